This design comes from an exercise in tuning for small area on the open sky130 flow, not from production work.
Where RTL was checked, it was by simulation tests only, not by an equivalence proof against the original.
Order is by start time. A run may have started before the one above it ended, and the first run may already hold edits.
The series may have gaps, and a smaller design here may also do less where the tests do not look.
Only the layout flow was run in runs 1 and 3; the RTL was not checked for function there.

### design/flow/design.v
package sqvs_pkg;
  localparam int unsigned CfgIdxW = 3;
  localparam int unsigned QuotW   = 18;
  localparam int unsigned DivW    = 13;
  localparam int unsigned NumW      = 31;
  localparam int unsigned DivBits   = 30;
  localparam int unsigned DivBps    = 3;
  localparam int unsigned DivStages = 10;
  typedef enum logic [CfgIdxW-1:0] {
    REG_MAT_XX  = 3'd0,
    REG_MAT_XY  = 3'd1,
    REG_MAT_YX  = 3'd2,
    REG_MAT_YY  = 3'd3,
    REG_TRANS_X = 3'd4,
    REG_TRANS_Y = 3'd5,
    REG_ATLAS_W = 3'd6,
    REG_ATLAS_H = 3'd7
  } cfg_reg_t;
  localparam logic signed [20:0] PosMin = -21'sd1048576;
  localparam logic signed [20:0] PosMax = 21'sd1048575;
  localparam logic signed [17:0] TexMin = -18'sd131072;
  localparam logic signed [17:0] TexMax = 18'sd131071;
  typedef struct packed {
    logic              mirror;
    logic signed [16:0] xl;
    logic signed [16:0] xr;
    logic signed [16:0] yb;
    logic signed [16:0] yt;
    logic [7:0]         red;
    logic [7:0]         green;
    logic [7:0]         blue;
    logic [7:0]         alpha;
  } quad_t;
  typedef struct packed {
    logic signed [NumW-1:0] sl;
    logic signed [NumW-1:0] sr;
    logic signed [NumW-1:0] tt;
    logic signed [NumW-1:0] tb;
  } tex_num_t;
  typedef struct packed {
    logic signed [17:0] sl;
    logic signed [17:0] sr;
    logic signed [17:0] tt;
    logic signed [17:0] tb;
  } tex_coord_t;
endpackage
module sqvs_xform (
  input  logic               clk,
  input  logic signed [16:0] x,
  input  logic signed [16:0] y,
  input  logic signed [31:0] ax,
  input  logic signed [31:0] ay,
  input  logic signed [31:0] tr,
  output logic signed [20:0] pos
);
  logic signed [48:0] px_r, py_r;
  logic signed [31:0] tr_r;
  logic signed [50:0] sum_r;
  logic signed [34:0] q_r;
  always_ff @(posedge clk) begin
    px_r  <= x * ax;
    py_r  <= y * ay;
    tr_r  <= tr;
    sum_r <= 51'(px_r) + 51'(py_r) + 51'(tr_r);
    q_r   <= 35'((sum_r + (sum_r[50] ? 51'sd65535 : 51'sd0)) >>> 16);
  end
  always_comb begin
    if (q_r > 35'(sqvs_pkg::PosMax))      pos = sqvs_pkg::PosMax;
    else if (q_r < 35'(sqvs_pkg::PosMin)) pos = sqvs_pkg::PosMin;
    else                                  pos = q_r[20:0];
  end
endmodule
module sqvs_div (
  input  logic                                clk,
  input  logic                                rst_n,
  input  logic                                in_vld,
  input  logic signed [sqvs_pkg::NumW-1:0]    num,
  input  logic [sqvs_pkg::DivW-1:0]           den,
  output logic                                out_vld,
  output logic signed [sqvs_pkg::QuotW-1:0]   quo
);
  localparam int unsigned NB  = sqvs_pkg::DivBits;
  localparam int unsigned BPS = sqvs_pkg::DivBps;
  localparam int unsigned NS  = sqvs_pkg::DivStages;
  localparam int unsigned DW  = sqvs_pkg::DivW;
  localparam int unsigned NW  = sqvs_pkg::NumW;
  logic [NB-1:0] mag0;
  logic [DW-1:0] den0;
  assign mag0 = num[NW-1] ? NB'(-num) : NB'(num);
  assign den0 = (den == '0) ? DW'(1) : den;
  logic          vld_r [NS];
  logic [NB-1:0] q_r   [NS];
  logic [DW:0]   rem_r [NS];
  logic [DW-1:0] den_r [NS];
  logic          neg_r [NS];
  for (genvar s = 0; s < NS; s++) begin : g_st
    logic          vld_in, neg_in;
    logic [NB-1:0] q_in, q_nxt;
    logic [DW:0]   r_in, r_nxt;
    logic [DW-1:0] d_in;
    if (s == 0) begin : g_head
      assign vld_in = in_vld;
      assign q_in   = mag0;
      assign r_in   = '0;
      assign d_in   = den0;
      assign neg_in = num[NW-1];
    end else begin : g_tail
      assign vld_in = vld_r[s-1];
      assign q_in   = q_r[s-1];
      assign r_in   = rem_r[s-1];
      assign d_in   = den_r[s-1];
      assign neg_in = neg_r[s-1];
    end
    always_comb begin
      logic [DW+1:0] t;
      q_nxt = q_in;
      r_nxt = r_in;
      for (int b = 0; b < BPS; b++) begin
        t = {r_nxt, q_nxt[NB-1]};
        q_nxt = {q_nxt[NB-2:0], 1'b0};
        if (t >= {2'b0, d_in}) begin
          t = t - {2'b0, d_in};
          q_nxt[0] = 1'b1;
        end
        r_nxt = t[DW:0];
      end
    end
    always_ff @(posedge clk) begin
      if (!rst_n) vld_r[s] <= 1'b0;
      else        vld_r[s] <= vld_in;
      q_r[s]   <= q_nxt;
      rem_r[s] <= r_nxt;
      den_r[s] <= d_in;
      neg_r[s] <= neg_in;
    end
  end
  logic [NB-1:0] q;
  assign q = q_r[NS-1];
  always_comb begin
    if (neg_r[NS-1]) quo = (q > NB'(131072)) ? sqvs_pkg::TexMin : 18'(-$signed({1'b0, q}));
    else             quo = (q > NB'(131071)) ? sqvs_pkg::TexMax : 18'(q);
  end
  assign out_vld = vld_r[NS-1];
endmodule
module sprite_quad_vertex_setup (
  input  logic               clk,
  input  logic               rst_n,
  input  logic               start,
  output logic               busy,
  input  logic               in_func,
  input  logic [11:0]        in_src_x,
  input  logic [11:0]        in_src_y,
  input  logic [12:0]        in_src_w,
  input  logic [12:0]        in_src_h,
  input  logic signed [15:0] in_dst_x,
  input  logic signed [15:0] in_dst_y,
  input  logic signed [15:0] in_dst_w,
  input  logic signed [15:0] in_dst_h,
  input  logic [31:0]        in_color_rgba,
  input  logic               cfg_valid,
  output logic               cfg_ready,
  input  logic [2:0]         cfg_index,
  input  logic [31:0]        cfg_data,
  output logic               out_strobe,
  output logic [1:0]         out_corner,
  output logic signed [20:0] out_screen_x,
  output logic signed [20:0] out_screen_y,
  output logic signed [17:0] out_tex_s,
  output logic signed [17:0] out_tex_t,
  output logic [7:0]         out_red,
  output logic [7:0]         out_green,
  output logic [7:0]         out_blue,
  output logic [7:0]         out_alpha,
  output logic               out_last
);
  localparam int unsigned DivLat = sqvs_pkg::DivStages;
  localparam int unsigned XfLat  = 3;
  logic signed [31:0] mat_xx_r, mat_xy_r, mat_yx_r, mat_yy_r, trans_x_r, trans_y_r;
  logic [12:0]        atlas_w_r, atlas_h_r;
  assign cfg_ready = 1'b1;
  always_ff @(posedge clk) begin
    if (!rst_n) begin
      mat_xx_r <= 32'sd65536; mat_xy_r <= '0; mat_yx_r <= '0; mat_yy_r <= 32'sd65536;
      trans_x_r <= '0; trans_y_r <= '0; atlas_w_r <= 13'd1024; atlas_h_r <= 13'd1024;
    end else if (cfg_valid) begin
      case (cfg_index)
        sqvs_pkg::REG_MAT_XX:  mat_xx_r  <= cfg_data;
        sqvs_pkg::REG_MAT_XY:  mat_xy_r  <= cfg_data;
        sqvs_pkg::REG_MAT_YX:  mat_yx_r  <= cfg_data;
        sqvs_pkg::REG_MAT_YY:  mat_yy_r  <= cfg_data;
        sqvs_pkg::REG_TRANS_X: trans_x_r <= cfg_data;
        sqvs_pkg::REG_TRANS_Y: trans_y_r <= cfg_data;
        sqvs_pkg::REG_ATLAS_W: atlas_w_r <= cfg_data[12:0];
        sqvs_pkg::REG_ATLAS_H: atlas_h_r <= cfg_data[12:0];
        default: ;
      endcase
    end
  end
  logic accept;
  logic [1:0] hold_r, hold_nxt;
  assign busy   = (hold_r != 2'd0);
  assign accept = start && !busy;
  always_comb hold_nxt = accept ? 2'd3 : (busy ? hold_r - 2'd1 : 2'd0);
  always_ff @(posedge clk) begin
    if (!rst_n) hold_r <= '0;
    else        hold_r <= hold_nxt;
  end
  logic                s0_vld_r;
  sqvs_pkg::quad_t     s0_q_r;
  sqvs_pkg::tex_num_t  s0_n_r;
  always_ff @(posedge clk) begin
    if (!rst_n) s0_vld_r <= 1'b0;
    else        s0_vld_r <= accept;
    if (accept) begin
      s0_q_r.mirror <= in_func;
      s0_q_r.xl     <= 17'(in_dst_x);
      s0_q_r.xr     <= 17'(in_dst_x) + 17'(in_dst_w);
      s0_q_r.yb     <= 17'(in_dst_y);
      s0_q_r.yt     <= 17'(in_dst_y) + 17'(in_dst_h);
      s0_q_r.red    <= 8'((16'(in_color_rgba[31:24]) * 16'(in_color_rgba[7:0])) >> 8);
      s0_q_r.green  <= 8'((16'(in_color_rgba[23:16]) * 16'(in_color_rgba[7:0])) >> 8);
      s0_q_r.blue   <= 8'((16'(in_color_rgba[15:8])  * 16'(in_color_rgba[7:0])) >> 8);
      s0_q_r.alpha  <= in_color_rgba[7:0];
      s0_n_r.sl <= $signed({18'b0, in_src_x, 1'b1}) <<< 15;
      s0_n_r.sr <= ($signed({18'b0, in_src_x, 1'b0}) + $signed({17'b0, in_src_w, 1'b0})
                    - 31'sd1) <<< 15;
      s0_n_r.tt <= $signed({18'b0, in_src_y, 1'b1}) <<< 15;
      s0_n_r.tb <= ($signed({18'b0, in_src_y, 1'b0}) + $signed({17'b0, in_src_h, 1'b0})
                    - 31'sd1) <<< 15;
    end
  end
  sqvs_pkg::tex_coord_t tc;
  logic [3:0] dv;
  sqvs_div u_div_sl (.clk, .rst_n, .in_vld(s0_vld_r), .num(s0_n_r.sl), .den(atlas_w_r),
                     .out_vld(dv[0]), .quo(tc.sl));
  sqvs_div u_div_sr (.clk, .rst_n, .in_vld(s0_vld_r), .num(s0_n_r.sr), .den(atlas_w_r),
                     .out_vld(dv[1]), .quo(tc.sr));
  sqvs_div u_div_tt (.clk, .rst_n, .in_vld(s0_vld_r), .num(s0_n_r.tt), .den(atlas_h_r),
                     .out_vld(dv[2]), .quo(tc.tt));
  sqvs_div u_div_tb (.clk, .rst_n, .in_vld(s0_vld_r), .num(s0_n_r.tb), .den(atlas_h_r),
                     .out_vld(dv[3]), .quo(tc.tb));
  logic [100:0] q_dly_r [DivLat];
  always_ff @(posedge clk) begin
    q_dly_r[0] <= s0_q_r;
    for (int i = 1; i < DivLat; i++) q_dly_r[i] <= q_dly_r[i-1];
  end
  sqvs_pkg::quad_t      iq_r;
  sqvs_pkg::tex_coord_t itc_r;
  logic [1:0]           k_r;
  logic                 iss_r;
  always_ff @(posedge clk) begin
    if (!rst_n) begin
      iss_r <= 1'b0; k_r <= '0;
    end else if (dv[0]) begin
      iss_r <= 1'b1; k_r <= '0;
    end else if (iss_r) begin
      k_r <= k_r + 2'd1;
      if (k_r == 2'd3) iss_r <= 1'b0;
    end
    if (dv[0]) begin
      iq_r  <= q_dly_r[DivLat-1];
      itc_r <= tc;
    end
  end
  logic               right, top;
  logic signed [16:0] vx, vy;
  assign right = k_r[0];
  assign top   = k_r[1];
  assign vx = (right ^ iq_r.mirror) ? iq_r.xr : iq_r.xl;
  assign vy = top ? iq_r.yt : iq_r.yb;
  logic signed [20:0] pos_x, pos_y;
  sqvs_xform u_xf_x (.clk, .x(vx), .y(vy), .ax(mat_xx_r), .ay(mat_yx_r), .tr(trans_x_r),
                     .pos(pos_x));
  sqvs_xform u_xf_y (.clk, .x(vx), .y(vy), .ax(mat_xy_r), .ay(mat_yy_r), .tr(trans_y_r),
                     .pos(pos_y));
  logic [XfLat-1:0]   v_dly_r;
  logic [1:0]         k_dly_r  [XfLat];
  logic signed [17:0] s_dly_r  [XfLat];
  logic signed [17:0] t_dly_r  [XfLat];
  logic [31:0]        c_dly_r  [XfLat];
  always_ff @(posedge clk) begin
    if (!rst_n) v_dly_r <= '0;
    else        v_dly_r <= {v_dly_r[XfLat-2:0], iss_r};
    k_dly_r[0] <= k_r;
    s_dly_r[0] <= right ? itc_r.sr : itc_r.sl;
    t_dly_r[0] <= top ? itc_r.tt : itc_r.tb;
    c_dly_r[0] <= {iq_r.red, iq_r.green, iq_r.blue, iq_r.alpha};
    for (int i = 1; i < XfLat; i++) begin
      k_dly_r[i] <= k_dly_r[i-1];
      s_dly_r[i] <= s_dly_r[i-1];
      t_dly_r[i] <= t_dly_r[i-1];
      c_dly_r[i] <= c_dly_r[i-1];
    end
  end
  assign out_strobe   = v_dly_r[XfLat-1];
  assign out_corner   = k_dly_r[XfLat-1];
  assign out_screen_x = pos_x;
  assign out_screen_y = pos_y;
  assign out_tex_s    = s_dly_r[XfLat-1];
  assign out_tex_t    = t_dly_r[XfLat-1];
  assign out_red      = c_dly_r[XfLat-1][31:24];
  assign out_green    = c_dly_r[XfLat-1][23:16];
  assign out_blue     = c_dly_r[XfLat-1][15:8];
  assign out_alpha    = c_dly_r[XfLat-1][7:0];
  assign out_last     = out_strobe && (out_corner == 2'd3);
endmodule
### design/flow/config.mk
export PLATFORM = sky130hd
export DESIGN_NAME = sprite_quad_vertex_setup
export DESIGN_NICKNAME = sprite_quad_vertex_setup
export VERILOG_FILES = /design/flow/design.v
export SDC_FILE = /design/flow/constraint.sdc
export NUM_CORES = 4
export LEC_CHECK = 0
export CAP_MARGIN = 20
export CORE_MARGIN = 2
export CORE_UTILIZATION = 40
export PLACE_DENSITY = 0.6
export SLEW_MARGIN = 20
### design/flow/run.sh
#!/bin/bash
# synth_recipe.tcl (not shown) runs the flow's synth.tcl, then flattens the netlist and writes it again
# the make line also repeats each setting of config.mk as NAME=value (left out here)
make -C /OpenROAD-flow-scripts/flow DESIGN_CONFIG=/design/flow/config.mk WORK_HOME=/design/flow/orfs CLKGATE_MAP_FILE= SYNTH_SCRIPT=/design/flow/synth_recipe.tcl finish
### design/flow/constraint.sdc
create_clock -name core_clock -period 11.0 [get_ports {clk}]
set_input_delay 2.2000 -clock core_clock [delete_from_list [all_inputs] [get_ports {clk}]]
set_output_delay 2.2000 -clock core_clock [all_outputs]
set_load 0.01 [all_outputs]
==> results of run 1 <==
[critical path: cells and delay by family, from the launching register on]
family                   cells  cell delay (ns)
multiplexers                 2             0.77
AO/OA/AOI/OAI               14             3.83
adder cells (fa/ha/maj)      3             1.07
buffers and inverters        2             0.60
AND/OR/NAND/NOR             10             2.35
flip-flops                   1             0.58
[cell families (layout without fill, tap and decap cells)]
kind of cell / count (synthesis) / after routing
compound gates: 4831 / 4831
xor+xnor: 1520 / 1520
fa+ha+maj: 4609 / 4609
buf+inv: 4270 / 4728
flops: 3715 / 3715
mux: 927 / 927
other cells: 2 / 29
simple gates: 7047 / 7047
[state kept, by name (all words and copies together) (netlist names), 72 cells and up]
signal / cells
u_div_sl.q_r: 191
u_div_sl.rem_r: 126
u_div_tt.q_r: 191
itc_r: 72
q_dly_r: 990
c_dly_r: 96
u_div_sr.rem_r: 126
u_div_tt.rem_r: 126
iq_r: 99
s0_q_r: 99
u_div_sr.den_r: 117
u_div_tb.rem_r: 126
u_div_sr.q_r: 191
u_div_tb.den_r: 117
u_div_tb.q_r: 191
[per-stage QoR]
stage	utilization	instances	worst slack [ns]	cell area, µm²	hold slack (ns)
finish	0.443	35990	1.56	284000	0.226
global route	0.443	35979	0.531	284000	0.206
floorplan	-	26932	2.08	257000	0.310
detailed placement	0.421	35234	1.61	270000	0.312
global placement	0.421	35232	1.60	270000	0.310
CTS	0.443	35974	1.56	284000	0.201
[cell type report]
class	instances	share of cell area
multi-input cells	18947	0.577
flip-flops and latches	3715	0.273
inverters	3477	0.0460
clock buffers	530	0.0402
well taps	8584	0.0378
repair buffers	511	0.0165
clock inverters	210	0.00866
diodes	16	0.000141
[metal layers]
layer / share of wire / up-vias
li1: - / 89158
met1: 0.46 / 90553
met2: 0.45 / 4949
met3: 0.062 / 1040
met4: 0.034 / 12
met5: 0.00012 / -
[path summary, 6_finish.rpt]
check	to	slack, ns	cells past startpoint
max reg2reg	u_div_tt.rem_r[1][9]$_DFF_P_	1.56	31
min	u_div_sr.q_r[6][9]$_DFF_P_	0.23	0
max	u_div_tt.rem_r[1][9]$_DFF_P_	1.56	31
min reg2reg	u_div_sr.q_r[6][9]$_DFF_P_	0.23	0
[cells in the final DEF, fill, tap and decap left out, types with 771 or more instances in the layout]
cell / instances
sky130_fd_sc_hd__o21ai_0: 977
sky130_fd_sc_hd__and2_1: 798
sky130_fd_sc_hd__nor2_1: 1270
sky130_fd_sc_hd__ha_1: 2244
sky130_fd_sc_hd__mux2_2: 771
sky130_fd_sc_hd__inv_1: 3462
sky130_fd_sc_hd__nand2_1: 2704
sky130_fd_sc_hd__a21oi_1: 1461
sky130_fd_sc_hd__fa_1: 2365
sky130_fd_sc_hd__xnor2_1: 1071
sky130_fd_sc_hd__dfxtp_1: 3388
==> run_summary.xml, run 1 <==
<?xml version="1.0" encoding="UTF-8"?>
<metrics>
  <group name="run_status">
    <metric name="run_status" unit="">no timing/DRC/antenna violations</metric>
  </group>
  <group name="synthesis">
    <metric name="postSynth.asyncResetShare" unit="">0</metric>
    <metric name="synth-compound-area-share" unit="">0.119</metric>
    <metric name="yosys.area_share.adder" unit="">0.293</metric>
    <metric name="synth_top_area_share" unit="">0.264</metric>
    <metric name="synth_common_cells" unit="">3463 x sky130_fd_sc_hd__inv_1, 3391 x sky130_fd_sc_hd__dfxtp_1, 2704 x sky130_fd_sc_hd__nand2_1</metric>
    <metric name="ys_seq_area_frac" unit="">0.302</metric>
    <metric name="yosys.area_share.simple" unit="">0.131</metric>
    <metric name="synth.cell_area" unit="µm²">257000</metric>
    <metric name="ys_ff_latch" unit="">3715</metric>
    <metric name="post_synth_inst_count" unit="">26921</metric>
    <metric name="synth_cell_type_count" unit="">106</metric>
    <metric name="ys.warnings.count" unit="">13</metric>
    <metric name="yosys_most_used_dff" unit="">sky130_fd_sc_hd__dfxtp_1</metric>
    <metric name="synth_edf_count" unit="">324</metric>
    <metric name="synth.largest_area_cell" unit="">sky130_fd_sc_hd__dfxtp_1</metric>
    <metric name="yosys.cell_count.top_type" unit="">sky130_fd_sc_hd__inv_1</metric>
    <metric name="synth.avg_cell_area" unit="µm²">9.56</metric>
    <metric name="post_synth_main_area_contributors" unit="">sky130_fd_sc_hd__dfxtp_1 26%, sky130_fd_sc_hd__fa_1 18%, sky130_fd_sc_hd__ha_1 11%, sky130_fd_sc_hd__inv_1 5.1%, sky130_fd_sc_hd__nand2_1 3.9%</metric>
    <metric name="muxShareOfSynthArea" unit="">0.0400</metric>
    <metric name="synth_xor_xnor_area_share" unit="">0.0517</metric>
    <metric name="synth_comb_area_leader" unit="">adder cells</metric>
  </group>
  <group name="sta">
    <metric name="finalSetupTns" unit="ns">0</metric>
    <metric name="fmax" unit="GHz">0.106</metric>
    <metric name="skew" unit="ns">0.141</metric>
    <metric name="hold_viol_final" unit="">0</metric>
    <metric name="period_needed" unit="ns">9.44</metric>
    <metric name="setup_viol" unit="">0</metric>
    <metric name="final_max_slew_viol_count" unit="">0</metric>
    <metric name="slew-limit-headroom" unit="">0.197</metric>
    <metric name="grt_setup_unrepaired" unit="">false</metric>
    <metric name="post-route-period-util" unit="">0.859</metric>
    <metric name="worst_slew_pin_slew" unit="ns">1.20</metric>
  </group>
  <group name="floorplanning">
    <metric name="initial_util" unit="">0.401</metric>
    <metric name="die_area" unit="µm²">650000</metric>
    <metric name="num_io_pins" unit="">302</metric>
    <metric name="die_y" unit="µm">806</metric>
    <metric name="placement_rows" unit="">294</metric>
    <metric name="die_w" unit="µm">806</metric>
    <metric name="coreArea" unit="µm²">641000</metric>
  </group>
  <group name="clocking">
    <metric name="buffer_depth_of_the_longest_clock_path" unit="">4</metric>
    <metric name="clock_tree.root_cell" unit="">sky130_fd_sc_hd__clkbuf_16</metric>
    <metric name="holdBufCountCts" unit="">0</metric>
    <metric name="cts_setup_buffers" unit="">0</metric>
    <metric name="clk_latency" unit="ns">1.06</metric>
    <metric name="tritoncts" unit="">done</metric>
    <metric name="cts.clk_slew.worst_paths" unit="ns">0.06</metric>
    <metric name="post_cts.resized_instances" unit="">0</metric>
    <metric name="cts_inserted_buffers" unit="">399</metric>
    <metric name="cts_max_level" unit="">5</metric>
    <metric name="tritoncts_num_sinks" unit="">3715</metric>
  </group>
  <group name="grt">
    <metric name="global_route.usage.met3" unit="">0.0320</metric>
    <metric name="grt_pass1_vias" unit="">187833</metric>
    <metric name="grt_start_max_net_pins" unit="">120</metric>
    <metric name="grt_use_met1" unit="">0.291</metric>
    <metric name="grt_use_met2" unit="">0.340</metric>
    <metric name="globalRouteTotalUtil" unit="">0.210</metric>
    <metric name="grt-busiest-layer" unit="">met2</metric>
    <metric name="grt_pass1_wl" unit="µm">1080000</metric>
    <metric name="antenna_found_initial" unit="">68</metric>
    <metric name="final_global_route_overflow_total" unit="">0</metric>
  </group>
  <group name="setup_path">
    <metric name="library_cell_appearing_most_often_on_the_critical_path" unit="">sky130_fd_sc_hd__a21oi_1</metric>
    <metric name="timing.critical_path.arrival" unit="ns">10.28</metric>
    <metric name="worst_setup_path_startpoint" unit="">u_div_tb.den_r[0][1]$_DFF_P_</metric>
    <metric name="crit_path_start_kind" unit="">flop</metric>
    <metric name="r2r-start" unit="">u_div_tb.den_r[0][1]$_DFF_P_</metric>
    <metric name="worstPathRequired" unit="ns">11.84</metric>
    <metric name="path_class" unit="">flop to flop</metric>
    <metric name="worst_setup_path_end_kind" unit="">flop</metric>
    <metric name="critical-path-slowest-cell" unit="">sky130_fd_sc_hd__nor4bb_4</metric>
    <metric name="worst_path_largest_cell_delay" unit="ns">0.77</metric>
    <metric name="path_max_fanout" unit="">23</metric>
  </group>
  <group name="finish">
    <metric name="seqCellArea" unit="µm²">77600</metric>
    <metric name="layout.filler_cells" unit="">60988</metric>
    <metric name="final_layout_size_suffix_gt1_frac" unit="">0.0714</metric>
    <metric name="final_net_count" unit="">31846</metric>
    <metric name="multi_input_comb_area" unit="µm²">164000</metric>
    <metric name="flow.area_growth_from_synthesis" unit="%">10.3</metric>
  </group>
  <group name="worst_hold_path">
    <metric name="holdCritPathClass" unit="">flop to flop</metric>
    <metric name="worst_hold_startpoint" unit="">u_div_sr.q_r[5][6]$_DFF_P_</metric>
  </group>
  <group name="drt">
    <metric name="detail_route.drc_violations" unit="">0</metric>
    <metric name="final_antenna_net_count" unit="">0</metric>
    <metric name="route.vias.total" unit="">185712</metric>
    <metric name="drt-pass1-iter-count" unit="">8</metric>
    <metric name="first_iter_violations" unit="">12647</metric>
    <metric name="drt-vias-per-instance" unit="">5.16</metric>
    <metric name="wl_per_cell" unit="µm">19.2</metric>
    <metric name="detail_route.wirelength" unit="µm">693000</metric>
  </group>
  <group name="run">
    <metric name="max_cap_viol_count" unit="">0</metric>
  </group>
  <group name="placed_design">
    <metric name="dp_hpwl" unit="µm">537000</metric>
    <metric name="port_buffers" unit="">300</metric>
    <metric name="place_congestion" unit="">0.915</metric>
  </group>
</metrics>
Power of run 1 is not shown: the default activity estimate is doubtful for this run.
==> run 2, diff against run 1 <==
==> design/flow/design.v (replaced) <==
package sqvs_pkg;
  localparam int unsigned AccW = 50;    
  localparam logic [20:0] PosMax = 21'h0FFFFF;
  localparam logic [20:0] PosMin = 21'h100000;
endpackage
module sqvs_xform (
  input  logic               clk,
  input  logic               p1, p2, p3, p4,
  input  logic               mirror,
  input  logic signed [15:0] op,    
  input  logic signed [31:0] ca,    
  input  logic signed [31:0] cb,    
  input  logic signed [31:0] ct,    
  output logic        [20:0] pos
);
  localparam int unsigned AW = sqvs_pkg::AccW;
  localparam logic [AW-1:0] K = -(AW'(64'h2_0000_0000) * AW'(16'h5555));
  logic [AW-1:0] v_r, w_r, t_sum, s_sum;
  logic [20:0]   o_r, o2_r;
  function automatic logic [20:0] sat21(input logic [AW-1:0] x);
    logic ovp, ovn, corr;
    ovp  = ~x[AW-1] & (|x[AW-2:36]);
    ovn  =  x[AW-1] & ~(&x[AW-2:36]);
    corr =  x[AW-1] & (|x[15:0]);
    if (ovp)      sat21 = sqvs_pkg::PosMax;
    else if (ovn) sat21 = sqvs_pkg::PosMin;
    else          sat21 = x[36:16] + 21'(corr);
  endfunction
  function automatic logic [AW-1:0] bk_add(input logic [AW-1:0] x, input logic [AW-1:0] y);
    logic [63:0] g, p, gg, pp;
    logic [AW-1:0] r;
    g = '0; p = '0;
    g[AW-1:0] = x & y;
    p[AW-1:0] = x ^ y;
    gg = g; pp = p;
    for (int l = 0; l < 6; l++)
      for (int i = 0; i < 64; i++)
        if (((i + 1) % (2 << l)) == 0) begin
          gg[i] = gg[i] | (pp[i] & gg[i - (1 << l)]);
          pp[i] = pp[i] & pp[i - (1 << l)];
        end
    for (int l = 4; l >= 0; l--)
      for (int i = 0; i < 64; i++)
        if (((i + 1) % (2 << l)) == (1 << l) && i >= (2 << l)) begin
          gg[i] = gg[i] | (pp[i] & gg[i - (1 << l)]);
          pp[i] = pp[i] & pp[i - (1 << l)];
        end
    r[0] = p[0];
    for (int i = 1; i < AW; i++) r[i] = p[i] ^ gg[i-1];
    bk_add = r;
  endfunction
  logic               opn;
  logic        [31:0] mc;
  logic [AW-1:0]      a1, a2, negv;
  logic [AW-1:0]      rows [8];
  logic               cin;
  always_comb begin
    opn = p1 & mirror;
    mc  = (p1 | p3) ? ca : cb;
    a1  = p2 ? AW'(ct) : (p3 | p4) ? v_r : '0;
    cin = p3 & mirror;
    a2  = cin ? ~w_r : '0;
    negv = '0;
    for (int i = 0; i < 8; i++) begin
      logic xm, x0, x1, one, two, ng;
      logic [32:0] mag, r;
      xm  = (i == 0) ? 1'b0 : op[2*i-1];
      x0  = op[2*i];
      x1  = op[2*i+1];
      one = x0 ^ xm;
      two = (x1 & ~x0 & ~xm) | (~x1 & x0 & xm);
      ng  = x1 ^ opn;
      mag = one ? {mc[31], mc} : two ? {mc, 1'b0} : 33'd0;
      r   = mag ^ {33{ng}};
      rows[i] = AW'({~r[32], r}) << (2*i);
      negv[2*i] = ng;
    end
    t_sum = K + a1 + a2 + AW'(cin) + negv + rows[0] + rows[1] + rows[2] + rows[3]
          + rows[4] + rows[5] + rows[6] + rows[7];
    s_sum = bk_add(v_r, w_r);
  end
  always_ff @(posedge clk) begin
    v_r <= t_sum;
    if (p1) w_r <= t_sum;
    o_r  <= p3 ? sat21(t_sum) : p4 ? sat21(s_sum) : o2_r;
    o2_r <= p4 ? sat21(t_sum) : sat21(s_sum);
  end
  assign pos = o_r;
endmodule
module sqvs_div (
  input  logic        clk,
  input  logic        start,      
  input  logic [12:0] r0,         
  input  logic        b1,         
  input  logic [12:0] d,          
  output logic [16:0] q           
);
  logic [12:0] r_r;
  logic [13:0] q_r;
  function automatic logic [13:0] step(input logic [12:0] r, input logic b, input logic [12:0] dd);
    logic [13:0] t;
    t = {r, b};
    if (t >= {1'b0, dd}) step = {1'b1, 13'(t - {1'b0, dd})};
    else                 step = {1'b0, t[12:0]};
  endfunction
  logic [13:0] s1, s2, s3, s4, s5;
  logic [12:0] r4;
  always_comb begin
    s1 = step(r_r, 1'b0, d);
    s2 = step(s1[12:0], 1'b0, d);
    s3 = step(s2[12:0], 1'b0, d);
    s5 = step(r0, b1, d);
    r4 = start ? s5[12:0] : s3[12:0];
    s4 = step(r4, start, d);
    q  = {q_r, s1[13], s2[13], s3[13]};
  end
  always_ff @(posedge clk) begin
    r_r <= s4[12:0];
    if (start) q_r <= {12'b0, s5[13], s4[13]};
    else       q_r <= {q_r[9:0], s1[13], s2[13], s3[13], s4[13]};
  end
endmodule
module sprite_quad_vertex_setup (
  input  logic               clk,
  input  logic               rst_n,
  input  logic               start,
  output logic               busy,
  input  logic               in_func,
  input  logic [11:0]        in_src_x,
  input  logic [11:0]        in_src_y,
  input  logic [12:0]        in_src_w,
  input  logic [12:0]        in_src_h,
  input  logic signed [15:0] in_dst_x,
  input  logic signed [15:0] in_dst_y,
  input  logic signed [15:0] in_dst_w,
  input  logic signed [15:0] in_dst_h,
  input  logic [31:0]        in_color_rgba,
  input  logic               cfg_valid,
  output logic               cfg_ready,
  input  logic [2:0]         cfg_index,
  input  logic [31:0]        cfg_data,
  output logic               out_strobe,
  output logic [1:0]         out_corner,
  output logic signed [20:0] out_screen_x,
  output logic signed [20:0] out_screen_y,
  output logic signed [17:0] out_tex_s,
  output logic signed [17:0] out_tex_t,
  output logic [7:0]         out_red,
  output logic [7:0]         out_green,
  output logic [7:0]         out_blue,
  output logic [7:0]         out_alpha,
  output logic               out_last
);
  logic signed [31:0] mat_xx_r, mat_xy_r, mat_yx_r, mat_yy_r, trans_x_r, trans_y_r;
  logic [12:0]        atlas_w_r, atlas_h_r;
  logic [12:0]        cfg_atlas;
  assign cfg_ready = 1'b1;
  assign cfg_atlas = (cfg_data[12:0] == 13'd0) ? 13'd1 : cfg_data[12:0];
  logic [7:0]  cfg_we;
  logic [31:0] cd_z, cd_m;      
  logic [12:0] cd_a;            
  always_comb begin
    for (int i = 0; i < 8; i++) cfg_we[i] = ~rst_n | (cfg_valid & (cfg_index == 3'(i)));
    cd_z = rst_n ? cfg_data : 32'd0;
    cd_m = rst_n ? cfg_data : 32'd65536;
    cd_a = rst_n ? cfg_atlas : 13'd1024;
  end
  always_ff @(posedge clk) begin
    if (cfg_we[0]) mat_xx_r  <= cd_m;
    if (cfg_we[1]) mat_xy_r  <= cd_z;
    if (cfg_we[2]) mat_yx_r  <= cd_z;
    if (cfg_we[3]) mat_yy_r  <= cd_m;
    if (cfg_we[4]) trans_x_r <= cd_z;
    if (cfg_we[5]) trans_y_r <= cd_z;
    if (cfg_we[6]) atlas_w_r <= cd_a;
    if (cfg_we[7]) atlas_h_r <= cd_a;
  end
  logic       accept;
  logic [8:1] p;
  assign busy   = p[1] | p[2] | p[3];
  assign accept = start & ~busy;
  always_ff @(posedge clk) begin
    if (!rst_n) p <= '0;
    else        p <= {p[7:1], accept};
  end
  logic               mir_r;
  logic signed [15:0] opq0_r, opq1_r, opq2_r, opq3_r, opq4_r;
  logic [31:0]        col_r, col_o;
  logic [3:0]         sat_r;
  logic [1:0]         neg_r;
  logic [13:0] us, ut;
  logic        neg_s, neg_t;
  logic [13:0] vs, vt;
  logic [12:0] r0_sl, r0_sr, r0_tt, r0_tb;
  assign us    = 14'(in_src_x) + 14'(in_src_w);
  assign ut    = 14'(in_src_y) + 14'(in_src_h);
  assign neg_s = (us == 14'd0);
  assign neg_t = (ut == 14'd0);
  assign vs    = neg_s ? 14'd0 : us - 14'd1;
  assign vt    = neg_t ? 14'd0 : ut - 14'd1;
  assign r0_sl = 13'(in_src_x[11:1]);
  assign r0_tt = 13'(in_src_y[11:1]);
  assign r0_sr = vs[13:1];
  assign r0_tb = vt[13:1];
  logic [7:0] pm_r, pm_g, pm_b;
  assign pm_r = 8'((16'(in_color_rgba[31:24]) * 16'(in_color_rgba[7:0])) >> 8);
  assign pm_g = 8'((16'(in_color_rgba[23:16]) * 16'(in_color_rgba[7:0])) >> 8);
  assign pm_b = 8'((16'(in_color_rgba[15:8])  * 16'(in_color_rgba[7:0])) >> 8);
  always_ff @(posedge clk) begin
    if (accept) begin
      mir_r <= in_func;
      col_r <= {pm_r, pm_g, pm_b, in_color_rgba[7:0]};
      sat_r <= {r0_sl >= atlas_w_r, r0_sr >= atlas_w_r, r0_tt >= atlas_h_r, r0_tb >= atlas_h_r};
      neg_r <= {neg_s, neg_t};
    end
  end
  always_ff @(posedge clk) begin
    opq0_r <= opq1_r;
    opq1_r <= accept ? in_dst_w : opq2_r;
    opq2_r <= accept ? in_dst_y : opq3_r;
    opq3_r <= accept ? in_dst_x : opq4_r;
    opq4_r <= in_dst_h;
  end
  logic [16:0] q_sl, q_sr, q_tt, q_tb;
  sqvs_div u_div_sl (.clk, .start(accept), .r0(r0_sl), .b1(in_src_x[0]), .d(atlas_w_r), .q(q_sl));
  sqvs_div u_div_sr (.clk, .start(accept), .r0(r0_sr), .b1(vs[0]),       .d(atlas_w_r), .q(q_sr));
  sqvs_div u_div_tt (.clk, .start(accept), .r0(r0_tt), .b1(in_src_y[0]), .d(atlas_h_r), .q(q_tt));
  sqvs_div u_div_tb (.clk, .start(accept), .r0(r0_tb), .b1(vt[0]),       .d(atlas_h_r), .q(q_tb));
  logic [16:0] h_sl, h_sr, h_tt, h_tb;
  logic [1:0]  hneg;
  always_ff @(posedge clk) begin
    if (p[4]) begin
      h_sl  <= q_sl | {17{sat_r[3]}};
      h_sr  <= q_sr | {17{sat_r[2]}};
      h_tt  <= q_tt | {17{sat_r[1]}};
      h_tb  <= q_tb | {17{sat_r[0]}};
      hneg  <= neg_r;
      col_o <= col_r;
    end
  end
  logic [20:0] pos_x, pos_y;
  sqvs_xform u_xf_x (.clk, .p1(p[2]), .p2(p[3]), .p3(p[4]), .p4(p[5]), .mirror(mir_r),
                     .op(opq0_r),
                     .ca(mat_xx_r), .cb(mat_yx_r), .ct(trans_x_r), .pos(pos_x));
  sqvs_xform u_xf_y (.clk, .p1(p[2]), .p2(p[3]), .p3(p[4]), .p4(p[5]), .mirror(mir_r),
                     .op(opq0_r),
                     .ca(mat_xy_r), .cb(mat_yy_r), .ct(trans_y_r), .pos(pos_y));
  logic k0, k1;
  logic [17:0] s_sel, t_sel;
  logic        s_neg, t_neg;
  assign k0 = p[6] | p[8];
  assign k1 = p[7] | p[8];
  assign s_sel = {1'b0, k0 ? h_sr : h_sl};
  assign s_neg = k0 & hneg[1];
  assign t_sel = {1'b0, k1 ? h_tt : h_tb};
  assign t_neg = ~k1 & hneg[0];
  assign out_strobe   = p[5] | p[6] | p[7] | p[8];
  assign out_corner   = {k1, k0};
  assign out_last     = p[8];
  assign out_screen_x = pos_x;
  assign out_screen_y = pos_y;
  assign out_tex_s    = s_neg ? -s_sel : s_sel;
  assign out_tex_t    = t_neg ? -t_sel : t_sel;
  assign out_red      = col_o[31:24];
  assign out_green    = col_o[23:16];
  assign out_blue     = col_o[15:8];
  assign out_alpha    = col_o[7:0];
endmodule
==> run 2 against run 1 <==
Highest routed layer unchanged. Synthesized cell count fell by 65%. Still clean on timing, DRC and antenna. Setup slack got worse by 1.1 ns. Hold slack improved by 0.099 ns.
==> run_summary.xml, run 2 <==
<?xml version="1.0" encoding="UTF-8"?>
<metrics>
  <group name="run_status">
    <metric name="run_status" unit="">no timing/DRC/antenna violations</metric>
  </group>
  <group name="finish">
    <metric name="final-instance-count-excl-fill" unit="">12640</metric>
    <metric name="mostFrequentLayoutCell" unit="">sky130_fd_sc_hd__inv_1</metric>
    <metric name="final_layout_size_suffix_gt1_frac" unit="">0.0852</metric>
    <metric name="final_cell_mix" unit="">916 x sky130_fd_sc_hd__inv_1, 791 x sky130_fd_sc_hd__ha_1, 721 x sky130_fd_sc_hd__fa_1</metric>
    <metric name="final_net_count" unit="">11375</metric>
    <metric name="finalCoreUtilization" unit="">0.453</metric>
    <metric name="flow.area_growth_from_synthesis" unit="%">13.0</metric>
  </group>
  <group name="synthesis">
    <metric name="ys_seq_area_frac" unit="">0.243</metric>
    <metric name="yosys_most_used_dff" unit="">sky130_fd_sc_hd__edfxtp_1</metric>
    <metric name="synth_common_cells" unit="">917 x sky130_fd_sc_hd__inv_1, 791 x sky130_fd_sc_hd__ha_1, 721 x sky130_fd_sc_hd__fa_1</metric>
    <metric name="synth_cell_type_count" unit="">106</metric>
    <metric name="synth_edf_count" unit="">459</metric>
    <metric name="synth.cell_area" unit="µm²">88000</metric>
    <metric name="ys_ff_latch" unit="">839</metric>
    <metric name="ys.warnings.count" unit="">4</metric>
    <metric name="synth.avg_cell_area" unit="µm²">9.32</metric>
    <metric name="synth_top_area_share" unit="">0.164</metric>
    <metric name="post_synth_inst_count" unit="">9446</metric>
    <metric name="post_synth_main_area_contributors" unit="">sky130_fd_sc_hd__fa_1 16%, sky130_fd_sc_hd__edfxtp_1 16%, sky130_fd_sc_hd__ha_1 11%, sky130_fd_sc_hd__dfxtp_1 8.6%, sky130_fd_sc_hd__xnor2_1 6.3%</metric>
    <metric name="yosys.cell_count.top_type" unit="">sky130_fd_sc_hd__inv_1</metric>
    <metric name="synth.largest_area_cell" unit="">sky130_fd_sc_hd__fa_1</metric>
    <metric name="postSynth.asyncResetShare" unit="">0</metric>
  </group>
  <group name="placed_design">
    <metric name="place_congestion" unit="">0.945</metric>
    <metric name="port_buffers" unit="">300</metric>
    <metric name="dp_hpwl" unit="µm">218000</metric>
    <metric name="numPlacedInstances" unit="">12436</metric>
  </group>
  <group name="sta">
    <metric name="skew" unit="ns">0.0465</metric>
    <metric name="final_max_slew_viol_count" unit="">0</metric>
    <metric name="worst_hold_slack" unit="ns">0.325</metric>
    <metric name="slew-limit-headroom" unit="">0.295</metric>
    <metric name="fmax" unit="GHz">0.0950</metric>
    <metric name="hold_viol_final" unit="">0</metric>
    <metric name="post-route-period-util" unit="">0.957</metric>
    <metric name="setup_viol" unit="">0</metric>
    <metric name="worst_slew_pin_slew" unit="ns">1.05</metric>
    <metric name="period_needed" unit="ns">10.52</metric>
  </group>
  <group name="drt">
    <metric name="top_signal_layer_used" unit="">met5</metric>
    <metric name="dr_wl_met2" unit="µm">134000</metric>
    <metric name="wl_met3" unit="µm">18100</metric>
    <metric name="drt-pass1-iter-count" unit="">8</metric>
    <metric name="detail_route.wirelength" unit="µm">281000</metric>
    <metric name="route.vias.total" unit="">72337</metric>
    <metric name="final_antenna_net_count" unit="">0</metric>
    <metric name="detail_route.drc_violations" unit="">0</metric>
    <metric name="wl_per_cell" unit="µm">22.3</metric>
    <metric name="sum_of_routed_wire_segments_on_met1" unit="µm">116000</metric>
    <metric name="drt-vias-per-instance" unit="">5.72</metric>
    <metric name="first_iter_violations" unit="">5829</metric>
  </group>
  <group name="floorplanning">
    <metric name="coreArea" unit="µm²">219000</metric>
    <metric name="placement_rows" unit="">172</metric>
    <metric name="die_area" unit="µm²">224000</metric>
    <metric name="die_w" unit="µm">473</metric>
    <metric name="die_y" unit="µm">473</metric>
    <metric name="initial_util" unit="">0.401</metric>
    <metric name="num_io_pins" unit="">302</metric>
  </group>
  <group name="setup_path">
    <metric name="crit_path_start_kind" unit="">flop</metric>
    <metric name="worst_setup_path_end_kind" unit="">flop</metric>
    <metric name="library_cell_appearing_most_often_on_the_critical_path" unit="">sky130_fd_sc_hd__nor2_1</metric>
    <metric name="path_max_fanout" unit="">12</metric>
    <metric name="critical-path-top-delay-family" unit="">compound AO/OA/AOI/OAI gates</metric>
    <metric name="path_buf_inv" unit="">4</metric>
    <metric name="path_class" unit="">flop to flop</metric>
    <metric name="critical-path-slowest-cell" unit="">sky130_fd_sc_hd__or3b_4</metric>
    <metric name="worst_path_largest_cell_delay" unit="ns">0.51</metric>
    <metric name="worstPathRequired" unit="ns">11.64</metric>
    <metric name="timing.critical_path.arrival" unit="ns">11.16</metric>
  </group>
  <group name="grt">
    <metric name="grt_pass1_vias" unit="">73407</metric>
    <metric name="globalRouteTotalUtil" unit="">0.247</metric>
    <metric name="antenna_found_initial" unit="">20</metric>
    <metric name="grt_start_max_net_pins" unit="">170</metric>
    <metric name="final_global_route_overflow_total" unit="">0</metric>
    <metric name="grt_pass1_wl" unit="µm">432000</metric>
  </group>
  <group name="run">
    <metric name="max_cap_viol_count" unit="">0</metric>
  </group>
  <group name="clocking">
    <metric name="holdBufCountCts" unit="">0</metric>
    <metric name="cts_inserted_buffers" unit="">98</metric>
    <metric name="clock_tree.root_cell" unit="">sky130_fd_sc_hd__clkbuf_16</metric>
    <metric name="cts_max_level" unit="">3</metric>
    <metric name="clk_latency" unit="ns">0.78</metric>
    <metric name="tritoncts" unit="">done</metric>
    <metric name="buffer_depth_of_the_longest_clock_path" unit="">3</metric>
    <metric name="cts.clk_slew.worst_paths" unit="ns">0.06</metric>
    <metric name="tritoncts_num_sinks" unit="">839</metric>
  </group>
  <group name="worst_hold_path">
    <metric name="holdCritPathClass" unit="">flop to flop</metric>
  </group>
</metrics>
## run 2: area by class of cell
cell class / instances / area [µm²]
sequential: 839 / 21400
clock inverter: 52 / 724
clock buffer: 134 / 2890
tap: 2871 / 3590
timing repair buffer: 611 / 5570
multi-input combinational: 7202 / 61700
fill: 20818 / 120000
antenna: 6 / 15.0
inverter: 925 / 3480
## run 2: cell families after synthesis
| family | count (synthesis) | share of synthesized area |
|---|---|---|
| AOI/OAI and AO/OA | 2098 | 0.157 |
| xor gates and xnor gates | 994 | 0.0990 |
| other | 1 | 0.0000426 |
| DFF | 839 | 0.243 |
| muxes | 276 | 0.0334 |
| adders and majority gates | 1512 | 0.276 |
| and+or+nand+nor | 2321 | 0.130 |
| buffers and inverters | 1405 | 0.0613 |
## run 2: metal layers
layer,global-route usage,vias up
li1,-,33489
met1,0.312,35668
met2,0.418,2561
met3,0.0385,593
met4,0.105,26
met5,0,-
## run 2: what timing repair did
| item | CTS | global route |
|---|---|---|
| endpoints found under the setup margin | 19 | 40 |
| resized for setup | 2 | 18 |
| pin swaps | 0 | 1 |
| setup buffers | 0 | 11 |
## run 2: stage by stage
stage          instance area, µm²  setup slack [ns]  TNS, ns
2_1_floorplan               88000           0.00269        0
3_3_place_gp                95500            0.0314        0
3_5_place_dp                95600            -0.107    -1.07
4_1_cts                     99200            0.0825        0
5_1_grt                     99400           -0.0284   -0.153
6_report                    99400             0.478        0
## run 2: final timing paths
check	from	end	slack [ns]	cells after the start
worst max-delay path	atlas_w_r[0]$_DFFE_PP_	u_div_sr.r_r[12]$_DFF_P_	0.48	40
worst min-delay path	opq1_r[3]$_DFF_P_	opq0_r[3]$_DFF_P_	0.32	0
worst min register to register	opq1_r[3]$_DFF_P_	opq0_r[3]$_DFF_P_	0.32	0
worst max register to register	atlas_w_r[0]$_DFFE_PP_	u_div_sr.r_r[12]$_DFF_P_	0.48	40
Power of run 2 is not shown: default switching activity piles up to over one toggle a cycle in this logic, so the estimate is an artifact.
==> run 3, diff against run 2 <==
--- a/design/flow/design.v
+++ b/design/flow/design.v
@@ -7,24 +7,21 @@
   input  logic               clk,
   input  logic               p1, p2, p3, p4,
   input  logic               mirror,
-  input  logic signed [15:0] op,    
+  input  logic        [23:0] enc,   
   input  logic signed [31:0] ca,    
   input  logic signed [31:0] cb,    
   input  logic signed [31:0] ct,    
   output logic        [20:0] pos
 );
   localparam int unsigned AW = sqvs_pkg::AccW;
-  localparam logic [AW-1:0] K = -(AW'(64'h2_0000_0000) * AW'(16'h5555));
-  logic [AW-1:0] v_r, w_r, t_sum, s_sum;
-  logic [20:0]   o_r, o2_r;
-  function automatic logic [20:0] sat21(input logic [AW-1:0] x);
+  logic [AW-1:0] v_r, w_r, t_sum, s_sum, t_x, t_y;
+  logic [23:0]   o_r, o2_r;
+  function automatic logic [23:0] pre21(input logic [AW-1:0] x);
     logic ovp, ovn, corr;
     ovp  = ~x[AW-1] & (|x[AW-2:36]);
     ovn  =  x[AW-1] & ~(&x[AW-2:36]);
     corr =  x[AW-1] & (|x[15:0]);
-    if (ovp)      sat21 = sqvs_pkg::PosMax;
-    else if (ovn) sat21 = sqvs_pkg::PosMin;
-    else          sat21 = x[36:16] + 21'(corr);
+    pre21 = {ovp, ovn, corr, x[36:16]};
   endfunction
   function automatic logic [AW-1:0] bk_add(input logic [AW-1:0] x, input logic [AW-1:0] y);
     logic [63:0] g, p, gg, pp;
@@ -49,43 +46,752 @@
     for (int i = 1; i < AW; i++) r[i] = p[i] ^ gg[i-1];
     bk_add = r;
   endfunction
-  logic               opn;
   logic        [31:0] mc;
-  logic [AW-1:0]      a1, a2, negv;
-  logic [AW-1:0]      rows [8];
+  logic [AW-1:0]      a1, a2;
   logic               cin;
+  logic        [32:0] r0, r1, r2, r3, r4, r5, r6, r7;
+  function automatic logic [32:0] bpp(input logic [2:0] e, input logic [31:0] m);
+    logic [32:0] mag;
+    mag = (e[0] ? {m[31], m} : 33'd0) | (e[1] ? {m, 1'b0} : 33'd0);
+    bpp = mag ^ {33{e[2]}};
+  endfunction
   always_comb begin
-    opn = p1 & mirror;
     mc  = (p1 | p3) ? ca : cb;
     a1  = p2 ? AW'(ct) : (p3 | p4) ? v_r : '0;
     cin = p3 & mirror;
     a2  = cin ? ~w_r : '0;
-    negv = '0;
-    for (int i = 0; i < 8; i++) begin
-      logic xm, x0, x1, one, two, ng;
-      logic [32:0] mag, r;
-      xm  = (i == 0) ? 1'b0 : op[2*i-1];
-      x0  = op[2*i];
-      x1  = op[2*i+1];
-      one = x0 ^ xm;
-      two = (x1 & ~x0 & ~xm) | (~x1 & x0 & xm);
-      ng  = x1 ^ opn;
-      mag = one ? {mc[31], mc} : two ? {mc, 1'b0} : 33'd0;
-      r   = mag ^ {33{ng}};
-      rows[i] = AW'({~r[32], r}) << (2*i);
-      negv[2*i] = ng;
-    end
-    t_sum = K + a1 + a2 + AW'(cin) + negv + rows[0] + rows[1] + rows[2] + rows[3]
-          + rows[4] + rows[5] + rows[6] + rows[7];
+    r0 = bpp(enc[2:0], mc);
+    r1 = bpp(enc[5:3], mc);
+    r2 = bpp(enc[8:6], mc);
+    r3 = bpp(enc[11:9], mc);
+    r4 = bpp(enc[14:12], mc);
+    r5 = bpp(enc[17:15], mc);
+    r6 = bpp(enc[20:18], mc);
+    r7 = bpp(enc[23:21], mc);
+  end
+  logic s1, c2, s3, c4, s5, c6, s7, c8, s9, c10, s11, c12, s13, c14, s15, c16;
+  logic s17, c18, s19, c20, s21, c22, s23, c24, s25, c26, s27, c28, s29, c30, s31, c32;
+  logic s33, c34, s35, c36, s37, c38, s39, c40, s41, c42, s43, c44, s45, c46, s47, c48;
+  logic s49, c50, s51, c52, s53, c54, s55, c56, s57, c58, s59, c60, s61, c62, s63, c64;
+  logic s65, c66, s67, c68, s69, c70, s71, c72, s73, c74, s75, c76, s77, c78, s79, c80;
+  logic s81, c82, s83, c84, s85, c86, s87, c88, s89, c90, s91, c92, s93, c94, s95, c96;
+  logic s97, c98, s99, c100, s101, c102, s103, c104, s105, c106, s107, c108, s109, c110, s111, c112;
+  logic s113, c114, s115, c116, s117, c118, s119, c120, s121, c122, s123, c124, s125, c126, s127, c128;
+  logic s129, c130, s131, c132, s133, c134, s135, c136, s137, c138, s139, c140, s141, c142, s143, c144;
+  logic s145, c146, s147, c148, s149, c150, s151, c152, s153, c154, s155, c156, s157, c158, s159, c160;
+  logic s161, c162, s163, c164, s165, c166, s167, c168, s169, c170, s171, c172, s173, c174, s175, c176;
+  logic s177, c178, s179, c180, s181, c182, s183, c184, s185, c186, s187, c188, s189, c190, s191, c192;
+  logic s193, c194, s195, c196, s197, c198, s199, c200, s201, c202, s203, c204, s205, c206, s207, c208;
+  logic s209, c210, s211, c212, s213, c214, s215, c216, s217, c218, s219, c220, s221, c222, s223, c224;
+  logic s225, c226, s227, c228, s229, c230, s231, c232, s233, c234, s235, c236, s237, c238, s239, c240;
+  logic s241, c242, s243, c244, s245, c246, s247, c248, s249, c250, s251, c252, s253, c254, s255, c256;
+  logic s257, c258, s259, c260, s261, c262, s263, c264, s265, c266, s267, c268, s269, c270, s271, c272;
+  logic s273, c274, s275, c276, s277, c278, s279, c280, s281, c282, s283, c284, s285, c286, s287, c288;
+  logic s289, c290, s291, c292, s293, c294, s295, c296, s297, c298, s299, c300, s301, c302, s303, c304;
+  logic s305, c306, s307, c308, s309, c310, s311, c312, s313, c314, s315, c316, s317, c318, s319, c320;
+  logic s321, c322, s323, c324, s325, c326, s327, c328, s329, c330, s331, c332, s333, c334, s335, c336;
+  logic s337, c338, s339, c340, s341, c342, s343, c344, s345, c346, s347, c348, s349, c350, s351, c352;
+  logic s353, c354, s355, c356, s357, c358, s359, c360, s361, c362, s363, c364, s365, c366, s367, c368;
+  logic s369, c370, s371, c372, s373, c374, s375, c376, s377, c378, s379, c380, s381, c382, s383, c384;
+  logic s385, c386, s387, c388, s389, c390, s391, c392, s393, c394, s395, c396, s397, c398, s399, c400;
+  logic s401, c402, s403, c404, s405, c406, s407, c408, s409, c410, s411, c412, s413, c414, s415, c416;
+  logic s417, c418, s419, c420, s421, c422, s423, c424, s425, c426, s427, c428, s429, c430, s431, c432;
+  logic s433, c434, s435, c436, s437, c438, s439, c440, s441, c442, s443, c444, s445, c446, s447, c448;
+  logic s449, c450, s451, c452, s453, c454, s455, c456, s457, c458, s459, c460, s461, c462, s463, c464;
+  logic s465, c466, s467, c468, s469, c470, s471, c472, s473, c474, s475, c476, s477, c478, s479, c480;
+  logic s481, c482, s483, c484, s485, c486, s487, c488, s489, c490, s491, c492, s493, c494, s495, c496;
+  logic s497, c498, s499, c500, s501, c502, s503, c504, s505, c506, s507, c508, s509, c510, s511, c512;
+  logic s513, c514, s515, c516, s517, c518, s519, c520, s521, c522, s523, c524, s525, c526, s527, c528;
+  logic s529, c530, s531, c532, s533, c534, s535, c536, s537, c538, s539, c540, s541, c542, s543, c544;
+  logic s545, c546, s547, c548, s549, c550, s551, c552, s553, c554, s555, c556, s557, c558, s559, c560;
+  logic s561, c562, s563, c564, s565, c566, s567, c568, s569, c570, s571, c572, s573, c574, s575, c576;
+  logic s577, c578, s579, c580, s581, c582, s583, c584, s585, c586, s587, c588, s589, c590, s591, c592;
+  logic s593, c594, s595, c596, s597, c598, s599, c600, s601, c602, s603, c604, s605, c606, s607, c608;
+  logic s609, c610, s611, c612, s613, c614, s615, c616, s617, c618, s619, c620, s621, c622, s623, c624;
+  logic s625, c626, s627, c628, s629, c630, s631, c632, s633, c634, s635, c636, s637, c638, s639, c640;
+  logic s641, c642, s643, c644, s645, c646, s647, c648, s649, c650, s651, c652, s653, c654, s655, c656;
+  logic s657, c658, s659, c660, s661, c662, s663, c664;
+  assign s1 = r0[12] ^ r1[10];
+  assign c2 = r0[12] & r1[10];
+  assign s3 = r0[13] ^ r1[11];
+  assign c4 = r0[13] & r1[11];
+  assign s5 = r0[14] ^ r1[12] ^ r2[10];
+  assign c6 = (r0[14] & r1[12]) | (r2[10] & (r0[14] ^ r1[12]));
+  assign s7 = r3[8] ^ r4[6];
+  assign c8 = r3[8] & r4[6];
+  assign s9 = r0[15] ^ r1[13] ^ r2[11];
+  assign c10 = (r0[15] & r1[13]) | (r2[11] & (r0[15] ^ r1[13]));
+  assign s11 = r3[9] ^ r4[7];
+  assign c12 = r3[9] & r4[7];
+  assign s13 = r0[16] ^ r1[14] ^ r2[12];
+  assign c14 = (r0[16] & r1[14]) | (r2[12] & (r0[16] ^ r1[14]));
+  assign s15 = r3[10] ^ r4[8];
+  assign c16 = r3[10] & r4[8];
+  assign s17 = r0[17] ^ r1[15] ^ r2[13];
+  assign c18 = (r0[17] & r1[15]) | (r2[13] & (r0[17] ^ r1[15]));
+  assign s19 = r3[11] ^ r4[9];
+  assign c20 = r3[11] & r4[9];
+  assign s21 = r0[18] ^ r1[16] ^ r2[14];
+  assign c22 = (r0[18] & r1[16]) | (r2[14] & (r0[18] ^ r1[16]));
+  assign s23 = r3[12] ^ r4[10];
+  assign c24 = r3[12] & r4[10];
+  assign s25 = r0[19] ^ r1[17] ^ r2[15];
+  assign c26 = (r0[19] & r1[17]) | (r2[15] & (r0[19] ^ r1[17]));
+  assign s27 = r3[13] ^ r4[11];
+  assign c28 = r3[13] & r4[11];
+  assign s29 = r0[20] ^ r1[18] ^ r2[16];
+  assign c30 = (r0[20] & r1[18]) | (r2[16] & (r0[20] ^ r1[18]));
+  assign s31 = r3[14] ^ r4[12];
+  assign c32 = r3[14] & r4[12];
+  assign s33 = r0[21] ^ r1[19] ^ r2[17];
+  assign c34 = (r0[21] & r1[19]) | (r2[17] & (r0[21] ^ r1[19]));
+  assign s35 = r3[15] ^ r4[13];
+  assign c36 = r3[15] & r4[13];
+  assign s37 = r0[22] ^ r1[20] ^ r2[18];
+  assign c38 = (r0[22] & r1[20]) | (r2[18] & (r0[22] ^ r1[20]));
+  assign s39 = r3[16] ^ r4[14];
+  assign c40 = r3[16] & r4[14];
+  assign s41 = r0[23] ^ r1[21] ^ r2[19];
+  assign c42 = (r0[23] & r1[21]) | (r2[19] & (r0[23] ^ r1[21]));
+  assign s43 = r3[17] ^ r4[15];
+  assign c44 = r3[17] & r4[15];
+  assign s45 = r0[24] ^ r1[22] ^ r2[20];
+  assign c46 = (r0[24] & r1[22]) | (r2[20] & (r0[24] ^ r1[22]));
+  assign s47 = r3[18] ^ r4[16];
+  assign c48 = r3[18] & r4[16];
+  assign s49 = r0[25] ^ r1[23] ^ r2[21];
+  assign c50 = (r0[25] & r1[23]) | (r2[21] & (r0[25] ^ r1[23]));
+  assign s51 = r3[19] ^ r4[17];
+  assign c52 = r3[19] & r4[17];
+  assign s53 = r0[26] ^ r1[24] ^ r2[22];
+  assign c54 = (r0[26] & r1[24]) | (r2[22] & (r0[26] ^ r1[24]));
+  assign s55 = r3[20] ^ r4[18];
+  assign c56 = r3[20] & r4[18];
+  assign s57 = r0[27] ^ r1[25] ^ r2[23];
+  assign c58 = (r0[27] & r1[25]) | (r2[23] & (r0[27] ^ r1[25]));
+  assign s59 = r3[21] ^ r4[19];
+  assign c60 = r3[21] & r4[19];
+  assign s61 = r0[28] ^ r1[26] ^ r2[24];
+  assign c62 = (r0[28] & r1[26]) | (r2[24] & (r0[28] ^ r1[26]));
+  assign s63 = r3[22] ^ r4[20];
+  assign c64 = r3[22] & r4[20];
+  assign s65 = r0[29] ^ r1[27] ^ r2[25];
+  assign c66 = (r0[29] & r1[27]) | (r2[25] & (r0[29] ^ r1[27]));
+  assign s67 = r3[23] ^ r4[21];
+  assign c68 = r3[23] & r4[21];
+  assign s69 = r0[30] ^ r1[28] ^ r2[26];
+  assign c70 = (r0[30] & r1[28]) | (r2[26] & (r0[30] ^ r1[28]));
+  assign s71 = r3[24] ^ r4[22];
+  assign c72 = r3[24] & r4[22];
+  assign s73 = r0[31] ^ r1[29] ^ r2[27];
+  assign c74 = (r0[31] & r1[29]) | (r2[27] & (r0[31] ^ r1[29]));
+  assign s75 = r3[25] ^ r4[23];
+  assign c76 = r3[25] & r4[23];
+  assign s77 = r0[32] ^ r1[30] ^ r2[28];
+  assign c78 = (r0[32] & r1[30]) | (r2[28] & (r0[32] ^ r1[30]));
+  assign s79 = r3[26] ^ r4[24];
+  assign c80 = r3[26] & r4[24];
+  assign s81 = ~r0[32] ^ r1[31] ^ r2[29];
+  assign c82 = (~r0[32] & r1[31]) | (r2[29] & (~r0[32] ^ r1[31]));
+  assign s83 = r3[27] ^ r4[25] ^ r5[23];
+  assign c84 = (r3[27] & r4[25]) | (r5[23] & (r3[27] ^ r4[25]));
+  assign s85 = r1[32] ^ r2[30] ^ r3[28];
+  assign c86 = (r1[32] & r2[30]) | (r3[28] & (r1[32] ^ r2[30]));
+  assign s87 = r4[26] ^ r5[24];
+  assign c88 = r4[26] & r5[24];
+  assign s89 = ~r1[32] ^ r2[31] ^ r3[29];
+  assign c90 = (~r1[32] & r2[31]) | (r3[29] & (~r1[32] ^ r2[31]));
+  assign s91 = r2[32] ^ r3[30];
+  assign c92 = r2[32] & r3[30];
+  assign s93 = r0[6] ^ r1[4];
+  assign c94 = r0[6] & r1[4];
+  assign s95 = r0[7] ^ r1[5];
+  assign c96 = r0[7] & r1[5];
+  assign s97 = r0[8] ^ r1[6] ^ r2[4];
+  assign c98 = (r0[8] & r1[6]) | (r2[4] & (r0[8] ^ r1[6]));
+  assign s99 = r3[2] ^ r4[0];
+  assign c100 = r3[2] & r4[0];
+  assign s101 = r0[9] ^ r1[7] ^ r2[5];
+  assign c102 = (r0[9] & r1[7]) | (r2[5] & (r0[9] ^ r1[7]));
+  assign s103 = r3[3] ^ r4[1];
+  assign c104 = r3[3] & r4[1];
+  assign s105 = r0[10] ^ r1[8] ^ r2[6];
+  assign c106 = (r0[10] & r1[8]) | (r2[6] & (r0[10] ^ r1[8]));
+  assign s107 = r3[4] ^ r4[2] ^ r5[0];
+  assign c108 = (r3[4] & r4[2]) | (r5[0] & (r3[4] ^ r4[2]));
+  assign s109 = enc[17] ^ a1[10];
+  assign c110 = enc[17] & a1[10];
+  assign s111 = r0[11] ^ r1[9] ^ r2[7];
+  assign c112 = (r0[11] & r1[9]) | (r2[7] & (r0[11] ^ r1[9]));
+  assign s113 = r3[5] ^ r4[3] ^ r5[1];
+  assign c114 = (r3[5] & r4[3]) | (r5[1] & (r3[5] ^ r4[3]));
+  assign s115 = a1[11] ^ a2[11];
+  assign c116 = a1[11] & a2[11];
+  assign s117 = r2[8] ^ r3[6] ^ r4[4];
+  assign c118 = (r2[8] & r3[6]) | (r4[4] & (r2[8] ^ r3[6]));
+  assign s119 = r5[2] ^ r6[0] ^ enc[20];
+  assign c120 = (r5[2] & r6[0]) | (enc[20] & (r5[2] ^ r6[0]));
+  assign s121 = a1[12] ^ a2[12] ^ s1;
+  assign c122 = (a1[12] & a2[12]) | (s1 & (a1[12] ^ a2[12]));
+  assign s123 = r2[9] ^ r3[7] ^ r4[5];
+  assign c124 = (r2[9] & r3[7]) | (r4[5] & (r2[9] ^ r3[7]));
+  assign s125 = r5[3] ^ r6[1] ^ a1[13];
+  assign c126 = (r5[3] & r6[1]) | (a1[13] & (r5[3] ^ r6[1]));
+  assign s127 = a2[13] ^ c2 ^ s3;
+  assign c128 = (a2[13] & c2) | (s3 & (a2[13] ^ c2));
+  assign s129 = r5[4] ^ r6[2] ^ r7[0];
+  assign c130 = (r5[4] & r6[2]) | (r7[0] & (r5[4] ^ r6[2]));
+  assign s131 = enc[23] ^ a1[14] ^ a2[14];
+  assign c132 = (enc[23] & a1[14]) | (a2[14] & (enc[23] ^ a1[14]));
+  assign s133 = c4 ^ s5 ^ s7;
+  assign c134 = (c4 & s5) | (s7 & (c4 ^ s5));
+  assign s135 = r5[5] ^ r6[3] ^ r7[1];
+  assign c136 = (r5[5] & r6[3]) | (r7[1] & (r5[5] ^ r6[3]));
+  assign s137 = a1[15] ^ a2[15] ^ c6;
+  assign c138 = (a1[15] & a2[15]) | (c6 & (a1[15] ^ a2[15]));
+  assign s139 = c8 ^ s9 ^ s11;
+  assign c140 = (c8 & s9) | (s11 & (c8 ^ s9));
+  assign s141 = r5[6] ^ r6[4] ^ r7[2];
+  assign c142 = (r5[6] & r6[4]) | (r7[2] & (r5[6] ^ r6[4]));
+  assign s143 = a1[16] ^ a2[16] ^ c10;
+  assign c144 = (a1[16] & a2[16]) | (c10 & (a1[16] ^ a2[16]));
+  assign s145 = c12 ^ s13 ^ s15;
+  assign c146 = (c12 & s13) | (s15 & (c12 ^ s13));
+  assign s147 = r5[7] ^ r6[5] ^ r7[3];
+  assign c148 = (r5[7] & r6[5]) | (r7[3] & (r5[7] ^ r6[5]));
+  assign s149 = a1[17] ^ a2[17] ^ c14;
+  assign c150 = (a1[17] & a2[17]) | (c14 & (a1[17] ^ a2[17]));
+  assign s151 = c16 ^ s17 ^ s19;
+  assign c152 = (c16 & s17) | (s19 & (c16 ^ s17));
+  assign s153 = r5[8] ^ r6[6] ^ r7[4];
+  assign c154 = (r5[8] & r6[6]) | (r7[4] & (r5[8] ^ r6[6]));
+  assign s155 = a1[18] ^ a2[18] ^ c18;
+  assign c156 = (a1[18] & a2[18]) | (c18 & (a1[18] ^ a2[18]));
+  assign s157 = c20 ^ s21 ^ s23;
+  assign c158 = (c20 & s21) | (s23 & (c20 ^ s21));
+  assign s159 = r5[9] ^ r6[7] ^ r7[5];
+  assign c160 = (r5[9] & r6[7]) | (r7[5] & (r5[9] ^ r6[7]));
+  assign s161 = a1[19] ^ a2[19] ^ c22;
+  assign c162 = (a1[19] & a2[19]) | (c22 & (a1[19] ^ a2[19]));
+  assign s163 = c24 ^ s25 ^ s27;
+  assign c164 = (c24 & s25) | (s27 & (c24 ^ s25));
+  assign s165 = r5[10] ^ r6[8] ^ r7[6];
+  assign c166 = (r5[10] & r6[8]) | (r7[6] & (r5[10] ^ r6[8]));
+  assign s167 = a1[20] ^ a2[20] ^ c26;
+  assign c168 = (a1[20] & a2[20]) | (c26 & (a1[20] ^ a2[20]));
+  assign s169 = c28 ^ s29 ^ s31;
+  assign c170 = (c28 & s29) | (s31 & (c28 ^ s29));
+  assign s171 = r5[11] ^ r6[9] ^ r7[7];
+  assign c172 = (r5[11] & r6[9]) | (r7[7] & (r5[11] ^ r6[9]));
+  assign s173 = a1[21] ^ a2[21] ^ c30;
+  assign c174 = (a1[21] & a2[21]) | (c30 & (a1[21] ^ a2[21]));
+  assign s175 = c32 ^ s33 ^ s35;
+  assign c176 = (c32 & s33) | (s35 & (c32 ^ s33));
+  assign s177 = r5[12] ^ r6[10] ^ r7[8];
+  assign c178 = (r5[12] & r6[10]) | (r7[8] & (r5[12] ^ r6[10]));
+  assign s179 = a1[22] ^ a2[22] ^ c34;
+  assign c180 = (a1[22] & a2[22]) | (c34 & (a1[22] ^ a2[22]));
+  assign s181 = c36 ^ s37 ^ s39;
+  assign c182 = (c36 & s37) | (s39 & (c36 ^ s37));
+  assign s183 = r5[13] ^ r6[11] ^ r7[9];
+  assign c184 = (r5[13] & r6[11]) | (r7[9] & (r5[13] ^ r6[11]));
+  assign s185 = a1[23] ^ a2[23] ^ c38;
+  assign c186 = (a1[23] & a2[23]) | (c38 & (a1[23] ^ a2[23]));
+  assign s187 = c40 ^ s41 ^ s43;
+  assign c188 = (c40 & s41) | (s43 & (c40 ^ s41));
+  assign s189 = r5[14] ^ r6[12] ^ r7[10];
+  assign c190 = (r5[14] & r6[12]) | (r7[10] & (r5[14] ^ r6[12]));
+  assign s191 = a1[24] ^ a2[24] ^ c42;
+  assign c192 = (a1[24] & a2[24]) | (c42 & (a1[24] ^ a2[24]));
+  assign s193 = c44 ^ s45 ^ s47;
+  assign c194 = (c44 & s45) | (s47 & (c44 ^ s45));
+  assign s195 = r5[15] ^ r6[13] ^ r7[11];
+  assign c196 = (r5[15] & r6[13]) | (r7[11] & (r5[15] ^ r6[13]));
+  assign s197 = a1[25] ^ a2[25] ^ c46;
+  assign c198 = (a1[25] & a2[25]) | (c46 & (a1[25] ^ a2[25]));
+  assign s199 = c48 ^ s49 ^ s51;
+  assign c200 = (c48 & s49) | (s51 & (c48 ^ s49));
+  assign s201 = r5[16] ^ r6[14] ^ r7[12];
+  assign c202 = (r5[16] & r6[14]) | (r7[12] & (r5[16] ^ r6[14]));
+  assign s203 = a1[26] ^ a2[26] ^ c50;
+  assign c204 = (a1[26] & a2[26]) | (c50 & (a1[26] ^ a2[26]));
+  assign s205 = c52 ^ s53 ^ s55;
+  assign c206 = (c52 & s53) | (s55 & (c52 ^ s53));
+  assign s207 = r5[17] ^ r6[15] ^ r7[13];
+  assign c208 = (r5[17] & r6[15]) | (r7[13] & (r5[17] ^ r6[15]));
+  assign s209 = a1[27] ^ a2[27] ^ c54;
+  assign c210 = (a1[27] & a2[27]) | (c54 & (a1[27] ^ a2[27]));
+  assign s211 = c56 ^ s57 ^ s59;
+  assign c212 = (c56 & s57) | (s59 & (c56 ^ s57));
+  assign s213 = r5[18] ^ r6[16] ^ r7[14];
+  assign c214 = (r5[18] & r6[16]) | (r7[14] & (r5[18] ^ r6[16]));
+  assign s215 = a1[28] ^ a2[28] ^ c58;
+  assign c216 = (a1[28] & a2[28]) | (c58 & (a1[28] ^ a2[28]));
+  assign s217 = c60 ^ s61 ^ s63;
+  assign c218 = (c60 & s61) | (s63 & (c60 ^ s61));
+  assign s219 = r5[19] ^ r6[17] ^ r7[15];
+  assign c220 = (r5[19] & r6[17]) | (r7[15] & (r5[19] ^ r6[17]));
+  assign s221 = a1[29] ^ a2[29] ^ c62;
+  assign c222 = (a1[29] & a2[29]) | (c62 & (a1[29] ^ a2[29]));
+  assign s223 = c64 ^ s65 ^ s67;
+  assign c224 = (c64 & s65) | (s67 & (c64 ^ s65));
+  assign s225 = r5[20] ^ r6[18] ^ r7[16];
+  assign c226 = (r5[20] & r6[18]) | (r7[16] & (r5[20] ^ r6[18]));
+  assign s227 = a1[30] ^ a2[30] ^ c66;
+  assign c228 = (a1[30] & a2[30]) | (c66 & (a1[30] ^ a2[30]));
+  assign s229 = c68 ^ s69 ^ s71;
+  assign c230 = (c68 & s69) | (s71 & (c68 ^ s69));
+  assign s231 = r5[21] ^ r6[19] ^ r7[17];
+  assign c232 = (r5[21] & r6[19]) | (r7[17] & (r5[21] ^ r6[19]));
+  assign s233 = a1[31] ^ a2[31] ^ c70;
+  assign c234 = (a1[31] & a2[31]) | (c70 & (a1[31] ^ a2[31]));
+  assign s235 = c72 ^ s73 ^ s75;
+  assign c236 = (c72 & s73) | (s75 & (c72 ^ s73));
+  assign s237 = r5[22] ^ r6[20] ^ r7[18];
+  assign c238 = (r5[22] & r6[20]) | (r7[18] & (r5[22] ^ r6[20]));
+  assign s239 = a1[32] ^ a2[32] ^ c74;
+  assign c240 = (a1[32] & a2[32]) | (c74 & (a1[32] ^ a2[32]));
+  assign s241 = c76 ^ s77 ^ s79;
+  assign c242 = (c76 & s77) | (s79 & (c76 ^ s77));
+  assign s243 = r6[21] ^ r7[19] ^ a1[33];
+  assign c244 = (r6[21] & r7[19]) | (a1[33] & (r6[21] ^ r7[19]));
+  assign s245 = a2[33] ^ 1'b1 ^ c78;
+  assign c246 = (a2[33] & 1'b1) | (c78 & (a2[33] ^ 1'b1));
+  assign s247 = c80 ^ s81 ^ s83;
+  assign c248 = (c80 & s81) | (s83 & (c80 ^ s81));
+  assign s249 = r6[22] ^ r7[20] ^ a1[34];
+  assign c250 = (r6[22] & r7[20]) | (a1[34] & (r6[22] ^ r7[20]));
+  assign s251 = a2[34] ^ 1'b1 ^ c82;
+  assign c252 = (a2[34] & 1'b1) | (c82 & (a2[34] ^ 1'b1));
+  assign s253 = c84 ^ s85 ^ s87;
+  assign c254 = (c84 & s85) | (s87 & (c84 ^ s85));
+  assign s255 = r4[27] ^ r5[25] ^ r6[23];
+  assign c256 = (r4[27] & r5[25]) | (r6[23] & (r4[27] ^ r5[25]));
+  assign s257 = r7[21] ^ a1[35] ^ a2[35];
+  assign c258 = (r7[21] & a1[35]) | (a2[35] & (r7[21] ^ a1[35]));
+  assign s259 = c86 ^ c88 ^ s89;
+  assign c260 = (c86 & c88) | (s89 & (c86 ^ c88));
+  assign s261 = r4[28] ^ r5[26] ^ r6[24];
+  assign c262 = (r4[28] & r5[26]) | (r6[24] & (r4[28] ^ r5[26]));
+  assign s263 = r7[22] ^ a1[36] ^ a2[36];
+  assign c264 = (r7[22] & a1[36]) | (a2[36] & (r7[22] ^ a1[36]));
+  assign s265 = 1'b1 ^ c90 ^ s91;
+  assign c266 = (1'b1 & c90) | (s91 & (1'b1 ^ c90));
+  assign s267 = ~r2[32] ^ r3[31] ^ r4[29];
+  assign c268 = (~r2[32] & r3[31]) | (r4[29] & (~r2[32] ^ r3[31]));
+  assign s269 = r5[27] ^ r6[25] ^ r7[23];
+  assign c270 = (r5[27] & r6[25]) | (r7[23] & (r5[27] ^ r6[25]));
+  assign s271 = a1[37] ^ a2[37] ^ c92;
+  assign c272 = (a1[37] & a2[37]) | (c92 & (a1[37] ^ a2[37]));
+  assign s273 = r3[32] ^ r4[30] ^ r5[28];
+  assign c274 = (r3[32] & r4[30]) | (r5[28] & (r3[32] ^ r4[30]));
+  assign s275 = r6[26] ^ r7[24] ^ a1[38];
+  assign c276 = (r6[26] & r7[24]) | (a1[38] & (r6[26] ^ r7[24]));
+  assign s277 = a2[38] ^ 1'b1;
+  assign c278 = a2[38] & 1'b1;
+  assign s279 = ~r3[32] ^ r4[31] ^ r5[29];
+  assign c280 = (~r3[32] & r4[31]) | (r5[29] & (~r3[32] ^ r4[31]));
+  assign s281 = r6[27] ^ r7[25] ^ a1[39];
+  assign c282 = (r6[27] & r7[25]) | (a1[39] & (r6[27] ^ r7[25]));
+  assign s283 = r4[32] ^ r5[30] ^ r6[28];
+  assign c284 = (r4[32] & r5[30]) | (r6[28] & (r4[32] ^ r5[30]));
+  assign s285 = r7[26] ^ a1[40];
+  assign c286 = r7[26] & a1[40];
+  assign s287 = ~r4[32] ^ r5[31] ^ r6[29];
+  assign c288 = (~r4[32] & r5[31]) | (r6[29] & (~r4[32] ^ r5[31]));
+  assign s289 = r5[32] ^ r6[30];
+  assign c290 = r5[32] & r6[30];
+  assign s291 = r0[0] ^ enc[2];
+  assign c292 = r0[0] & enc[2];
+  assign s293 = r0[2] ^ r1[0];
+  assign c294 = r0[2] & r1[0];
+  assign s295 = r0[3] ^ r1[1];
+  assign c296 = r0[3] & r1[1];
+  assign s297 = r0[4] ^ r1[2] ^ r2[0];
+  assign c298 = (r0[4] & r1[2]) | (r2[0] & (r0[4] ^ r1[2]));
+  assign s299 = enc[8] ^ a1[4];
+  assign c300 = enc[8] & a1[4];
+  assign s301 = r0[5] ^ r1[3] ^ r2[1];
+  assign c302 = (r0[5] & r1[3]) | (r2[1] & (r0[5] ^ r1[3]));
+  assign s303 = a1[5] ^ a2[5];
+  assign c304 = a1[5] & a2[5];
+  assign s305 = r2[2] ^ r3[0] ^ enc[11];
+  assign c306 = (r2[2] & r3[0]) | (enc[11] & (r2[2] ^ r3[0]));
+  assign s307 = a1[6] ^ a2[6] ^ s93;
+  assign c308 = (a1[6] & a2[6]) | (s93 & (a1[6] ^ a2[6]));
+  assign s309 = r2[3] ^ r3[1] ^ a1[7];
+  assign c310 = (r2[3] & r3[1]) | (a1[7] & (r2[3] ^ r3[1]));
+  assign s311 = a2[7] ^ c94 ^ s95;
+  assign c312 = (a2[7] & c94) | (s95 & (a2[7] ^ c94));
+  assign s313 = enc[14] ^ a1[8] ^ a2[8];
+  assign c314 = (enc[14] & a1[8]) | (a2[8] & (enc[14] ^ a1[8]));
+  assign s315 = c96 ^ s97 ^ s99;
+  assign c316 = (c96 & s97) | (s99 & (c96 ^ s97));
+  assign s317 = a1[9] ^ a2[9] ^ c98;
+  assign c318 = (a1[9] & a2[9]) | (c98 & (a1[9] ^ a2[9]));
+  assign s319 = c100 ^ s101 ^ s103;
+  assign c320 = (c100 & s101) | (s103 & (c100 ^ s101));
+  assign s321 = a2[10] ^ c102 ^ c104;
+  assign c322 = (a2[10] & c102) | (c104 & (a2[10] ^ c102));
+  assign s323 = s105 ^ s107 ^ s109;
+  assign c324 = (s105 & s107) | (s109 & (s105 ^ s107));
+  assign s325 = c106 ^ c108 ^ c110;
+  assign c326 = (c106 & c108) | (c110 & (c106 ^ c108));
+  assign s327 = s111 ^ s113 ^ s115;
+  assign c328 = (s111 & s113) | (s115 & (s111 ^ s113));
+  assign s329 = c112 ^ c114 ^ c116;
+  assign c330 = (c112 & c114) | (c116 & (c112 ^ c114));
+  assign s331 = s117 ^ s119 ^ s121;
+  assign c332 = (s117 & s119) | (s121 & (s117 ^ s119));
+  assign s333 = c118 ^ c120 ^ c122;
+  assign c334 = (c118 & c120) | (c122 & (c118 ^ c120));
+  assign s335 = s123 ^ s125 ^ s127;
+  assign c336 = (s123 & s125) | (s127 & (s123 ^ s125));
+  assign s337 = c124 ^ c126 ^ c128;
+  assign c338 = (c124 & c126) | (c128 & (c124 ^ c126));
+  assign s339 = s129 ^ s131 ^ s133;
+  assign c340 = (s129 & s131) | (s133 & (s129 ^ s131));
+  assign s341 = c130 ^ c132 ^ c134;
+  assign c342 = (c130 & c132) | (c134 & (c130 ^ c132));
+  assign s343 = s135 ^ s137 ^ s139;
+  assign c344 = (s135 & s137) | (s139 & (s135 ^ s137));
+  assign s345 = c136 ^ c138 ^ c140;
+  assign c346 = (c136 & c138) | (c140 & (c136 ^ c138));
+  assign s347 = s141 ^ s143 ^ s145;
+  assign c348 = (s141 & s143) | (s145 & (s141 ^ s143));
+  assign s349 = c142 ^ c144 ^ c146;
+  assign c350 = (c142 & c144) | (c146 & (c142 ^ c144));
+  assign s351 = s147 ^ s149 ^ s151;
+  assign c352 = (s147 & s149) | (s151 & (s147 ^ s149));
+  assign s353 = c148 ^ c150 ^ c152;
+  assign c354 = (c148 & c150) | (c152 & (c148 ^ c150));
+  assign s355 = s153 ^ s155 ^ s157;
+  assign c356 = (s153 & s155) | (s157 & (s153 ^ s155));
+  assign s357 = c154 ^ c156 ^ c158;
+  assign c358 = (c154 & c156) | (c158 & (c154 ^ c156));
+  assign s359 = s159 ^ s161 ^ s163;
+  assign c360 = (s159 & s161) | (s163 & (s159 ^ s161));
+  assign s361 = c160 ^ c162 ^ c164;
+  assign c362 = (c160 & c162) | (c164 & (c160 ^ c162));
+  assign s363 = s165 ^ s167 ^ s169;
+  assign c364 = (s165 & s167) | (s169 & (s165 ^ s167));
+  assign s365 = c166 ^ c168 ^ c170;
+  assign c366 = (c166 & c168) | (c170 & (c166 ^ c168));
+  assign s367 = s171 ^ s173 ^ s175;
+  assign c368 = (s171 & s173) | (s175 & (s171 ^ s173));
+  assign s369 = c172 ^ c174 ^ c176;
+  assign c370 = (c172 & c174) | (c176 & (c172 ^ c174));
+  assign s371 = s177 ^ s179 ^ s181;
+  assign c372 = (s177 & s179) | (s181 & (s177 ^ s179));
+  assign s373 = c178 ^ c180 ^ c182;
+  assign c374 = (c178 & c180) | (c182 & (c178 ^ c180));
+  assign s375 = s183 ^ s185 ^ s187;
+  assign c376 = (s183 & s185) | (s187 & (s183 ^ s185));
+  assign s377 = c184 ^ c186 ^ c188;
+  assign c378 = (c184 & c186) | (c188 & (c184 ^ c186));
+  assign s379 = s189 ^ s191 ^ s193;
+  assign c380 = (s189 & s191) | (s193 & (s189 ^ s191));
+  assign s381 = c190 ^ c192 ^ c194;
+  assign c382 = (c190 & c192) | (c194 & (c190 ^ c192));
+  assign s383 = s195 ^ s197 ^ s199;
+  assign c384 = (s195 & s197) | (s199 & (s195 ^ s197));
+  assign s385 = c196 ^ c198 ^ c200;
+  assign c386 = (c196 & c198) | (c200 & (c196 ^ c198));
+  assign s387 = s201 ^ s203 ^ s205;
+  assign c388 = (s201 & s203) | (s205 & (s201 ^ s203));
+  assign s389 = c202 ^ c204 ^ c206;
+  assign c390 = (c202 & c204) | (c206 & (c202 ^ c204));
+  assign s391 = s207 ^ s209 ^ s211;
+  assign c392 = (s207 & s209) | (s211 & (s207 ^ s209));
+  assign s393 = c208 ^ c210 ^ c212;
+  assign c394 = (c208 & c210) | (c212 & (c208 ^ c210));
+  assign s395 = s213 ^ s215 ^ s217;
+  assign c396 = (s213 & s215) | (s217 & (s213 ^ s215));
+  assign s397 = c214 ^ c216 ^ c218;
+  assign c398 = (c214 & c216) | (c218 & (c214 ^ c216));
+  assign s399 = s219 ^ s221 ^ s223;
+  assign c400 = (s219 & s221) | (s223 & (s219 ^ s221));
+  assign s401 = c220 ^ c222 ^ c224;
+  assign c402 = (c220 & c222) | (c224 & (c220 ^ c222));
+  assign s403 = s225 ^ s227 ^ s229;
+  assign c404 = (s225 & s227) | (s229 & (s225 ^ s227));
+  assign s405 = c226 ^ c228 ^ c230;
+  assign c406 = (c226 & c228) | (c230 & (c226 ^ c228));
+  assign s407 = s231 ^ s233 ^ s235;
+  assign c408 = (s231 & s233) | (s235 & (s231 ^ s233));
+  assign s409 = c232 ^ c234 ^ c236;
+  assign c410 = (c232 & c234) | (c236 & (c232 ^ c234));
+  assign s411 = s237 ^ s239 ^ s241;
+  assign c412 = (s237 & s239) | (s241 & (s237 ^ s239));
+  assign s413 = c238 ^ c240 ^ c242;
+  assign c414 = (c238 & c240) | (c242 & (c238 ^ c240));
+  assign s415 = s243 ^ s245 ^ s247;
+  assign c416 = (s243 & s245) | (s247 & (s243 ^ s245));
+  assign s417 = c244 ^ c246 ^ c248;
+  assign c418 = (c244 & c246) | (c248 & (c244 ^ c246));
+  assign s419 = s249 ^ s251 ^ s253;
+  assign c420 = (s249 & s251) | (s253 & (s249 ^ s251));
+  assign s421 = c250 ^ c252 ^ c254;
+  assign c422 = (c250 & c252) | (c254 & (c250 ^ c252));
+  assign s423 = s255 ^ s257 ^ s259;
+  assign c424 = (s255 & s257) | (s259 & (s255 ^ s257));
+  assign s425 = c256 ^ c258 ^ c260;
+  assign c426 = (c256 & c258) | (c260 & (c256 ^ c258));
+  assign s427 = s261 ^ s263 ^ s265;
+  assign c428 = (s261 & s263) | (s265 & (s261 ^ s263));
+  assign s429 = c262 ^ c264 ^ c266;
+  assign c430 = (c262 & c264) | (c266 & (c262 ^ c264));
+  assign s431 = s267 ^ s269 ^ s271;
+  assign c432 = (s267 & s269) | (s271 & (s267 ^ s269));
+  assign s433 = c268 ^ c270 ^ c272;
+  assign c434 = (c268 & c270) | (c272 & (c268 ^ c270));
+  assign s435 = s273 ^ s275 ^ s277;
+  assign c436 = (s273 & s275) | (s277 & (s273 ^ s275));
+  assign s437 = a2[39] ^ c274 ^ c276;
+  assign c438 = (a2[39] & c274) | (c276 & (a2[39] ^ c274));
+  assign s439 = c278 ^ s279 ^ s281;
+  assign c440 = (c278 & s279) | (s281 & (c278 ^ s279));
+  assign s441 = a2[40] ^ 1'b1 ^ c280;
+  assign c442 = (a2[40] & 1'b1) | (c280 & (a2[40] ^ 1'b1));
+  assign s443 = c282 ^ s283 ^ s285;
+  assign c444 = (c282 & s283) | (s285 & (c282 ^ s283));
+  assign s445 = r7[27] ^ a1[41] ^ a2[41];
+  assign c446 = (r7[27] & a1[41]) | (a2[41] & (r7[27] ^ a1[41]));
+  assign s447 = c284 ^ c286 ^ s287;
+  assign c448 = (c284 & c286) | (s287 & (c284 ^ c286));
+  assign s449 = r7[28] ^ a1[42] ^ a2[42];
+  assign c450 = (r7[28] & a1[42]) | (a2[42] & (r7[28] ^ a1[42]));
+  assign s451 = 1'b1 ^ c288 ^ s289;
+  assign c452 = (1'b1 & c288) | (s289 & (1'b1 ^ c288));
+  assign s453 = ~r5[32] ^ r6[31] ^ r7[29];
+  assign c454 = (~r5[32] & r6[31]) | (r7[29] & (~r5[32] ^ r6[31]));
+  assign s455 = a1[43] ^ a2[43] ^ c290;
+  assign c456 = (a1[43] & a2[43]) | (c290 & (a1[43] ^ a2[43]));
+  assign s457 = r6[32] ^ r7[30] ^ a1[44];
+  assign c458 = (r6[32] & r7[30]) | (a1[44] & (r6[32] ^ r7[30]));
+  assign s459 = a2[44] ^ 1'b1;
+  assign c460 = a2[44] & 1'b1;
+  assign s461 = ~r6[32] ^ r7[31] ^ a1[45];
+  assign c462 = (~r6[32] & r7[31]) | (a1[45] & (~r6[32] ^ r7[31]));
+  assign s463 = r7[32] ^ a1[46];
+  assign c464 = r7[32] & a1[46];
+  assign s465 = a1[0] ^ a2[0];
+  assign c466 = a1[0] & a2[0];
+  assign s467 = r0[1] ^ a1[1] ^ a2[1];
+  assign c468 = (r0[1] & a1[1]) | (a2[1] & (r0[1] ^ a1[1]));
+  assign s469 = enc[5] ^ a1[2] ^ a2[2];
+  assign c470 = (enc[5] & a1[2]) | (a2[2] & (enc[5] ^ a1[2]));
+  assign s471 = a1[3] ^ a2[3] ^ c294;
+  assign c472 = (a1[3] & a2[3]) | (c294 & (a1[3] ^ a2[3]));
+  assign s473 = a2[4] ^ c296 ^ s297;
+  assign c474 = (a2[4] & c296) | (s297 & (a2[4] ^ c296));
+  assign s475 = c298 ^ c300 ^ s301;
+  assign c476 = (c298 & c300) | (s301 & (c298 ^ c300));
+  assign s477 = c302 ^ c304 ^ s305;
+  assign c478 = (c302 & c304) | (s305 & (c302 ^ c304));
+  assign s479 = c306 ^ c308 ^ s309;
+  assign c480 = (c306 & c308) | (s309 & (c306 ^ c308));
+  assign s481 = c310 ^ c312 ^ s313;
+  assign c482 = (c310 & c312) | (s313 & (c310 ^ c312));
+  assign s483 = c314 ^ c316 ^ s317;
+  assign c484 = (c314 & c316) | (s317 & (c314 ^ c316));
+  assign s485 = c318 ^ c320 ^ s321;
+  assign c486 = (c318 & c320) | (s321 & (c318 ^ c320));
+  assign s487 = c322 ^ c324 ^ s325;
+  assign c488 = (c322 & c324) | (s325 & (c322 ^ c324));
+  assign s489 = c326 ^ c328 ^ s329;
+  assign c490 = (c326 & c328) | (s329 & (c326 ^ c328));
+  assign s491 = c330 ^ c332 ^ s333;
+  assign c492 = (c330 & c332) | (s333 & (c330 ^ c332));
+  assign s493 = c334 ^ c336 ^ s337;
+  assign c494 = (c334 & c336) | (s337 & (c334 ^ c336));
+  assign s495 = c338 ^ c340 ^ s341;
+  assign c496 = (c338 & c340) | (s341 & (c338 ^ c340));
+  assign s497 = c342 ^ c344 ^ s345;
+  assign c498 = (c342 & c344) | (s345 & (c342 ^ c344));
+  assign s499 = c346 ^ c348 ^ s349;
+  assign c500 = (c346 & c348) | (s349 & (c346 ^ c348));
+  assign s501 = c350 ^ c352 ^ s353;
+  assign c502 = (c350 & c352) | (s353 & (c350 ^ c352));
+  assign s503 = c354 ^ c356 ^ s357;
+  assign c504 = (c354 & c356) | (s357 & (c354 ^ c356));
+  assign s505 = c358 ^ c360 ^ s361;
+  assign c506 = (c358 & c360) | (s361 & (c358 ^ c360));
+  assign s507 = c362 ^ c364 ^ s365;
+  assign c508 = (c362 & c364) | (s365 & (c362 ^ c364));
+  assign s509 = c366 ^ c368 ^ s369;
+  assign c510 = (c366 & c368) | (s369 & (c366 ^ c368));
+  assign s511 = c370 ^ c372 ^ s373;
+  assign c512 = (c370 & c372) | (s373 & (c370 ^ c372));
+  assign s513 = c374 ^ c376 ^ s377;
+  assign c514 = (c374 & c376) | (s377 & (c374 ^ c376));
+  assign s515 = c378 ^ c380 ^ s381;
+  assign c516 = (c378 & c380) | (s381 & (c378 ^ c380));
+  assign s517 = c382 ^ c384 ^ s385;
+  assign c518 = (c382 & c384) | (s385 & (c382 ^ c384));
+  assign s519 = c386 ^ c388 ^ s389;
+  assign c520 = (c386 & c388) | (s389 & (c386 ^ c388));
+  assign s521 = c390 ^ c392 ^ s393;
+  assign c522 = (c390 & c392) | (s393 & (c390 ^ c392));
+  assign s523 = c394 ^ c396 ^ s397;
+  assign c524 = (c394 & c396) | (s397 & (c394 ^ c396));
+  assign s525 = c398 ^ c400 ^ s401;
+  assign c526 = (c398 & c400) | (s401 & (c398 ^ c400));
+  assign s527 = c402 ^ c404 ^ s405;
+  assign c528 = (c402 & c404) | (s405 & (c402 ^ c404));
+  assign s529 = c406 ^ c408 ^ s409;
+  assign c530 = (c406 & c408) | (s409 & (c406 ^ c408));
+  assign s531 = c410 ^ c412 ^ s413;
+  assign c532 = (c410 & c412) | (s413 & (c410 ^ c412));
+  assign s533 = c414 ^ c416 ^ s417;
+  assign c534 = (c414 & c416) | (s417 & (c414 ^ c416));
+  assign s535 = c418 ^ c420 ^ s421;
+  assign c536 = (c418 & c420) | (s421 & (c418 ^ c420));
+  assign s537 = c422 ^ c424 ^ s425;
+  assign c538 = (c422 & c424) | (s425 & (c422 ^ c424));
+  assign s539 = c426 ^ c428 ^ s429;
+  assign c540 = (c426 & c428) | (s429 & (c426 ^ c428));
+  assign s541 = c430 ^ c432 ^ s433;
+  assign c542 = (c430 & c432) | (s433 & (c430 ^ c432));
+  assign s543 = c434 ^ c436 ^ s437;
+  assign c544 = (c434 & c436) | (s437 & (c434 ^ c436));
+  assign s545 = c438 ^ c440 ^ s441;
+  assign c546 = (c438 & c440) | (s441 & (c438 ^ c440));
+  assign s547 = c442 ^ c444 ^ s445;
+  assign c548 = (c442 & c444) | (s445 & (c442 ^ c444));
+  assign s549 = c446 ^ c448 ^ s449;
+  assign c550 = (c446 & c448) | (s449 & (c446 ^ c448));
+  assign s551 = c450 ^ c452 ^ s453;
+  assign c552 = (c450 & c452) | (s453 & (c450 ^ c452));
+  assign s553 = c454 ^ c456 ^ s457;
+  assign c554 = (c454 & c456) | (s457 & (c454 ^ c456));
+  assign s555 = a2[45] ^ c458 ^ c460;
+  assign c556 = (a2[45] & c458) | (c460 & (a2[45] ^ c458));
+  assign s557 = a2[46] ^ 1'b1 ^ c462;
+  assign c558 = (a2[46] & 1'b1) | (c462 & (a2[46] ^ 1'b1));
+  assign s559 = ~r7[32] ^ a1[47] ^ a2[47];
+  assign c560 = (~r7[32] & a1[47]) | (a2[47] & (~r7[32] ^ a1[47]));
+  assign s561 = a1[48] ^ a2[48];
+  assign c562 = a1[48] & a2[48];
+  assign s563 = a1[49] ^ a2[49];
+  assign c564 = a1[49] & a2[49];
+  assign s565 = cin ^ s291;
+  assign c566 = cin & s291;
+  assign s567 = c292 ^ c466 ^ s467;
+  assign c568 = (c292 & c466) | (s467 & (c292 ^ c466));
+  assign s569 = s293 ^ c468 ^ s469;
+  assign c570 = (s293 & c468) | (s469 & (s293 ^ c468));
+  assign s571 = s295 ^ c470 ^ s471;
+  assign c572 = (s295 & c470) | (s471 & (s295 ^ c470));
+  assign s573 = s299 ^ c472 ^ s473;
+  assign c574 = (s299 & c472) | (s473 & (s299 ^ c472));
+  assign s575 = s303 ^ c474 ^ s475;
+  assign c576 = (s303 & c474) | (s475 & (s303 ^ c474));
+  assign s577 = s307 ^ c476 ^ s477;
+  assign c578 = (s307 & c476) | (s477 & (s307 ^ c476));
+  assign s579 = s311 ^ c478 ^ s479;
+  assign c580 = (s311 & c478) | (s479 & (s311 ^ c478));
+  assign s581 = s315 ^ c480 ^ s481;
+  assign c582 = (s315 & c480) | (s481 & (s315 ^ c480));
+  assign s583 = s319 ^ c482 ^ s483;
+  assign c584 = (s319 & c482) | (s483 & (s319 ^ c482));
+  assign s585 = s323 ^ c484 ^ s485;
+  assign c586 = (s323 & c484) | (s485 & (s323 ^ c484));
+  assign s587 = s327 ^ c486 ^ s487;
+  assign c588 = (s327 & c486) | (s487 & (s327 ^ c486));
+  assign s589 = s331 ^ c488 ^ s489;
+  assign c590 = (s331 & c488) | (s489 & (s331 ^ c488));
+  assign s591 = s335 ^ c490 ^ s491;
+  assign c592 = (s335 & c490) | (s491 & (s335 ^ c490));
+  assign s593 = s339 ^ c492 ^ s493;
+  assign c594 = (s339 & c492) | (s493 & (s339 ^ c492));
+  assign s595 = s343 ^ c494 ^ s495;
+  assign c596 = (s343 & c494) | (s495 & (s343 ^ c494));
+  assign s597 = s347 ^ c496 ^ s497;
+  assign c598 = (s347 & c496) | (s497 & (s347 ^ c496));
+  assign s599 = s351 ^ c498 ^ s499;
+  assign c600 = (s351 & c498) | (s499 & (s351 ^ c498));
+  assign s601 = s355 ^ c500 ^ s501;
+  assign c602 = (s355 & c500) | (s501 & (s355 ^ c500));
+  assign s603 = s359 ^ c502 ^ s503;
+  assign c604 = (s359 & c502) | (s503 & (s359 ^ c502));
+  assign s605 = s363 ^ c504 ^ s505;
+  assign c606 = (s363 & c504) | (s505 & (s363 ^ c504));
+  assign s607 = s367 ^ c506 ^ s507;
+  assign c608 = (s367 & c506) | (s507 & (s367 ^ c506));
+  assign s609 = s371 ^ c508 ^ s509;
+  assign c610 = (s371 & c508) | (s509 & (s371 ^ c508));
+  assign s611 = s375 ^ c510 ^ s511;
+  assign c612 = (s375 & c510) | (s511 & (s375 ^ c510));
+  assign s613 = s379 ^ c512 ^ s513;
+  assign c614 = (s379 & c512) | (s513 & (s379 ^ c512));
+  assign s615 = s383 ^ c514 ^ s515;
+  assign c616 = (s383 & c514) | (s515 & (s383 ^ c514));
+  assign s617 = s387 ^ c516 ^ s517;
+  assign c618 = (s387 & c516) | (s517 & (s387 ^ c516));
+  assign s619 = s391 ^ c518 ^ s519;
+  assign c620 = (s391 & c518) | (s519 & (s391 ^ c518));
+  assign s621 = s395 ^ c520 ^ s521;
+  assign c622 = (s395 & c520) | (s521 & (s395 ^ c520));
+  assign s623 = s399 ^ c522 ^ s523;
+  assign c624 = (s399 & c522) | (s523 & (s399 ^ c522));
+  assign s625 = s403 ^ c524 ^ s525;
+  assign c626 = (s403 & c524) | (s525 & (s403 ^ c524));
+  assign s627 = s407 ^ c526 ^ s527;
+  assign c628 = (s407 & c526) | (s527 & (s407 ^ c526));
+  assign s629 = s411 ^ c528 ^ s529;
+  assign c630 = (s411 & c528) | (s529 & (s411 ^ c528));
+  assign s631 = s415 ^ c530 ^ s531;
+  assign c632 = (s415 & c530) | (s531 & (s415 ^ c530));
+  assign s633 = s419 ^ c532 ^ s533;
+  assign c634 = (s419 & c532) | (s533 & (s419 ^ c532));
+  assign s635 = s423 ^ c534 ^ s535;
+  assign c636 = (s423 & c534) | (s535 & (s423 ^ c534));
+  assign s637 = s427 ^ c536 ^ s537;
+  assign c638 = (s427 & c536) | (s537 & (s427 ^ c536));
+  assign s639 = s431 ^ c538 ^ s539;
+  assign c640 = (s431 & c538) | (s539 & (s431 ^ c538));
+  assign s641 = s435 ^ c540 ^ s541;
+  assign c642 = (s435 & c540) | (s541 & (s435 ^ c540));
+  assign s643 = s439 ^ c542 ^ s543;
+  assign c644 = (s439 & c542) | (s543 & (s439 ^ c542));
+  assign s645 = s443 ^ c544 ^ s545;
+  assign c646 = (s443 & c544) | (s545 & (s443 ^ c544));
+  assign s647 = s447 ^ c546 ^ s547;
+  assign c648 = (s447 & c546) | (s547 & (s447 ^ c546));
+  assign s649 = s451 ^ c548 ^ s549;
+  assign c650 = (s451 & c548) | (s549 & (s451 ^ c548));
+  assign s651 = s455 ^ c550 ^ s551;
+  assign c652 = (s455 & c550) | (s551 & (s455 ^ c550));
+  assign s653 = s459 ^ c552 ^ s553;
+  assign c654 = (s459 & c552) | (s553 & (s459 ^ c552));
+  assign s655 = s461 ^ c554 ^ s555;
+  assign c656 = (s461 & c554) | (s555 & (s461 ^ c554));
+  assign s657 = s463 ^ c556 ^ s557;
+  assign c658 = (s463 & c556) | (s557 & (s463 ^ c556));
+  assign s659 = c464 ^ c558 ^ s559;
+  assign c660 = (c464 & c558) | (s559 & (c464 ^ c558));
+  assign s661 = 1'b1 ^ c560 ^ s561;
+  assign c662 = (1'b1 & c560) | (s561 & (1'b1 ^ c560));
+  assign s663 = 1'b1 ^ c562 ^ s563;
+  assign c664 = (1'b1 & c562) | (s563 & (1'b1 ^ c562));
+  assign t_x = {c662, c660, c658, c656, c654, c652, c650, c648, c646, c644, c642, c640, c638, c636, c634, c632, c630, c628, c626, c624, c622, c620, c618, c616, c614, c612, c610, c608, c606, c604, c602, c600, c598, c596, c594, c592, c590, c588, c586, c584, c582, c580, c578, c576, c574, c572, c570, c568, c566, s465};
+  assign t_y = {s663, s661, s659, s657, s655, s653, s651, s649, s647, s645, s643, s641, s639, s637, s635, s633, s631, s629, s627, s625, s623, s621, s619, s617, s615, s613, s611, s609, s607, s605, s603, s601, s599, s597, s595, s593, s591, s589, s587, s585, s583, s581, s579, s577, s575, s573, s571, s569, s567, s565};
+  always_comb begin
+    t_sum = bk_add(t_x, t_y);
     s_sum = bk_add(v_r, w_r);
   end
   always_ff @(posedge clk) begin
     v_r <= t_sum;
     if (p1) w_r <= t_sum;
-    o_r  <= p3 ? sat21(t_sum) : p4 ? sat21(s_sum) : o2_r;
-    o2_r <= p4 ? sat21(t_sum) : sat21(s_sum);
+    o_r  <= p3 ? pre21(t_sum) : p4 ? pre21(s_sum) : o2_r;
+    o2_r <= p4 ? pre21(t_sum) : pre21(s_sum);
+  end
+  always_comb begin
+    if (o_r[23])      pos = sqvs_pkg::PosMax;
+    else if (o_r[22]) pos = sqvs_pkg::PosMin;
+    else              pos = o_r[20:0] + 21'(o_r[21]);
   end
-  assign pos = o_r;
 endmodule
 module sqvs_div (
   input  logic        clk,
@@ -184,7 +890,8 @@
     else        p <= {p[7:1], accept};
   end
   logic               mir_r;
-  logic signed [15:0] opq0_r, opq1_r, opq2_r, opq3_r, opq4_r;
+  logic signed [15:0] opq1_r, opq2_r, opq3_r, opq4_r;
+  logic        [23:0] enc_r;
   logic [31:0]        col_r, col_o;
   logic [3:0]         sat_r;
   logic [1:0]         neg_r;
@@ -202,20 +909,33 @@
   assign r0_tt = 13'(in_src_y[11:1]);
   assign r0_sr = vs[13:1];
   assign r0_tb = vt[13:1];
-  logic [7:0] pm_r, pm_g, pm_b;
-  assign pm_r = 8'((16'(in_color_rgba[31:24]) * 16'(in_color_rgba[7:0])) >> 8);
-  assign pm_g = 8'((16'(in_color_rgba[23:16]) * 16'(in_color_rgba[7:0])) >> 8);
-  assign pm_b = 8'((16'(in_color_rgba[15:8])  * 16'(in_color_rgba[7:0])) >> 8);
+  logic [7:0] pm_in, pm;
+  assign pm_in = p[1] ? col_r[31:24] : p[2] ? col_r[23:16] : col_r[15:8];
+  assign pm    = 8'((16'(pm_in) * 16'(col_r[7:0])) >> 8);
   always_ff @(posedge clk) begin
     if (accept) begin
       mir_r <= in_func;
-      col_r <= {pm_r, pm_g, pm_b, in_color_rgba[7:0]};
       sat_r <= {r0_sl >= atlas_w_r, r0_sr >= atlas_w_r, r0_tt >= atlas_h_r, r0_tb >= atlas_h_r};
       neg_r <= {neg_s, neg_t};
     end
+    if (accept)    col_r        <= in_color_rgba;
+    else if (p[1]) col_r[31:24] <= pm;
+    else if (p[2]) col_r[23:16] <= pm;
+    else if (p[3]) col_r[15:8]  <= pm;
   end
+  function automatic logic [23:0] booth_enc(input logic [15:0] x, input logic flip);
+    for (int i = 0; i < 8; i++) begin
+      logic xm, x0, x1;
+      xm = (i == 0) ? 1'b0 : x[2*i-1];
+      x0 = x[2*i];
+      x1 = x[2*i+1];
+      booth_enc[3*i]   = x0 ^ xm;
+      booth_enc[3*i+1] = (x1 & ~x0 & ~xm) | (~x1 & x0 & xm);
+      booth_enc[3*i+2] = x1 ^ flip;
+    end
+  endfunction
   always_ff @(posedge clk) begin
-    opq0_r <= opq1_r;
+    enc_r  <= booth_enc(opq1_r, p[1] & mir_r);
     opq1_r <= accept ? in_dst_w : opq2_r;
     opq2_r <= accept ? in_dst_y : opq3_r;
     opq3_r <= accept ? in_dst_x : opq4_r;
@@ -240,10 +960,10 @@
   end
   logic [20:0] pos_x, pos_y;
   sqvs_xform u_xf_x (.clk, .p1(p[2]), .p2(p[3]), .p3(p[4]), .p4(p[5]), .mirror(mir_r),
-                     .op(opq0_r),
+                     .enc(enc_r),
                      .ca(mat_xx_r), .cb(mat_yx_r), .ct(trans_x_r), .pos(pos_x));
   sqvs_xform u_xf_y (.clk, .p1(p[2]), .p2(p[3]), .p3(p[4]), .p4(p[5]), .mirror(mir_r),
-                     .op(opq0_r),
+                     .enc(enc_r),
                      .ca(mat_xy_r), .cb(mat_yy_r), .ct(trans_y_r), .pos(pos_y));
   logic k0, k1;
   logic [17:0] s_sel, t_sel;
--- a/design/flow/config.mk
+++ b/design/flow/config.mk
@@ -7,6 +7,6 @@
 export LEC_CHECK = 0
 export CAP_MARGIN = 20
 export CORE_MARGIN = 2
-export CORE_UTILIZATION = 40
-export PLACE_DENSITY = 0.6
+export CORE_UTILIZATION = 65
+export PLACE_DENSITY = 0.75
 export SLEW_MARGIN = 20
==> run 3 against run 2 <==
Still clean. Cell count is 17% lower. Fmax is 2.0% higher. Clock-buffer cell count is 3 lower. Synthesized cell count is 8.6% lower. Setup slack better by 0.20 ns. Register-to-register slack better by 0.20 ns. Die area is 42% lower. Global-route usage is 13 points higher. Utilization is 27 points higher. Critical path type unchanged. Critical endpoint is now u_div_tt.r_r[10]$_DFF_P_.
==> run_summary.xml, run 3 <==
<?xml version="1.0" encoding="UTF-8"?>
<metrics>
  <group name="run_status">
    <metric name="run_status" unit="">no timing/DRC/antenna violations</metric>
  </group>
  <group name="placed_design">
    <metric name="numPlacedInstances" unit="">10362</metric>
    <metric name="place_congestion" unit="">0.974</metric>
    <metric name="port_buffers" unit="">300</metric>
    <metric name="dp_hpwl" unit="µm">188000</metric>
  </group>
  <group name="clocking">
    <metric name="cts.clk_slew.worst_paths" unit="ns">0.06</metric>
    <metric name="cts_max_level" unit="">3</metric>
    <metric name="buffer_depth_of_the_longest_clock_path" unit="">3</metric>
    <metric name="clock_tree.root_cell" unit="">sky130_fd_sc_hd__clkbuf_16</metric>
    <metric name="tritoncts_num_sinks" unit="">859</metric>
    <metric name="holdBufCountCts" unit="">0</metric>
    <metric name="tritoncts" unit="">done</metric>
    <metric name="cts_inserted_buffers" unit="">93</metric>
    <metric name="clk_latency" unit="ns">0.75</metric>
  </group>
  <group name="floorplanning">
    <metric name="initial_util" unit="">0.657</metric>
    <metric name="die_y" unit="µm">361</metric>
    <metric name="placement_rows" unit="">130</metric>
    <metric name="die_area" unit="µm²">130000</metric>
    <metric name="coreArea" unit="µm²">126000</metric>
    <metric name="num_io_pins" unit="">302</metric>
    <metric name="die_w" unit="µm">361</metric>
  </group>
  <group name="synthesis">
    <metric name="ys_seq_area_frac" unit="">0.263</metric>
    <metric name="postSynth.asyncResetShare" unit="">0</metric>
    <metric name="yosys.cell_count.top_type" unit="">sky130_fd_sc_hd__inv_1</metric>
    <metric name="synth.largest_area_cell" unit="">sky130_fd_sc_hd__fa_1</metric>
    <metric name="synth.avg_cell_area" unit="µm²">9.58</metric>
    <metric name="synth_edf_count" unit="">459</metric>
    <metric name="post_synth_inst_count" unit="">8635</metric>
    <metric name="ys_ff_latch" unit="">859</metric>
    <metric name="yosys_most_used_dff" unit="">sky130_fd_sc_hd__edfxtp_1</metric>
    <metric name="synth_cell_type_count" unit="">94</metric>
    <metric name="synth.cell_area" unit="µm²">82700</metric>
    <metric name="synth_top_area_share" unit="">0.171</metric>
    <metric name="post_synth_main_area_contributors" unit="">sky130_fd_sc_hd__fa_1 17%, sky130_fd_sc_hd__edfxtp_1 17%, sky130_fd_sc_hd__ha_1 9.7%, sky130_fd_sc_hd__dfxtp_1 9.7%, sky130_fd_sc_hd__xnor2_1 6.6%</metric>
    <metric name="ys.warnings.count" unit="">3</metric>
    <metric name="synth_common_cells" unit="">978 x sky130_fd_sc_hd__inv_1, 707 x sky130_fd_sc_hd__fa_1, 643 x sky130_fd_sc_hd__ha_1</metric>
  </group>
  <group name="setup_path">
    <metric name="worst_path_largest_cell_delay" unit="ns">0.52</metric>
    <metric name="path_max_fanout" unit="">14</metric>
    <metric name="path_class" unit="">flop to flop</metric>
    <metric name="worstPathRequired" unit="ns">11.60</metric>
    <metric name="library_cell_appearing_most_often_on_the_critical_path" unit="">sky130_fd_sc_hd__o21ai_0</metric>
    <metric name="timing.critical_path.arrival" unit="ns">10.92</metric>
    <metric name="worst_setup_path_end_kind" unit="">flop</metric>
    <metric name="critical-path-slowest-cell" unit="">sky130_fd_sc_hd__fa_1</metric>
    <metric name="crit_path_start_kind" unit="">flop</metric>
    <metric name="critical-path-top-delay-family" unit="">compound AO/OA/AOI/OAI gates</metric>
    <metric name="path_buf_inv" unit="">5</metric>
  </group>
  <group name="finish">
    <metric name="mostFrequentLayoutCell" unit="">sky130_fd_sc_hd__inv_1</metric>
    <metric name="final-instance-count-excl-fill" unit="">10543</metric>
    <metric name="finalCoreUtilization" unit="">0.725</metric>
    <metric name="final_cell_mix" unit="">975 x sky130_fd_sc_hd__inv_1, 707 x sky130_fd_sc_hd__fa_1, 643 x sky130_fd_sc_hd__ha_1</metric>
    <metric name="final_net_count" unit="">10345</metric>
    <metric name="layout.filler_cells" unit="">9352</metric>
    <metric name="final_layout_size_suffix_gt1_frac" unit="">0.0801</metric>
    <metric name="flow.area_growth_from_synthesis" unit="%">10.4</metric>
  </group>
  <group name="drt">
    <metric name="drt-vias-per-instance" unit="">6.29</metric>
    <metric name="detail_route.wirelength" unit="µm">245000</metric>
    <metric name="route.vias.total" unit="">66351</metric>
    <metric name="wl_met3" unit="µm">20300</metric>
    <metric name="final_antenna_net_count" unit="">0</metric>
    <metric name="top_signal_layer_used" unit="">met5</metric>
    <metric name="detail_route.drc_violations" unit="">0</metric>
    <metric name="first_iter_violations" unit="">6202</metric>
    <metric name="sum_of_routed_wire_segments_on_met1" unit="µm">92900</metric>
    <metric name="dr_wl_met2" unit="µm">115000</metric>
    <metric name="wl_per_cell" unit="µm">23.3</metric>
    <metric name="drt-pass1-iter-count" unit="">7</metric>
  </group>
  <group name="grt">
    <metric name="final_global_route_overflow_total" unit="">0</metric>
    <metric name="antenna_found_initial" unit="">16</metric>
    <metric name="grt_start_max_net_pins" unit="">96</metric>
    <metric name="grt_pass1_wl" unit="µm">380000</metric>
    <metric name="grt_pass1_vias" unit="">67995</metric>
    <metric name="globalRouteTotalUtil" unit="">0.374</metric>
  </group>
  <group name="worst_hold_path">
    <metric name="holdCritPathClass" unit="">flop to flop</metric>
  </group>
  <group name="sta">
    <metric name="slew-limit-headroom" unit="">0.236</metric>
    <metric name="finalSetupTns" unit="ns">0</metric>
    <metric name="post-route-period-util" unit="">0.938</metric>
    <metric name="final_max_slew_viol_count" unit="">0</metric>
    <metric name="period_needed" unit="ns">10.32</metric>
    <metric name="worst_slew_pin_slew" unit="ns">1.14</metric>
    <metric name="hold_viol_final" unit="">0</metric>
    <metric name="fmax" unit="GHz">0.0969</metric>
    <metric name="skew" unit="ns">0.0500</metric>
    <metric name="grt_setup_unrepaired" unit="">false</metric>
    <metric name="setup_viol" unit="">0</metric>
  </group>
  <group name="run">
    <metric name="max_cap_viol_count" unit="">0</metric>
  </group>
</metrics>
[run 3: metal layers]
layer / vias up / global-route usage
met5: - / 0
met4: 24 / 0.229
met3: 868 / 0.0662
met2: 3018 / 0.619
met1: 32359 / 0.455
li1: 30082 / -
[run 3: path summary, 6_finish.rpt]
path	slack, ns	depth (start not counted)	startpoint	end
hold reg to reg	0.34	0	opq1_r[0]$_DFF_P_	enc_r[0]$_DFF_P_
hold / removal	0.34	0	opq1_r[0]$_DFF_P_	enc_r[0]$_DFF_P_
setup reg to reg	0.68	40	atlas_h_r[5]$_DFFE_PP_	u_div_tt.r_r[10]$_DFF_P_
setup / recovery	0.68	40	atlas_h_r[5]$_DFFE_PP_	u_div_tt.r_r[10]$_DFF_P_
[run 3: repair_timing]
action | in CTS | in global routing
hold endpoints to repair | 0 | 0
resized for setup | 0 | 4
setup buffers | 0 | 0
setup endpoints to repair | 0 | 35
[run 3: area by class of cell]
class	count	area, µm²	area share
flip-flops and latches	859	21800	0.239
inverters	984	3700	0.0405
repair buffers	503	4620	0.0507
clock buffers	131	2680	0.0294
multi-input cells	6368	55800	0.611
well taps	1650	2060	0.0226
clock inverters	45	589	0.00646
diodes	3	7.51	0.0000822
[run 3: kinds of logic after synthesis]
family                     synth area share
xor gates and xnor gates             0.0973
DFF                                   0.263
other                             0.0000453
buffers and inverters                0.0644
muxes                                0.0386
AOI/OAI and AO/OA                     0.154
and+or+nand+nor                       0.114
adders and majority gates             0.268
[run 3: worst register-to-register path: cells and delay by family, from the launching register on]
kind            cells  cell delay (ns)
simple gates        7             1.28
mux                 3             0.97
fa+ha+maj           4             1.46
compound gates     21             5.04
flops               1             0.36
buf+inv             5             1.08
[run 3: per-stage QoR]
step,hold WS [ns],setup slack (ns),area (µm²)
2_1_floorplan,0.331,0.000209,82700
3_3_place_gp,0.341,0.250,87900
3_5_place_dp,0.335,0.248,87900
4_1_cts,0.343,0.555,91200
5_1_grt,0.355,0.0224,91300
6_report,0.343,0.681,91300
Power of run 3 is left out for the same reason.
==> run 4, diff against run 3 <==
==> design/flow/design.v (replaced) <==
package sqvs_pkg;
  localparam int unsigned AccW = 50;    
  localparam logic [20:0] PosMax = 21'h0FFFFF;
  localparam logic [20:0] PosMin = 21'h100000;
endpackage
module sqvs_xform (
  input  logic               clk,
  input  logic               p1, p2, p3, p4,
  input  logic               mirror,
  input  logic        [23:0] enc,   
  input  logic signed [31:0] ca,    
  input  logic signed [31:0] cb,    
  input  logic signed [31:0] ct,    
  output logic        [20:0] pos
);
  localparam int unsigned AW = sqvs_pkg::AccW;
  logic [AW-1:0] v_r, w_r, t_sum, s_sum, t_x, t_y;
  logic [23:0]   o_r, o2_r;
  function automatic logic [23:0] pre21(input logic [AW-1:0] x);
    logic ovp, ovn, corr;
    ovp  = ~x[AW-1] & (|x[AW-2:36]);
    ovn  =  x[AW-1] & ~(&x[AW-2:36]);
    corr =  x[AW-1] & (|x[15:0]);
    pre21 = {ovp, ovn, corr, x[36:16]};
  endfunction
  function automatic logic [AW-1:0] bk_add(input logic [AW-1:0] x, input logic [AW-1:0] y);
    logic [63:0] g, p, gg, pp;
    logic [AW-1:0] r;
    g = '0; p = '0;
    g[AW-1:0] = x & y;
    p[AW-1:0] = x ^ y;
    gg = g; pp = p;
    for (int l = 0; l < 6; l++)
      for (int i = 0; i < 64; i++)
        if (((i + 1) % (2 << l)) == 0) begin
          gg[i] = gg[i] | (pp[i] & gg[i - (1 << l)]);
          pp[i] = pp[i] & pp[i - (1 << l)];
        end
    for (int l = 4; l >= 0; l--)
      for (int i = 0; i < 64; i++)
        if (((i + 1) % (2 << l)) == (1 << l) && i >= (2 << l)) begin
          gg[i] = gg[i] | (pp[i] & gg[i - (1 << l)]);
          pp[i] = pp[i] & pp[i - (1 << l)];
        end
    r[0] = p[0];
    for (int i = 1; i < AW; i++) r[i] = p[i] ^ gg[i-1];
    bk_add = r;
  endfunction
  logic        [31:0] mc;
  logic [AW-1:0]      a1, a2;
  logic               cin;
  logic        [32:0] r0, r1, r2, r3, r4, r5, r6, r7;
  function automatic logic [32:0] bpp(input logic [2:0] e, input logic [31:0] m);
    logic [32:0] mag;
    mag = (e[0] ? {m[31], m} : 33'd0) | (e[1] ? {m, 1'b0} : 33'd0);
    bpp = mag ^ {33{e[2]}};
  endfunction
  always_comb begin
    mc  = (p1 | p3) ? ca : cb;
    a1  = p2 ? AW'(ct) : (p3 | p4) ? v_r : '0;
    cin = p3 & mirror;
    a2  = cin ? ~w_r : '0;
    r0 = bpp(enc[2:0], mc);
    r1 = bpp(enc[5:3], mc);
    r2 = bpp(enc[8:6], mc);
    r3 = bpp(enc[11:9], mc);
    r4 = bpp(enc[14:12], mc);
    r5 = bpp(enc[17:15], mc);
    r6 = bpp(enc[20:18], mc);
    r7 = bpp(enc[23:21], mc);
  end
  logic s1, c2, s3, c4, s5, c6, s7, c8, s9, c10, s11, c12, s13, c14, s15, c16;
  logic s17, c18, s19, c20, s21, c22, s23, c24, s25, c26, s27, c28, s29, c30, s31, c32;
  logic s33, c34, s35, c36, s37, c38, s39, c40, s41, c42, s43, c44, s45, c46, s47, c48;
  logic s49, c50, s51, c52, s53, c54, s55, c56, s57, c58, s59, c60, s61, c62, s63, c64;
  logic s65, c66, s67, c68, s69, c70, s71, c72, s73, c74, s75, c76, s77, c78, s79, c80;
  logic s81, c82, s83, c84, s85, c86, s87, c88, s89, c90, s91, c92, s93, c94, s95, c96;
  logic s97, c98, s99, c100, s101, c102, s103, c104, s105, c106, s107, c108, s109, c110, s111, c112;
  logic s113, c114, s115, c116, s117, c118, s119, c120, s121, c122, s123, c124, s125, c126, s127, c128;
  logic s129, c130, s131, c132, s133, c134, s135, c136, s137, c138, s139, c140, s141, c142, s143, c144;
  logic s145, c146, s147, c148, s149, c150, s151, c152, s153, c154, s155, c156, s157, c158, s159, c160;
  logic s161, c162, s163, c164, s165, c166, s167, c168, s169, c170, s171, c172, s173, c174, s175, c176;
  logic s177, c178, s179, c180, s181, c182, s183, c184, s185, c186, s187, c188, s189, c190, s191, c192;
  logic s193, c194, s195, c196, s197, c198, s199, c200, s201, c202, s203, c204, s205, c206, s207, c208;
  logic s209, c210, s211, c212, s213, c214, s215, c216, s217, c218, s219, c220, s221, c222, s223, c224;
  logic s225, c226, s227, c228, s229, c230, s231, c232, s233, c234, s235, c236, s237, c238, s239, c240;
  logic s241, c242, s243, c244, s245, c246, s247, c248, s249, c250, s251, c252, s253, c254, s255, c256;
  logic s257, c258, s259, c260, s261, c262, s263, c264, s265, c266, s267, c268, s269, c270, s271, c272;
  logic s273, c274, s275, c276, s277, c278, s279, c280, s281, c282, s283, c284, s285, c286, s287, c288;
  logic s289, c290, s291, c292, s293, c294, s295, c296, s297, c298, s299, c300, s301, c302, s303, c304;
  logic s305, c306, s307, c308, s309, c310, s311, c312, s313, c314, s315, c316, s317, c318, s319, c320;
  logic s321, c322, s323, c324, s325, c326, s327, c328, s329, c330, s331, c332, s333, c334, s335, c336;
  logic s337, c338, s339, c340, s341, c342, s343, c344, s345, c346, s347, c348, s349, c350, s351, c352;
  logic s353, c354, s355, c356, s357, c358, s359, c360, s361, c362, s363, c364, s365, c366, s367, c368;
  logic s369, c370, s371, c372, s373, c374, s375, c376, s377, c378, s379, c380, s381, c382, s383, c384;
  logic s385, c386, s387, c388, s389, c390, s391, c392, s393, c394, s395, c396, s397, c398, s399, c400;
  logic s401, c402, s403, c404, s405, c406, s407, c408, s409, c410, s411, c412, s413, c414, s415, c416;
  logic s417, c418, s419, c420, s421, c422, s423, c424, s425, c426, s427, c428, s429, c430, s431, c432;
  logic s433, c434, s435, c436, s437, c438, s439, c440, s441, c442, s443, c444, s445, c446, s447, c448;
  logic s449, c450, s451, c452, s453, c454, s455, c456, s457, c458, s459, c460, s461, c462, s463, c464;
  logic s465, c466, s467, c468, s469, c470, s471, c472, s473, c474, s475, c476, s477, c478, s479, c480;
  logic s481, c482, s483, c484, s485, c486, s487, c488, s489, c490, s491, c492, s493, c494, s495, c496;
  logic s497, c498, s499, c500, s501, c502, s503, c504, s505, c506, s507, c508, s509, c510, s511, c512;
  logic s513, c514, s515, c516, s517, c518, s519, c520, s521, c522, s523, c524, s525, c526, s527, c528;
  logic s529, c530, s531, c532, s533, c534, s535, c536, s537, c538, s539, c540, s541, c542, s543, c544;
  logic s545, c546, s547, c548, s549, c550, s551, c552, s553, c554, s555, c556, s557, c558, s559, c560;
  logic s561, c562, s563, c564, s565, c566, s567, c568, s569, c570, s571, c572, s573, c574, s575, c576;
  logic s577, c578, s579, c580, s581, c582, s583, c584, s585, c586, s587, c588, s589, c590, s591, c592;
  logic s593, c594, s595, c596, s597, c598, s599, c600, s601, c602, s603, c604, s605, c606, s607, c608;
  logic s609, c610, s611, c612, s613, c614, s615, c616, s617, c618, s619, c620, s621, c622, s623, c624;
  logic s625, c626, s627, c628, s629, c630, s631, c632, s633, c634, s635, c636, s637, c638, s639, c640;
  logic s641, c642, s643, c644, s645, c646, s647, c648, s649, c650, s651, c652, s653, c654, s655, c656;
  logic s657, c658, s659, c660, s661, c662, s663, c664;
  sqvs_ha u_s1 (.a(r0[12]), .b(r1[10]), .s(s1), .co(c2));
  sqvs_ha u_s3 (.a(r0[13]), .b(r1[11]), .s(s3), .co(c4));
  sqvs_fa u_s5 (.a(r0[14]), .b(r1[12]), .c(r2[10]), .s(s5), .co(c6));
  sqvs_ha u_s7 (.a(r3[8]), .b(r4[6]), .s(s7), .co(c8));
  sqvs_fa u_s9 (.a(r0[15]), .b(r1[13]), .c(r2[11]), .s(s9), .co(c10));
  sqvs_ha u_s11 (.a(r3[9]), .b(r4[7]), .s(s11), .co(c12));
  sqvs_fa u_s13 (.a(r0[16]), .b(r1[14]), .c(r2[12]), .s(s13), .co(c14));
  sqvs_ha u_s15 (.a(r3[10]), .b(r4[8]), .s(s15), .co(c16));
  sqvs_fa u_s17 (.a(r0[17]), .b(r1[15]), .c(r2[13]), .s(s17), .co(c18));
  sqvs_ha u_s19 (.a(r3[11]), .b(r4[9]), .s(s19), .co(c20));
  sqvs_fa u_s21 (.a(r0[18]), .b(r1[16]), .c(r2[14]), .s(s21), .co(c22));
  sqvs_ha u_s23 (.a(r3[12]), .b(r4[10]), .s(s23), .co(c24));
  sqvs_fa u_s25 (.a(r0[19]), .b(r1[17]), .c(r2[15]), .s(s25), .co(c26));
  sqvs_ha u_s27 (.a(r3[13]), .b(r4[11]), .s(s27), .co(c28));
  sqvs_fa u_s29 (.a(r0[20]), .b(r1[18]), .c(r2[16]), .s(s29), .co(c30));
  sqvs_ha u_s31 (.a(r3[14]), .b(r4[12]), .s(s31), .co(c32));
  sqvs_fa u_s33 (.a(r0[21]), .b(r1[19]), .c(r2[17]), .s(s33), .co(c34));
  sqvs_ha u_s35 (.a(r3[15]), .b(r4[13]), .s(s35), .co(c36));
  sqvs_fa u_s37 (.a(r0[22]), .b(r1[20]), .c(r2[18]), .s(s37), .co(c38));
  sqvs_ha u_s39 (.a(r3[16]), .b(r4[14]), .s(s39), .co(c40));
  sqvs_fa u_s41 (.a(r0[23]), .b(r1[21]), .c(r2[19]), .s(s41), .co(c42));
  sqvs_ha u_s43 (.a(r3[17]), .b(r4[15]), .s(s43), .co(c44));
  sqvs_fa u_s45 (.a(r0[24]), .b(r1[22]), .c(r2[20]), .s(s45), .co(c46));
  sqvs_ha u_s47 (.a(r3[18]), .b(r4[16]), .s(s47), .co(c48));
  sqvs_fa u_s49 (.a(r0[25]), .b(r1[23]), .c(r2[21]), .s(s49), .co(c50));
  sqvs_ha u_s51 (.a(r3[19]), .b(r4[17]), .s(s51), .co(c52));
  sqvs_fa u_s53 (.a(r0[26]), .b(r1[24]), .c(r2[22]), .s(s53), .co(c54));
  sqvs_ha u_s55 (.a(r3[20]), .b(r4[18]), .s(s55), .co(c56));
  sqvs_fa u_s57 (.a(r0[27]), .b(r1[25]), .c(r2[23]), .s(s57), .co(c58));
  sqvs_ha u_s59 (.a(r3[21]), .b(r4[19]), .s(s59), .co(c60));
  sqvs_fa u_s61 (.a(r0[28]), .b(r1[26]), .c(r2[24]), .s(s61), .co(c62));
  sqvs_ha u_s63 (.a(r3[22]), .b(r4[20]), .s(s63), .co(c64));
  sqvs_fa u_s65 (.a(r0[29]), .b(r1[27]), .c(r2[25]), .s(s65), .co(c66));
  sqvs_ha u_s67 (.a(r3[23]), .b(r4[21]), .s(s67), .co(c68));
  sqvs_fa u_s69 (.a(r0[30]), .b(r1[28]), .c(r2[26]), .s(s69), .co(c70));
  sqvs_ha u_s71 (.a(r3[24]), .b(r4[22]), .s(s71), .co(c72));
  sqvs_fa u_s73 (.a(r0[31]), .b(r1[29]), .c(r2[27]), .s(s73), .co(c74));
  sqvs_ha u_s75 (.a(r3[25]), .b(r4[23]), .s(s75), .co(c76));
  sqvs_fa u_s77 (.a(r0[32]), .b(r1[30]), .c(r2[28]), .s(s77), .co(c78));
  sqvs_ha u_s79 (.a(r3[26]), .b(r4[24]), .s(s79), .co(c80));
  sqvs_fa u_s81 (.a(~r0[32]), .b(r1[31]), .c(r2[29]), .s(s81), .co(c82));
  sqvs_fa u_s83 (.a(r3[27]), .b(r4[25]), .c(r5[23]), .s(s83), .co(c84));
  sqvs_fa u_s85 (.a(r1[32]), .b(r2[30]), .c(r3[28]), .s(s85), .co(c86));
  sqvs_ha u_s87 (.a(r4[26]), .b(r5[24]), .s(s87), .co(c88));
  sqvs_fa u_s89 (.a(~r1[32]), .b(r2[31]), .c(r3[29]), .s(s89), .co(c90));
  sqvs_ha u_s91 (.a(r2[32]), .b(r3[30]), .s(s91), .co(c92));
  sqvs_ha u_s93 (.a(r0[6]), .b(r1[4]), .s(s93), .co(c94));
  sqvs_ha u_s95 (.a(r0[7]), .b(r1[5]), .s(s95), .co(c96));
  sqvs_fa u_s97 (.a(r0[8]), .b(r1[6]), .c(r2[4]), .s(s97), .co(c98));
  sqvs_ha u_s99 (.a(r3[2]), .b(r4[0]), .s(s99), .co(c100));
  sqvs_fa u_s101 (.a(r0[9]), .b(r1[7]), .c(r2[5]), .s(s101), .co(c102));
  sqvs_ha u_s103 (.a(r3[3]), .b(r4[1]), .s(s103), .co(c104));
  sqvs_fa u_s105 (.a(r0[10]), .b(r1[8]), .c(r2[6]), .s(s105), .co(c106));
  sqvs_fa u_s107 (.a(r3[4]), .b(r4[2]), .c(r5[0]), .s(s107), .co(c108));
  sqvs_ha u_s109 (.a(enc[17]), .b(a1[10]), .s(s109), .co(c110));
  sqvs_fa u_s111 (.a(r0[11]), .b(r1[9]), .c(r2[7]), .s(s111), .co(c112));
  sqvs_fa u_s113 (.a(r3[5]), .b(r4[3]), .c(r5[1]), .s(s113), .co(c114));
  sqvs_ha u_s115 (.a(a1[11]), .b(a2[11]), .s(s115), .co(c116));
  sqvs_fa u_s117 (.a(r2[8]), .b(r3[6]), .c(r4[4]), .s(s117), .co(c118));
  sqvs_fa u_s119 (.a(r5[2]), .b(r6[0]), .c(enc[20]), .s(s119), .co(c120));
  sqvs_fa u_s121 (.a(a1[12]), .b(a2[12]), .c(s1), .s(s121), .co(c122));
  sqvs_fa u_s123 (.a(r2[9]), .b(r3[7]), .c(r4[5]), .s(s123), .co(c124));
  sqvs_fa u_s125 (.a(r5[3]), .b(r6[1]), .c(a1[13]), .s(s125), .co(c126));
  sqvs_fa u_s127 (.a(a2[13]), .b(c2), .c(s3), .s(s127), .co(c128));
  sqvs_fa u_s129 (.a(r5[4]), .b(r6[2]), .c(r7[0]), .s(s129), .co(c130));
  sqvs_fa u_s131 (.a(enc[23]), .b(a1[14]), .c(a2[14]), .s(s131), .co(c132));
  sqvs_fa u_s133 (.a(c4), .b(s5), .c(s7), .s(s133), .co(c134));
  sqvs_fa u_s135 (.a(r5[5]), .b(r6[3]), .c(r7[1]), .s(s135), .co(c136));
  sqvs_fa u_s137 (.a(a1[15]), .b(a2[15]), .c(c6), .s(s137), .co(c138));
  sqvs_fa u_s139 (.a(c8), .b(s9), .c(s11), .s(s139), .co(c140));
  sqvs_fa u_s141 (.a(r5[6]), .b(r6[4]), .c(r7[2]), .s(s141), .co(c142));
  sqvs_fa u_s143 (.a(a1[16]), .b(a2[16]), .c(c10), .s(s143), .co(c144));
  sqvs_fa u_s145 (.a(c12), .b(s13), .c(s15), .s(s145), .co(c146));
  sqvs_fa u_s147 (.a(r5[7]), .b(r6[5]), .c(r7[3]), .s(s147), .co(c148));
  sqvs_fa u_s149 (.a(a1[17]), .b(a2[17]), .c(c14), .s(s149), .co(c150));
  sqvs_fa u_s151 (.a(c16), .b(s17), .c(s19), .s(s151), .co(c152));
  sqvs_fa u_s153 (.a(r5[8]), .b(r6[6]), .c(r7[4]), .s(s153), .co(c154));
  sqvs_fa u_s155 (.a(a1[18]), .b(a2[18]), .c(c18), .s(s155), .co(c156));
  sqvs_fa u_s157 (.a(c20), .b(s21), .c(s23), .s(s157), .co(c158));
  sqvs_fa u_s159 (.a(r5[9]), .b(r6[7]), .c(r7[5]), .s(s159), .co(c160));
  sqvs_fa u_s161 (.a(a1[19]), .b(a2[19]), .c(c22), .s(s161), .co(c162));
  sqvs_fa u_s163 (.a(c24), .b(s25), .c(s27), .s(s163), .co(c164));
  sqvs_fa u_s165 (.a(r5[10]), .b(r6[8]), .c(r7[6]), .s(s165), .co(c166));
  sqvs_fa u_s167 (.a(a1[20]), .b(a2[20]), .c(c26), .s(s167), .co(c168));
  sqvs_fa u_s169 (.a(c28), .b(s29), .c(s31), .s(s169), .co(c170));
  sqvs_fa u_s171 (.a(r5[11]), .b(r6[9]), .c(r7[7]), .s(s171), .co(c172));
  sqvs_fa u_s173 (.a(a1[21]), .b(a2[21]), .c(c30), .s(s173), .co(c174));
  sqvs_fa u_s175 (.a(c32), .b(s33), .c(s35), .s(s175), .co(c176));
  sqvs_fa u_s177 (.a(r5[12]), .b(r6[10]), .c(r7[8]), .s(s177), .co(c178));
  sqvs_fa u_s179 (.a(a1[22]), .b(a2[22]), .c(c34), .s(s179), .co(c180));
  sqvs_fa u_s181 (.a(c36), .b(s37), .c(s39), .s(s181), .co(c182));
  sqvs_fa u_s183 (.a(r5[13]), .b(r6[11]), .c(r7[9]), .s(s183), .co(c184));
  sqvs_fa u_s185 (.a(a1[23]), .b(a2[23]), .c(c38), .s(s185), .co(c186));
  sqvs_fa u_s187 (.a(c40), .b(s41), .c(s43), .s(s187), .co(c188));
  sqvs_fa u_s189 (.a(r5[14]), .b(r6[12]), .c(r7[10]), .s(s189), .co(c190));
  sqvs_fa u_s191 (.a(a1[24]), .b(a2[24]), .c(c42), .s(s191), .co(c192));
  sqvs_fa u_s193 (.a(c44), .b(s45), .c(s47), .s(s193), .co(c194));
  sqvs_fa u_s195 (.a(r5[15]), .b(r6[13]), .c(r7[11]), .s(s195), .co(c196));
  sqvs_fa u_s197 (.a(a1[25]), .b(a2[25]), .c(c46), .s(s197), .co(c198));
  sqvs_fa u_s199 (.a(c48), .b(s49), .c(s51), .s(s199), .co(c200));
  sqvs_fa u_s201 (.a(r5[16]), .b(r6[14]), .c(r7[12]), .s(s201), .co(c202));
  sqvs_fa u_s203 (.a(a1[26]), .b(a2[26]), .c(c50), .s(s203), .co(c204));
  sqvs_fa u_s205 (.a(c52), .b(s53), .c(s55), .s(s205), .co(c206));
  sqvs_fa u_s207 (.a(r5[17]), .b(r6[15]), .c(r7[13]), .s(s207), .co(c208));
  sqvs_fa u_s209 (.a(a1[27]), .b(a2[27]), .c(c54), .s(s209), .co(c210));
  sqvs_fa u_s211 (.a(c56), .b(s57), .c(s59), .s(s211), .co(c212));
  sqvs_fa u_s213 (.a(r5[18]), .b(r6[16]), .c(r7[14]), .s(s213), .co(c214));
  sqvs_fa u_s215 (.a(a1[28]), .b(a2[28]), .c(c58), .s(s215), .co(c216));
  sqvs_fa u_s217 (.a(c60), .b(s61), .c(s63), .s(s217), .co(c218));
  sqvs_fa u_s219 (.a(r5[19]), .b(r6[17]), .c(r7[15]), .s(s219), .co(c220));
  sqvs_fa u_s221 (.a(a1[29]), .b(a2[29]), .c(c62), .s(s221), .co(c222));
  sqvs_fa u_s223 (.a(c64), .b(s65), .c(s67), .s(s223), .co(c224));
  sqvs_fa u_s225 (.a(r5[20]), .b(r6[18]), .c(r7[16]), .s(s225), .co(c226));
  sqvs_fa u_s227 (.a(a1[30]), .b(a2[30]), .c(c66), .s(s227), .co(c228));
  sqvs_fa u_s229 (.a(c68), .b(s69), .c(s71), .s(s229), .co(c230));
  sqvs_fa u_s231 (.a(r5[21]), .b(r6[19]), .c(r7[17]), .s(s231), .co(c232));
  sqvs_fa u_s233 (.a(a1[31]), .b(a2[31]), .c(c70), .s(s233), .co(c234));
  sqvs_fa u_s235 (.a(c72), .b(s73), .c(s75), .s(s235), .co(c236));
  sqvs_fa u_s237 (.a(r5[22]), .b(r6[20]), .c(r7[18]), .s(s237), .co(c238));
  sqvs_fa u_s239 (.a(a1[32]), .b(a2[32]), .c(c74), .s(s239), .co(c240));
  sqvs_fa u_s241 (.a(c76), .b(s77), .c(s79), .s(s241), .co(c242));
  sqvs_fa u_s243 (.a(r6[21]), .b(r7[19]), .c(a1[33]), .s(s243), .co(c244));
  sqvs_fa u_s245 (.a(a2[33]), .b(1'b1), .c(c78), .s(s245), .co(c246));
  sqvs_fa u_s247 (.a(c80), .b(s81), .c(s83), .s(s247), .co(c248));
  sqvs_fa u_s249 (.a(r6[22]), .b(r7[20]), .c(a1[34]), .s(s249), .co(c250));
  sqvs_fa u_s251 (.a(a2[34]), .b(1'b1), .c(c82), .s(s251), .co(c252));
  sqvs_fa u_s253 (.a(c84), .b(s85), .c(s87), .s(s253), .co(c254));
  sqvs_fa u_s255 (.a(r4[27]), .b(r5[25]), .c(r6[23]), .s(s255), .co(c256));
  sqvs_fa u_s257 (.a(r7[21]), .b(a1[35]), .c(a2[35]), .s(s257), .co(c258));
  sqvs_fa u_s259 (.a(c86), .b(c88), .c(s89), .s(s259), .co(c260));
  sqvs_fa u_s261 (.a(r4[28]), .b(r5[26]), .c(r6[24]), .s(s261), .co(c262));
  sqvs_fa u_s263 (.a(r7[22]), .b(a1[36]), .c(a2[36]), .s(s263), .co(c264));
  sqvs_fa u_s265 (.a(1'b1), .b(c90), .c(s91), .s(s265), .co(c266));
  sqvs_fa u_s267 (.a(~r2[32]), .b(r3[31]), .c(r4[29]), .s(s267), .co(c268));
  sqvs_fa u_s269 (.a(r5[27]), .b(r6[25]), .c(r7[23]), .s(s269), .co(c270));
  sqvs_fa u_s271 (.a(a1[37]), .b(a2[37]), .c(c92), .s(s271), .co(c272));
  sqvs_fa u_s273 (.a(r3[32]), .b(r4[30]), .c(r5[28]), .s(s273), .co(c274));
  sqvs_fa u_s275 (.a(r6[26]), .b(r7[24]), .c(a1[38]), .s(s275), .co(c276));
  sqvs_ha u_s277 (.a(a2[38]), .b(1'b1), .s(s277), .co(c278));
  sqvs_fa u_s279 (.a(~r3[32]), .b(r4[31]), .c(r5[29]), .s(s279), .co(c280));
  sqvs_fa u_s281 (.a(r6[27]), .b(r7[25]), .c(a1[39]), .s(s281), .co(c282));
  sqvs_fa u_s283 (.a(r4[32]), .b(r5[30]), .c(r6[28]), .s(s283), .co(c284));
  sqvs_ha u_s285 (.a(r7[26]), .b(a1[40]), .s(s285), .co(c286));
  sqvs_fa u_s287 (.a(~r4[32]), .b(r5[31]), .c(r6[29]), .s(s287), .co(c288));
  sqvs_ha u_s289 (.a(r5[32]), .b(r6[30]), .s(s289), .co(c290));
  sqvs_ha u_s291 (.a(r0[0]), .b(enc[2]), .s(s291), .co(c292));
  sqvs_ha u_s293 (.a(r0[2]), .b(r1[0]), .s(s293), .co(c294));
  sqvs_ha u_s295 (.a(r0[3]), .b(r1[1]), .s(s295), .co(c296));
  sqvs_fa u_s297 (.a(r0[4]), .b(r1[2]), .c(r2[0]), .s(s297), .co(c298));
  sqvs_ha u_s299 (.a(enc[8]), .b(a1[4]), .s(s299), .co(c300));
  sqvs_fa u_s301 (.a(r0[5]), .b(r1[3]), .c(r2[1]), .s(s301), .co(c302));
  sqvs_ha u_s303 (.a(a1[5]), .b(a2[5]), .s(s303), .co(c304));
  sqvs_fa u_s305 (.a(r2[2]), .b(r3[0]), .c(enc[11]), .s(s305), .co(c306));
  sqvs_fa u_s307 (.a(a1[6]), .b(a2[6]), .c(s93), .s(s307), .co(c308));
  sqvs_fa u_s309 (.a(r2[3]), .b(r3[1]), .c(a1[7]), .s(s309), .co(c310));
  sqvs_fa u_s311 (.a(a2[7]), .b(c94), .c(s95), .s(s311), .co(c312));
  sqvs_fa u_s313 (.a(enc[14]), .b(a1[8]), .c(a2[8]), .s(s313), .co(c314));
  sqvs_fa u_s315 (.a(c96), .b(s97), .c(s99), .s(s315), .co(c316));
  sqvs_fa u_s317 (.a(a1[9]), .b(a2[9]), .c(c98), .s(s317), .co(c318));
  sqvs_fa u_s319 (.a(c100), .b(s101), .c(s103), .s(s319), .co(c320));
  sqvs_fa u_s321 (.a(a2[10]), .b(c102), .c(c104), .s(s321), .co(c322));
  sqvs_fa u_s323 (.a(s105), .b(s107), .c(s109), .s(s323), .co(c324));
  sqvs_fa u_s325 (.a(c106), .b(c108), .c(c110), .s(s325), .co(c326));
  sqvs_fa u_s327 (.a(s111), .b(s113), .c(s115), .s(s327), .co(c328));
  sqvs_fa u_s329 (.a(c112), .b(c114), .c(c116), .s(s329), .co(c330));
  sqvs_fa u_s331 (.a(s117), .b(s119), .c(s121), .s(s331), .co(c332));
  sqvs_fa u_s333 (.a(c118), .b(c120), .c(c122), .s(s333), .co(c334));
  sqvs_fa u_s335 (.a(s123), .b(s125), .c(s127), .s(s335), .co(c336));
  sqvs_fa u_s337 (.a(c124), .b(c126), .c(c128), .s(s337), .co(c338));
  sqvs_fa u_s339 (.a(s129), .b(s131), .c(s133), .s(s339), .co(c340));
  sqvs_fa u_s341 (.a(c130), .b(c132), .c(c134), .s(s341), .co(c342));
  sqvs_fa u_s343 (.a(s135), .b(s137), .c(s139), .s(s343), .co(c344));
  sqvs_fa u_s345 (.a(c136), .b(c138), .c(c140), .s(s345), .co(c346));
  sqvs_fa u_s347 (.a(s141), .b(s143), .c(s145), .s(s347), .co(c348));
  sqvs_fa u_s349 (.a(c142), .b(c144), .c(c146), .s(s349), .co(c350));
  sqvs_fa u_s351 (.a(s147), .b(s149), .c(s151), .s(s351), .co(c352));
  sqvs_fa u_s353 (.a(c148), .b(c150), .c(c152), .s(s353), .co(c354));
  sqvs_fa u_s355 (.a(s153), .b(s155), .c(s157), .s(s355), .co(c356));
  sqvs_fa u_s357 (.a(c154), .b(c156), .c(c158), .s(s357), .co(c358));
  sqvs_fa u_s359 (.a(s159), .b(s161), .c(s163), .s(s359), .co(c360));
  sqvs_fa u_s361 (.a(c160), .b(c162), .c(c164), .s(s361), .co(c362));
  sqvs_fa u_s363 (.a(s165), .b(s167), .c(s169), .s(s363), .co(c364));
  sqvs_fa u_s365 (.a(c166), .b(c168), .c(c170), .s(s365), .co(c366));
  sqvs_fa u_s367 (.a(s171), .b(s173), .c(s175), .s(s367), .co(c368));
  sqvs_fa u_s369 (.a(c172), .b(c174), .c(c176), .s(s369), .co(c370));
  sqvs_fa u_s371 (.a(s177), .b(s179), .c(s181), .s(s371), .co(c372));
  sqvs_fa u_s373 (.a(c178), .b(c180), .c(c182), .s(s373), .co(c374));
  sqvs_fa u_s375 (.a(s183), .b(s185), .c(s187), .s(s375), .co(c376));
  sqvs_fa u_s377 (.a(c184), .b(c186), .c(c188), .s(s377), .co(c378));
  sqvs_fa u_s379 (.a(s189), .b(s191), .c(s193), .s(s379), .co(c380));
  sqvs_fa u_s381 (.a(c190), .b(c192), .c(c194), .s(s381), .co(c382));
  sqvs_fa u_s383 (.a(s195), .b(s197), .c(s199), .s(s383), .co(c384));
  sqvs_fa u_s385 (.a(c196), .b(c198), .c(c200), .s(s385), .co(c386));
  sqvs_fa u_s387 (.a(s201), .b(s203), .c(s205), .s(s387), .co(c388));
  sqvs_fa u_s389 (.a(c202), .b(c204), .c(c206), .s(s389), .co(c390));
  sqvs_fa u_s391 (.a(s207), .b(s209), .c(s211), .s(s391), .co(c392));
  sqvs_fa u_s393 (.a(c208), .b(c210), .c(c212), .s(s393), .co(c394));
  sqvs_fa u_s395 (.a(s213), .b(s215), .c(s217), .s(s395), .co(c396));
  sqvs_fa u_s397 (.a(c214), .b(c216), .c(c218), .s(s397), .co(c398));
  sqvs_fa u_s399 (.a(s219), .b(s221), .c(s223), .s(s399), .co(c400));
  sqvs_fa u_s401 (.a(c220), .b(c222), .c(c224), .s(s401), .co(c402));
  sqvs_fa u_s403 (.a(s225), .b(s227), .c(s229), .s(s403), .co(c404));
  sqvs_fa u_s405 (.a(c226), .b(c228), .c(c230), .s(s405), .co(c406));
  sqvs_fa u_s407 (.a(s231), .b(s233), .c(s235), .s(s407), .co(c408));
  sqvs_fa u_s409 (.a(c232), .b(c234), .c(c236), .s(s409), .co(c410));
  sqvs_fa u_s411 (.a(s237), .b(s239), .c(s241), .s(s411), .co(c412));
  sqvs_fa u_s413 (.a(c238), .b(c240), .c(c242), .s(s413), .co(c414));
  sqvs_fa u_s415 (.a(s243), .b(s245), .c(s247), .s(s415), .co(c416));
  sqvs_fa u_s417 (.a(c244), .b(c246), .c(c248), .s(s417), .co(c418));
  sqvs_fa u_s419 (.a(s249), .b(s251), .c(s253), .s(s419), .co(c420));
  sqvs_fa u_s421 (.a(c250), .b(c252), .c(c254), .s(s421), .co(c422));
  sqvs_fa u_s423 (.a(s255), .b(s257), .c(s259), .s(s423), .co(c424));
  sqvs_fa u_s425 (.a(c256), .b(c258), .c(c260), .s(s425), .co(c426));
  sqvs_fa u_s427 (.a(s261), .b(s263), .c(s265), .s(s427), .co(c428));
  sqvs_fa u_s429 (.a(c262), .b(c264), .c(c266), .s(s429), .co(c430));
  sqvs_fa u_s431 (.a(s267), .b(s269), .c(s271), .s(s431), .co(c432));
  sqvs_fa u_s433 (.a(c268), .b(c270), .c(c272), .s(s433), .co(c434));
  sqvs_fa u_s435 (.a(s273), .b(s275), .c(s277), .s(s435), .co(c436));
  sqvs_fa u_s437 (.a(a2[39]), .b(c274), .c(c276), .s(s437), .co(c438));
  sqvs_fa u_s439 (.a(c278), .b(s279), .c(s281), .s(s439), .co(c440));
  sqvs_fa u_s441 (.a(a2[40]), .b(1'b1), .c(c280), .s(s441), .co(c442));
  sqvs_fa u_s443 (.a(c282), .b(s283), .c(s285), .s(s443), .co(c444));
  sqvs_fa u_s445 (.a(r7[27]), .b(a1[41]), .c(a2[41]), .s(s445), .co(c446));
  sqvs_fa u_s447 (.a(c284), .b(c286), .c(s287), .s(s447), .co(c448));
  sqvs_fa u_s449 (.a(r7[28]), .b(a1[42]), .c(a2[42]), .s(s449), .co(c450));
  sqvs_fa u_s451 (.a(1'b1), .b(c288), .c(s289), .s(s451), .co(c452));
  sqvs_fa u_s453 (.a(~r5[32]), .b(r6[31]), .c(r7[29]), .s(s453), .co(c454));
  sqvs_fa u_s455 (.a(a1[43]), .b(a2[43]), .c(c290), .s(s455), .co(c456));
  sqvs_fa u_s457 (.a(r6[32]), .b(r7[30]), .c(a1[44]), .s(s457), .co(c458));
  sqvs_ha u_s459 (.a(a2[44]), .b(1'b1), .s(s459), .co(c460));
  sqvs_fa u_s461 (.a(~r6[32]), .b(r7[31]), .c(a1[45]), .s(s461), .co(c462));
  sqvs_ha u_s463 (.a(r7[32]), .b(a1[46]), .s(s463), .co(c464));
  sqvs_ha u_s465 (.a(a1[0]), .b(a2[0]), .s(s465), .co(c466));
  sqvs_fa u_s467 (.a(r0[1]), .b(a1[1]), .c(a2[1]), .s(s467), .co(c468));
  sqvs_fa u_s469 (.a(enc[5]), .b(a1[2]), .c(a2[2]), .s(s469), .co(c470));
  sqvs_fa u_s471 (.a(a1[3]), .b(a2[3]), .c(c294), .s(s471), .co(c472));
  sqvs_fa u_s473 (.a(a2[4]), .b(c296), .c(s297), .s(s473), .co(c474));
  sqvs_fa u_s475 (.a(c298), .b(c300), .c(s301), .s(s475), .co(c476));
  sqvs_fa u_s477 (.a(c302), .b(c304), .c(s305), .s(s477), .co(c478));
  sqvs_fa u_s479 (.a(c306), .b(c308), .c(s309), .s(s479), .co(c480));
  sqvs_fa u_s481 (.a(c310), .b(c312), .c(s313), .s(s481), .co(c482));
  sqvs_fa u_s483 (.a(c314), .b(c316), .c(s317), .s(s483), .co(c484));
  sqvs_fa u_s485 (.a(c318), .b(c320), .c(s321), .s(s485), .co(c486));
  sqvs_fa u_s487 (.a(c322), .b(c324), .c(s325), .s(s487), .co(c488));
  sqvs_fa u_s489 (.a(c326), .b(c328), .c(s329), .s(s489), .co(c490));
  sqvs_fa u_s491 (.a(c330), .b(c332), .c(s333), .s(s491), .co(c492));
  sqvs_fa u_s493 (.a(c334), .b(c336), .c(s337), .s(s493), .co(c494));
  sqvs_fa u_s495 (.a(c338), .b(c340), .c(s341), .s(s495), .co(c496));
  sqvs_fa u_s497 (.a(c342), .b(c344), .c(s345), .s(s497), .co(c498));
  sqvs_fa u_s499 (.a(c346), .b(c348), .c(s349), .s(s499), .co(c500));
  sqvs_fa u_s501 (.a(c350), .b(c352), .c(s353), .s(s501), .co(c502));
  sqvs_fa u_s503 (.a(c354), .b(c356), .c(s357), .s(s503), .co(c504));
  sqvs_fa u_s505 (.a(c358), .b(c360), .c(s361), .s(s505), .co(c506));
  sqvs_fa u_s507 (.a(c362), .b(c364), .c(s365), .s(s507), .co(c508));
  sqvs_fa u_s509 (.a(c366), .b(c368), .c(s369), .s(s509), .co(c510));
  sqvs_fa u_s511 (.a(c370), .b(c372), .c(s373), .s(s511), .co(c512));
  sqvs_fa u_s513 (.a(c374), .b(c376), .c(s377), .s(s513), .co(c514));
  sqvs_fa u_s515 (.a(c378), .b(c380), .c(s381), .s(s515), .co(c516));
  sqvs_fa u_s517 (.a(c382), .b(c384), .c(s385), .s(s517), .co(c518));
  sqvs_fa u_s519 (.a(c386), .b(c388), .c(s389), .s(s519), .co(c520));
  sqvs_fa u_s521 (.a(c390), .b(c392), .c(s393), .s(s521), .co(c522));
  sqvs_fa u_s523 (.a(c394), .b(c396), .c(s397), .s(s523), .co(c524));
  sqvs_fa u_s525 (.a(c398), .b(c400), .c(s401), .s(s525), .co(c526));
  sqvs_fa u_s527 (.a(c402), .b(c404), .c(s405), .s(s527), .co(c528));
  sqvs_fa u_s529 (.a(c406), .b(c408), .c(s409), .s(s529), .co(c530));
  sqvs_fa u_s531 (.a(c410), .b(c412), .c(s413), .s(s531), .co(c532));
  sqvs_fa u_s533 (.a(c414), .b(c416), .c(s417), .s(s533), .co(c534));
  sqvs_fa u_s535 (.a(c418), .b(c420), .c(s421), .s(s535), .co(c536));
  sqvs_fa u_s537 (.a(c422), .b(c424), .c(s425), .s(s537), .co(c538));
  sqvs_fa u_s539 (.a(c426), .b(c428), .c(s429), .s(s539), .co(c540));
  sqvs_fa u_s541 (.a(c430), .b(c432), .c(s433), .s(s541), .co(c542));
  sqvs_fa u_s543 (.a(c434), .b(c436), .c(s437), .s(s543), .co(c544));
  sqvs_fa u_s545 (.a(c438), .b(c440), .c(s441), .s(s545), .co(c546));
  sqvs_fa u_s547 (.a(c442), .b(c444), .c(s445), .s(s547), .co(c548));
  sqvs_fa u_s549 (.a(c446), .b(c448), .c(s449), .s(s549), .co(c550));
  sqvs_fa u_s551 (.a(c450), .b(c452), .c(s453), .s(s551), .co(c552));
  sqvs_fa u_s553 (.a(c454), .b(c456), .c(s457), .s(s553), .co(c554));
  sqvs_fa u_s555 (.a(a2[45]), .b(c458), .c(c460), .s(s555), .co(c556));
  sqvs_fa u_s557 (.a(a2[46]), .b(1'b1), .c(c462), .s(s557), .co(c558));
  sqvs_fa u_s559 (.a(~r7[32]), .b(a1[47]), .c(a2[47]), .s(s559), .co(c560));
  sqvs_ha u_s561 (.a(a1[48]), .b(a2[48]), .s(s561), .co(c562));
  sqvs_ha u_s563 (.a(a1[49]), .b(a2[49]), .s(s563), .co(c564));
  sqvs_ha u_s565 (.a(cin), .b(s291), .s(s565), .co(c566));
  sqvs_fa u_s567 (.a(c292), .b(c466), .c(s467), .s(s567), .co(c568));
  sqvs_fa u_s569 (.a(s293), .b(c468), .c(s469), .s(s569), .co(c570));
  sqvs_fa u_s571 (.a(s295), .b(c470), .c(s471), .s(s571), .co(c572));
  sqvs_fa u_s573 (.a(s299), .b(c472), .c(s473), .s(s573), .co(c574));
  sqvs_fa u_s575 (.a(s303), .b(c474), .c(s475), .s(s575), .co(c576));
  sqvs_fa u_s577 (.a(s307), .b(c476), .c(s477), .s(s577), .co(c578));
  sqvs_fa u_s579 (.a(s311), .b(c478), .c(s479), .s(s579), .co(c580));
  sqvs_fa u_s581 (.a(s315), .b(c480), .c(s481), .s(s581), .co(c582));
  sqvs_fa u_s583 (.a(s319), .b(c482), .c(s483), .s(s583), .co(c584));
  sqvs_fa u_s585 (.a(s323), .b(c484), .c(s485), .s(s585), .co(c586));
  sqvs_fa u_s587 (.a(s327), .b(c486), .c(s487), .s(s587), .co(c588));
  sqvs_fa u_s589 (.a(s331), .b(c488), .c(s489), .s(s589), .co(c590));
  sqvs_fa u_s591 (.a(s335), .b(c490), .c(s491), .s(s591), .co(c592));
  sqvs_fa u_s593 (.a(s339), .b(c492), .c(s493), .s(s593), .co(c594));
  sqvs_fa u_s595 (.a(s343), .b(c494), .c(s495), .s(s595), .co(c596));
  sqvs_fa u_s597 (.a(s347), .b(c496), .c(s497), .s(s597), .co(c598));
  sqvs_fa u_s599 (.a(s351), .b(c498), .c(s499), .s(s599), .co(c600));
  sqvs_fa u_s601 (.a(s355), .b(c500), .c(s501), .s(s601), .co(c602));
  sqvs_fa u_s603 (.a(s359), .b(c502), .c(s503), .s(s603), .co(c604));
  sqvs_fa u_s605 (.a(s363), .b(c504), .c(s505), .s(s605), .co(c606));
  sqvs_fa u_s607 (.a(s367), .b(c506), .c(s507), .s(s607), .co(c608));
  sqvs_fa u_s609 (.a(s371), .b(c508), .c(s509), .s(s609), .co(c610));
  sqvs_fa u_s611 (.a(s375), .b(c510), .c(s511), .s(s611), .co(c612));
  sqvs_fa u_s613 (.a(s379), .b(c512), .c(s513), .s(s613), .co(c614));
  sqvs_fa u_s615 (.a(s383), .b(c514), .c(s515), .s(s615), .co(c616));
  sqvs_fa u_s617 (.a(s387), .b(c516), .c(s517), .s(s617), .co(c618));
  sqvs_fa u_s619 (.a(s391), .b(c518), .c(s519), .s(s619), .co(c620));
  sqvs_fa u_s621 (.a(s395), .b(c520), .c(s521), .s(s621), .co(c622));
  sqvs_fa u_s623 (.a(s399), .b(c522), .c(s523), .s(s623), .co(c624));
  sqvs_fa u_s625 (.a(s403), .b(c524), .c(s525), .s(s625), .co(c626));
  sqvs_fa u_s627 (.a(s407), .b(c526), .c(s527), .s(s627), .co(c628));
  sqvs_fa u_s629 (.a(s411), .b(c528), .c(s529), .s(s629), .co(c630));
  sqvs_fa u_s631 (.a(s415), .b(c530), .c(s531), .s(s631), .co(c632));
  sqvs_fa u_s633 (.a(s419), .b(c532), .c(s533), .s(s633), .co(c634));
  sqvs_fa u_s635 (.a(s423), .b(c534), .c(s535), .s(s635), .co(c636));
  sqvs_fa u_s637 (.a(s427), .b(c536), .c(s537), .s(s637), .co(c638));
  sqvs_fa u_s639 (.a(s431), .b(c538), .c(s539), .s(s639), .co(c640));
  sqvs_fa u_s641 (.a(s435), .b(c540), .c(s541), .s(s641), .co(c642));
  sqvs_fa u_s643 (.a(s439), .b(c542), .c(s543), .s(s643), .co(c644));
  sqvs_fa u_s645 (.a(s443), .b(c544), .c(s545), .s(s645), .co(c646));
  sqvs_fa u_s647 (.a(s447), .b(c546), .c(s547), .s(s647), .co(c648));
  sqvs_fa u_s649 (.a(s451), .b(c548), .c(s549), .s(s649), .co(c650));
  sqvs_fa u_s651 (.a(s455), .b(c550), .c(s551), .s(s651), .co(c652));
  sqvs_fa u_s653 (.a(s459), .b(c552), .c(s553), .s(s653), .co(c654));
  sqvs_fa u_s655 (.a(s461), .b(c554), .c(s555), .s(s655), .co(c656));
  sqvs_fa u_s657 (.a(s463), .b(c556), .c(s557), .s(s657), .co(c658));
  sqvs_fa u_s659 (.a(c464), .b(c558), .c(s559), .s(s659), .co(c660));
  sqvs_fa u_s661 (.a(1'b1), .b(c560), .c(s561), .s(s661), .co(c662));
  sqvs_fa u_s663 (.a(1'b1), .b(c562), .c(s563), .s(s663), .co(c664));
  assign t_x = {c662, c660, c658, c656, c654, c652, c650, c648, c646, c644, c642, c640, c638, c636, c634, c632, c630, c628, c626, c624, c622, c620, c618, c616, c614, c612, c610, c608, c606, c604, c602, c600, c598, c596, c594, c592, c590, c588, c586, c584, c582, c580, c578, c576, c574, c572, c570, c568, c566, s465};
  assign t_y = {s663, s661, s659, s657, s655, s653, s651, s649, s647, s645, s643, s641, s639, s637, s635, s633, s631, s629, s627, s625, s623, s621, s619, s617, s615, s613, s611, s609, s607, s605, s603, s601, s599, s597, s595, s593, s591, s589, s587, s585, s583, s581, s579, s577, s575, s573, s571, s569, s567, s565};
  always_comb begin
    t_sum = bk_add(t_x, t_y);
    s_sum = bk_add(v_r, w_r);
  end
  always_ff @(posedge clk) begin
    v_r <= t_sum;
    if (p1) w_r <= t_sum;
    o_r  <= p3 ? pre21(t_sum) : p4 ? pre21(s_sum) : o2_r;
    o2_r <= p4 ? pre21(t_sum) : pre21(s_sum);
  end
  always_comb begin
    if (o_r[23])      pos = sqvs_pkg::PosMax;
    else if (o_r[22]) pos = sqvs_pkg::PosMin;
    else              pos = o_r[20:0] + 21'(o_r[21]);
  end
endmodule
module sqvs_fa (input logic a, b, c, output logic s, co);
  assign s  = a ^ b ^ c;
  assign co = (a & b) | (c & (a ^ b));
endmodule
module sqvs_ha (input logic a, b, output logic s, co);
  assign s  = a ^ b;
  assign co = a & b;
endmodule
module sqvs_div (
  input  logic        clk,
  input  logic        start,      
  input  logic [12:0] r0,         
  input  logic        b1,         
  input  logic [12:0] d,          
  output logic [16:0] q           
);
  logic [12:0] r_r;
  logic [13:0] q_r;
  function automatic logic [13:0] step(input logic [12:0] r, input logic b, input logic [12:0] dd);
    logic [13:0] t;
    t = {r, b};
    if (t >= {1'b0, dd}) step = {1'b1, 13'(t - {1'b0, dd})};
    else                 step = {1'b0, t[12:0]};
  endfunction
  logic [13:0] s1, s2, s3, s4, s5;
  logic [12:0] r4;
  always_comb begin
    s1 = step(r_r, 1'b0, d);
    s2 = step(s1[12:0], 1'b0, d);
    s3 = step(s2[12:0], 1'b0, d);
    s5 = step(r0, b1, d);
    r4 = start ? s5[12:0] : s3[12:0];
    s4 = step(r4, start, d);
    q  = {q_r, s1[13], s2[13], s3[13]};
  end
  always_ff @(posedge clk) begin
    r_r <= s4[12:0];
    if (start) q_r <= {12'b0, s5[13], s4[13]};
    else       q_r <= {q_r[9:0], s1[13], s2[13], s3[13], s4[13]};
  end
endmodule
module sprite_quad_vertex_setup (
  input  logic               clk,
  input  logic               rst_n,
  input  logic               start,
  output logic               busy,
  input  logic               in_func,
  input  logic [11:0]        in_src_x,
  input  logic [11:0]        in_src_y,
  input  logic [12:0]        in_src_w,
  input  logic [12:0]        in_src_h,
  input  logic signed [15:0] in_dst_x,
  input  logic signed [15:0] in_dst_y,
  input  logic signed [15:0] in_dst_w,
  input  logic signed [15:0] in_dst_h,
  input  logic [31:0]        in_color_rgba,
  input  logic               cfg_valid,
  output logic               cfg_ready,
  input  logic [2:0]         cfg_index,
  input  logic [31:0]        cfg_data,
  output logic               out_strobe,
  output logic [1:0]         out_corner,
  output logic signed [20:0] out_screen_x,
  output logic signed [20:0] out_screen_y,
  output logic signed [17:0] out_tex_s,
  output logic signed [17:0] out_tex_t,
  output logic [7:0]         out_red,
  output logic [7:0]         out_green,
  output logic [7:0]         out_blue,
  output logic [7:0]         out_alpha,
  output logic               out_last
);
  logic signed [31:0] mat_xx_r, mat_xy_r, mat_yx_r, mat_yy_r, trans_x_r, trans_y_r;
  logic [12:0]        atlas_w_r, atlas_h_r;
  logic [12:0]        cfg_atlas;
  assign cfg_ready = 1'b1;
  assign cfg_atlas = (cfg_data[12:0] == 13'd0) ? 13'd1 : cfg_data[12:0];
  logic [7:0]  cfg_we;
  logic [31:0] cd_z, cd_m;      
  logic [12:0] cd_a;            
  always_comb begin
    for (int i = 0; i < 8; i++) cfg_we[i] = ~rst_n | (cfg_valid & (cfg_index == 3'(i)));
    cd_z = rst_n ? cfg_data : 32'd0;
    cd_m = rst_n ? cfg_data : 32'd65536;
    cd_a = rst_n ? cfg_atlas : 13'd1024;
  end
  always_ff @(posedge clk) begin
    if (cfg_we[0]) mat_xx_r  <= cd_m;
    if (cfg_we[1]) mat_xy_r  <= cd_z;
    if (cfg_we[2]) mat_yx_r  <= cd_z;
    if (cfg_we[3]) mat_yy_r  <= cd_m;
    if (cfg_we[4]) trans_x_r <= cd_z;
    if (cfg_we[5]) trans_y_r <= cd_z;
    if (cfg_we[6]) atlas_w_r <= cd_a;
    if (cfg_we[7]) atlas_h_r <= cd_a;
  end
  logic       accept;
  logic [8:1] p;
  assign busy   = p[1] | p[2] | p[3];
  assign accept = start & ~busy;
  always_ff @(posedge clk) begin
    if (!rst_n) p <= '0;
    else        p <= {p[7:1], accept};
  end
  logic               mir_r;
  logic signed [15:0] opq1_r, opq2_r, opq3_r, opq4_r;
  logic        [23:0] enc_r;
  logic [31:0]        col_r, col_o;
  logic [3:0]         sat_r;
  logic [1:0]         neg_r;
  logic [13:0] us, ut;
  logic        neg_s, neg_t;
  logic [13:0] vs, vt;
  logic [12:0] r0_sl, r0_sr, r0_tt, r0_tb;
  assign us    = 14'(in_src_x) + 14'(in_src_w);
  assign ut    = 14'(in_src_y) + 14'(in_src_h);
  assign neg_s = (us == 14'd0);
  assign neg_t = (ut == 14'd0);
  assign vs    = neg_s ? 14'd0 : us - 14'd1;
  assign vt    = neg_t ? 14'd0 : ut - 14'd1;
  assign r0_sl = 13'(in_src_x[11:1]);
  assign r0_tt = 13'(in_src_y[11:1]);
  assign r0_sr = vs[13:1];
  assign r0_tb = vt[13:1];
  logic [7:0] pm_in, pm;
  assign pm_in = p[1] ? col_r[31:24] : p[2] ? col_r[23:16] : col_r[15:8];
  assign pm    = 8'((16'(pm_in) * 16'(col_r[7:0])) >> 8);
  always_ff @(posedge clk) begin
    if (accept) begin
      mir_r <= in_func;
      sat_r <= {r0_sl >= atlas_w_r, r0_sr >= atlas_w_r, r0_tt >= atlas_h_r, r0_tb >= atlas_h_r};
      neg_r <= {neg_s, neg_t};
    end
    if (accept)    col_r        <= in_color_rgba;
    else if (p[1]) col_r[31:24] <= pm;
    else if (p[2]) col_r[23:16] <= pm;
    else if (p[3]) col_r[15:8]  <= pm;
  end
  function automatic logic [23:0] booth_enc(input logic [15:0] x, input logic flip);
    for (int i = 0; i < 8; i++) begin
      logic xm, x0, x1;
      xm = (i == 0) ? 1'b0 : x[2*i-1];
      x0 = x[2*i];
      x1 = x[2*i+1];
      booth_enc[3*i]   = x0 ^ xm;
      booth_enc[3*i+1] = (x1 & ~x0 & ~xm) | (~x1 & x0 & xm);
      booth_enc[3*i+2] = x1 ^ flip;
    end
  endfunction
  always_ff @(posedge clk) begin
    enc_r  <= booth_enc(opq1_r, p[1] & mir_r);
    opq1_r <= accept ? in_dst_w : opq2_r;
    opq2_r <= accept ? in_dst_y : opq3_r;
    opq3_r <= accept ? in_dst_x : opq4_r;
    opq4_r <= in_dst_h;
  end
  logic [16:0] q_sl, q_sr, q_tt, q_tb;
  sqvs_div u_div_sl (.clk, .start(accept), .r0(r0_sl), .b1(in_src_x[0]), .d(atlas_w_r), .q(q_sl));
  sqvs_div u_div_sr (.clk, .start(accept), .r0(r0_sr), .b1(vs[0]),       .d(atlas_w_r), .q(q_sr));
  sqvs_div u_div_tt (.clk, .start(accept), .r0(r0_tt), .b1(in_src_y[0]), .d(atlas_h_r), .q(q_tt));
  sqvs_div u_div_tb (.clk, .start(accept), .r0(r0_tb), .b1(vt[0]),       .d(atlas_h_r), .q(q_tb));
  logic [16:0] h_sl, h_sr, h_tt, h_tb;
  logic [1:0]  hneg;
  always_ff @(posedge clk) begin
    if (p[4]) begin
      h_sl  <= q_sl | {17{sat_r[3]}};
      h_sr  <= q_sr | {17{sat_r[2]}};
      h_tt  <= q_tt | {17{sat_r[1]}};
      h_tb  <= q_tb | {17{sat_r[0]}};
      hneg  <= neg_r;
      col_o <= col_r;
    end
  end
  logic [20:0] pos_x, pos_y;
  sqvs_xform u_xf_x (.clk, .p1(p[2]), .p2(p[3]), .p3(p[4]), .p4(p[5]), .mirror(mir_r),
                     .enc(enc_r),
                     .ca(mat_xx_r), .cb(mat_yx_r), .ct(trans_x_r), .pos(pos_x));
  sqvs_xform u_xf_y (.clk, .p1(p[2]), .p2(p[3]), .p3(p[4]), .p4(p[5]), .mirror(mir_r),
                     .enc(enc_r),
                     .ca(mat_xy_r), .cb(mat_yy_r), .ct(trans_y_r), .pos(pos_y));
  logic k0, k1;
  logic [17:0] s_sel, t_sel;
  logic        s_neg, t_neg;
  assign k0 = p[6] | p[8];
  assign k1 = p[7] | p[8];
  assign s_sel = {1'b0, k0 ? h_sr : h_sl};
  assign s_neg = k0 & hneg[1];
  assign t_sel = {1'b0, k1 ? h_tt : h_tb};
  assign t_neg = ~k1 & hneg[0];
  assign out_strobe   = p[5] | p[6] | p[7] | p[8];
  assign out_corner   = {k1, k0};
  assign out_last     = p[8];
  assign out_screen_x = pos_x;
  assign out_screen_y = pos_y;
  assign out_tex_s    = s_neg ? -s_sel : s_sel;
  assign out_tex_t    = t_neg ? -t_sel : t_sel;
  assign out_red      = col_o[31:24];
  assign out_green    = col_o[23:16];
  assign out_blue     = col_o[15:8];
  assign out_alpha    = col_o[7:0];
endmodule
--- a/design/flow/config.mk
+++ b/design/flow/config.mk
@@ -10,3 +10,5 @@
 export CORE_UTILIZATION = 65
 export PLACE_DENSITY = 0.75
 export SLEW_MARGIN = 20
+export SYNTH_HIERARCHICAL = 1
+export SYNTH_MINIMUM_KEEP_SIZE = 0
==> run 4 against run 3 <==
Hold slack gained 0.0031 ns. Synthesized area fell by 1.1%. Still clean on timing, DRC and antenna. Largest cell class unchanged. First-iteration DRC count up 8.7%. Utilization shrank 0.93 points. Design area down 1.8%. Fmax decreased by 2.1%. Register-to-register slack got worse by 0.22 ns. Die area is 1.1% lower. Critical endpoint is now u_div_tt.r_r[9]$_DFF_P_. Global-route usage increased by 0.79 points.
==> run_summary.xml, run 4 <==
<?xml version="1.0" encoding="UTF-8"?>
<metrics>
  <group name="synthesis">
    <metric name="synth_common_cells" unit="">743 x sky130_fd_sc_hd__xnor2_1, 727 x sky130_fd_sc_hd__fa_1, 639 x sky130_fd_sc_hd__ha_1</metric>
    <metric name="post_synth_inst_count" unit="">8122</metric>
    <metric name="synth.cell_area" unit="µm²">81800</metric>
    <metric name="ys_ff_latch" unit="">859</metric>
    <metric name="post_synth_main_area_contributors" unit="">sky130_fd_sc_hd__fa_1 18%, sky130_fd_sc_hd__edfxtp_1 17%, sky130_fd_sc_hd__dfxtp_1 9.8%, sky130_fd_sc_hd__ha_1 9.8%, sky130_fd_sc_hd__xnor2_1 8.0%</metric>
    <metric name="synth.avg_cell_area" unit="µm²">10.1</metric>
    <metric name="synth.largest_area_cell" unit="">sky130_fd_sc_hd__fa_1</metric>
    <metric name="ys_seq_area_frac" unit="">0.266</metric>
    <metric name="postSynth.asyncResetShare" unit="">0</metric>
    <metric name="ys.warnings.count" unit="">9</metric>
    <metric name="yosys.cell_count.top_type" unit="">sky130_fd_sc_hd__xnor2_1</metric>
    <metric name="synth_top_area_share" unit="">0.178</metric>
    <metric name="yosys_most_used_dff" unit="">sky130_fd_sc_hd__edfxtp_1</metric>
    <metric name="synth_edf_count" unit="">459</metric>
    <metric name="synth_cell_type_count" unit="">99</metric>
  </group>
  <group name="worst_hold_path">
    <metric name="worst_hold_startpoint" unit="">opq1_r[0]$_DFF_P_</metric>
    <metric name="holdCritPathClass" unit="">flop to flop</metric>
    <metric name="hold_path_depth" unit="">0</metric>
    <metric name="hold_path_end" unit="">enc_r[0]$_DFF_P_</metric>
  </group>
  <group name="run">
    <metric name="max_cap_viol_count" unit="">0</metric>
  </group>
  <group name="setup_path">
    <metric name="worstPathRequired" unit="ns">11.62</metric>
    <metric name="critical-path-slowest-cell" unit="">sky130_fd_sc_hd__a221o_2</metric>
    <metric name="worst_setup_path_end_kind" unit="">flop</metric>
    <metric name="crit-reg2reg-capture" unit="">u_div_tt.r_r[9]$_DFF_P_</metric>
    <metric name="reg2reg_setup_slack" unit="ns">0.46</metric>
    <metric name="path_class" unit="">flop to flop</metric>
    <metric name="path_max_fanout" unit="">14</metric>
    <metric name="crit_path_start_kind" unit="">flop</metric>
    <metric name="path_buf_inv" unit="">4</metric>
    <metric name="timing.critical_path.arrival" unit="ns">11.15</metric>
    <metric name="worst_path_largest_cell_delay" unit="ns">0.50</metric>
    <metric name="reg2reg_depth" unit="">38</metric>
    <metric name="critical-path-top-delay-family" unit="">compound AO/OA/AOI/OAI gates</metric>
    <metric name="r2r-start" unit="">atlas_h_r[7]$_DFFE_PP_</metric>
  </group>
  <group name="finish">
    <metric name="multi_input_comb_area" unit="µm²">57000</metric>
    <metric name="layout.filler_cells" unit="">9434</metric>
    <metric name="mostFrequentLayoutCell" unit="">sky130_fd_sc_hd__xnor2_1</metric>
    <metric name="final_cell_mix" unit="">743 x sky130_fd_sc_hd__xnor2_1, 727 x sky130_fd_sc_hd__fa_1, 639 x sky130_fd_sc_hd__ha_1</metric>
    <metric name="finalCoreUtilization" unit="">0.716</metric>
    <metric name="flow.area_growth_from_synthesis" unit="%">9.56</metric>
    <metric name="seqCellArea" unit="µm²">21900</metric>
    <metric name="final-instance-count-excl-fill" unit="">9998</metric>
    <metric name="final_net_count" unit="">9815</metric>
    <metric name="final_layout_size_suffix_gt1_frac" unit="">0.0811</metric>
  </group>
  <group name="sta">
    <metric name="slew-limit-headroom" unit="">0.248</metric>
    <metric name="worst_hold_slack" unit="ns">0.346</metric>
    <metric name="hold_viol_final" unit="">0</metric>
    <metric name="skew" unit="ns">0.0359</metric>
    <metric name="worst_slew_pin_slew" unit="ns">1.12</metric>
    <metric name="worst_slack" unit="ns">0.462</metric>
    <metric name="period_needed" unit="ns">10.54</metric>
    <metric name="setup_viol" unit="">0</metric>
    <metric name="fmax" unit="GHz">0.0949</metric>
    <metric name="post-route-period-util" unit="">0.958</metric>
    <metric name="final_max_slew_viol_count" unit="">0</metric>
  </group>
  <group name="drt">
    <metric name="drt-vias-per-instance" unit="">6.58</metric>
    <metric name="final_antenna_net_count" unit="">0</metric>
    <metric name="first_iter_violations" unit="">6744</metric>
    <metric name="wl_per_cell" unit="µm">24.9</metric>
    <metric name="detail_route.wirelength" unit="µm">249000</metric>
    <metric name="detail_route.drc_violations" unit="">0</metric>
    <metric name="route.vias.total" unit="">65818</metric>
    <metric name="drt-pass1-iter-count" unit="">9</metric>
  </group>
  <group name="clocking">
    <metric name="cts.clk_slew.worst_paths" unit="ns">0.07</metric>
    <metric name="cts_inserted_buffers" unit="">94</metric>
    <metric name="clock_tree.root_cell" unit="">sky130_fd_sc_hd__clkbuf_16</metric>
    <metric name="clk_latency" unit="ns">0.73</metric>
    <metric name="buffer_depth_of_the_longest_clock_path" unit="">3</metric>
    <metric name="tritoncts" unit="">done</metric>
    <metric name="cts_max_level" unit="">3</metric>
    <metric name="tritoncts_num_sinks" unit="">859</metric>
  </group>
  <group name="floorplanning">
    <metric name="die_y" unit="µm">359</metric>
    <metric name="initial_util" unit="">0.653</metric>
    <metric name="die_area" unit="µm²">129000</metric>
    <metric name="die_w" unit="µm">359</metric>
    <metric name="placement_rows" unit="">130</metric>
    <metric name="num_io_pins" unit="">302</metric>
    <metric name="coreArea" unit="µm²">125000</metric>
  </group>
  <group name="placed_design">
    <metric name="worst_slack_after_detailed_placement" unit="ns">0.373</metric>
    <metric name="place_congestion" unit="">0.968</metric>
    <metric name="dp_hpwl" unit="µm">185000</metric>
    <metric name="numPlacedInstances" unit="">9814</metric>
    <metric name="port_buffers" unit="">300</metric>
  </group>
  <group name="grt">
    <metric name="antenna_found_initial" unit="">12</metric>
    <metric name="grt_pass1_vias" unit="">67158</metric>
    <metric name="globalRouteTotalUtil" unit="">0.382</metric>
    <metric name="final_global_route_overflow_total" unit="">0</metric>
    <metric name="grt_start_max_net_pins" unit="">94</metric>
    <metric name="grt_pass1_wl" unit="µm">384000</metric>
  </group>
  <group name="run_status">
    <metric name="run_status" unit="">no timing/DRC/antenna violations</metric>
  </group>
</metrics>
[run 4: area by class of cell]
class | count | area share
clock buffer | 137 | 0.0303
tap | 1650 | 0.0230
multi-input combinational | 6448 | 0.635
timing repair buffer | 423 | 0.0442
sequential | 859 | 0.244
antenna | 3 | 0.0000837
inverter | 437 | 0.0185
clock inverter | 41 | 0.00476
[run 4: per-module statistics from Yosys, one instance, submodules excluded]
module	cell area, µm²	times used	cells	flops+latches
sqvs_ha	12.5	86	1	0
sqvs_xform	15000	2	1712	148
sqvs_fa	20.0	578	1	0
sqvs_div	4540	4	575	27
sprite_quad_vertex_setup	21100	1	1734	455
[run 4: stage by stage]
step	TNS (ns)	cell area, µm²
after floorplan	0	81900
after global placement	0	86400
after detailed placement	0	86400
after CTS	0	89500
after global routing	-0.0333	89600
final	0	89700
[run 4: cells by family (layout without fill, tap and decap cells)]
group / Yosys count / after routing / share of synthesized area
AO/OA/AOI/OAI: 1845 / 1845 / 0.159
flip-flops: 859 / 859 / 0.266
multiplexers: 305 / 305 / 0.0414
adder cells (fa/ha/maj): 1366 / 1366 / 0.276
buffers and inverters: 842 / 1038 / 0.0408
XOR/XNOR: 917 / 917 / 0.0981
other: 4 / 34 / 0.000183
AND/OR/NAND/NOR: 1984 / 1984 / 0.119
[run 4: worst max path at each step]
| stage | start | endpoint | slack [ns] | cells past startpoint |
|---|---|---|---|---|
| after floorplan | in_src_y[0] | u_div_tb.r_r[10]$_DFF_P_ | 1.27 | 35 |
| after global placement | in_src_x[0] | u_div_sr.r_r[11]$_DFF_P_ | 0.53 | 35 |
| after detailed placement | in_src_x[0] | u_div_sr.r_r[7]$_DFF_P_ | 0.37 | 35 |
| after CTS | atlas_h_r[8]$_DFFE_PP_ | u_div_tt.r_r[9]$_DFF_P_ | 0.50 | 39 |
| after global routing | atlas_w_r[9]$_DFFE_PP_ | u_div_sr.r_r[9]$_DFF_P_ | -0.01 | 41 |
| final | atlas_h_r[7]$_DFFE_PP_ | u_div_tt.r_r[9]$_DFF_P_ | 0.46 | 38 |
[run 4: routing by layer]
layer  GRT usage  vias up  wire (µm)
met3      0.0858      759      25200
met5           0        -         95
met1       0.494    32258      97200
met2       0.614     3712     114000
li1            -    29075          -
met4       0.174       14      12300
[run 4: repair_timing]
item,in CTS,in global routing
setup endpoints to repair,0,41
endpoints found under the hold margin,0,0
resized for setup,0,11
setup buffers,0,1
hold buffers,0,0
Power of run 4 is left out for the same reason.
==> run 5, diff against run 4 <==
==> design/flow/flow/run.sh (new file) <==
#!/bin/bash
# The standard layout (standard.sh), with one change: the port buffers that
# global placement adds to every input and output are buf_1 cells instead of the
# default delay buffer. The full make output goes to layout.log in the work folder.
set -euo pipefail
bash standard.sh "BUFFER_PORTS_ARGS=-buffer_cell sky130_fd_sc_hd__buf_1" finish > layout.log 2>&1
==> design/flow/standard.sh (new file) <==
#!/bin/bash
# synth_recipe.tcl (not shown) runs the flow's synth.tcl, then flattens the netlist and writes it again
# the make line also repeats each setting of config.mk as NAME=value (left out here)
make -C /OpenROAD-flow-scripts/flow DESIGN_CONFIG=/design/flow/config.mk WORK_HOME=/design/flow/orfs CLKGATE_MAP_FILE= SYNTH_SCRIPT=/design/flow/synth_recipe.tcl "${@:-finish}"
removed: design/flow/run.sh
==> run 5 against run 4 <==
Sequential share of layout area grew 0.53 points. First-iteration DRC count rose by 6.1%. Critical path depth is the same. Critical path type unchanged.
==> run_summary.xml, run 5 <==
<?xml version="1.0" encoding="UTF-8"?>
<metrics>
  <group name="grt">
    <metric name="globalRouteTotalUtil" unit="">0.385</metric>
    <metric name="grt_start_max_net_pins" unit="">89</metric>
    <metric name="grt_pass1_vias" unit="">67043</metric>
    <metric name="grt_pass1_wl" unit="µm">386000</metric>
    <metric name="antenna_found_initial" unit="">6</metric>
    <metric name="final_global_route_overflow_total" unit="">0</metric>
  </group>
  <group name="synthesis">
    <metric name="synth_top_area_share" unit="">0.178</metric>
    <metric name="post_synth_main_area_contributors" unit="">sky130_fd_sc_hd__fa_1 18%, sky130_fd_sc_hd__edfxtp_1 17%, sky130_fd_sc_hd__dfxtp_1 9.8%, sky130_fd_sc_hd__ha_1 9.8%, sky130_fd_sc_hd__xnor2_1 8.0%</metric>
    <metric name="ys_seq_area_frac" unit="">0.266</metric>
    <metric name="synth_common_cells" unit="">743 x sky130_fd_sc_hd__xnor2_1, 727 x sky130_fd_sc_hd__fa_1, 639 x sky130_fd_sc_hd__ha_1</metric>
    <metric name="synth.cell_area" unit="µm²">81800</metric>
    <metric name="synth_edf_count" unit="">459</metric>
    <metric name="synth.avg_cell_area" unit="µm²">10.1</metric>
    <metric name="ys_ff_latch" unit="">859</metric>
    <metric name="postSynth.asyncResetShare" unit="">0</metric>
    <metric name="yosys.cell_count.top_type" unit="">sky130_fd_sc_hd__xnor2_1</metric>
    <metric name="ys.warnings.count" unit="">9</metric>
    <metric name="synth.largest_area_cell" unit="">sky130_fd_sc_hd__fa_1</metric>
    <metric name="post_synth_inst_count" unit="">8122</metric>
    <metric name="yosys_most_used_dff" unit="">sky130_fd_sc_hd__edfxtp_1</metric>
    <metric name="synth_cell_type_count" unit="">99</metric>
  </group>
  <group name="clocking">
    <metric name="clk_latency" unit="ns">0.74</metric>
    <metric name="holdBufCountCts" unit="">0</metric>
    <metric name="tritoncts_num_sinks" unit="">859</metric>
    <metric name="cts_max_level" unit="">3</metric>
    <metric name="tritoncts" unit="">done</metric>
    <metric name="clock_tree.root_cell" unit="">sky130_fd_sc_hd__clkbuf_16</metric>
    <metric name="buffer_depth_of_the_longest_clock_path" unit="">3</metric>
    <metric name="cts_inserted_buffers" unit="">95</metric>
    <metric name="cts.clk_slew.worst_paths" unit="ns">0.07</metric>
  </group>
  <group name="drt">
    <metric name="first_iter_violations" unit="">7156</metric>
    <metric name="route.vias.total" unit="">65895</metric>
    <metric name="detail_route.wirelength" unit="µm">252000</metric>
    <metric name="drt-vias-per-instance" unit="">6.59</metric>
    <metric name="drt-pass1-iter-count" unit="">8</metric>
    <metric name="detail_route.drc_violations" unit="">0</metric>
    <metric name="final_antenna_net_count" unit="">0</metric>
    <metric name="wl_per_cell" unit="µm">25.2</metric>
  </group>
  <group name="placed_design">
    <metric name="place_congestion" unit="">0.975</metric>
    <metric name="port_buffers" unit="">300</metric>
    <metric name="dp_hpwl" unit="µm">187000</metric>
  </group>
  <group name="setup_path">
    <metric name="worst_setup_path_end_kind" unit="">flop</metric>
    <metric name="critical-path-slowest-cell" unit="">sky130_fd_sc_hd__a221o_1</metric>
    <metric name="path_max_fanout" unit="">14</metric>
    <metric name="worstPathRequired" unit="ns">11.60</metric>
    <metric name="path_class" unit="">flop to flop</metric>
    <metric name="timing.critical_path.arrival" unit="ns">11.06</metric>
    <metric name="path_buf_inv" unit="">4</metric>
    <metric name="critical-path-top-delay-family" unit="">compound AO/OA/AOI/OAI gates</metric>
    <metric name="crit_path_start_kind" unit="">flop</metric>
    <metric name="worst_path_largest_cell_delay" unit="ns">0.55</metric>
  </group>
  <group name="sta">
    <metric name="skew" unit="ns">0.0510</metric>
    <metric name="fmax" unit="GHz">0.0956</metric>
    <metric name="slew-limit-headroom" unit="">0.202</metric>
    <metric name="setup_viol" unit="">0</metric>
    <metric name="worst_slew_pin_slew" unit="ns">1.18</metric>
    <metric name="worst_hold_slack" unit="ns">0.402</metric>
    <metric name="period_needed" unit="ns">10.46</metric>
    <metric name="hold_viol_final" unit="">0</metric>
    <metric name="post-route-period-util" unit="">0.951</metric>
    <metric name="final_max_slew_viol_count" unit="">0</metric>
  </group>
  <group name="finish">
    <metric name="layout.filler_cells" unit="">9559</metric>
    <metric name="mostFrequentLayoutCell" unit="">sky130_fd_sc_hd__xnor2_1</metric>
    <metric name="final_layout_size_suffix_gt1_frac" unit="">0.0821</metric>
    <metric name="final_cell_mix" unit="">743 x sky130_fd_sc_hd__xnor2_1, 727 x sky130_fd_sc_hd__fa_1, 638 x sky130_fd_sc_hd__ha_1</metric>
    <metric name="flow.area_growth_from_synthesis" unit="%">7.24</metric>
    <metric name="final_net_count" unit="">9817</metric>
  </group>
  <group name="floorplanning">
    <metric name="die_w" unit="µm">359</metric>
    <metric name="placement_rows" unit="">130</metric>
    <metric name="initial_util" unit="">0.653</metric>
    <metric name="num_io_pins" unit="">302</metric>
    <metric name="die_y" unit="µm">359</metric>
    <metric name="coreArea" unit="µm²">125000</metric>
    <metric name="die_area" unit="µm²">129000</metric>
  </group>
  <group name="run">
    <metric name="max_cap_viol_count" unit="">0</metric>
  </group>
  <group name="run_status">
    <metric name="run_status" unit="">no timing/DRC/antenna violations</metric>
  </group>
  <group name="worst_hold_path">
    <metric name="holdCritPathClass" unit="">flop to flop</metric>
  </group>
</metrics>
==> run 5: worst paths after layout <==
kind | startpoint | endpoint | slack (ns) | cells after the start
worst max-delay path | atlas_w_r[1]$_DFFE_PP_ | u_div_sl.r_r[8]$_DFF_P_ | 0.54 | 38
worst min-delay path | opq1_r[0]$_DFF_P_ | enc_r[0]$_DFF_P_ | 0.40 | 0
worst max register to register | atlas_w_r[1]$_DFFE_PP_ | u_div_sl.r_r[8]$_DFF_P_ | 0.54 | 38
worst min register to register | opq1_r[0]$_DFF_P_ | enc_r[0]$_DFF_P_ | 0.40 | 0
==> run 5: routing by layer <==
| metal | global-route usage | wire, µm | up-vias |
|---|---|---|---|
| li1 | - | - | 29062 |
| met1 | 0.498 | 98500 | 32416 |
| met2 | 0.617 | 115000 | 3560 |
| met3 | 0.0828 | 24000 | 853 |
| met4 | 0.185 | 13900 | 4 |
| met5 | 0.000740 | 26 | - |
==> run 5: metrics by stage <==
| step | utilization | worst slack [ns] | area (µm²) | TNS (ns) | std cells |
|---|---|---|---|---|---|
| detailed placement | 0.675 | 0.439 | 84500 | 0 | 9814 |
| global route | 0.701 | -0.00972 | 87800 | -0.0285 | 9997 |
| global placement | 0.675 | 0.491 | 84500 | 0 | 9814 |
| CTS | 0.700 | 0.512 | 87700 | 0 | 9992 |
| finish | 0.701 | 0.541 | 87800 | 0 | 9998 |
| floorplan | - | 1.27 | 81900 | 0 | 8149 |
==> run 5: final cells by class <==
type                    count  area [µm²]  share of cell area
clock buffers             119        2610              0.0297
inverters                 437        1650              0.0188
flip-flops and latches    859       21900               0.249
repair buffers            424        2100              0.0239
diodes                      2        5.00           0.0000570
well taps                1650        2060              0.0235
multi-input cells        6448       57000               0.649
clock inverters            59         518             0.00590
==> run 5: kinds of logic (layout without fill, tap and decap cells) <==
family                     Yosys count  count (layout)  share of synthesized area
DFF                                859             859                      0.266
buffers and inverters              842            1039                     0.0408
xor gates and xnor gates           917             917                     0.0981
adders and majority gates         1366            1366                      0.276
other                                4              33                   0.000183
AOI/OAI and AO/OA                 1845            1845                      0.159
and+or+nand+nor                   1984            1984                      0.119
muxes                              305             305                     0.0414
==> run 5: timing repair <==
item	in CTS	in global routing
endpoints found under the setup margin	0	48
setup buffers	0	2
endpoints found under the hold margin	0	0
resized for setup	0	8
==> run 5: modules after synthesis (local to each module, per instance) <==
module                    flip-flops and latches  cells  copies in the design
sprite_quad_vertex_setup                     455   1734                     1
sqvs_div                                      27    575                     4
sqvs_fa                                        0      1                   578
sqvs_ha                                        0      1                    86
sqvs_xform                                   148   1712                     2
Power of run 5 is left out for the same reason.
==> run 6, diff against run 5 <==
--- a/design/flow/design.v
+++ b/design/flow/design.v
@@ -498,8 +498,7 @@
   end
   always_ff @(posedge clk) begin
     r_r <= s4[12:0];
-    if (start) q_r <= {12'b0, s5[13], s4[13]};
-    else       q_r <= {q_r[9:0], s1[13], s2[13], s3[13], s4[13]};
+    q_r <= {q_r[9:0], s1[13], s2[13], start ? s5[13] : s3[13], s4[13]};
   end
 endmodule
 module sprite_quad_vertex_setup (
--- a/design/flow/config.mk
+++ b/design/flow/config.mk
@@ -8,6 +8,8 @@
 export CAP_MARGIN = 20
 export CORE_MARGIN = 2
 export CORE_UTILIZATION = 65
+export CTS_BUF_LIST = sky130_fd_sc_hd__clkbuf_4 sky130_fd_sc_hd__clkbuf_8
+export CTS_CLUSTER_SIZE = 25
 export PLACE_DENSITY = 0.75
 export SLEW_MARGIN = 20
 export SYNTH_HIERARCHICAL = 1
==> run 6 against run 5 <==
Critical path type unchanged. Design area down 1.5%. Clock-buffer cell count up 101. Die area down 1.6%. Setup slack better by 0.14 ns. Critical endpoint is now u_div_sl.r_r[10]$_DFF_P_. Global-route usage down 1.8 points. Hold slack worse by 0.071 ns. Still clean.
==> run_summary.xml, run 6 <==
<?xml version="1.0" encoding="UTF-8"?>
<metrics>
  <group name="drt">
    <metric name="wl_per_cell" unit="µm">23.9</metric>
    <metric name="detail_route.drc_violations" unit="">0</metric>
    <metric name="final_antenna_net_count" unit="">0</metric>
    <metric name="drt-pass1-iter-count" unit="">7</metric>
    <metric name="route.vias.total" unit="">64025</metric>
    <metric name="drt-vias-per-instance" unit="">6.51</metric>
    <metric name="detail_route.wirelength" unit="µm">235000</metric>
    <metric name="first_iter_violations" unit="">6542</metric>
  </group>
  <group name="synthesis">
    <metric name="synth_cell_type_count" unit="">93</metric>
    <metric name="post_synth_main_area_contributors" unit="">sky130_fd_sc_hd__fa_1 18%, sky130_fd_sc_hd__edfxtp_1 17%, sky130_fd_sc_hd__dfxtp_1 9.9%, sky130_fd_sc_hd__ha_1 9.9%, sky130_fd_sc_hd__xnor2_1 8.1%</metric>
    <metric name="yosys_most_used_dff" unit="">sky130_fd_sc_hd__edfxtp_1</metric>
    <metric name="synth_common_cells" unit="">747 x sky130_fd_sc_hd__xnor2_1, 727 x sky130_fd_sc_hd__fa_1, 639 x sky130_fd_sc_hd__ha_1</metric>
    <metric name="postSynth.asyncResetShare" unit="">0</metric>
    <metric name="synth.avg_cell_area" unit="µm²">10.2</metric>
    <metric name="yosys.cell_count.top_type" unit="">sky130_fd_sc_hd__xnor2_1</metric>
    <metric name="synth.largest_area_cell" unit="">sky130_fd_sc_hd__fa_1</metric>
    <metric name="synth_edf_count" unit="">459</metric>
    <metric name="post_synth_inst_count" unit="">7894</metric>
    <metric name="synth_top_area_share" unit="">0.181</metric>
    <metric name="synth.cell_area" unit="µm²">80500</metric>
    <metric name="ys_ff_latch" unit="">859</metric>
    <metric name="ys_seq_area_frac" unit="">0.271</metric>
    <metric name="ys.warnings.count" unit="">9</metric>
  </group>
  <group name="sta">
    <metric name="skew" unit="ns">0.0513</metric>
    <metric name="slew-limit-headroom" unit="">0.228</metric>
    <metric name="hold_viol_final" unit="">0</metric>
    <metric name="worst_slew_pin_slew" unit="ns">1.16</metric>
    <metric name="period_needed" unit="ns">10.32</metric>
    <metric name="post-route-period-util" unit="">0.938</metric>
    <metric name="finalSetupTns" unit="ns">0</metric>
    <metric name="final_max_slew_viol_count" unit="">0</metric>
    <metric name="grt_setup_unrepaired" unit="">false</metric>
    <metric name="setup_viol" unit="">0</metric>
    <metric name="fmax" unit="GHz">0.0969</metric>
  </group>
  <group name="clocking">
    <metric name="cts_max_level" unit="">4</metric>
    <metric name="cts.clk_slew.worst_paths" unit="ns">0.06</metric>
    <metric name="cts_inserted_buffers" unit="">152</metric>
    <metric name="clk_latency" unit="ns">0.94</metric>
    <metric name="tritoncts_num_sinks" unit="">859</metric>
    <metric name="tritoncts" unit="">done</metric>
    <metric name="cts_setup_buffers" unit="">0</metric>
    <metric name="clock_tree.root_cell" unit="">sky130_fd_sc_hd__clkbuf_8</metric>
    <metric name="post_cts.resized_instances" unit="">0</metric>
    <metric name="buffer_depth_of_the_longest_clock_path" unit="">3</metric>
    <metric name="holdBufCountCts" unit="">0</metric>
  </group>
  <group name="setup_path">
    <metric name="worstPathRequired" unit="ns">11.78</metric>
    <metric name="timing.critical_path.arrival" unit="ns">11.10</metric>
    <metric name="path_max_fanout" unit="">23</metric>
    <metric name="path_class" unit="">flop to flop</metric>
    <metric name="crit_path_start_kind" unit="">flop</metric>
    <metric name="critical-path-slowest-cell" unit="">sky130_fd_sc_hd__a41o_1</metric>
    <metric name="worst_path_largest_cell_delay" unit="ns">0.67</metric>
    <metric name="worst_setup_path_end_kind" unit="">flop</metric>
  </group>
  <group name="finish">
    <metric name="mostFrequentLayoutCell" unit="">sky130_fd_sc_hd__xnor2_1</metric>
    <metric name="final_net_count" unit="">9619</metric>
    <metric name="final_layout_size_suffix_gt1_frac" unit="">0.0912</metric>
    <metric name="flow.area_growth_from_synthesis" unit="%">7.37</metric>
    <metric name="layout.filler_cells" unit="">9360</metric>
    <metric name="final_cell_mix" unit="">747 x sky130_fd_sc_hd__xnor2_1, 727 x sky130_fd_sc_hd__fa_1, 639 x sky130_fd_sc_hd__ha_1</metric>
  </group>
  <group name="placed_design">
    <metric name="place_congestion" unit="">0.965</metric>
    <metric name="dp_hpwl" unit="µm">173000</metric>
    <metric name="port_buffers" unit="">300</metric>
  </group>
  <group name="floorplanning">
    <metric name="die_w" unit="µm">356</metric>
    <metric name="die_y" unit="µm">356</metric>
    <metric name="coreArea" unit="µm²">123000</metric>
    <metric name="placement_rows" unit="">129</metric>
    <metric name="num_io_pins" unit="">302</metric>
    <metric name="initial_util" unit="">0.653</metric>
    <metric name="die_area" unit="µm²">127000</metric>
  </group>
  <group name="grt">
    <metric name="globalRouteTotalUtil" unit="">0.367</metric>
    <metric name="grt_pass1_vias" unit="">64599</metric>
    <metric name="grt_start_max_net_pins" unit="">157</metric>
    <metric name="grt_pass1_wl" unit="µm">362000</metric>
    <metric name="antenna_found_initial" unit="">5</metric>
    <metric name="final_global_route_overflow_total" unit="">0</metric>
  </group>
  <group name="worst_hold_path">
    <metric name="holdCritPathClass" unit="">flop to flop</metric>
  </group>
  <group name="run">
    <metric name="max_cap_viol_count" unit="">0</metric>
  </group>
  <group name="run_status">
    <metric name="run_status" unit="">no timing/DRC/antenna violations</metric>
  </group>
</metrics>
[run 6: changes by cell type after synthesis, moves of 24 or more]
cell                      previous run  this run
sky130_fd_sc_hd__nor3_1            134        86
sky130_fd_sc_hd__xor2_1            174       198
sky130_fd_sc_hd__a21oi_1           342       298
sky130_fd_sc_hd__nand2_1           565       597
sky130_fd_sc_hd__nor2_1            487       459
sky130_fd_sc_hd__nor2b_1           157       101
[run 6: kinds of logic after synthesis]
kind of cell,synth area share
muxes,0.0441
and+or+nand+nor,0.111
AOI/OAI and AO/OA,0.151
adders and majority gates,0.280
DFF,0.271
other,0.000186
xor gates and xnor gates,0.103
buffers and inverters,0.0404
[run 6: area by class of cell]
type | instances | area (µm²) | area share
Inverter | 429 | 1620 | 0.0187
Tap cell | 1637 | 2050 | 0.0237
Timing Repair Buffer | 385 | 1860 | 0.0215
Multi-Input combinational cell | 6240 | 55700 | 0.644
Clock buffer | 220 | 2730 | 0.0316
Sequential cell | 859 | 21900 | 0.253
Antenna cell | 4 | 10.0 | 0.000116
Clock inverter | 59 | 622 | 0.00719
[run 6: metal layers]
metal | GRT usage | wire, µm | vias to the layer above
li1 | - | - | 28258
met1 | 0.487 | 93500 | 31319
met2 | 0.575 | 106000 | 3669
met3 | 0.0833 | 23900 | 779
met4 | 0.167 | 11100 | 0
met5 | 0.00226 | 0 | -
[run 6: worst paths after layout]
path | start | end | slack, ns | cells after the start
hold reg to reg | u_div_sl.q_r[3]$_DFF_P_ | u_div_sl.q_r[7]$_DFF_P_ | 0.33 | 0
setup / recovery | atlas_w_r[7]$_DFFE_PP_ | u_div_sl.r_r[10]$_DFF_P_ | 0.68 | 38
hold / removal | u_div_sl.q_r[3]$_DFF_P_ | u_div_sl.q_r[7]$_DFF_P_ | 0.33 | 0
setup reg to reg | atlas_w_r[7]$_DFFE_PP_ | u_div_sl.r_r[10]$_DFF_P_ | 0.68 | 38
[run 6: stage by stage]
stage	cells	hold WS (ns)	worst slack (ns)	cell area, µm²	util
after detailed placement	9548	0.328	0.770	83100	0.674
final	9833	0.330	0.681	86500	0.701
after global routing	9830	0.342	0.0174	86500	0.701
after CTS	9827	0.326	0.838	86400	0.701
after floorplan	7921	0.323	1.41	80600	-
after global placement	9547	0.324	0.993	83000	0.673
[run 6: per-module statistics from Yosys (local to each module, per instance)]
module                    area [µm²]  copies in the design  flip-flops and latches  cells
sprite_quad_vertex_setup       21100                     1                     455   1734
sqvs_ha                         12.5                    86                       0      1
sqvs_xform                     15000                     2                     148   1712
sqvs_div                        4210                     4                      27    518
sqvs_fa                         20.0                   578                       0      1
[run 6: worst max-delay path, delay by kind of cell, from the launching register on]
kind                     cells  cell delay [ns]
AO/OA/AOI/OAI               17             4.43
adder cells (fa/ha/maj)      4             1.27
buffers and inverters        3             0.86
flip-flops                   1             0.41
multiplexers                 2             0.74
AND/OR/NAND/NOR             12             2.46
Power of run 6 is left out for the same reason.
==> run 7, diff against run 6 <==
--- a/design/flow/design.v
+++ b/design/flow/design.v
@@ -621,12 +621,12 @@
   sqvs_div u_div_sr (.clk, .start(accept), .r0(r0_sr), .b1(vs[0]),       .d(atlas_w_r), .q(q_sr));
   sqvs_div u_div_tt (.clk, .start(accept), .r0(r0_tt), .b1(in_src_y[0]), .d(atlas_h_r), .q(q_tt));
   sqvs_div u_div_tb (.clk, .start(accept), .r0(r0_tb), .b1(vt[0]),       .d(atlas_h_r), .q(q_tb));
-  logic [16:0] h_sl, h_sr, h_tt, h_tb;
+  logic [16:0] h_s0, h_s1, h_tt, h_tb;
   logic [1:0]  hneg;
   always_ff @(posedge clk) begin
+    h_s0 <= p[4] ? (q_sl | {17{sat_r[3]}}) : h_s1;
+    h_s1 <= p[4] ? (q_sr | {17{sat_r[2]}}) : h_s0;
     if (p[4]) begin
-      h_sl  <= q_sl | {17{sat_r[3]}};
-      h_sr  <= q_sr | {17{sat_r[2]}};
       h_tt  <= q_tt | {17{sat_r[1]}};
       h_tb  <= q_tb | {17{sat_r[0]}};
       hneg  <= neg_r;
@@ -645,7 +645,7 @@
   logic        s_neg, t_neg;
   assign k0 = p[6] | p[8];
   assign k1 = p[7] | p[8];
-  assign s_sel = {1'b0, k0 ? h_sr : h_sl};
+  assign s_sel = {1'b0, h_s0};
   assign s_neg = k0 & hneg[1];
   assign t_sel = {1'b0, k1 ? h_tt : h_tb};
   assign t_neg = ~k1 & hneg[0];
--- a/design/flow/config.mk
+++ b/design/flow/config.mk
@@ -8,8 +8,9 @@
 export CAP_MARGIN = 20
 export CORE_MARGIN = 2
 export CORE_UTILIZATION = 65
-export CTS_BUF_LIST = sky130_fd_sc_hd__clkbuf_4 sky130_fd_sc_hd__clkbuf_8
-export CTS_CLUSTER_SIZE = 25
+export CTS_BUF_LIST = sky130_fd_sc_hd__clkbuf_16
+export CTS_CLUSTER_DIAMETER = 100
+export CTS_CLUSTER_SIZE = 20
 export PLACE_DENSITY = 0.75
 export SLEW_MARGIN = 20
 export SYNTH_HIERARCHICAL = 1
==> run 7 against run 6 <==
Via count is 0.78% lower. Flip-flop and latch count unchanged. Largest cell class unchanged. Still clean. Synthesized cell count shrank 0.62%. Non-clock buffer count is 42 higher.
==> run_summary.xml, run 7 <==
<?xml version="1.0" encoding="UTF-8"?>
<metrics>
  <group name="run_status">
    <metric name="run_status" unit="">no timing/DRC/antenna violations</metric>
  </group>
  <group name="synthesis">
    <metric name="synth_xor_xnor_area_share" unit="">0.101</metric>
    <metric name="synth_edf_count" unit="">425</metric>
    <metric name="yosys.cell_count.top_type" unit="">sky130_fd_sc_hd__fa_1</metric>
    <metric name="ys.warnings.count" unit="">9</metric>
    <metric name="synth-compound-area-share" unit="">0.163</metric>
    <metric name="synth.largest_area_cell" unit="">sky130_fd_sc_hd__fa_1</metric>
    <metric name="post_synth_inst_count" unit="">7845</metric>
    <metric name="ys_seq_area_frac" unit="">0.269</metric>
    <metric name="synth_comb_area_leader" unit="">adder cells</metric>
    <metric name="yosys.area_share.adder" unit="">0.283</metric>
    <metric name="synth.avg_cell_area" unit="µm²">10.2</metric>
    <metric name="muxShareOfSynthArea" unit="">0.0375</metric>
    <metric name="yosys_most_used_dff" unit="">sky130_fd_sc_hd__dfxtp_1</metric>
    <metric name="synth_common_cells" unit="">727 x sky130_fd_sc_hd__fa_1, 726 x sky130_fd_sc_hd__xnor2_1, 639 x sky130_fd_sc_hd__ha_1</metric>
    <metric name="post_synth_main_area_contributors" unit="">sky130_fd_sc_hd__fa_1 18%, sky130_fd_sc_hd__edfxtp_1 16%, sky130_fd_sc_hd__dfxtp_1 11%, sky130_fd_sc_hd__ha_1 10%, sky130_fd_sc_hd__xnor2_1 8.0%</metric>
    <metric name="synth.cell_area" unit="µm²">79800</metric>
    <metric name="synth_cell_type_count" unit="">100</metric>
    <metric name="yosys.area_share.simple" unit="">0.108</metric>
    <metric name="postSynth.asyncResetShare" unit="">0</metric>
    <metric name="synth_top_area_share" unit="">0.182</metric>
    <metric name="ys_ff_latch" unit="">859</metric>
  </group>
  <group name="placed_design">
    <metric name="dp_hpwl" unit="µm">182000</metric>
    <metric name="place_congestion" unit="">0.976</metric>
    <metric name="port_buffers" unit="">300</metric>
    <metric name="dpl_cell_area" unit="µm²">82500</metric>
    <metric name="numPlacedInstances" unit="">9516</metric>
  </group>
  <group name="setup_path">
    <metric name="critical-path-slowest-cell" unit="">sky130_fd_sc_hd__a2111o_2</metric>
    <metric name="reg2reg_setup_slack" unit="ns">0.54</metric>
    <metric name="reg2reg_depth" unit="">36</metric>
    <metric name="timing.critical_path.arrival" unit="ns">11.03</metric>
    <metric name="path_class" unit="">flop to flop</metric>
    <metric name="r2r-start" unit="">atlas_w_r[11]$_DFFE_PP_</metric>
    <metric name="path_max_fanout" unit="">20</metric>
    <metric name="library_cell_appearing_most_often_on_the_critical_path" unit="">sky130_fd_sc_hd__a21oi_1</metric>
    <metric name="crit_path_start_kind" unit="">flop</metric>
    <metric name="worst_path_largest_cell_delay" unit="ns">0.66</metric>
    <metric name="crit-reg2reg-capture" unit="">u_div_sr.r_r[9]$_DFF_P_</metric>
    <metric name="worstPathRequired" unit="ns">11.58</metric>
    <metric name="worst_setup_path_end_kind" unit="">flop</metric>
  </group>
  <group name="drt">
    <metric name="drt-pass1-iter-count" unit="">8</metric>
    <metric name="wl_per_cell" unit="µm">25.3</metric>
    <metric name="first_iter_violations" unit="">6606</metric>
    <metric name="final_antenna_net_count" unit="">0</metric>
    <metric name="route.vias.total" unit="">63527</metric>
    <metric name="detail_route.drc_violations" unit="">0</metric>
    <metric name="detail_route.wirelength" unit="µm">243000</metric>
    <metric name="drt-vias-per-instance" unit="">6.60</metric>
  </group>
  <group name="sta">
    <metric name="fmax" unit="GHz">0.0956</metric>
    <metric name="setup_viol" unit="">0</metric>
    <metric name="slew-limit-headroom" unit="">0.204</metric>
    <metric name="worst_hold_slack" unit="ns">0.342</metric>
    <metric name="post-route-period-util" unit="">0.951</metric>
    <metric name="hold_viol_final" unit="">0</metric>
    <metric name="period_needed" unit="ns">10.46</metric>
    <metric name="final_max_slew_viol_count" unit="">0</metric>
    <metric name="worst_slew_pin_slew" unit="ns">1.19</metric>
    <metric name="skew" unit="ns">0.0329</metric>
  </group>
  <group name="finish">
    <metric name="final-instance-count-excl-fill" unit="">9626</metric>
    <metric name="final_cell_mix" unit="">727 x sky130_fd_sc_hd__fa_1, 726 x sky130_fd_sc_hd__xnor2_1, 639 x sky130_fd_sc_hd__ha_1</metric>
    <metric name="final_layout_size_suffix_gt1_frac" unit="">0.0671</metric>
    <metric name="postLayoutCellArea" unit="µm²">84300</metric>
    <metric name="finalCoreUtilization" unit="">0.692</metric>
    <metric name="final_net_count" unit="">9510</metric>
    <metric name="flow.area_growth_from_synthesis" unit="%">5.64</metric>
    <metric name="mostFrequentLayoutCell" unit="">sky130_fd_sc_hd__fa_1</metric>
  </group>
  <group name="clocking">
    <metric name="cts_inserted_buffers" unit="">52</metric>
    <metric name="buffer_depth_of_the_longest_clock_path" unit="">3</metric>
    <metric name="clk_latency" unit="ns">0.71</metric>
    <metric name="cts.clk_slew.worst_paths" unit="ns">0.10</metric>
    <metric name="cts_max_level" unit="">2</metric>
    <metric name="tritoncts" unit="">done</metric>
    <metric name="holdBufCountCts" unit="">0</metric>
    <metric name="tritoncts_num_sinks" unit="">859</metric>
    <metric name="clock_tree.root_cell" unit="">sky130_fd_sc_hd__clkbuf_16</metric>
  </group>
  <group name="grt">
    <metric name="grt_start_max_net_pins" unit="">71</metric>
    <metric name="antenna_found_initial" unit="">12</metric>
    <metric name="grt_pass1_wl" unit="µm">372000</metric>
    <metric name="grt_pass1_vias" unit="">63746</metric>
    <metric name="globalRouteTotalUtil" unit="">0.382</metric>
    <metric name="final_global_route_overflow_total" unit="">0</metric>
  </group>
  <group name="floorplanning">
    <metric name="num_io_pins" unit="">302</metric>
    <metric name="coreArea" unit="µm²">122000</metric>
    <metric name="die_w" unit="µm">354</metric>
    <metric name="die_area" unit="µm²">126000</metric>
    <metric name="initial_util" unit="">0.655</metric>
    <metric name="placement_rows" unit="">128</metric>
    <metric name="die_y" unit="µm">354</metric>
  </group>
  <group name="worst_hold_path">
    <metric name="hold_path_depth" unit="">0</metric>
    <metric name="worst_hold_startpoint" unit="">u_div_tb.q_r[9]$_DFF_P_</metric>
    <metric name="holdCritPathClass" unit="">flop to flop</metric>
    <metric name="hold_path_end" unit="">u_div_tb.q_r[13]$_DFF_P_</metric>
  </group>
  <group name="run">
    <metric name="max_cap_viol_count" unit="">0</metric>
  </group>
</metrics>
run 7: logic make-up after synthesis:
family | after synthesis
buffers and inverters | 813
multiplexers | 264
adder cells (fa/ha/maj) | 1366
other | 4
AO/OA/AOI/OAI | 1841
flip-flops | 859
XOR/XNOR | 921
AND/OR/NAND/NOR | 1777
run 7: cell type report:
class,count,area [µm²]
fill,9372,37600
sequential,859,21500
clock inverter,42,218
inverter,414,1560
clock buffer,53,1330
tap,1625,2030
antenna,2,5.00
timing repair buffer,427,2120
multi-input combinational,6204,55500
run 7: repair_timing:
| action | in CTS | in global routing |
|---|---|---|
| gates resized for setup | 0 | 18 |
| setup buffers | 0 | 11 |
| endpoints found under the hold margin | 0 | 0 |
| endpoints found under the setup margin | 0 | 56 |
run 7: how the worst max path moves through the flow:
stage / startpoint / endpoint / slack, ns / depth (start not counted)
after floorplan: in_src_x[0] / u_div_sr.r_r[10]$_DFF_P_ / 1.02 / 35
after global placement: atlas_h_r[1]$_DFFE_PP_ / u_div_tt.r_r[8]$_DFF_P_ / 0.46 / 37
after detailed placement: in_src_y[0] / u_div_tb.r_r[11]$_DFF_P_ / 0.31 / 32
after CTS: atlas_w_r[11]$_DFFE_PP_ / u_div_sl.r_r[11]$_DFF_P_ / 0.25 / 38
after global routing: atlas_w_r[11]$_DFFE_PP_ / u_div_sl.r_r[12]$_DFF_P_ / -0.03 / 38
final: atlas_w_r[11]$_DFFE_PP_ / u_div_sr.r_r[9]$_DFF_P_ / 0.54 / 36
run 7: modules after synthesis, one instance, submodules excluded:
module / times used / cells inside / flip-flops and latches / cell area, µm²
sprite_quad_vertex_setup: 1 / 1669 / 455 / 20600
sqvs_xform: 2 / 1708 / 148 / 14900
sqvs_div: 4 / 524 / 27 / 4200
sqvs_fa: 578 / 1 / 0 / 20.0
sqvs_ha: 86 / 1 / 0 / 12.5
run 7: worst max-delay path: cells and delay by family, from the launching register on:
family,cells,cell delay [ns]
flip-flops,1,0.50
AND/OR/NAND/NOR,5,1.00
buffers and inverters,3,0.67
multiplexers,2,0.70
AO/OA/AOI/OAI,22,5.91
adder cells (fa/ha/maj),4,1.50
run 7: metal layers:
| metal | wire, µm | vias to the layer above | share of wire | track usage |
|---|---|---|---|---|
| li1 | - | 28115 | - | - |
| met1 | 96700 | 31213 | 0.40 | 0.513 |
| met2 | 112000 | 3518 | 0.46 | 0.613 |
| met3 | 23600 | 679 | 0.097 | 0.0700 |
| met4 | 10900 | 2 | 0.045 | 0.154 |
| met5 | 13 | - | 0.000053 | 0 |
run 7: stage by stage:
step / setup TNS [ns] / setup WS (ns)
2_1_floorplan: 0 / 1.02
3_3_place_gp: 0 / 0.461
3_5_place_dp: 0 / 0.307
4_1_cts: 0 / 0.252
5_1_grt: -0.178 / -0.0278
6_report: 0 / 0.544
Power of run 7 is left out for the same reason.
==> run 8, diff against run 7 <==
--- a/design/flow/config.mk
+++ b/design/flow/config.mk
@@ -8,9 +8,6 @@
 export CAP_MARGIN = 20
 export CORE_MARGIN = 2
 export CORE_UTILIZATION = 65
-export CTS_BUF_LIST = sky130_fd_sc_hd__clkbuf_16
-export CTS_CLUSTER_DIAMETER = 100
-export CTS_CLUSTER_SIZE = 20
 export PLACE_DENSITY = 0.75
 export SLEW_MARGIN = 20
 export SYNTH_HIERARCHICAL = 1
==> run 8 against run 7 <==
Die area unchanged. Via count increased by 0.71%. Global-route usage rose by 0.41 points.
==> run_summary.xml, run 8 <==
<?xml version="1.0" encoding="UTF-8"?>
<metrics>
  <group name="finish">
    <metric name="final_layout_size_suffix_gt1_frac" unit="">0.0787</metric>
    <metric name="finalCoreUtilization" unit="">0.705</metric>
    <metric name="final_net_count" unit="">9552</metric>
    <metric name="final-instance-count-excl-fill" unit="">9708</metric>
    <metric name="final_cell_mix" unit="">727 x sky130_fd_sc_hd__fa_1, 726 x sky130_fd_sc_hd__xnor2_1, 639 x sky130_fd_sc_hd__ha_1</metric>
    <metric name="flow.area_growth_from_synthesis" unit="%">7.71</metric>
    <metric name="mostFrequentLayoutCell" unit="">sky130_fd_sc_hd__fa_1</metric>
    <metric name="layout.filler_cells" unit="">9176</metric>
  </group>
  <group name="grt">
    <metric name="final_global_route_overflow_total" unit="">0</metric>
    <metric name="grt_start_max_net_pins" unit="">71</metric>
    <metric name="globalRouteTotalUtil" unit="">0.386</metric>
    <metric name="grt_pass1_wl" unit="µm">376000</metric>
    <metric name="grt_pass1_vias" unit="">64441</metric>
    <metric name="antenna_found_initial" unit="">12</metric>
  </group>
  <group name="sta">
    <metric name="setup_viol" unit="">0</metric>
    <metric name="worst_hold_slack" unit="ns">0.341</metric>
    <metric name="skew" unit="ns">0.0265</metric>
    <metric name="final_max_slew_viol_count" unit="">0</metric>
    <metric name="hold_viol_final" unit="">0</metric>
    <metric name="finalSetupTns" unit="ns">0</metric>
    <metric name="slew-limit-headroom" unit="">0.203</metric>
    <metric name="post-route-period-util" unit="">0.949</metric>
    <metric name="fmax" unit="GHz">0.0958</metric>
    <metric name="worst_slew_pin_slew" unit="ns">1.16</metric>
    <metric name="period_needed" unit="ns">10.44</metric>
  </group>
  <group name="floorplanning">
    <metric name="placement_rows" unit="">128</metric>
    <metric name="die_w" unit="µm">354</metric>
    <metric name="initial_util" unit="">0.655</metric>
    <metric name="num_io_pins" unit="">302</metric>
    <metric name="coreArea" unit="µm²">122000</metric>
    <metric name="die_y" unit="µm">354</metric>
    <metric name="die_area" unit="µm²">126000</metric>
  </group>
  <group name="setup_path">
    <metric name="library_cell_appearing_most_often_on_the_critical_path" unit="">sky130_fd_sc_hd__a21oi_1</metric>
    <metric name="crit_path_start_kind" unit="">flop</metric>
    <metric name="critical-path-slowest-cell" unit="">sky130_fd_sc_hd__a2111o_2</metric>
    <metric name="worst_setup_path_end_kind" unit="">flop</metric>
    <metric name="timing.critical_path.arrival" unit="ns">11.04</metric>
    <metric name="worstPathRequired" unit="ns">11.60</metric>
    <metric name="reg2reg_setup_slack" unit="ns">0.56</metric>
    <metric name="reg2reg_depth" unit="">36</metric>
    <metric name="worst_path_largest_cell_delay" unit="ns">0.66</metric>
    <metric name="r2r-start" unit="">atlas_w_r[11]$_DFFE_PP_</metric>
    <metric name="path_class" unit="">flop to flop</metric>
    <metric name="crit-reg2reg-capture" unit="">u_div_sr.r_r[7]$_DFF_P_</metric>
    <metric name="path_max_fanout" unit="">20</metric>
  </group>
  <group name="synthesis">
    <metric name="yosys_most_used_dff" unit="">sky130_fd_sc_hd__dfxtp_1</metric>
    <metric name="synth_common_cells" unit="">727 x sky130_fd_sc_hd__fa_1, 726 x sky130_fd_sc_hd__xnor2_1, 639 x sky130_fd_sc_hd__ha_1</metric>
    <metric name="synth.cell_area" unit="µm²">79800</metric>
    <metric name="ys.warnings.count" unit="">9</metric>
    <metric name="yosys.cell_count.top_type" unit="">sky130_fd_sc_hd__fa_1</metric>
    <metric name="synth_edf_count" unit="">425</metric>
    <metric name="post_synth_inst_count" unit="">7845</metric>
    <metric name="ys_seq_area_frac" unit="">0.269</metric>
    <metric name="synth.largest_area_cell" unit="">sky130_fd_sc_hd__fa_1</metric>
    <metric name="post_synth_main_area_contributors" unit="">sky130_fd_sc_hd__fa_1 18%, sky130_fd_sc_hd__edfxtp_1 16%, sky130_fd_sc_hd__dfxtp_1 11%, sky130_fd_sc_hd__ha_1 10%, sky130_fd_sc_hd__xnor2_1 8.0%</metric>
    <metric name="postSynth.asyncResetShare" unit="">0</metric>
    <metric name="synth_top_area_share" unit="">0.182</metric>
    <metric name="ys_ff_latch" unit="">859</metric>
    <metric name="synth_cell_type_count" unit="">100</metric>
    <metric name="synth.avg_cell_area" unit="µm²">10.2</metric>
  </group>
  <group name="drt">
    <metric name="detail_route.drc_violations" unit="">0</metric>
    <metric name="route.vias.total" unit="">63977</metric>
    <metric name="drt-pass1-iter-count" unit="">7</metric>
    <metric name="final_antenna_net_count" unit="">0</metric>
    <metric name="first_iter_violations" unit="">6723</metric>
    <metric name="detail_route.wirelength" unit="µm">246000</metric>
    <metric name="drt-vias-per-instance" unit="">6.59</metric>
    <metric name="wl_per_cell" unit="µm">25.3</metric>
  </group>
  <group name="worst_hold_path">
    <metric name="hold_path_depth" unit="">0</metric>
    <metric name="worst_hold_startpoint" unit="">u_div_tb.q_r[7]$_DFF_P_</metric>
    <metric name="hold_path_end" unit="">u_div_tb.q_r[11]$_DFF_P_</metric>
    <metric name="holdCritPathClass" unit="">flop to flop</metric>
  </group>
  <group name="placed_design">
    <metric name="dp_hpwl" unit="µm">182000</metric>
    <metric name="numPlacedInstances" unit="">9516</metric>
    <metric name="port_buffers" unit="">300</metric>
    <metric name="place_congestion" unit="">0.976</metric>
  </group>
  <group name="clocking">
    <metric name="tritoncts" unit="">done</metric>
    <metric name="clock_tree.root_cell" unit="">sky130_fd_sc_hd__clkbuf_16</metric>
    <metric name="clk_latency" unit="ns">0.74</metric>
    <metric name="cts_max_level" unit="">3</metric>
    <metric name="buffer_depth_of_the_longest_clock_path" unit="">3</metric>
    <metric name="cts_inserted_buffers" unit="">95</metric>
    <metric name="tritoncts_num_sinks" unit="">859</metric>
    <metric name="cts.clk_slew.worst_paths" unit="ns">0.06</metric>
  </group>
  <group name="run_status">
    <metric name="run_status" unit="">no timing/DRC/antenna violations</metric>
  </group>
  <group name="run">
    <metric name="max_cap_viol_count" unit="">0</metric>
  </group>
</metrics>
[run 8: cell counts after synthesis]
No cell type changed its count.
[run 8: worst max-delay path by stage]
stage	startpoint	to	slack (ns)	cells after the start
after CTS	atlas_w_r[11]$_DFFE_PP_	u_div_sl.r_r[11]$_DFF_P_	0.27	38
final	atlas_w_r[11]$_DFFE_PP_	u_div_sr.r_r[7]$_DFF_P_	0.56	36
after global routing	atlas_w_r[11]$_DFFE_PP_	u_div_sr.r_r[9]$_DFF_P_	-0.02	38
after detailed placement	in_src_y[0]	u_div_tb.r_r[11]$_DFF_P_	0.31	32
after global placement	atlas_h_r[1]$_DFFE_PP_	u_div_tt.r_r[8]$_DFF_P_	0.46	37
after floorplan	in_src_x[0]	u_div_sr.r_r[10]$_DFF_P_	1.02	35
[run 8: critical path, delay by kind of cell, from the launching register on]
| kind | cells | cell delay, ns |
|---|---|---|
| compound gates | 22 | 5.96 |
| fa+ha+maj | 4 | 1.49 |
| buf+inv | 3 | 0.66 |
| flops | 1 | 0.48 |
| mux | 2 | 0.70 |
| simple gates | 5 | 0.99 |
[run 8: cells by family (layout without fill, tap and decap cells)]
logic type	count (synthesis)	after routing	share of synthesized area
other cells	4	36	0.000188
flops	859	859	0.269
fa+ha+maj	1366	1366	0.283
mux	264	264	0.0375
compound gates	1841	1841	0.163
buf+inv	813	1019	0.0392
simple gates	1777	1777	0.108
xor+xnor	921	921	0.101
[run 8: routing by layer]
layer | GRT usage | part of all wire | vias up
li1 | - | - | 28248
met1 | 0.511 | 0.40 | 31438
met2 | 0.620 | 0.46 | 3584
met3 | 0.0817 | 0.098 | 703
met4 | 0.155 | 0.045 | 4
met5 | 0 | 0.000085 | -
[run 8: through the flow]
stage	cell area (µm²)	worst slack, ns
6_report	86000	0.564
2_1_floorplan	79900	1.02
4_1_cts	85700	0.273
5_1_grt	86000	-0.0197
3_5_place_dp	82500	0.307
3_3_place_gp	82500	0.461
[run 8: Yosys stat by module, one instance, submodules excluded]
| module | cells | times used |
|---|---|---|
| sprite_quad_vertex_setup | 1669 | 1 |
| sqvs_fa | 1 | 578 |
| sqvs_xform | 1708 | 2 |
| sqvs_ha | 1 | 86 |
| sqvs_div | 524 | 4 |
[run 8: layout make-up]
type | instances | area, µm² | area share
timing repair buffer | 426 | 2110 | 0.0246
multi-input combinational | 6204 | 55500 | 0.646
clock inverter | 57 | 552 | 0.00642
sequential | 859 | 21500 | 0.250
antenna | 1 | 2.50 | 0.0000291
tap | 1625 | 2030 | 0.0237
clock buffer | 122 | 2660 | 0.0309
inverter | 414 | 1560 | 0.0182
[run 8: timing repair]
| item | in CTS | in global routing |
|---|---|---|
| setup buffers | 0 | 10 |
| hold buffers | 0 | 0 |
| setup endpoints to repair | 0 | 56 |
| gates resized for setup | 0 | 18 |
| endpoints found under the hold margin | 0 | 0 |
Power of run 8 is left out for the same reason.
==> run 9, diff against run 8 <==
--- a/design/flow/config.mk
+++ b/design/flow/config.mk
@@ -7,8 +7,11 @@
 export LEC_CHECK = 0
 export CAP_MARGIN = 20
 export CORE_MARGIN = 2
-export CORE_UTILIZATION = 65
-export PLACE_DENSITY = 0.75
+export CORE_UTILIZATION = 70
+export CTS_BUF_LIST = sky130_fd_sc_hd__clkbuf_16
+export CTS_CLUSTER_DIAMETER = 100
+export CTS_CLUSTER_SIZE = 20
+export PLACE_DENSITY = 0.8
 export SLEW_MARGIN = 20
 export SYNTH_HIERARCHICAL = 1
 export SYNTH_MINIMUM_KEEP_SIZE = 0
==> run 9 against run 8 <==
Fmax about the same. Clock skew rose by 0.028 ns. Hold slack got worse by 0.020 ns. Wire length fell by 1.6%. Non-clock buffer count fell by 16. Clock-buffer cell count is 66 lower. Design area down 2.1%. First-iteration DRC count up 17%. Utilization grew 4.0 points. Still clean on timing, DRC and antenna. Flip-flop and latch count stayed put. Synthesized area unchanged.
==> run_summary.xml, run 9 <==
<?xml version="1.0" encoding="UTF-8"?>
<metrics>
  <group name="drt">
    <metric name="top_signal_layer_used" unit="">met5</metric>
    <metric name="sum_of_routed_wire_segments_on_met1" unit="µm">92500</metric>
    <metric name="first_iter_violations" unit="">7867</metric>
    <metric name="route.vias.total" unit="">64683</metric>
    <metric name="drt-vias-per-instance" unit="">6.82</metric>
    <metric name="dr_wl_met2" unit="µm">111000</metric>
    <metric name="drt-pass1-iter-count" unit="">10</metric>
    <metric name="detail_route.drc_violations" unit="">0</metric>
    <metric name="final_antenna_net_count" unit="">0</metric>
    <metric name="detail_route.wirelength" unit="µm">242000</metric>
    <metric name="wl_per_cell" unit="µm">25.5</metric>
    <metric name="wl_met3" unit="µm">25600</metric>
  </group>
  <group name="placed_design">
    <metric name="numPlacedInstances" unit="">9381</metric>
    <metric name="port_buffers" unit="">300</metric>
    <metric name="place_congestion" unit="">1.02</metric>
    <metric name="dp_hpwl" unit="µm">180000</metric>
    <metric name="worst_slack_after_detailed_placement" unit="ns">0.309</metric>
  </group>
  <group name="setup_path">
    <metric name="crit-reg2reg-capture" unit="">u_div_sr.r_r[10]$_DFF_P_</metric>
    <metric name="worst_setup_path_startpoint" unit="">atlas_w_r[11]$_DFFE_PP_</metric>
    <metric name="path_max_fanout" unit="">20</metric>
    <metric name="reg2reg_depth" unit="">38</metric>
    <metric name="reg2reg_setup_slack" unit="ns">0.55</metric>
    <metric name="timing.critical_path.arrival" unit="ns">11.05</metric>
    <metric name="worst_path_largest_cell_delay" unit="ns">0.67</metric>
    <metric name="library_cell_appearing_most_often_on_the_critical_path" unit="">sky130_fd_sc_hd__a21oi_1</metric>
    <metric name="crit_path_start_kind" unit="">flop</metric>
    <metric name="critical-path-slowest-cell" unit="">sky130_fd_sc_hd__a2111o_2</metric>
    <metric name="worst_setup_path_end_kind" unit="">flop</metric>
    <metric name="worstPathRequired" unit="ns">11.61</metric>
    <metric name="r2r-start" unit="">atlas_w_r[11]$_DFFE_PP_</metric>
    <metric name="path_class" unit="">flop to flop</metric>
  </group>
  <group name="floorplanning">
    <metric name="coreArea" unit="µm²">113000</metric>
    <metric name="placement_rows" unit="">123</metric>
    <metric name="die_area" unit="µm²">117000</metric>
    <metric name="die_y" unit="µm">342</metric>
    <metric name="initial_util" unit="">0.707</metric>
    <metric name="die_w" unit="µm">342</metric>
    <metric name="num_io_pins" unit="">302</metric>
  </group>
  <group name="synthesis">
    <metric name="yosys.cell_count.top_type" unit="">sky130_fd_sc_hd__fa_1</metric>
    <metric name="yosys_most_used_dff" unit="">sky130_fd_sc_hd__dfxtp_1</metric>
    <metric name="synth_common_cells" unit="">727 x sky130_fd_sc_hd__fa_1, 726 x sky130_fd_sc_hd__xnor2_1, 639 x sky130_fd_sc_hd__ha_1</metric>
    <metric name="synth.avg_cell_area" unit="µm²">10.2</metric>
    <metric name="synth_cell_type_count" unit="">100</metric>
    <metric name="postSynth.asyncResetShare" unit="">0</metric>
    <metric name="synth.largest_area_cell" unit="">sky130_fd_sc_hd__fa_1</metric>
    <metric name="post_synth_main_area_contributors" unit="">sky130_fd_sc_hd__fa_1 18%, sky130_fd_sc_hd__edfxtp_1 16%, sky130_fd_sc_hd__dfxtp_1 11%, sky130_fd_sc_hd__ha_1 10%, sky130_fd_sc_hd__xnor2_1 8.0%</metric>
    <metric name="ys_seq_area_frac" unit="">0.269</metric>
    <metric name="synth.cell_area" unit="µm²">79800</metric>
    <metric name="ys_ff_latch" unit="">859</metric>
    <metric name="ys.warnings.count" unit="">9</metric>
    <metric name="synth_edf_count" unit="">425</metric>
    <metric name="post_synth_inst_count" unit="">7845</metric>
    <metric name="synth_top_area_share" unit="">0.182</metric>
  </group>
  <group name="sta">
    <metric name="skew" unit="ns">0.0542</metric>
    <metric name="period_needed" unit="ns">10.45</metric>
    <metric name="fmax" unit="GHz">0.0957</metric>
    <metric name="worst_slew_pin_slew" unit="ns">1.23</metric>
    <metric name="final_max_slew_viol_count" unit="">0</metric>
    <metric name="setup_viol" unit="">0</metric>
    <metric name="slew-limit-headroom" unit="">0.173</metric>
    <metric name="hold_viol_final" unit="">0</metric>
    <metric name="finalSetupTns" unit="ns">0</metric>
    <metric name="worst_slack" unit="ns">0.554</metric>
    <metric name="grt_setup_unrepaired" unit="">false</metric>
    <metric name="post-route-period-util" unit="">0.950</metric>
  </group>
  <group name="run_status">
    <metric name="run_status" unit="">no timing/DRC/antenna violations</metric>
  </group>
  <group name="clocking">
    <metric name="tritoncts" unit="">done</metric>
    <metric name="clock_tree.root_cell" unit="">sky130_fd_sc_hd__clkbuf_16</metric>
    <metric name="buffer_depth_of_the_longest_clock_path" unit="">3</metric>
    <metric name="cts_max_level" unit="">2</metric>
    <metric name="clk_latency" unit="ns">0.72</metric>
    <metric name="cts_inserted_buffers" unit="">53</metric>
    <metric name="cts.clk_slew.worst_paths" unit="ns">0.09</metric>
    <metric name="holdBufCountCts" unit="">0</metric>
    <metric name="tritoncts_num_sinks" unit="">859</metric>
  </group>
  <group name="finish">
    <metric name="final_layout_size_suffix_gt1_frac" unit="">0.0660</metric>
    <metric name="mostFrequentLayoutCell" unit="">sky130_fd_sc_hd__fa_1</metric>
    <metric name="final_cell_mix" unit="">727 x sky130_fd_sc_hd__fa_1, 726 x sky130_fd_sc_hd__xnor2_1, 639 x sky130_fd_sc_hd__ha_1</metric>
    <metric name="final-instance-count-excl-fill" unit="">9487</metric>
    <metric name="flow.area_growth_from_synthesis" unit="%">5.42</metric>
    <metric name="final_net_count" unit="">9494</metric>
  </group>
  <group name="grt">
    <metric name="grt_pass1_wl" unit="µm">369000</metric>
    <metric name="grt_start_max_net_pins" unit="">67</metric>
    <metric name="final_global_route_overflow_total" unit="">0</metric>
    <metric name="antenna_found_initial" unit="">13</metric>
    <metric name="grt_pass1_vias" unit="">65239</metric>
    <metric name="globalRouteTotalUtil" unit="">0.407</metric>
  </group>
  <group name="worst_hold_path">
    <metric name="hold_path_end" unit="">u_div_tb.q_r[13]$_DFF_P_</metric>
    <metric name="worst_hold_startpoint" unit="">u_div_tb.q_r[9]$_DFF_P_</metric>
    <metric name="holdCritPathClass" unit="">flop to flop</metric>
    <metric name="hold_path_depth" unit="">0</metric>
  </group>
  <group name="run">
    <metric name="max_cap_viol_count" unit="">0</metric>
  </group>
</metrics>
-- run 9: how the worst max path moves through the flow --
stage                     cells after the start  slack, ns                  endpoint
after floorplan                              35       1.02  u_div_sr.r_r[10]$_DFF_P_
after global placement                       34       0.49  u_div_sr.r_r[12]$_DFF_P_
after detailed placement                     34       0.31  u_div_sr.r_r[10]$_DFF_P_
after CTS                                    38       0.41  u_div_sl.r_r[10]$_DFF_P_
after global routing                         38      0.006  u_div_tb.r_r[10]$_DFF_P_
final                                        38       0.55  u_div_sr.r_r[10]$_DFF_P_
-- run 9: per-layer routing --
layer	up-vias	GRT usage
met3	947	0.0907
met1	31437	0.531
met4	6	0.192
li1	28058	-
met2	4235	0.648
met5	-	0.00204
-- run 9: worst max-delay path, delay by kind of cell, from the launching register on --
kind | cells | cell delay, ns
simple gates | 6 | 1.02
buf+inv | 3 | 0.65
mux | 2 | 0.72
compound gates | 23 | 6.01
flops | 1 | 0.52
fa+ha+maj | 4 | 1.43
-- run 9: timing repair --
item                       4_1_cts  5_1_grt
resized for setup                0       14
setup endpoints to repair        0       56
setup buffers                    0        4
hold endpoints to repair         0        0
-- run 9: stage by stage --
step                      instance area, µm²  hold WS (ns)  utilization
final                                  84100         0.322        0.746
after global routing                   84100         0.349        0.746
after CTS                              84000         0.342        0.744
after detailed placement               82300         0.328        0.730
after global placement                 82300         0.328        0.730
after floorplan                        79900         0.323            -
-- run 9: layout make-up --
type                       instances  area [µm²]
fill                            7970       28700
clock buffer                      56        1400
antenna                            2        5.00
sequential                       859       21500
inverter                         414        1560
clock inverter                    42         234
timing repair buffer             410        2020
multi-input combinational       6204       55500
tap                             1500        1880
-- run 9: modules after synthesis (local to each module, per instance) --
module	cells inside	area, µm²	copies in the design	flops+latches
sqvs_xform	1708	14900	2	148
sqvs_fa	1	20.0	578	0
sprite_quad_vertex_setup	1669	20600	1	455
sqvs_ha	1	12.5	86	0
sqvs_div	524	4200	4	27
-- run 9: cell families after synthesis --
group | after synthesis | share of synthesized area
compound gates | 1841 | 0.163
xor+xnor | 921 | 0.101
fa+ha+maj | 1366 | 0.283
buf+inv | 813 | 0.0392
flops | 859 | 0.269
mux | 264 | 0.0375
other cells | 4 | 0.000188
simple gates | 1777 | 0.108
Power of run 9 is left out for the same reason.
==> run 10, diff against run 9 <==
==> design/flow/config.mk (replaced) <==
export PLATFORM = sky130hd
export DESIGN_NAME = sprite_quad_vertex_setup
export DESIGN_NICKNAME = sprite_quad_vertex_setup
export VERILOG_FILES = /design/flow/design.v
export SDC_FILE = /design/flow/constraint.sdc
export NUM_CORES = 4
export LEC_CHECK = 0
export CAP_MARGIN = 10
export CORE_MARGIN = 2
export CORE_UTILIZATION = 65
export CTS_BUF_LIST = sky130_fd_sc_hd__clkbuf_16
export CTS_CLUSTER_DIAMETER = 100
export CTS_CLUSTER_SIZE = 20
export PLACE_DENSITY = 0.75
export SLEW_MARGIN = 10
export SYNTH_HIERARCHICAL = 1
export SYNTH_MINIMUM_KEEP_SIZE = 0
==> run 10 against run 9 <==
Synthesized area unchanged. Setup slack got worse by 0.045 ns. Utilization decreased by 5.4 points. Wire length increased by 0.60%. Flip-flop and latch count unchanged. Register-to-register slack got worse by 0.04 ns. Largest cell class unchanged. Design area increased by 0.15%. Via count decreased by 1.9%.
==> run_summary.xml, run 10 <==
<?xml version="1.0" encoding="UTF-8"?>
<metrics>
  <group name="synthesis">
    <metric name="yosys_most_used_dff" unit="">sky130_fd_sc_hd__dfxtp_1</metric>
    <metric name="ys_ff_latch" unit="">859</metric>
    <metric name="synth.cell_area" unit="µm²">79800</metric>
    <metric name="postSynth.asyncResetShare" unit="">0</metric>
    <metric name="synth_edf_count" unit="">425</metric>
    <metric name="synth.avg_cell_area" unit="µm²">10.2</metric>
    <metric name="synth_cell_type_count" unit="">100</metric>
    <metric name="ys.warnings.count" unit="">9</metric>
    <metric name="synth_common_cells" unit="">727 x sky130_fd_sc_hd__fa_1, 726 x sky130_fd_sc_hd__xnor2_1, 639 x sky130_fd_sc_hd__ha_1</metric>
    <metric name="synth_top_area_share" unit="">0.182</metric>
    <metric name="ys_seq_area_frac" unit="">0.269</metric>
    <metric name="synth.largest_area_cell" unit="">sky130_fd_sc_hd__fa_1</metric>
    <metric name="post_synth_inst_count" unit="">7845</metric>
    <metric name="yosys.cell_count.top_type" unit="">sky130_fd_sc_hd__fa_1</metric>
    <metric name="post_synth_main_area_contributors" unit="">sky130_fd_sc_hd__fa_1 18%, sky130_fd_sc_hd__edfxtp_1 16%, sky130_fd_sc_hd__dfxtp_1 11%, sky130_fd_sc_hd__ha_1 10%, sky130_fd_sc_hd__xnor2_1 8.0%</metric>
  </group>
  <group name="floorplanning">
    <metric name="die_area" unit="µm²">126000</metric>
    <metric name="num_io_pins" unit="">302</metric>
    <metric name="initial_util" unit="">0.655</metric>
    <metric name="placement_rows" unit="">128</metric>
    <metric name="die_y" unit="µm">354</metric>
    <metric name="coreArea" unit="µm²">122000</metric>
    <metric name="die_w" unit="µm">354</metric>
  </group>
  <group name="sta">
    <metric name="hold_viol_final" unit="">0</metric>
    <metric name="final_max_slew_viol_count" unit="">0</metric>
    <metric name="setup_viol" unit="">0</metric>
    <metric name="slew-limit-headroom" unit="">0.168</metric>
    <metric name="skew" unit="ns">0.0310</metric>
    <metric name="worst_hold_slack" unit="ns">0.342</metric>
    <metric name="period_needed" unit="ns">10.49</metric>
    <metric name="post-route-period-util" unit="">0.954</metric>
    <metric name="finalSetupTns" unit="ns">0</metric>
    <metric name="fmax" unit="GHz">0.0953</metric>
    <metric name="worst_slew_pin_slew" unit="ns">1.24</metric>
  </group>
  <group name="finish">
    <metric name="final_layout_size_suffix_gt1_frac" unit="">0.0669</metric>
    <metric name="final_net_count" unit="">9508</metric>
    <metric name="mostFrequentLayoutCell" unit="">sky130_fd_sc_hd__fa_1</metric>
    <metric name="postLayoutCellArea" unit="µm²">84200</metric>
    <metric name="flow.area_growth_from_synthesis" unit="%">5.57</metric>
    <metric name="final_cell_mix" unit="">727 x sky130_fd_sc_hd__fa_1, 726 x sky130_fd_sc_hd__xnor2_1, 639 x sky130_fd_sc_hd__ha_1</metric>
    <metric name="finalCoreUtilization" unit="">0.691</metric>
  </group>
  <group name="setup_path">
    <metric name="worstPathRequired" unit="ns">11.59</metric>
    <metric name="library_cell_appearing_most_often_on_the_critical_path" unit="">sky130_fd_sc_hd__a21oi_1</metric>
    <metric name="worst_setup_path_end_kind" unit="">flop</metric>
    <metric name="worst_path_largest_cell_delay" unit="ns">0.57</metric>
    <metric name="critical-path-slowest-cell" unit="">sky130_fd_sc_hd__a311o_2</metric>
    <metric name="path_class" unit="">flop to flop</metric>
    <metric name="crit_path_start_kind" unit="">flop</metric>
    <metric name="path_max_fanout" unit="">20</metric>
    <metric name="timing.critical_path.arrival" unit="ns">11.08</metric>
  </group>
  <group name="placed_design">
    <metric name="dpl_cell_area" unit="µm²">82500</metric>
    <metric name="dp_hpwl" unit="µm">182000</metric>
    <metric name="place_congestion" unit="">0.976</metric>
    <metric name="port_buffers" unit="">300</metric>
  </group>
  <group name="drt">
    <metric name="final_antenna_net_count" unit="">0</metric>
    <metric name="detail_route.drc_violations" unit="">0</metric>
    <metric name="detail_route.wirelength" unit="µm">243000</metric>
    <metric name="wl_per_cell" unit="µm">25.3</metric>
    <metric name="dr_wl_met2" unit="µm">112000</metric>
    <metric name="top_signal_layer_used" unit="">met5</metric>
    <metric name="drt-vias-per-instance" unit="">6.59</metric>
    <metric name="first_iter_violations" unit="">6818</metric>
    <metric name="sum_of_routed_wire_segments_on_met1" unit="µm">97100</metric>
    <metric name="wl_met3" unit="µm">23100</metric>
    <metric name="route.vias.total" unit="">63454</metric>
    <metric name="drt-pass1-iter-count" unit="">9</metric>
  </group>
  <group name="grt">
    <metric name="final_global_route_overflow_total" unit="">0</metric>
    <metric name="grt_start_max_net_pins" unit="">71</metric>
    <metric name="grt_pass1_wl" unit="µm">372000</metric>
    <metric name="grt_pass1_vias" unit="">63746</metric>
    <metric name="globalRouteTotalUtil" unit="">0.382</metric>
    <metric name="antenna_found_initial" unit="">12</metric>
  </group>
  <group name="clocking">
    <metric name="clock_tree.root_cell" unit="">sky130_fd_sc_hd__clkbuf_16</metric>
    <metric name="cts.clk_slew.worst_paths" unit="ns">0.10</metric>
    <metric name="clk_latency" unit="ns">0.71</metric>
    <metric name="tritoncts" unit="">done</metric>
    <metric name="cts_max_level" unit="">2</metric>
    <metric name="buffer_depth_of_the_longest_clock_path" unit="">3</metric>
    <metric name="tritoncts_num_sinks" unit="">859</metric>
    <metric name="holdBufCountCts" unit="">0</metric>
    <metric name="cts_inserted_buffers" unit="">52</metric>
  </group>
  <group name="run_status">
    <metric name="run_status" unit="">no timing/DRC/antenna violations</metric>
  </group>
  <group name="run">
    <metric name="max_cap_viol_count" unit="">0</metric>
  </group>
  <group name="worst_hold_path">
    <metric name="holdCritPathClass" unit="">flop to flop</metric>
  </group>
</metrics>
==> run 10: path summary, 6_finish.rpt <==
path,startpoint,to,slack (ns),cells after the start
max,atlas_h_r[0]$_DFFE_PP_,u_div_tt.r_r[9]$_DFF_P_,0.51,38
min,u_div_tb.q_r[9]$_DFF_P_,u_div_tb.q_r[13]$_DFF_P_,0.34,0
max reg2reg,atlas_h_r[0]$_DFFE_PP_,u_div_tt.r_r[9]$_DFF_P_,0.51,38
min reg2reg,u_div_tb.q_r[9]$_DFF_P_,u_div_tb.q_r[13]$_DFF_P_,0.34,0
==> run 10: worst max-delay path: cells and delay by family (launching register included) <==
family,cells,cell delay [ns]
compound gates,21,6.12
simple gates,7,0.88
fa+ha+maj,4,1.24
buf+inv,4,0.88
flops,1,0.55
mux,2,0.70
==> run 10: timing repair <==
action / CTS / global route
hold endpoints to repair: 0 / 0
setup buffers: 0 / 11
endpoints found under the setup margin: 0 / 56
gates resized for setup: 0 / 18
==> run 10: metrics by stage <==
stage	worst slack, ns	cells
6_report	0.509	9625
5_1_grt	-0.0278	9623
4_1_cts	0.252	9611
3_5_place_dp	0.307	9516
3_3_place_gp	0.461	9516
2_1_floorplan	1.02	7876
==> run 10: per-layer routing <==
layer	GRT usage	up-vias
met1	0.513	31245
met2	0.613	3461
met5	0	-
met4	0.154	2
li1	-	28103
met3	0.0700	643
==> run 10: layout make-up <==
type	instances	area (µm²)
inverters	414	1560
fillers	9380	37600
flip-flops and latches	859	21500
clock inverters	42	218
multi-input cells	6204	55500
repair buffers	425	2070
clock buffers	53	1330
diodes	3	7.51
well taps	1625	2030
==> run 10: modules after synthesis (local to each module, per instance) <==
module                    flip-flops and latches  cells inside  cell area [µm²]
sqvs_fa                                        0             1             20.0
sqvs_ha                                        0             1             12.5
sqvs_div                                      27           524             4200
sprite_quad_vertex_setup                     455          1669            20600
sqvs_xform                                   148          1708            14900
==> run 10: cell families (layout without fill, tap and decap cells) <==
logic type | after synthesis | in the layout | synth area share
compound gates | 1841 | 1841 | 0.163
simple gates | 1777 | 1777 | 0.108
fa+ha+maj | 1366 | 1366 | 0.283
xor+xnor | 921 | 921 | 0.101
flops | 859 | 859 | 0.269
buf+inv | 813 | 934 | 0.0392
mux | 264 | 264 | 0.0375
other cells | 4 | 38 | 0.000188
Power of run 10 is left out for the same reason.

-- afterwards: timing with drivers on the ports --
The results above use ideal ports. As a check the final layouts listed here were re-extracted and re-timed, cells and wires unchanged.
Step 1, drivers: a clkbuf_16 drives clk and a buf_2 each remaining input, both assumed.
Step 2 adds t to the input delays and takes it off the output delays; t is the mean of the earliest and latest rising clock arrival at the registers after step 1. Input paths then give back, and output paths get back, about the clock's delay inside the block.
Three values: no drivers, after step 1, after step 2; two values: the first two.
run | t, ns | setup WS [ns] | hold WS [ns]
run 1 | 1.132 | 1.556 / 1.556 / 1.556 | 0.226 / 0.226 / 0.226
run 2 | 0.842 | 0.478 / 0.478 / -0.105 | 0.325 / 0.325 / 0.325
run 3 | 0.812 | 0.681 / 0.681 / 0.177 | 0.343 / 0.343 / 0.343
run 4 | 0.803 | 0.462 / 0.462 / 0.219 | 0.346 / 0.346 / 0.346
run 5 | 0.801 | 0.541 / 0.541 / 0.403 | 0.402 / 0.402 / 0.402
run 6 | 1.001 | 0.681 / 0.681 / 0.647 | 0.330 / 0.330 / 0.330
run 7 | 0.764 | 0.544 / 0.544 / 0.282 | 0.342 / 0.342 / 0.342
run 8 | 0.805 | 0.564 / 0.564 / 0.342 | 0.341 / 0.341 / 0.341
run 9 | 0.779 | 0.554 / 0.554 / 0.268 | 0.322 / 0.322 / 0.322
run 10 | 0.764 | 0.509 / 0.509 / 0.285 | 0.342 / 0.342 / 0.342
Met with ideal ports but missed after step 2: setup timing in run 2. The setup slack of run 2, which loses most, moves by 0.000 ns with the drivers and by -0.583 ns with both steps.
